From an optimization exercise on the open Yosys and OpenROAD flow, aimed at small area, a short achievable clock period and few clock cycles per item; shortcuts taken in it are not production practice.
At most, simulation tests tie the RTL to the original design; equivalence was not proved.
Runs are listed by start time; runs that overlapped did not see each other's results, and the first one shown may already differ from the original design.
Not every run is shown, and edits may drop behaviour that the tests do not exercise.
Function not checked in runs 1, 3 to 8 and 22: the RTL went through the layout flow alone.
Power is estimated from default activity; no workload was simulated.

## design/flow/config.mk

```make
export PLATFORM = sky130hd
export DESIGN_NAME = rational_arith_reduce
export DESIGN_NICKNAME = rational_arith_reduce
export VERILOG_FILES = /design/flow/design.v
export SDC_FILE = /design/flow/constraint.sdc
export NUM_CORES = 4
export LEC_CHECK = 0
export CAP_MARGIN = 20
export CORE_MARGIN = 2
export CORE_UTILIZATION = 40
export SLEW_MARGIN = 20
```

## design/flow/constraint.sdc

```tcl
create_clock -name core_clock -period 15.0 [get_ports {clock}]
set_input_delay 3.0000 -clock core_clock [delete_from_list [all_inputs] [get_ports {clock}]]
set_output_delay 3.0000 -clock core_clock [all_outputs]
set_load 0.01 [all_outputs]
```

## design/flow/design.v

```verilog
package rar_pkg;
   localparam logic [1:0] CMD_ADD = 2'd0;
   localparam logic [1:0] CMD_SUB = 2'd1;
   localparam logic [1:0] CMD_MUL = 2'd2;
   localparam logic [1:0] CMD_DIV = 2'd3;
   localparam int NUM_OUT_WIDTH = 33;
   localparam int DEN_OUT_WIDTH = 32;
   typedef struct packed {
      logic load;
      logic step;
   } div_ctl_type;
endpackage
module rar_cell (
   input  logic                 clock,
   input  rar_pkg::div_ctl_type ctl,
   input  logic                 load_bit,
   input  logic                 r_lo,
   input  logic                 q_lo,
   input  logic                 d_bit,
   input  logic                 borrow_in,
   input  logic                 sub,
   output logic                 r_bit,
   output logic                 q_bit,
   output logic                 borrow_out
);
   logic r_ff;
   logic q_ff;
   logic r_in;
   assign borrow_out = (~r_lo & d_bit) | (~(r_lo ^ d_bit) & borrow_in);
   assign r_in       = sub ? (r_lo ^ d_bit ^ borrow_in) : r_lo;
   always_ff @(posedge clock) begin
      if (ctl.load) begin
         r_ff <= 1'b0;
         q_ff <= load_bit;
      end else if (ctl.step) begin
         r_ff <= r_in;
         q_ff <= q_lo;
      end
   end
   assign r_bit = r_ff;
   assign q_bit = q_ff;
endmodule
module rar_div_row #(
   parameter int WIDTH = 32
) (
   input  logic                 clock,
   input  rar_pkg::div_ctl_type ctl,
   input  logic [WIDTH-1:0]     dividend,
   input  logic [WIDTH-1:0]     divisor,
   output logic [WIDTH-1:0]     quotient
);
   logic [WIDTH-1:0] r;
   logic [WIDTH-1:0] q;
   logic [WIDTH:0]   bw;
   logic             sub;
   assign bw[0] = 1'b0;
   assign sub   = r[WIDTH-1] | ~bw[WIDTH];
   for (genvar i = 0; i < WIDTH; i++) begin : g_cell
      logic r_lo;
      logic q_lo;
      if (i == 0) begin : g_first
         assign r_lo = q[WIDTH-1];
         assign q_lo = sub;
      end else begin : g_rest
         assign r_lo = r[i-1];
         assign q_lo = q[i-1];
      end
      rar_cell u_cell (
         .clock      (clock),
         .ctl        (ctl),
         .load_bit   (dividend[i]),
         .r_lo       (r_lo),
         .q_lo       (q_lo),
         .d_bit      (divisor[i]),
         .borrow_in  (bw[i]),
         .sub        (sub),
         .r_bit      (r[i]),
         .q_bit      (q[i]),
         .borrow_out (bw[i+1])
      );
   end
   assign quotient = q;
endmodule
module rational_arith_reduce #(
   parameter int OPERAND_WIDTH = 16
) (
   input  logic                                  clock,
   input  logic                                  reset,
   input  logic                                  req_tvalid,
   output logic                                  req_tready,
   input  logic [8*((2+4*OPERAND_WIDTH+7)/8)-1:0] req_tdata,
   output logic                                  rsp_tvalid,
   input  logic                                  rsp_tready,
   output logic [71:0]                           rsp_tdata,
   output logic                                  rsp_tuser
);
   localparam int W  = OPERAND_WIDTH;
   localparam int MW = 2 * OPERAND_WIDTH;
   localparam int KW = $clog2(MW);
   localparam int CW = $clog2(MW + 1);
   localparam int NW = rar_pkg::NUM_OUT_WIDTH;
   localparam int DW = rar_pkg::DEN_OUT_WIDTH;
   typedef enum logic [2:0] {
      ST_IDLE, ST_MUL, ST_SUM, ST_GCD, ST_DIV, ST_FIN
   } state_type;
   function automatic logic [OPERAND_WIDTH-1:0] mag_of(input logic [OPERAND_WIDTH-1:0] v);
      mag_of = v[OPERAND_WIDTH-1] ? (~v + 1'b1) : v;
   endfunction
   state_type      state_ff, state_in;
   logic [1:0]     cmd_ff, cmd_in;
   logic [W-1:0]   an_ff, ad_ff, bn_ff, bd_ff;
   logic [W-1:0]   an_in, ad_in, bn_in, bd_in;
   logic           ans_ff, ads_ff, bns_ff, bds_ff;
   logic           ans_in, ads_in, bns_in, bds_in;
   logic           err_ff, err_in;
   logic [MW-1:0]  pa_ff, pb_ff, pc_ff, pa_in, pb_in, pc_in;
   logic           sa_ff, sb_ff, sc_ff, sa_in, sb_in, sc_in;
   logic           special_ff, special_in;
   logic           neg_ff, neg_in;
   logic [MW-1:0]  nm_ff, dm_ff, nm_in, dm_in;
   logic [MW-1:0]  u_ff, v_ff, u_in, v_in;
   logic [KW-1:0]  k_ff, k_in;
   logic [MW-1:0]  g_ff, g_in;
   logic [CW-1:0]  cnt_ff, cnt_in;
   logic           rsp_valid_ff, rsp_valid_in;
   logic [NW-1:0]  rnum_ff, rnum_in;
   logic [DW-1:0]  rden_ff, rden_in;
   logic           rerr_ff, rerr_in;
   rar_pkg::div_ctl_type ctl;
   logic [MW-1:0]  qn, qd;
   logic [64:0]    n_wide, d_wide;
   logic [NW-1:0]  num_mag;
   logic           req_fire;
   logic           gcd_done;
   logic [W-1:0]   in_an, in_ad, in_bn, in_bd;
   logic [W-1:0]   mul_rhs;
   logic           mul_rhs_s;
   logic           t2_s;
   assign in_an = req_tdata[2 +: W];
   assign in_ad = req_tdata[2 + W +: W];
   assign in_bn = req_tdata[2 + 2*W +: W];
   assign in_bd = req_tdata[2 + 3*W +: W];
   assign req_tready = (state_ff == ST_IDLE);
   assign req_fire   = req_tvalid & req_tready;
   assign gcd_done   = (state_ff == ST_GCD) && (u_ff == v_ff);
   assign ctl.load = gcd_done;
   assign ctl.step = (state_ff == ST_DIV);
   assign mul_rhs   = (cmd_ff == rar_pkg::CMD_MUL) ? bn_ff : bd_ff;
   assign mul_rhs_s = (cmd_ff == rar_pkg::CMD_MUL) ? bns_ff : bds_ff;
   assign t2_s      = sb_ff ^ (cmd_ff == rar_pkg::CMD_SUB);
   assign n_wide  = 65'(qn);
   assign d_wide  = 65'(qd);
   assign num_mag = n_wide[NW-1:0];
   always_comb begin
      state_in     = state_ff;
      cmd_in       = cmd_ff;
      an_in = an_ff; ad_in = ad_ff; bn_in = bn_ff; bd_in = bd_ff;
      ans_in = ans_ff; ads_in = ads_ff; bns_in = bns_ff; bds_in = bds_ff;
      err_in       = err_ff;
      pa_in = pa_ff; pb_in = pb_ff; pc_in = pc_ff;
      sa_in = sa_ff; sb_in = sb_ff; sc_in = sc_ff;
      special_in   = special_ff;
      neg_in       = neg_ff;
      nm_in = nm_ff; dm_in = dm_ff;
      u_in = u_ff; v_in = v_ff; k_in = k_ff; g_in = g_ff;
      cnt_in       = cnt_ff;
      rsp_valid_in = rsp_valid_ff & ~rsp_tready;
      rnum_in = rnum_ff; rden_in = rden_ff; rerr_in = rerr_ff;
      unique case (state_ff)
         ST_IDLE: begin
            if (req_fire) begin
               cmd_in = req_tdata[1:0];
               an_in  = mag_of(in_an);  ans_in = in_an[W-1];
               ad_in  = mag_of(in_ad);  ads_in = in_ad[W-1];
               bn_in  = mag_of(in_bn);  bns_in = in_bn[W-1];
               bd_in  = mag_of(in_bd);  bds_in = in_bd[W-1];
               err_in = (in_ad == '0) || (in_bd == '0) ||
                        ((req_tdata[1:0] == rar_pkg::CMD_DIV) && (in_bn == '0));
               state_in = ST_MUL;
            end
         end
         ST_MUL: begin
            pa_in = MW'(an_ff) * MW'(mul_rhs);
            pb_in = MW'(ad_ff) * MW'(bn_ff);
            pc_in = MW'(ad_ff) * MW'(bd_ff);
            sa_in = ans_ff ^ mul_rhs_s;
            sb_in = ads_ff ^ bns_ff;
            sc_in = ads_ff ^ bds_ff;
            state_in = ST_SUM;
         end
         ST_SUM: begin
            case (cmd_ff)
               rar_pkg::CMD_MUL: begin
                  nm_in = pa_ff; dm_in = pc_ff; neg_in = sa_ff ^ sc_ff;
               end
               rar_pkg::CMD_DIV: begin
                  nm_in = pa_ff; dm_in = pb_ff; neg_in = sa_ff ^ sb_ff;
               end
               default: begin
                  dm_in = pc_ff;
                  if (sa_ff == t2_s) begin
                     nm_in = pa_ff + pb_ff; neg_in = sa_ff ^ sc_ff;
                  end else if (pa_ff >= pb_ff) begin
                     nm_in = pa_ff - pb_ff; neg_in = sa_ff ^ sc_ff;
                  end else begin
                     nm_in = pb_ff - pa_ff; neg_in = t2_s ^ sc_ff;
                  end
               end
            endcase
            u_in = nm_in;
            v_in = dm_in;
            k_in = '0;
            special_in = err_ff || (nm_in == '0);
            state_in = special_in ? ST_FIN : ST_GCD;
         end
         ST_GCD: begin
            if (gcd_done) begin
               g_in     = u_ff << k_ff;
               cnt_in   = '0;
               state_in = ST_DIV;
            end else if (!u_ff[0] && !v_ff[0]) begin
               u_in = u_ff >> 1;
               v_in = v_ff >> 1;
               k_in = k_ff + 1'b1;
            end else if (!u_ff[0]) begin
               u_in = u_ff >> 1;
            end else if (!v_ff[0]) begin
               v_in = v_ff >> 1;
            end else if (u_ff > v_ff) begin
               u_in = (u_ff - v_ff) >> 1;
            end else begin
               v_in = (v_ff - u_ff) >> 1;
            end
         end
         ST_DIV: begin
            cnt_in = cnt_ff + 1'b1;
            if (cnt_ff == CW'(MW - 1)) begin
               state_in = ST_FIN;
            end
         end
         ST_FIN: begin
            if (!rsp_valid_ff || rsp_tready) begin
               rsp_valid_in = 1'b1;
               if (special_ff) begin
                  rnum_in = '0;
                  rden_in = DW'(1);
                  rerr_in = err_ff;
               end else begin
                  rnum_in = neg_ff ? (NW'(0) - num_mag) : num_mag;
                  rden_in = d_wide[DW-1:0];
                  rerr_in = 1'b0;
               end
               state_in = ST_IDLE;
            end
         end
         default: state_in = ST_IDLE;
      endcase
   end
   always_ff @(posedge clock) begin
      if (reset) begin
         state_ff     <= ST_IDLE;
         rsp_valid_ff <= 1'b0;
      end else begin
         state_ff     <= state_in;
         rsp_valid_ff <= rsp_valid_in;
      end
      cmd_ff <= cmd_in;
      an_ff <= an_in; ad_ff <= ad_in; bn_ff <= bn_in; bd_ff <= bd_in;
      ans_ff <= ans_in; ads_ff <= ads_in; bns_ff <= bns_in; bds_ff <= bds_in;
      err_ff <= err_in;
      pa_ff <= pa_in; pb_ff <= pb_in; pc_ff <= pc_in;
      sa_ff <= sa_in; sb_ff <= sb_in; sc_ff <= sc_in;
      special_ff <= special_in;
      neg_ff <= neg_in;
      nm_ff <= nm_in; dm_ff <= dm_in;
      u_ff <= u_in; v_ff <= v_in; k_ff <= k_in; g_ff <= g_in;
      cnt_ff <= cnt_in;
      rnum_ff <= rnum_in; rden_ff <= rden_in; rerr_ff <= rerr_in;
   end
   rar_div_row #(.WIDTH(MW)) u_row_num (
      .clock    (clock),
      .ctl      (ctl),
      .dividend (nm_ff),
      .divisor  (g_ff),
      .quotient (qn)
   );
   rar_div_row #(.WIDTH(MW)) u_row_den (
      .clock    (clock),
      .ctl      (ctl),
      .dividend (dm_ff),
      .divisor  (g_ff),
      .quotient (qd)
   );
   assign rsp_tvalid = rsp_valid_ff;
   assign rsp_tdata  = {7'b0, rden_ff, rnum_ff};
   assign rsp_tuser  = rerr_ff;
endmodule
```

## design/flow/run.sh

```bash
#!/bin/bash
# synth_recipe.tcl (not shown) runs the flow's synth.tcl, then flattens the netlist and writes it again
# the make line also repeats each setting of config.mk as NAME=value (left out here)
make -C /OpenROAD-flow-scripts/flow DESIGN_CONFIG=/design/flow/config.mk WORK_HOME=/design/flow/orfs CLKGATE_MAP_FILE= SYNTH_SCRIPT=/design/flow/synth_recipe.tcl finish
```

==> flow_summary.toml, run 1 <==
[cts]
clkLatencyLatePin_ns = 0.70
htreeDepth = 2
numCtsBuffers = 61
cts.sinks = 541
root_buffer = "clkbuf_16"
cts_tree = "done"
clockBufferDepth = 3
cts_resized = 0
cts_setup_buffers = 0
holdBufCountCts = 0
path_clk_slew_ns = 0.06

[worst_setup_path]
r2r.worst_path.cells = 36
worst-path-buf-inv = 0
crit_slowest_cell = "nand2b_4"
cp.required_ns = 15.52
path_common_cell = "fa_1"
worst_setup_path_start_kind = "flip-flop"
cp_num_cells = 36
critPathMaxStageDelay_ns = 0.44
cpLargestDelayFamily = "adder cells"
cp_max_fo = 65
crit_path_end_kind = "flip-flop"
cp.arrival_ns = 14.39
regToRegStartpoint = "g_ff[0]"
path_class = "flip-flop to flip-flop"
crit_path_start = "g_ff[0]"

[detailed_routing]
wl_mm = 167
m1WireLength_mm = 74.2
first_pass_iters = 6
via_per_inst = 5.41
drt_first_iter_violations = 3446
drc_errors = 0
wl_per_cell_um = 20.0
maxUsedRoutingLayer = "met5"
route.met3.wl_mm = 10.5
antenna_left = 0
wl_met2_mm = 76.1
vias = 45100

[placed_design]
dp_hpwl_mm = 129
port_buffers = 137
dp_cells = 8219
dpl_cell_area_mm2 = 0.0625
gp_congestion = 0.959

[timing]
finalHoldViolations = 0
setup_viol = 0
rsz0062_at_grt = "false"
drv_slew = 0
max_slew_margin_pct = 13.8
fmax_ghz = 0.0721
post-route-period-util_pct = 92.5
fin_worst_skew_ns = 0.0543
setup_tns_ns = 0
worstMarginPinSlew_ns = 1.28
min_period_ns = 13.87

[yosys]
ys_types = 94
ys_seq_area_share_pct = 26.3
synth_area_leaders = "edfxtp_1 (24%), fa_1 (22%), ha_1 (10%), nand2_1 (6.0%), inv_1 (5.9%)"
yosysWarnings = 2
synth_area_per_cell_um2 = 9.27
synthCells = 6390
yosys.area.top_type_share_pct = 24.0
syn_area_mm2 = 0.0592
synth_edf_count = 473
synth_largest_area_cell = "edfxtp_1"
synth_seq_cells = 541
ys.flop_type = "edfxtp_1"
async_flop_share_pct = 0

[layout]
fin_cells = 8336
area_growth_syn_to_layout_pct = 9.23
drive_gt1_share_pct = 4.76
largest-register = "rnum_ff"
largest_register_ffs = 33
fill_cells = 14200
layout.nets = 7556
design_area_mm2 = 0.0647
multi_input_area_mm2 = 0.0390
regArea_mm2 = 0.0156

[worst_hold_path]
hold_class = "flip-flop to flip-flop"
min_from = "u_row_num.g_cell[31].u_cell.r_ff"
min_path_cells = 2

[global_routing]
grt_usage_pct = 22.2
grt_overflow_total = 0
grt_pass1_vias = 45600
grt_max_degree = 137
grt_pass1_wl_mm = 264
antenna_found_initial = 3

[die]
die_x_um = 389
die_h_um = 389
io_pins = 151
placementRows = 141
core_area_mm2 = 0.147
die-area_mm2 = 0.151
start_util_pct = 40.2

[status]
status = "timing/DRC/antenna clean"

[run]
maxCapViolations = 0
per-layer routing:
metal,up-vias,track usage [%]
li1,21000,-
met1,22400,30.7
met2,1483,35.9
met3,291,3.11
met4,4,7.40
met5,-,0
stage by stage:
step,hold WS [ns],utilization (%),setup slack [ns]
final,0.483,43.9,1.13
after global routing,0.511,43.9,0.611
after CTS,0.480,43.9,0.789
after detailed placement,0.466,42.4,0.850
after global placement,0.453,42.4,1.05
after floorplan,0.435,-,1.70
cell usage in the layout (no fill, tap or decap), types with 23 or more instances in the layout:
cell,count
xor2_1,80
o21ai_0,312
o31ai_1,37
a211oi_1,28
a21o_1,85
nor2_1,283
o211ai_1,31
a221oi_1,44
or3_1,29
fa_1,649
nand2b_1,52
a21oi_1,235
mux2_2,36
o21bai_1,31
and3_1,30
and2_1,256
dfxtp_1,68
nand3_1,138
inv_1,928
nor4_1,26
clkdlybuf4s50_1,137
xnor2_1,177
edfxtp_1,473
ha_1,479
clkbuf_16,61
o21a_1,54
a31oi_1,23
nand2_1,943
buf_4,84
nor2b_1,104
mux2i_1,54
nor3_1,74
nand4_1,24
area by class of cell:
cell class                      count  area share (%)
Tap cell                         1930            3.73
Timing Repair Buffer              223            3.13
Sequential cell                   541            24.1
Clock buffer                       72            2.49
Antenna cell                        1         0.00387
Clock inverter                     44           0.946
Multi-Input combinational cell   4591            60.2
Inverter                          934            5.42
worst min-delay path: cells and delay by family, from the launching register on:
kind,cells,cell delay [ns]
DFF,1,0.31
AOI/OAI and AO/OA,1,0.07
and+or+nand+nor,1,0.06
kinds of logic after synthesis:
| group | Yosys count | share of synthesized area [%] |
|---|---|---|
| AOI/OAI and AO/OA | 1064 | 11.7 |
| and+or+nand+nor | 2029 | 15.9 |
| buffers and inverters | 1264 | 8.15 |
| muxes | 104 | 2.09 |
| DFF | 541 | 26.3 |
| other | 1 | 0.00633 |
| adders and majority gates | 1128 | 32.1 |
| xor gates and xnor gates | 259 | 3.83 |
cell usage after synthesis (all sizes together), types with 10 or more instances:
master / instances
a211o: 12
a211oi: 29
a21o: 85
a21oi: 239
a221o: 18
a221oi: 47
a311oi: 11
a31oi: 23
and2: 258
and3: 31
buf: 55
clkbuf: 275
dfxtp: 68
edfxtp: 473
fa: 649
ha: 479
inv: 931
mux2: 38
mux2i: 54
mux4: 12
nand2: 949
nand2b: 55
nand3: 138
nand4: 24
nor2: 285
nor2b: 104
nor3: 77
nor4: 28
o211ai: 32
o21a: 54
o21ai: 323
o21bai: 31
o22ai: 12
o31a: 12
o31ai: 37
o41ai: 19
or2: 16
or3: 30
or4: 10
xnor2: 178
xor2: 81
final timing paths:
check             slack, ns                          endpoint
hold / removal         0.48  u_row_num.g_cell[31].u_cell.r_ff
setup / recovery       1.13   u_row_den.g_cell[3].u_cell.r_ff
setup reg to reg       1.13   u_row_den.g_cell[3].u_cell.r_ff
hold reg to reg        0.48  u_row_num.g_cell[31].u_cell.r_ff
Power of run 1 is not shown: default switching activity piles up to over one toggle a cycle in this logic, so the estimate is an artifact.
==> run 2: changes to the inputs <==
==> design/flow/design.v (replaced) <==
package rar_pkg;
   localparam logic [1:0] CMD_ADD = 2'd0;
   localparam logic [1:0] CMD_SUB = 2'd1;
   localparam logic [1:0] CMD_MUL = 2'd2;
   localparam logic [1:0] CMD_DIV = 2'd3;
   localparam int NUM_OUT_WIDTH = 33;
   localparam int DEN_OUT_WIDTH = 32;
   typedef struct packed {
      logic load;
      logic step;
   } div_ctl_type;
endpackage
module rar_cell (
   input  logic                 clock,
   input  rar_pkg::div_ctl_type ctl,
   input  logic                 load_bit,
   input  logic                 r_lo,
   input  logic                 q_lo,
   input  logic                 d_bit,
   input  logic                 borrow_in,
   input  logic                 sub,
   output logic                 r_bit,
   output logic                 q_bit,
   output logic                 borrow_out
);
   logic r_ff;
   logic q_ff;
   logic r_in;
   assign borrow_out = (~r_lo & d_bit) | (~(r_lo ^ d_bit) & borrow_in);
   assign r_in       = sub ? (r_lo ^ d_bit ^ borrow_in) : r_lo;
   always_ff @(posedge clock) begin
      if (ctl.load) begin
         r_ff <= 1'b0;
         q_ff <= load_bit;
      end else if (ctl.step) begin
         r_ff <= r_in;
         q_ff <= q_lo;
      end
   end
   assign r_bit = r_ff;
   assign q_bit = q_ff;
endmodule
module rar_div_row #(
   parameter int WIDTH = 32
) (
   input  logic                 clock,
   input  rar_pkg::div_ctl_type ctl,
   input  logic [WIDTH-1:0]     dividend,
   input  logic [WIDTH-1:0]     divisor,
   output logic [WIDTH-1:0]     quotient
);
   logic [WIDTH-1:0] r;
   logic [WIDTH-1:0] q;
   logic [WIDTH:0]   bw;
   logic             sub;
   assign bw[0] = 1'b0;
   assign sub   = r[WIDTH-1] | ~bw[WIDTH];
   for (genvar i = 0; i < WIDTH; i++) begin : g_cell
      logic r_lo;
      logic q_lo;
      if (i == 0) begin : g_first
         assign r_lo = q[WIDTH-1];
         assign q_lo = sub;
      end else begin : g_rest
         assign r_lo = r[i-1];
         assign q_lo = q[i-1];
      end
      rar_cell u_cell (
         .clock      (clock),
         .ctl        (ctl),
         .load_bit   (dividend[i]),
         .r_lo       (r_lo),
         .q_lo       (q_lo),
         .d_bit      (divisor[i]),
         .borrow_in  (bw[i]),
         .sub        (sub),
         .r_bit      (r[i]),
         .q_bit      (q[i]),
         .borrow_out (bw[i+1])
      );
   end
   assign quotient = q;
endmodule
module rational_arith_reduce #(
   parameter int OPERAND_WIDTH = 16
) (
   input  logic                                  clock,
   input  logic                                  reset,
   input  logic                                  req_tvalid,
   output logic                                  req_tready,
   input  logic [8*((2+4*OPERAND_WIDTH+7)/8)-1:0] req_tdata,
   output logic                                  rsp_tvalid,
   input  logic                                  rsp_tready,
   output logic [71:0]                           rsp_tdata,
   output logic                                  rsp_tuser
);
   localparam int W  = OPERAND_WIDTH;    
   localparam int NW = 2 * W + 1;        
   localparam int UW = 2 * W;            
   localparam int DW = 2 * W - 1;        
   localparam logic [1:0] F_IDLE = 2'd0, F_MUL = 2'd1, F_POST = 2'd2;
   logic [1:0]    fe_st;
   logic [1:0]    cmd_q;
   logic [W-1:0]  xa_q, xb_q;           
   logic [W:0]    y1_q, y2_q;           
   logic          sd_q;                 
   logic          err_q;
   logic [2:0]    cnt_q;
   logic [NW-1:0] accn_q;
   logic [UW-1:0] accd_q;
   logic          is_add, is_sub, is_mul, is_div;
   assign is_add = (cmd_q == rar_pkg::CMD_ADD);
   assign is_sub = (cmd_q == rar_pkg::CMD_SUB);
   assign is_mul = (cmd_q == rar_pkg::CMD_MUL);
   assign is_div = (cmd_q == rar_pkg::CMD_DIV);
   function automatic logic [2:0] booth(input logic [2:0] b);
      booth[0] = b[1] ^ b[0];
      booth[1] = (b[2] & ~b[1] & ~b[0]) | (~b[2] & b[1] & b[0]);
      booth[2] = b[2];
   endfunction
   function automatic logic [W+1:0] ppsel(input logic [2:0] dg, input logic [W-1:0] x);
      logic [W+1:0] xs;
      xs = {{2{x[W-1]}}, x};
      ppsel = ((dg[0] ? xs : '0) | (dg[1] ? (xs << 1) : '0)) ^ {(W+2){dg[2]}};
   endfunction
   logic [2:0]    dg1, dg2, dgn1, dgn2, dgd;
   logic [W+1:0]  ppn1, ppn2, ppd;
   logic [NW-1:0] accn_step;
   logic [UW-1:0] accd_step;
   assign dg1  = booth(y1_q[W:W-2]);
   assign dg2  = booth(y2_q[W:W-2]);
   assign dgn1 = is_mul ? dg2 : dg1;
   assign dgn2 = (is_add | is_sub) ? {dg2[2] ^ is_sub, dg2[1:0]} : 3'b000;
   assign dgd  = is_div ? {dg2[2] ^ sd_q, dg2[1:0]} : {dg1[2] ^ sd_q, dg1[1:0]};
   assign ppn1 = ppsel(dgn1, xa_q);
   assign ppn2 = ppsel(dgn2, xb_q);
   assign ppd  = ppsel(dgd,  xb_q);
   assign accn_step = {accn_q[NW-3:0], 2'b00} + {{(NW-W-2){ppn1[W+1]}}, ppn1}
                    + {{(NW-W-2){ppn2[W+1]}}, ppn2} + NW'(dgn1[2]) + NW'(dgn2[2]);
   assign accd_step = {accd_q[UW-3:0], 2'b00} + {{(UW-W-2){ppd[W+1]}}, ppd}
                    + UW'(dgd[2]);
   logic          special;
   logic          strip;
   logic          fe_rdy;
   logic          hand;
   assign special = err_q | (accn_q == '0);
   assign strip   = ~special & ~accn_q[0] & ~accd_q[0];
   assign fe_rdy  = (fe_st == F_POST) & ~strip;
   assign req_tready = (fe_st == F_IDLE);
   always_ff @(posedge clock) begin
      if (reset) begin
         fe_st <= F_IDLE;
      end else begin
         unique case (fe_st)
            F_IDLE:  if (req_tvalid) fe_st <= F_MUL;
            F_MUL:   if (cnt_q == 3'd7) fe_st <= F_POST;
            F_POST:  if (hand) fe_st <= F_IDLE;
            default: fe_st <= F_IDLE;
         endcase
      end
   end
   always_ff @(posedge clock) begin
      unique case (fe_st)
         F_IDLE: begin
            cmd_q  <= req_tdata[1:0];
            xa_q   <= req_tdata[2 +: W];
            xb_q   <= req_tdata[2 + W +: W];
            y2_q   <= {req_tdata[2 + 2*W +: W], 1'b0};
            y1_q   <= {req_tdata[2 + 3*W +: W], 1'b0};
            sd_q   <= req_tdata[2 + 2*W - 1] ^
                      ((req_tdata[1:0] == rar_pkg::CMD_DIV) ? req_tdata[2 + 3*W - 1]
                                                            : req_tdata[2 + 4*W - 1]);
            cnt_q  <= '0;
            accn_q <= '0;
            accd_q <= '0;
         end
         F_MUL: begin
            if (cnt_q == 3'd0)
               err_q <= (xb_q == '0) || (y1_q == '0) || (is_div && (y2_q == '0));
            y1_q   <= {y1_q[W-2:0], 2'b00};
            y2_q   <= {y2_q[W-2:0], 2'b00};
            cnt_q  <= cnt_q + 1'b1;
            accn_q <= accn_step;
            accd_q <= accd_step;
         end
         F_POST: begin
            if (strip) begin
               accn_q <= {accn_q[NW-1], accn_q[NW-1:1]};
               accd_q <= {1'b0, accd_q[UW-1:1]};
            end
         end
         default: ;
      endcase
   end
   logic          run_q, val_q, lerr_q;
   logic [UW-1:0] u_q, v_q;
   logic [NW-1:0] c0n_q, c1n_q;
   logic [DW-1:0] c0d_q, c1d_q;
   logic          loop_free;
   assign loop_free = ~run_q & (~val_q | rsp_tready);
   assign hand      = fe_rdy & loop_free;
   logic          h_sgn, h_sw;
   logic [UW-1:0] h_absn, h_d;
   logic [NW-1:0] h_one;
   assign h_sgn  = accn_q[NW-1];
   assign h_absn = h_sgn ? UW'(-accn_q) : accn_q[UW-1:0];
   assign h_d    = accd_q;
   assign h_sw   = ~accn_q[0] | special;
   assign h_one  = (h_sgn ^ sd_q) ? '1 : NW'(1);
   logic          vodd, neg, done;
   logic [UW:0]   d1;
   logic [UW-1:0] d2, mag, x;
   logic [1:0]    s;
   logic [UW-1:0] v_next;
   logic [NW-1:0] c1n_sh, c0n_sh;
   logic [DW-1:0] c1d_sh, c0d_sh;
   assign vodd = v_q[0];
   assign d1   = {1'b0, u_q} - {1'b0, v_q};
   assign d2   = v_q - u_q;
   assign neg  = d1[UW];
   assign mag  = neg ? d2 : d1[UW-1:0];
   assign x    = vodd ? mag : v_q;
   assign done = vodd & (u_q == v_q);
   assign s    = x[1] ? 2'd0 : x[2] ? 2'd1 : x[3] ? 2'd2 : 2'd3;
   assign v_next = x >> (s + 3'd1);
   assign c1n_sh = c1n_q << (s + 3'd1);
   assign c0n_sh = c0n_q << (s + 3'd1);
   assign c1d_sh = c1d_q << (s + 3'd1);
   assign c0d_sh = c0d_q << (s + 3'd1);
   always_ff @(posedge clock) begin
      if (reset) begin
         run_q <= 1'b0;
         val_q <= 1'b0;
      end else if (hand) begin
         run_q <= ~special;
         val_q <= special;
      end else if (run_q) begin
         if (done) begin
            run_q <= 1'b0;
            val_q <= 1'b1;
         end
      end else if (rsp_tready) begin
         val_q <= 1'b0;
      end
   end
   always_ff @(posedge clock) begin
      if (hand) begin
         lerr_q <= err_q;
         u_q    <= h_sw ? h_d : h_absn;
         v_q    <= h_sw ? h_absn : h_d;
         c0n_q  <= h_sw ? '0 : h_one;
         c0d_q  <= {{(DW-1){1'b0}}, h_sw};
         c1n_q  <= h_sw ? h_one : '0;
         c1d_q  <= {{(DW-1){1'b0}}, ~h_sw};
      end else if (run_q) begin
         v_q <= v_next;
         if (vodd) begin
            u_q   <= neg ? u_q : v_q;
            c0n_q <= c0n_q + c1n_q;
            c0d_q <= c0d_q + c1d_q;
            c1n_q <= neg ? c1n_sh : c0n_sh;
            c1d_q <= neg ? c1d_sh : c0d_sh;
         end else begin
            c1n_q <= c1n_sh;
            c1d_q <= c1d_sh;
         end
      end
   end
   assign rsp_tvalid = val_q;
   assign rsp_tdata  = {7'b0, 1'b0, c0d_q, c0n_q};
   assign rsp_tuser  = lerr_q;
endmodule
==> run 2 against run 1 <==
Compared with the run above: still clean; worst setup slack better by 7.3 ns; synthesized area is 50% lower; register-to-register slack better by 7.3 ns; cell area is 49% lower; maximum frequency is 110% higher; clock skew is 0.019 ns lower; global-route usage is 0.76 points lower; critical path type unchanged; critical endpoint is now c1n_q[32]; highest routed layer unchanged.
==> flow_summary.toml, run 2 <==
[status]
status = "timing/DRC/antenna clean"

[global_routing]
grt_pass1_wl_mm = 132
grt_max_degree = 69
grt_pass1_vias = 23600
grt_overflow_total = 0
antenna_found_initial = 1
grt_usage_pct = 21.5

[layout]
fill_cells = 7109
largestRegisters = "accn_q (33), c0n_q (33), c1n_q (33)"
most-common-layout-cells = "nand2_1 (314), a21oi_1 (271), edfxtp_1 (269)"
area_growth_syn_to_layout_pct = 12.3
diodes = 0
layout.nets = 3634
drive_gt1_share_pct = 6.99
finalCoreUtilization_pct = 45.4
layout_commonest_cell = "nand2_1"

[yosys]
yosysWarnings = 1
yosys.area.top_type_share_pct = 27.4
ys_seq_area_share_pct = 31.7
synthCells = 3283
syn_area_mm2 = 0.0295
synth_seq_cells = 333
ys_types = 98
synth_largest_area_cell = "edfxtp_1"
synth_common_cells = "nand2_1 (317), a21oi_1 (272), edfxtp_1 (269)"
synth_area_per_cell_um2 = 8.98
synth.most_common_cell = "nand2_1"
ys.flop_type = "edfxtp_1"
synth_area_leaders = "edfxtp_1 (27%), ha_1 (8.4%), mux2i_1 (6.0%), a21oi_1 (4.6%), dfxtp_1 (4.3%)"
synth_edf_count = 269
async_flop_share_pct = 0

[timing]
rsz0062_at_grt = "false"
max_slew_margin_pct = 36.9
fmax_ghz = 0.151
min_period_ns = 6.60
fin_ws_ns = 8.40
finalHoldViolations = 0
setup_viol = 0
setup_tns_ns = 0
drv_slew = 0
post-route-period-util_pct = 44.0
fin_worst_skew_ns = 0.0355
worstMarginPinSlew_ns = 0.944

[cts]
clockBufferDepth = 3
cts_setup_buffers = 0
path_clk_slew_ns = 0.06
htreeDepth = 2
clkLatencyLatePin_ns = 0.60
numCtsBuffers = 44
root_buffer = "clkbuf_16"
cts_tree = "done"
holdBufCountCts = 0
cts_resized = 0
cts.sinks = 333

[die]
die-area_mm2 = 0.0759
io_pins = 151
start_util_pct = 40.4
placementRows = 99
core_area_mm2 = 0.0730
die_x_um = 276
die_h_um = 276

[detailed_routing]
m1WireLength_mm = 39.8
wl_met2_mm = 36.5
drt_first_iter_violations = 1897
antenna_left = 0
first_pass_iters = 5
maxUsedRoutingLayer = "met5"
vias = 24700
via_per_inst = 5.72
wl_per_cell_um = 19.0
wl_mm = 82.1
route.met3.wl_mm = 4.32
drc_errors = 0

[worst_setup_path]
endpoint = "c1n_q[32]"
cp_max_fo = 55
crit_path_start = "v_q[0]"
critPathMaxStageDelay_ns = 0.75
cpLargestDelayFamily = "compound AO/OA/AOI/OAI gates"
cp.required_ns = 15.33
cp_cell_sequence = "buf_4 > ha_1 > fa_1 > nand3b_1 > a21oi_1 > o31ai_2 > a21oi_2 > nor4_1 > a311o_1 > a211oi_4 > buf_4 > buf_4 > mux4_2 > and2_1 > a31oi_1 > a211o_1 > nand2_1"
reg2reg_slack_ns = 8.40
worst_setup_path_start_kind = "flip-flop"
path_class = "flip-flop to flip-flop"
r2r.worst_path.cells = 17
regToRegEndpoint = "c1n_q[32]"
crit_path_end_kind = "flip-flop"
cp.arrival_ns = 6.94
crit_slowest_cell = "buf_4"
regToRegStartpoint = "v_q[0]"
path_common_cell = "buf_4"
worst-path-buf-inv = 3
cp_num_cells = 17

[power]
power.density_mw_per_mm2 = 187
p_leak_nw = 13.6
peakVddDrop_v = 0.000141

[placed_design]
gp_congestion = 0.917
dp_hpwl_mm = 61.3
port_buffers = 136
pre_cts_ws_ns = 8.12

[worst_hold_path]
min_path_cells = 2
hold_class = "flip-flop to flip-flop"

[run]
maxCapViolations = 0
-- run 2: changes by cell type after synthesis, moves of 204 or more --
cell,change
ha_1,-282
edfxtp_1,-204
and2_1,-243
fa_1,-614
inv_1,-754
nand2_1,-631
-- run 2: how the worst min path moves through the flow --
stage               from        end  slack [ns]
5_1_grt         c1d_q[3]   c1d_q[3]        0.56
3_3_place_gp   c0d_q[19]  c0d_q[19]        0.52
6_report       c0d_q[24]  c0d_q[24]        0.53
4_1_cts        c0d_q[10]  c0d_q[10]        0.54
3_5_place_dp   c0d_q[10]  c0d_q[10]        0.53
2_1_floorplan      err_q     lerr_q        0.43
-- run 2: worst min-delay path: stages (launching register included) --
cell	delay, ns
dfxtp_1	0.35
nand2_1	0.07
o21ai_0	0.06
-- run 2: power by group --
| group | leakage (nW) | total (mW) | switching, mW | internal, mW |
|---|---|---|---|---|
| logic | 9.56 | 3.61 | 2.05 | 1.56 |
| registers | 3.26 | 1.44 | 0.240 | 1.20 |
| clock network | 0.760 | 1.14 | 0.448 | 0.689 |
| total | 13.6 | 6.19 | 2.74 | 3.45 |
-- run 2: layout make-up --
class / count / area (um2) / area share, %
Sequential cell: 333 / 9360 / 28.3
Multi-Input combinational cell: 2592 / 18700 / 56.4
Clock inverter: 31 / 390 / 1.18
Clock buffer: 49 / 1140 / 3.45
Tap cell: 959 / 1200 / 3.62
Timing Repair Buffer: 176 / 1660 / 5.02
Inverter: 179 / 673 / 2.03
-- run 2: logic make-up (layout without fill, tap and decap cells) --
| logic type | Yosys count | count (layout) | synth area share (%) |
|---|---|---|---|
| compound gates | 1082 | 1082 | 23.8 |
| other cells | 1 | 8 | 0.0127 |
| flops | 333 | 333 | 31.7 |
| xor+xnor | 218 | 218 | 6.48 |
| mux | 237 | 237 | 9.14 |
| fa+ha+maj | 232 | 232 | 10.7 |
| simple gates | 815 | 815 | 12.8 |
| buf+inv | 365 | 435 | 5.34 |
-- run 2: per-stage QoR --
| stage | cell area, um2 | power (mW) | hold slack (ns) | instances |
|---|---|---|---|---|
| 2_1_floorplan | 29500 | 4.18 | 0.426 | 3290 |
| 3_3_place_gp | 31600 | 5.01 | 0.523 | 4239 |
| 3_5_place_dp | 31600 | 5.04 | 0.531 | 4239 |
| 4_1_cts | 33100 | 6.21 | 0.540 | 4319 |
| 5_1_grt | 33100 | 6.74 | 0.560 | 4319 |
| 6_report | 33100 | 6.19 | 0.533 | 4319 |
-- run 2: per-layer routing --
| metal | track usage (%) | vias up |
|---|---|---|
| met2 | 33.5 | 581 |
| li1 | - | 12300 |
| met5 | 0 | - |
| met3 | 3.09 | 96 |
| met4 | 4.72 | 2 |
| met1 | 31.4 | 11800 |
Testbench counts for the RTL of run 2, summed over its fixed seeds: cycles 40,005, items 2,400.
==> run 3: changes to the inputs <==
--- a/design/flow/design.v
+++ b/design/flow/design.v
@@ -102,12 +102,12 @@
    logic [1:0]    fe_st;
    logic [1:0]    cmd_q;
    logic [W-1:0]  xa_q, xb_q;           
-   logic [W:0]    y1_q, y2_q;           
+   logic [W:0]    q1_q, q2_q;
+   logic [W+2:0]  hn_q;                 
+   logic [W+1:0]  hd_q;                 
    logic          sd_q;                 
    logic          err_q;
    logic [2:0]    cnt_q;
-   logic [NW-1:0] accn_q;
-   logic [UW-1:0] accd_q;
    logic          is_add, is_sub, is_mul, is_div;
    assign is_add = (cmd_q == rar_pkg::CMD_ADD);
    assign is_sub = (cmd_q == rar_pkg::CMD_SUB);
@@ -125,26 +125,29 @@
    endfunction
    logic [2:0]    dg1, dg2, dgn1, dgn2, dgd;
    logic [W+1:0]  ppn1, ppn2, ppd;
-   logic [NW-1:0] accn_step;
-   logic [UW-1:0] accd_step;
-   assign dg1  = booth(y1_q[W:W-2]);
-   assign dg2  = booth(y2_q[W:W-2]);
+   logic [W+2:0]  sumn;
+   logic [W+1:0]  sumd;
+   assign dg1  = booth(q1_q[2:0]);
+   assign dg2  = booth(q2_q[2:0]);
    assign dgn1 = is_mul ? dg2 : dg1;
    assign dgn2 = (is_add | is_sub) ? {dg2[2] ^ is_sub, dg2[1:0]} : 3'b000;
    assign dgd  = is_div ? {dg2[2] ^ sd_q, dg2[1:0]} : {dg1[2] ^ sd_q, dg1[1:0]};
    assign ppn1 = ppsel(dgn1, xa_q);
    assign ppn2 = ppsel(dgn2, xb_q);
    assign ppd  = ppsel(dgd,  xb_q);
-   assign accn_step = {accn_q[NW-3:0], 2'b00} + {{(NW-W-2){ppn1[W+1]}}, ppn1}
-                    + {{(NW-W-2){ppn2[W+1]}}, ppn2} + NW'(dgn1[2]) + NW'(dgn2[2]);
-   assign accd_step = {accd_q[UW-3:0], 2'b00} + {{(UW-W-2){ppd[W+1]}}, ppd}
-                    + UW'(dgd[2]);
+   assign sumn = hn_q + {ppn1[W+1], ppn1} + {ppn2[W+1], ppn2}
+               + (W+3)'(dgn1[2]) + (W+3)'(dgn2[2]);
+   assign sumd = hd_q + ppd + (W+2)'(dgd[2]);
+   logic [NW-1:0] accn;
+   logic [UW-1:0] accd;
+   assign accn = {hn_q[W:0], q2_q[W:1]};
+   assign accd = {hd_q[W-1:0], q1_q[W:1]};
    logic          special;
    logic          strip;
    logic          fe_rdy;
    logic          hand;
-   assign special = err_q | (accn_q == '0);
-   assign strip   = ~special & ~accn_q[0] & ~accd_q[0];
+   assign special = err_q | (accn == '0);
+   assign strip   = ~special & ~accn[0] & ~accd[0];
    assign fe_rdy  = (fe_st == F_POST) & ~strip;
    assign req_tready = (fe_st == F_IDLE);
    always_ff @(posedge clock) begin
@@ -162,31 +165,33 @@
    always_ff @(posedge clock) begin
       unique case (fe_st)
          F_IDLE: begin
-            cmd_q  <= req_tdata[1:0];
-            xa_q   <= req_tdata[2 +: W];
-            xb_q   <= req_tdata[2 + W +: W];
-            y2_q   <= {req_tdata[2 + 2*W +: W], 1'b0};
-            y1_q   <= {req_tdata[2 + 3*W +: W], 1'b0};
-            sd_q   <= req_tdata[2 + 2*W - 1] ^
-                      ((req_tdata[1:0] == rar_pkg::CMD_DIV) ? req_tdata[2 + 3*W - 1]
-                                                            : req_tdata[2 + 4*W - 1]);
-            cnt_q  <= '0;
-            accn_q <= '0;
-            accd_q <= '0;
+            cmd_q <= req_tdata[1:0];
+            xa_q  <= req_tdata[2 +: W];
+            xb_q  <= req_tdata[2 + W +: W];
+            q2_q  <= {req_tdata[2 + 2*W +: W], 1'b0};
+            q1_q  <= {req_tdata[2 + 3*W +: W], 1'b0};
+            sd_q  <= req_tdata[2 + 2*W - 1] ^
+                     ((req_tdata[1:0] == rar_pkg::CMD_DIV) ? req_tdata[2 + 3*W - 1]
+                                                           : req_tdata[2 + 4*W - 1]);
+            cnt_q <= '0;
+            hn_q  <= '0;
+            hd_q  <= '0;
          end
          F_MUL: begin
             if (cnt_q == 3'd0)
-               err_q <= (xb_q == '0) || (y1_q == '0) || (is_div && (y2_q == '0));
-            y1_q   <= {y1_q[W-2:0], 2'b00};
-            y2_q   <= {y2_q[W-2:0], 2'b00};
-            cnt_q  <= cnt_q + 1'b1;
-            accn_q <= accn_step;
-            accd_q <= accd_step;
+               err_q <= (xb_q == '0) || (q1_q == '0) || (is_div && (q2_q == '0));
+            q1_q  <= {sumd[1:0], q1_q[W:2]};
+            q2_q  <= {sumn[1:0], q2_q[W:2]};
+            hd_q  <= {{2{sumd[W+1]}}, sumd[W+1:2]};
+            hn_q  <= {{2{sumn[W+2]}}, sumn[W+2:2]};
+            cnt_q <= cnt_q + 1'b1;
          end
          F_POST: begin
             if (strip) begin
-               accn_q <= {accn_q[NW-1], accn_q[NW-1:1]};
-               accd_q <= {1'b0, accd_q[UW-1:1]};
+               hn_q <= {hn_q[W+2], hn_q[W+2:1]};
+               q2_q <= {hn_q[0], q2_q[W:1]};
+               hd_q <= {1'b0, hd_q[W+1:1]};
+               q1_q <= {hd_q[0], q1_q[W:1]};
             end
          end
          default: ;
@@ -202,10 +207,10 @@
    logic          h_sgn, h_sw;
    logic [UW-1:0] h_absn, h_d;
    logic [NW-1:0] h_one;
-   assign h_sgn  = accn_q[NW-1];
-   assign h_absn = h_sgn ? UW'(-accn_q) : accn_q[UW-1:0];
-   assign h_d    = accd_q;
-   assign h_sw   = ~accn_q[0] | special;
+   assign h_sgn  = accn[NW-1];
+   assign h_absn = h_sgn ? UW'(-accn) : accn[UW-1:0];
+   assign h_d    = accd;
+   assign h_sw   = ~accn[0] | special;
    assign h_one  = (h_sgn ^ sd_q) ? '1 : NW'(1);
    logic          vodd, neg, done;
    logic [UW:0]   d1;
==> run 3 against run 2 <==
Compared with the run above: register-to-register slack worse by 0.06 ns; maximum frequency is 0.86% lower; wire length down 3.4%; cell count fell by 4.5%; synthesized cell count is 2.6% lower; clock power down 11%; count of clock-buffer cells in the layout shrank 2; critical path depth rose by 2; critical path type unchanged; critical endpoint is now c1d_q[28]; largest power group unchanged.
==> flow_summary.toml, run 3 <==
[status]
status = "timing/DRC/antenna clean"

[cts]
clkLatencyLatePin_ns = 0.60
holdBufCountCts = 0
cts_resized = 0
htreeDepth = 2
cts_setup_buffers = 0
path_clk_slew_ns = 0.07
clockBufferDepth = 3
root_buffer = "clkbuf_16"
cts.sinks = 307
cts_tree = "done"
numCtsBuffers = 41

[detailed_routing]
vias = 24100
wl_mm = 79.3
antenna_left = 0
drc_errors = 0
drt_first_iter_violations = 2170
first_pass_iters = 6
wl_per_cell_um = 19.2
via_per_inst = 5.85

[global_routing]
grt_overflow_total = 0
grt_pass1_wl_mm = 127
grt_usage_pct = 22.2
grt_max_degree = 80
antenna_found_initial = 0
grt_pass1_vias = 23000

[timing]
setup_viol = 0
post-route-period-util_pct = 44.4
fin_worst_skew_ns = 0.0248
finalHoldViolations = 0
rsz0062_at_grt = "false"
fmax_ghz = 0.150
worstMarginPinSlew_ns = 1.12
setup_tns_ns = 0
min_period_ns = 6.66
max_slew_margin_pct = 25.2
drv_slew = 0

[die]
core_area_mm2 = 0.0673
start_util_pct = 40.5
io_pins = 151
placementRows = 95
die_x_um = 265
die-area_mm2 = 0.0702
die_h_um = 265

[yosys]
ys_seq_area_share_pct = 31.5
synth_area_per_cell_um2 = 8.52
ys_types = 94
ys.flop_type = "edfxtp_1"
synth_largest_area_cell = "edfxtp_1"
synth_seq_cells = 307
syn_area_mm2 = 0.0272
yosysWarnings = 1
synth.most_common_cell = "nand2_1"
synthCells = 3197
yosys.area.top_type_share_pct = 26.8
async_flop_share_pct = 0
synth_area_leaders = "edfxtp_1 (27%), ha_1 (7.9%), mux2i_1 (6.4%), dfxtp_1 (4.7%), o21ai_0 (4.6%)"
synth_edf_count = 243
synth_common_cells = "nand2_1 (319), o21ai_0 (252), nor2_1 (251)"

[layout]
layout_commonest_cell = "nand2_1"
largestRegisters = "c0n_q (33), c1n_q (33)"
fill_cells = 6616
diodes = 0
drive_gt1_share_pct = 5.32
layout.nets = 3492
most-common-layout-cells = "nand2_1 (317), o21ai_0 (252), nor2_1 (245)"
multi_input_area_mm2 = 0.0172
area_growth_syn_to_layout_pct = 12.3
regArea_mm2 = 0.00858

[worst_setup_path]
regToRegEndpoint = "c1d_q[28]"
cp_max_fo = 58
cp.arrival_ns = 7.14
reg2reg_slack_ns = 8.34
r2r.worst_path.cells = 19
regToRegStartpoint = "v_q[0]"
cp.required_ns = 15.48
crit_path_end_kind = "flip-flop"
worst_setup_path_start_kind = "flip-flop"
path_class = "flip-flop to flip-flop"

[power]
p_leak_nw = 12.5
peakVddDrop_v = 0.000117
finalPower_mw = 4.27
power.density_mw_per_mm2 = 140

[placed_design]
dp_hpwl_mm = 58.0
port_buffers = 136
gp_congestion = 0.874

[run]
maxCapViolations = 0

[worst_hold_path]
min_path_cells = 1
min_to = "c0d_q[30]"
min_from = "c0d_q[30]"
hold_class = "flip-flop to flip-flop"
run 3: cell type report:
class,instances,area share (%)
Inverter,190,2.34
Multi-Input combinational cell,2507,56.2
Sequential cell,307,28.0
Clock inverter,27,0.990
Tap cell,873,3.57
Timing Repair Buffer,175,5.47
Clock buffer,47,3.43
run 3: kinds of logic after synthesis:
group | count (synthesis) | share of synthesized area [%]
AO/OA/AOI/OAI | 1047 | 25.2
AND/OR/NAND/NOR | 892 | 15.0
buffers and inverters | 390 | 5.81
flip-flops | 307 | 31.5
adder cells (fa/ha/maj) | 194 | 9.54
multiplexers | 193 | 7.43
XOR/XNOR | 173 | 5.56
other | 1 | 0.0138
run 3: through the flow:
stage	setup slack, ns	cells	util, %	hold WS, ns	cell area [um2]
2_1_floorplan	9.33	3204	-	0.452	27300
3_3_place_gp	8.23	4051	43.4	0.479	29200
3_5_place_dp	8.21	4052	43.5	0.483	29200
4_1_cts	8.19	4126	45.5	0.503	30600
5_1_grt	8.00	4126	45.5	0.526	30600
6_report	8.34	4126	45.5	0.492	30600
run 3: worst max-delay path by stage:
stage | startpoint | cells after the start | slack (ns) | end
floorplan | q2_q[1] | 9 | 9.33 | hd_q[0]
global placement | q2_q[1] | 19 | 8.23 | hn_q[15]
detailed placement | rsp_tready | 13 | 8.21 | val_q
CTS | q2_q[1] | 19 | 8.19 | hn_q[15]
global route | v_q[0] | 19 | 8.00 | c1d_q[28]
finish | v_q[0] | 19 | 8.34 | c1d_q[28]
run 3: critical path, cell delays in order, from the launching register on:
cell and delay (ns):
edfxtp_1 0.45, buf_4 0.65, inv_1 0.57, ha_1 0.39
fa_1 0.44, nand2_1 0.10, nor4_1 0.06, a2111oi_2 0.40
buf_4 0.24, nand2b_1 0.11, buf_4 0.32, inv_1 0.45
ha_1 0.35, buf_4 0.22, nand2b_1 0.52, nor2_1 0.66
nand2_1 0.20, o22ai_1 0.20, a221oi_1 0.07, o311ai_1 0.10
run 3: layer usage:
metal | wire, um | GRT usage (%) | share of wire, %
met1 | 36100 | 30.8 | 45
met2 | 36500 | 36.2 | 46
met3 | 4650 | 2.78 | 5.9
met4 | 2120 | 6.58 | 2.7
met5 | 0 | 0 | 0
run 3: power by group:
part           internal, mW  switching [mW]  total [mW]
Sequential             1.06           0.169        1.23
Combinational         0.884            1.15        2.03
Clock                 0.591           0.417        1.01
==> run 4: changes to the inputs <==
--- a/design/flow/design.v
+++ b/design/flow/design.v
@@ -149,11 +149,17 @@
    assign special = err_q | (accn == '0);
    assign strip   = ~special & ~accn[0] & ~accd[0];
    assign fe_rdy  = (fe_st == F_POST) & ~strip;
-   assign req_tready = (fe_st == F_IDLE);
+   logic          rdy_q;
+   assign req_tready = rdy_q;
    always_ff @(posedge clock) begin
       if (reset) begin
          fe_st <= F_IDLE;
+         rdy_q <= 1'b1;
       end else begin
+         if (rdy_q && req_tvalid)
+            rdy_q <= 1'b0;
+         else if (hand)
+            rdy_q <= 1'b1;
          unique case (fe_st)
             F_IDLE:  if (req_tvalid) fe_st <= F_MUL;
             F_MUL:   if (cnt_q == 3'd7) fe_st <= F_POST;
@@ -197,13 +203,14 @@
          default: ;
       endcase
    end
-   logic          run_q, val_q, lerr_q;
+   logic          busy_q, first_q, val_q, lerr_q;
+   logic          p_sw_q, p_neg_q, p_sp_q, p_err_q;
    logic [UW-1:0] u_q, v_q;
    logic [NW-1:0] c0n_q, c1n_q;
    logic [DW-1:0] c0d_q, c1d_q;
-   logic          loop_free;
-   assign loop_free = ~run_q & (~val_q | rsp_tready);
-   assign hand      = fe_rdy & loop_free;
+   logic          step;
+   assign hand = fe_rdy & ~busy_q;
+   assign step = busy_q & ~val_q;
    logic          h_sgn, h_sw;
    logic [UW-1:0] h_absn, h_d;
    logic [NW-1:0] h_one;
@@ -211,7 +218,11 @@
    assign h_absn = h_sgn ? UW'(-accn) : accn[UW-1:0];
    assign h_d    = accd;
    assign h_sw   = ~accn[0] | special;
-   assign h_one  = (h_sgn ^ sd_q) ? '1 : NW'(1);
+   assign h_one  = {{(NW-1){h_sgn ^ sd_q}}, 1'b1};
+   logic [NW-1:0] c0n;
+   logic [DW-1:0] c0d;
+   assign c0n = first_q ? (p_sw_q ? '0 : {{(NW-1){p_neg_q}}, 1'b1}) : c0n_q;
+   assign c0d = first_q ? {{(DW-1){1'b0}}, p_sw_q} : c0d_q;
    logic          vodd, neg, done;
    logic [UW:0]   d1;
    logic [UW-1:0] d2, mag, x;
@@ -226,48 +237,66 @@
    assign mag  = neg ? d2 : d1[UW-1:0];
    assign x    = vodd ? mag : v_q;
    assign done = vodd & (u_q == v_q);
-   assign s    = x[1] ? 2'd0 : x[2] ? 2'd1 : x[3] ? 2'd2 : 2'd3;
-   assign v_next = x >> (s + 3'd1);
-   assign c1n_sh = c1n_q << (s + 3'd1);
-   assign c0n_sh = c0n_q << (s + 3'd1);
-   assign c1d_sh = c1d_q << (s + 3'd1);
-   assign c0d_sh = c0d_q << (s + 3'd1);
+   logic [3:1]    xl;
+   assign xl   = vodd ? d1[3:1] : v_q[3:1];
+   assign s    = xl[1] ? 2'd0 : xl[2] ? 2'd1 : xl[3] ? 2'd2 : 2'd3;
+   function automatic logic [UW-1:0] rsh(input logic [UW-1:0] a, input logic [1:0] k);
+      logic [UW-1:0] b;
+      b = {1'b0, a[UW-1:1]};
+      rsh = b >> k;
+   endfunction
+   assign v_next = vodd ? (neg ? rsh(d2, s) : rsh(d1[UW-1:0], s)) : rsh(v_q, s);
+   assign c1n_sh = {c1n_q[NW-2:0], 1'b0} << s;
+   assign c0n_sh = {c0n[NW-2:0], 1'b0} << s;
+   assign c1d_sh = {c1d_q[DW-2:0], 1'b0} << s;
+   assign c0d_sh = {c0d[DW-2:0], 1'b0} << s;
    always_ff @(posedge clock) begin
       if (reset) begin
-         run_q <= 1'b0;
-         val_q <= 1'b0;
-      end else if (hand) begin
-         run_q <= ~special;
-         val_q <= special;
-      end else if (run_q) begin
-         if (done) begin
-            run_q <= 1'b0;
+         busy_q <= 1'b0;
+         val_q  <= 1'b0;
+      end else begin
+         if (hand)
+            busy_q <= 1'b1;
+         else if (step && (p_sp_q || done))
+            busy_q <= 1'b0;
+         if (step && (p_sp_q || done))
             val_q <= 1'b1;
-         end
-      end else if (rsp_tready) begin
-         val_q <= 1'b0;
+         else if (rsp_tready)
+            val_q <= 1'b0;
       end
    end
    always_ff @(posedge clock) begin
       if (hand) begin
-         lerr_q <= err_q;
-         u_q    <= h_sw ? h_d : h_absn;
-         v_q    <= h_sw ? h_absn : h_d;
-         c0n_q  <= h_sw ? '0 : h_one;
-         c0d_q  <= {{(DW-1){1'b0}}, h_sw};
-         c1n_q  <= h_sw ? h_one : '0;
-         c1d_q  <= {{(DW-1){1'b0}}, ~h_sw};
-      end else if (run_q) begin
-         v_q <= v_next;
-         if (vodd) begin
-            u_q   <= neg ? u_q : v_q;
-            c0n_q <= c0n_q + c1n_q;
-            c0d_q <= c0d_q + c1d_q;
-            c1n_q <= neg ? c1n_sh : c0n_sh;
-            c1d_q <= neg ? c1d_sh : c0d_sh;
+         first_q <= 1'b1;
+         p_sw_q  <= h_sw;
+         p_neg_q <= h_sgn ^ sd_q;
+         p_sp_q  <= special;
+         p_err_q <= err_q;
+         u_q     <= h_sw ? h_d : h_absn;
+         v_q     <= h_sw ? h_absn : h_d;
+         c1n_q   <= h_sw ? h_one : '0;
+         c1d_q   <= {{(DW-1){1'b0}}, ~h_sw};
+      end else if (step) begin
+         first_q <= 1'b0;
+         if (p_sp_q) begin
+            lerr_q <= p_err_q;
+            c0n_q  <= c0n;
+            c0d_q  <= c0d;
          end else begin
-            c1n_q <= c1n_sh;
-            c1d_q <= c1d_sh;
+            lerr_q <= 1'b0;
+            v_q    <= v_next;
+            if (vodd) begin
+               u_q   <= neg ? u_q : v_q;
+               c0n_q <= c0n + c1n_q;
+               c0d_q <= c0d + c1d_q;
+               c1n_q <= neg ? c1n_sh : c0n_sh;
+               c1d_q <= neg ? c1d_sh : c0d_sh;
+            end else begin
+               c0n_q <= c0n;
+               c0d_q <= c0d;
+               c1n_q <= c1n_sh;
+               c1d_q <= c1d_sh;
+            end
          end
       end
    end
--- a/design/flow/config.mk
+++ b/design/flow/config.mk
@@ -5,7 +5,7 @@
 export SDC_FILE = /design/flow/constraint.sdc
 export NUM_CORES = 4
 export LEC_CHECK = 0
-export CAP_MARGIN = 20
+export CAP_MARGIN = 80
 export CORE_MARGIN = 2
 export CORE_UTILIZATION = 40
-export SLEW_MARGIN = 20
+export SLEW_MARGIN = 80
==> run 4 against run 3 <==
Compared with the run above: sequential share of layout area decreased by 1.3 points; die area shrank 0.12%; count of clock-buffer cells in the layout rose by 6; still clean; wire length hardly changed; via count down 0.58%; worst hold slack better by 0.029 ns; critical path type unchanged; critical path depth rose by 2; clock power barely moved; synthesized area shrank 0.12%.
==> flow_summary.toml, run 4 <==
[status]
status = "timing/DRC/antenna clean"

[yosys]
syn_area_mm2 = 0.0272
synth.most_common_cell = "nand2_1"
synthCells = 3163
synth_seq_cells = 313
synth_largest_area_cell = "edfxtp_1"
ys_seq_area_share_pct = 33.2
synth_common_cells = "nand2_1 (290), a21oi_1 (282), nor2_1 (278)"
synth_edf_count = 277
synth_area_per_cell_um2 = 8.60
yosys.area.top_type_share_pct = 30.6
yosysWarnings = 1
synth_area_leaders = "edfxtp_1 (31%), ha_1 (7.8%), mux2i_1 (5.4%), a21oi_1 (5.2%), o21ai_0 (4.7%)"
async_flop_share_pct = 0
ys_types = 92
ys.flop_type = "edfxtp_1"

[global_routing]
grt_overflow_total = 0
grt_pass1_wl_mm = 126
antenna_found_initial = 0
grt_pass1_vias = 22800
grt_max_degree = 46
grt_usage_pct = 22.2

[cts]
holdBufCountCts = 0
clkLatencyLatePin_ns = 0.58
root_buffer = "clkbuf_16"
cts.sinks = 313
cts_resized = 0
path_clk_slew_ns = 0.06
clockBufferDepth = 3
cts_tree = "done"
cts_setup_buffers = 0
htreeDepth = 2
numCtsBuffers = 41

[layout]
diodes = 0
design_area_mm2 = 0.0338
layout.nets = 3575
layout_commonest_cell = "nand2_1"
area_growth_syn_to_layout_pct = 24.3
multi_input_area_mm2 = 0.0183
regArea_mm2 = 0.00904
drive_gt1_share_pct = 15.8
most-common-layout-cells = "nand2_1 (282), edfxtp_1 (277), nor2_1 (262)"
largestRegisters = "c0n_q (33), c1n_q (33)"
fin_cells = 4211
finalCoreUtilization_pct = 50.3
fill_cells = 6271

[die]
core_area_mm2 = 0.0673
die_h_um = 265
io_pins = 151
die_x_um = 265
die-area_mm2 = 0.0701
start_util_pct = 40.5
placementRows = 95

[timing]
fin_worst_skew_ns = 0.0285
finalHoldViolations = 0
min_period_ns = 5.06
setup_viol = 0
post-route-period-util_pct = 33.8
setup_tns_ns = 0
fin_ws_ns = 9.94
fmax_ghz = 0.197
hold_ws_ns = 0.521
drv_slew = 0
rsz0062_at_grt = "false"

[placed_design]
gp_congestion = 0.871
dpl_cell_area_mm2 = 0.0316
dp_cells = 4117
port_buffers = 136
dp_hpwl_mm = 59.8
pre_cts_ws_ns = 9.86

[power]
p_leak_nw = 13.3
power.density_mw_per_mm2 = 138
peakVddDrop_v = 0.000129
finalPower_mw = 4.68

[run]
maxCapViolations = 0

[worst_setup_path]
path_class = "flip-flop to flip-flop"
worst_setup_path_start_kind = "flip-flop"
cp.arrival_ns = 5.48
crit_path_end_kind = "flip-flop"
crit_path_start = "v_q[0]"
cp_max_fo = 23
cp.required_ns = 15.41
regToRegStartpoint = "v_q[0]"

[detailed_routing]
wl_per_cell_um = 18.8
vias = 24000
via_per_inst = 5.70
wl_mm = 79.3
antenna_left = 0
drt_first_iter_violations = 1940
first_pass_iters = 6
drc_errors = 0

[worst_hold_path]
min_from = "c1d_q[13]"
hold_class = "flip-flop to flip-flop"
run 4: cell count changes after synthesis, sizes merged, moves of 13 or more:
cell,change
nand2,-30
a21oi,+59
and3,-14
edfxtp,+34
nor2b,+27
mux2i,-27
nand3,-18
a22oi,-13
nor2,+28
dfxtp,-28
a211oi,+22
o22ai,-26
o221ai,-25
run 4: critical path, cell delays in order, from the launching register on:
cell and delay, ns:
edfxtp_1 0.37, buf_6 0.20, ha_1 0.24, fa_1 0.42
nand2b_1 0.20, a21oi_2 0.30, a32oi_4 0.18, buf_2 0.18
o211ai_1 0.24, a21oi_1 0.10, buf_4 0.22, or2_1 0.28
buf_8 0.14, buf_12 0.16, o21ai_1 0.26, xnor2_1 0.18
mux2i_1 0.14, a22oi_1 0.20, clkdlybuf4s50_1 0.57, buf_1 0.13
nand2_1 0.06, a31oi_1 0.15
run 4: cell families (layout without fill, tap and decap cells):
logic type | count (synthesis) | after routing | share of synthesized area [%]
XOR/XNOR | 184 | 184 | 5.92
buffers and inverters | 391 | 559 | 6.05
AO/OA/AOI/OAI | 1052 | 1052 | 24.5
multiplexers | 166 | 166 | 6.40
flip-flops | 313 | 313 | 33.2
adder cells (fa/ha/maj) | 193 | 193 | 9.51
AND/OR/NAND/NOR | 863 | 863 | 14.3
other | 1 | 8 | 0.0138
run 4: metal layers:
metal / GRT usage, % / up-vias / part of all wire, %
met1: 31.6 / 11500 / 47
met4: 6.11 / 0 / 2.4
li1: - / 11800 / -
met5: 0 / - / 0
met2: 35.4 / 604 / 46
met3: 2.55 / 106 / 4.9
run 4: area by class of cell:
class / count / share of cell area (%)
well taps: 873 / 3.23
clock inverters: 22 / 0.833
inverters: 184 / 2.12
flip-flops and latches: 313 / 26.7
multi-input cells: 2466 / 54.2
repair buffers: 300 / 9.56
clock buffers: 53 / 3.35
run 4: report_power, final:
| group | internal (mW) | switching (mW) |
|---|---|---|
| Clock | 0.624 | 0.417 |
| Combinational | 1.05 | 1.38 |
| Sequential | 1.09 | 0.120 |
| Total | 2.76 | 1.91 |
run 4: path summary, 6_finish.rpt:
check	endpoint	slack, ns	cells after the start
worst max-delay path	v_q[3]	9.94	21
worst min-delay path	c1d_q[13]	0.52	2
worst max register to register	v_q[3]	9.94	21
worst min register to register	c1d_q[13]	0.52	2
==> run 5: changes to the inputs <==
--- a/design/flow/config.mk
+++ b/design/flow/config.mk
@@ -5,7 +5,7 @@
 export SDC_FILE = /design/flow/constraint.sdc
 export NUM_CORES = 4
 export LEC_CHECK = 0
-export CAP_MARGIN = 80
+export CAP_MARGIN = 20
 export CORE_MARGIN = 2
 export CORE_UTILIZATION = 40
-export SLEW_MARGIN = 80
+export SLEW_MARGIN = 20
==> run 5 against run 4 <==
Compared with the run above: still clean on timing, DRC and antenna; critical path depth down 4; cell count down 3.0%; clock power shrank 4%; worst hold slack worse by 0.0077 ns; register-to-register slack got worse by 0.62 ns; via count shrank 3.0%; die area is the same; core utilization decreased by 4.9 points; flip-flop and latch count is the same; first-iteration DRC count is 2.1% lower; largest power group unchanged.
==> flow_summary.toml, run 5 <==
[cts]
cts_resized = 0
clkLatencyLatePin_ns = 0.57
path_clk_slew_ns = 0.06
numCtsBuffers = 40
clockBufferDepth = 3
root_buffer = "clkbuf_16"
holdBufCountCts = 0
cts.sinks = 313
htreeDepth = 2
cts_tree = "done"
cts_setup_buffers = 0

[yosys]
ys.flop_type = "edfxtp_1"
synth_edf_count = 277
synth.most_common_cell = "nand2_1"
synth_common_cells = "nand2_1 (290), a21oi_1 (282), nor2_1 (278)"
synth_area_leaders = "edfxtp_1 (31%), ha_1 (7.8%), mux2i_1 (5.4%), a21oi_1 (5.2%), o21ai_0 (4.7%)"
synth_largest_area_cell = "edfxtp_1"
ys_seq_area_share_pct = 33.2
async_flop_share_pct = 0
synth_seq_cells = 313
yosysWarnings = 1
ys_types = 92
syn_area_mm2 = 0.0272
yosys.area.top_type_share_pct = 30.6
synthCells = 3163
synth_area_per_cell_um2 = 8.60

[layout]
fill_cells = 6565
multi_input_area_mm2 = 0.0167
drive_gt1_share_pct = 5.54
area_growth_syn_to_layout_pct = 12.1
diodes = 0
regArea_mm2 = 0.00904
layout.nets = 3448
layout_commonest_cell = "nand2_1"
design_area_mm2 = 0.0305
most-common-layout-cells = "nand2_1 (287), a21oi_1 (282), edfxtp_1 (277)"
largestRegisters = "c0n_q (33), c1n_q (33)"

[placed_design]
port_buffers = 136
dp_hpwl_mm = 55.4
gp_congestion = 0.871
dpl_cell_area_mm2 = 0.0291
pre_cts_ws_ns = 9.39

[detailed_routing]
via_per_inst = 5.70
wl_met2_mm = 34.7
maxUsedRoutingLayer = "met4"
first_pass_iters = 5
m1WireLength_mm = 36.7
antenna_left = 0
wl_per_cell_um = 18.8
drc_errors = 0
wl_mm = 76.6
vias = 23300
drt_first_iter_violations = 1900
route.met3.wl_mm = 3.57

[global_routing]
grt_overflow_total = 0
grt_pass1_vias = 21800
grt_max_degree = 127
grt_pass1_wl_mm = 122
antenna_found_initial = 0
grt_usage_pct = 21.4

[run]
maxCapViolations = 0

[power]
finalPower_mw = 4.34
p_leak_nw = 12.1
power.density_mw_per_mm2 = 142
peakVddDrop_v = 0.000101

[worst_setup_path]
cpLargestDelayFamily = "compound AO/OA/AOI/OAI gates"
r2r.worst_path.cells = 17
cp_num_cells = 17
crit_path_end_kind = "flip-flop"
regToRegStartpoint = "v_q[0]"
cp_cell_sequence = "buf_4 > ha_1 > fa_1 > nand2b_1 > a21oi_1 > a32oi_1 > o211ai_1 > a21oi_1 > buf_4 > nor2_1 > buf_4 > mux2_2 > a221oi_1 > a2111oi_0 > a311o_1 > a22oi_1 > o21ai_0"
crit_path_start = "v_q[0]"
cp.arrival_ns = 5.97
critPathMaxStageDelay_ns = 0.82
worst_setup_path_start_kind = "flip-flop"
path_class = "flip-flop to flip-flop"
crit_slowest_cell = "nor2_1"
cp.required_ns = 15.28
path_common_cell = "buf_4"
cp_max_fo = 23
worst-path-buf-inv = 3

[timing]
fmax_ghz = 0.176
fin_worst_skew_ns = 0.0231
min_period_ns = 5.68
fin_ws_ns = 9.32
rsz0062_at_grt = "false"
post-route-period-util_pct = 37.9
setup_tns_ns = 0
setup_viol = 0
finalHoldViolations = 0
max_slew_margin_pct = 26.4
drv_slew = 0
worstMarginPinSlew_ns = 1.10

[die]
placementRows = 95
die_x_um = 265
core_area_mm2 = 0.0673
io_pins = 151
die_h_um = 265
start_util_pct = 40.5
die-area_mm2 = 0.0701

[worst_hold_path]
min_path_cells = 2
min_from = "busy_q"
hold_class = "flip-flop to flip-flop"

[status]
status = "timing/DRC/antenna clean"
==> run 5: power by group <==
group          internal (mW)  switching (mW)  total (mW)
logic                  0.895            1.23        2.12
clock network          0.599           0.404        1.00
registers               1.09           0.124        1.21
==> run 5: area by class of cell <==
cell class / count / share of cell area (%)
Sequential cell: 313 / 29.6
Timing Repair Buffer: 174 / 5.40
Multi-Input combinational cell: 2466 / 54.7
Clock inverter: 17 / 0.673
Clock buffer: 57 / 3.72
Tap cell: 873 / 3.58
Inverter: 184 / 2.28
==> run 5: cell families (layout without fill, tap and decap cells) <==
logic type | count (synthesis) | after routing | synth area share (%)
compound gates | 1052 | 1052 | 24.5
buf+inv | 391 | 432 | 6.05
flops | 313 | 313 | 33.2
fa+ha+maj | 193 | 193 | 9.51
xor+xnor | 184 | 184 | 5.92
simple gates | 863 | 863 | 14.3
mux | 166 | 166 | 6.40
other cells | 1 | 8 | 0.0138
==> run 5: worst reg2reg max path, cell delays in order, from the launching register on <==
cell and delay (ns):
edfxtp_1 0.35, buf_4 0.23, ha_1 0.25, fa_1 0.42
nand2b_1 0.18, a21oi_1 0.28, a32oi_1 0.30, o211ai_1 0.30
a21oi_1 0.10, buf_4 0.21, nor2_1 0.82, buf_4 0.33
mux2_2 0.35, a221oi_1 0.39, a2111oi_0 0.18, a311o_1 0.39
a22oi_1 0.22, o21ai_0 0.11
==> run 5: path summary, 6_finish.rpt <==
path / slack (ns) / endpoint
setup / recovery: 9.32 / v_q[5]
hold / removal: 0.51 / busy_q
setup reg to reg: 9.32 / v_q[5]
hold reg to reg: 0.51 / busy_q
==> run 5: layer usage <==
metal / up-vias / track usage, %
met5: - / 0
met4: 0 / 5.28
met3: 91 / 2.25
met2: 596 / 34.4
met1: 11000 / 30.8
li1: 11600 / -
==> run 5: per-stage QoR <==
| stage | cells | hold WS [ns] | util [%] |
|---|---|---|---|
| after CTS | 4084 | 0.516 | 45.3 |
| after detailed placement | 4010 | 0.504 | 43.3 |
| after global placement | 4010 | 0.499 | 43.3 |
| final | 4084 | 0.513 | 45.3 |
| after global routing | 4084 | 0.540 | 45.3 |
| after floorplan | 3170 | 0.416 | - |
==> run 6: changes to the inputs <==
--- a/design/flow/design.v
+++ b/design/flow/design.v
@@ -230,13 +230,33 @@
    logic [UW-1:0] v_next;
    logic [NW-1:0] c1n_sh, c0n_sh;
    logic [DW-1:0] c1d_sh, c0d_sh;
+   logic [UW-1:0] pg_g [0:5];
+   logic [UW-1:0] pg_p [0:5];
+   logic [UW-1:0] hp, c_lo, c_hi;
+   assign hp       = u_q ^ ~v_q;
+   assign pg_g[0]  = u_q & ~v_q;
+   assign pg_p[0]  = hp;
+   for (genvar l = 0; l < 5; l++) begin : g_lvl
+      for (genvar i = 0; i < UW; i++) begin : g_bit
+         if (((i >> l) & 1) == 1) begin : g_op
+            localparam int J = ((i >> (l + 1)) << (l + 1)) + (1 << l) - 1;
+            assign pg_g[l+1][i] = pg_g[l][i] | (pg_p[l][i] & pg_g[l][J]);
+            assign pg_p[l+1][i] = pg_p[l][i] & pg_p[l][J];
+         end else begin : g_pass
+            assign pg_g[l+1][i] = pg_g[l][i];
+            assign pg_p[l+1][i] = pg_p[l][i];
+         end
+      end
+   end
+   assign c_lo = {pg_g[5][UW-2:0], 1'b0};
+   assign c_hi = {pg_g[5][UW-2:0] | pg_p[5][UW-2:0], 1'b1};
    assign vodd = v_q[0];
-   assign d1   = {1'b0, u_q} - {1'b0, v_q};
-   assign d2   = v_q - u_q;
-   assign neg  = d1[UW];
+   assign d1   = {pg_g[5][UW-1] | pg_p[5][UW-1], hp ^ c_hi};    
+   assign d2   = ~(hp ^ c_lo);                                   
+   assign neg  = ~d1[UW];
    assign mag  = neg ? d2 : d1[UW-1:0];
    assign x    = vodd ? mag : v_q;
-   assign done = vodd & (u_q == v_q);
+   assign done = vodd & pg_p[5][UW-1];
    logic [3:1]    xl;
    assign xl   = vodd ? d1[3:1] : v_q[3:1];
    assign s    = xl[1] ? 2'd0 : xl[2] ? 2'd1 : xl[3] ? 2'd2 : 2'd3;
==> design/flow/flow/run.sh (new file) <==
#!/bin/bash
# Standard layout (standard synthesis, floorplan, placement, CTS, routing) with
# the timing repair steps asked to leave 10.5 ns of setup slack at the design's
# clock period, so they size the critical paths up. The make output goes to
# make_finish.log; each ORFS step logs under orfs/logs/.
set -euo pipefail
bash standard.sh SETUP_SLACK_MARGIN=10.5 finish > make_finish.log 2>&1
==> design/flow/standard.sh (new file) <==
#!/bin/bash
# synth_recipe.tcl (not shown) runs the flow's synth.tcl, then flattens the netlist and writes it again
# the make line also repeats each setting of config.mk as NAME=value (left out here)
make -C /OpenROAD-flow-scripts/flow DESIGN_CONFIG=/design/flow/config.mk WORK_HOME=/design/flow/orfs CLKGATE_MAP_FILE= SYNTH_SCRIPT=/design/flow/synth_recipe.tcl "${@:-finish}"
removed: design/flow/run.sh
==> run 6 against run 5 <==
Compared with the run above: first-iteration DRC count down 8.4%; register-to-register slack gained 1.3 ns; synthesized area is 3.8% lower; clock skew down 0.0045 ns; non-clock buffer count rose by 48; sequential share of layout area grew 0.18 points; worst setup slack better by 1.2 ns; global-route usage is 0.47 points higher; combinational power up about 20%; largest power group unchanged.
==> flow_summary.toml, run 6 <==
[power]
switchingPower_mw = 1.96
peakVddDrop_v = 0.000153
combPwrFrac_pct = 54.0
power.density_mw_per_mm2 = 155
seqPwrFrac_pct = 25.9
netSwitchingFraction_pct = 41.7
clockPowerShare_pct = 20.1
p_int_mw = 2.75
p_leak_nw = 12.2

[yosys]
synth_area_per_cell_um2 = 8.87
synth_largest_area_cell = "edfxtp_1"
ys.flop_type = "edfxtp_1"
synth_edf_count = 277
yosys.area.top_type_share_pct = 31.8
yosysWarnings = 3
synth-xor-area-share_pct = 6.26
synth_seq_cells = 313
ys_types = 92
async_flop_share_pct = 0
syn_area_mm2 = 0.0262
synthMuxAreaShare_pct = 5.85
synthCells = 2952
synth_common_cells = "edfxtp_1 (277), nand2_1 (269), nor2_1 (258)"
synth_comb_area_leader = "compound AO/OA/AOI/OAI gates"
yosys.area_share.adder_pct = 8.68
synth-compound-area-share_pct = 24.5
synth.most_common_cell = "edfxtp_1"
yosys.area_share.simple_pct = 14.5
synth_area_leaders = "edfxtp_1 (32%), ha_1 (6.7%), a21oi_1 (4.9%), o21ai_0 (4.4%), mux2i_1 (4.1%)"
ys_seq_area_share_pct = 34.5

[worst_setup_path]
regToRegStartpoint = "q1_q[1]"
worst-path-buf-inv = 1
crit_slowest_cell = "clkdlybuf4s50_1"
cp_max_fo = 2
worst_setup_path_start_kind = "flip-flop"
path_class = "flip-flop to output port"
endpoint = "rsp_tdata[60]"
cp_cell_sequence = "clkdlybuf4s50_1"
cp.required_ns = 12.00
cp_num_cells = 1
cp.arrival_ns = 1.46
r2r.worst_path.cells = 18
crit_path_end_kind = "output port"
reg2reg_slack_ns = 10.62
cpLargestDelayFamily = "buffers and inverters"
crit_path_start = "c0d_q[27]"
regToRegEndpoint = "hn_q[17]"
critPathMaxStageDelay_ns = 0.54

[layout]
layout_commonest_cell = "edfxtp_1"
drive_gt1_share_pct = 9.92
area_growth_syn_to_layout_pct = 15.8
largestRegisters = "c0n_q (33), c1n_q (33)"
most-common-layout-cells = "edfxtp_1 (277), nand2_1 (266), nor2_1 (252), a21oi_1 (252), o21ai_0 (221)"
layout.nets = 3279
diodes = 0

[die]
die_h_um = 260
io_pins = 151
die-area_mm2 = 0.0675
die_x_um = 260
placementRows = 93
core_area_mm2 = 0.0646
start_util_pct = 40.5

[timing]
finalHoldViolations = 0
rsz0062_at_grt = "true"
setup_tns_ns = 0
fmax_ghz = 0.224
fin_ws_ns = 10.54
max_slew_margin_pct = 27.6
post-route-period-util_pct = 29.7
setup_viol = 0
min_period_ns = 4.46
fin_worst_skew_ns = 0.0186
worstMarginPinSlew_ns = 1.08
drv_slew = 0

[detailed_routing]
wl_mm = 76.2
drt_first_iter_violations = 1741
vias = 22800
drc_errors = 0
antenna_left = 0
first_pass_iters = 5
wl_per_cell_um = 19.4
via_per_inst = 5.81

[cts]
htreeDepth = 2
clkLatencyLatePin_ns = 0.57
cts_tree = "done"
root_buffer = "clkbuf_16"
clockBufferDepth = 3
numCtsBuffers = 41
cts.sinks = 313
path_clk_slew_ns = 0.06

[run]
maxCapViolations = 0

[global_routing]
grt_max_degree = 89
grt_usage_pct = 21.9
antenna_found_initial = 0
grt_overflow_total = 0
grt_pass1_wl_mm = 120
grt_pass1_vias = 22100

[placed_design]
port_buffers = 136
dp_hpwl_mm = 53.4
pre_cts_ws_ns = 8.40
gp_congestion = 0.906

[status]
status = "timing/DRC/antenna clean"

[worst_hold_path]
hold_class = "flip-flop to flip-flop"
## run 6: timing repair
| action | in CTS | in global routing |
|---|---|---|
| hold buffers | 0 | 0 |
| gates resized for setup | 62 | 93 |
| pin swaps | 6 | 21 |
| setup endpoints to repair | 173 | 106 |
| setup buffers | 18 | 23 |
| gates cloned | 4 | 2 |
## run 6: layout make-up
cell class	count	area, um2
clock inverters	13	85.1
multi-input cells	2301	16100
fillers	6156	34300
inverters	158	603
clock buffers	59	1170
flip-flops and latches	313	9040
repair buffers	222	2210
well taps	855	1070
## run 6: power groups by stage
stage	Sequential, mW	Combinational (mW)	Clock, mW
6_report	1.22	2.54	0.948
5_1_grt	1.23	2.82	1.00
4_1_cts	1.21	2.34	0.969
3_5_place_dp	1.23	2.25	0
3_3_place_gp	1.23	2.20	0
2_1_floorplan	1.18	1.80	0
## run 6: cells by family (layout without fill, tap and decap cells)
logic type                 after synthesis  count (layout)
and+or+nand+nor                        817             818
adders and majority gates              166             166
buffers and inverters                  346             452
other                                    1               8
DFF                                    313             313
muxes                                  141             141
xor gates and xnor gates               187             187
AOI/OAI and AO/OA                      981             981
## run 6: layer usage
metal  track usage, %  part of all wire, %  vias to the layer above
met1             29.3                   45                    10900
li1                 -                    -                    11100
met2             36.7                   47                      712
met3             3.10                  5.8                      118
met5                0                    0                        -
met4             6.45                  2.4                        0
## run 6: worst min path at each step
stage	cells past startpoint	from	to
global route	2	c1d_q[29]	c1d_q[29]
CTS	2	c1d_q[29]	c1d_q[29]
floorplan	0	err_q	p_err_q
detailed placement	2	c1d_q[29]	c1d_q[29]
finish	2	c1d_q[29]	c1d_q[29]
global placement	2	c1d_q[29]	c1d_q[29]
## run 6: per-stage QoR
stage / hold WS [ns] / cells / util, % / area, um2 / power [mW]
after floorplan: 0.427 / 2959 / - / 26200 / 2.97
after global placement: 0.487 / 3801 / 43.5 / 28100 / 3.43
after detailed placement: 0.498 / 3801 / 43.5 / 28100 / 3.48
after CTS: 0.507 / 3895 / 46.0 / 29700 / 4.52
after global routing: 0.548 / 3921 / 46.9 / 30300 / 5.06
final: 0.507 / 3921 / 46.9 / 30300 / 4.71
==> run 7: changes to the inputs <==
==> design/flow/flow/run.sh (replaced) <==
#!/bin/bash
# Standard layout (standard synthesis, floorplan, placement, CTS, routing) with
# the timing repair steps asked to leave 9.5 ns of setup slack at the design's
# clock period, so they size the critical paths up. The make output goes to
# make_finish.log; each ORFS step logs under orfs/logs/.
set -euo pipefail
bash standard.sh SETUP_SLACK_MARGIN=9.5 finish > make_finish.log 2>&1
==> run 7 against run 6 <==
Compared with the run above: core utilization fell by 1.2 points; maximum frequency down 13%; largest power group unchanged; synthesized cell count stayed put; register-to-register slack got worse by 0.75 ns; global-route usage down 0.14 points; count of clock-buffer cells in the layout down 6; highest routed layer unchanged; critical path depth grew 18; via count fell by 1.0%; sequential share of layout area increased by 0.80 points.
==> flow_summary.toml, run 7 <==
[status]
status = "timing/DRC/antenna clean"

[layout]
most-common-layout-cells = "edfxtp_1 (277), nand2_1 (267), a21oi_1 (255)"
largestRegisters = "c0n_q (33), c1n_q (33)"
drive_gt1_share_pct = 7.03
area_growth_syn_to_layout_pct = 12.8
layout.nets = 3239
layout_commonest_cell = "edfxtp_1"

[power]
clockPowerShare_pct = 22.3
power.density_mw_per_mm2 = 152
p_int_mw = 2.63
p_leak_nw = 11.8
netSwitchingFraction_pct = 41.4
peakVddDrop_v = 0.000133
combPwrFrac_pct = 50.3
switchingPower_mw = 1.86
seqPwrFrac_pct = 27.4

[global_routing]
antenna_found_initial = 0
grt_usage_pct = 21.8
grt_overflow_total = 0
grt_pass1_vias = 22000
grt_max_degree = 89
grt_pass1_wl_mm = 119

[run]
maxCapViolations = 0

[worst_hold_path]
min_path_cells = 2
min_from = "c1d_q[29]"
hold_class = "flip-flop to flip-flop"
min_to = "c1d_q[29]"

[timing]
setup_viol = 0
fin_worst_skew_ns = 0.0317
fmax_ghz = 0.195
rsz0062_at_grt = "false"
max_slew_margin_pct = 31.3
worstMarginPinSlew_ns = 1.03
hold_ws_ns = 0.492
setup_tns_ns = 0
post-route-period-util_pct = 34.2
min_period_ns = 5.13
drv_slew = 0
finalHoldViolations = 0

[yosys]
ys.flop_type = "edfxtp_1"
ys_seq_area_share_pct = 34.5
synth.most_common_cell = "edfxtp_1"
synth_largest_area_cell = "edfxtp_1"
yosysWarnings = 3
synth_area_leaders = "edfxtp_1 (32%), ha_1 (6.7%), a21oi_1 (4.9%), o21ai_0 (4.4%), mux2i_1 (4.1%)"
async_flop_share_pct = 0
synth_area_per_cell_um2 = 8.87
synthCells = 2952
synth_seq_cells = 313
synth_edf_count = 277
syn_area_mm2 = 0.0262
synth_common_cells = "edfxtp_1 (277), nand2_1 (269), nor2_1 (258)"
ys_types = 92
yosys.area.top_type_share_pct = 31.8

[die]
start_util_pct = 40.5
die_x_um = 260
placementRows = 93
io_pins = 151
core_area_mm2 = 0.0646
die-area_mm2 = 0.0675
die_h_um = 260

[detailed_routing]
wl_mm = 74.7
vias = 22500
wl_per_cell_um = 19.2
via_per_inst = 5.80
first_pass_iters = 5
drt_first_iter_violations = 1918
antenna_left = 0
drc_errors = 0

[worst_setup_path]
regToRegStartpoint = "q2_q[1]"
worst_setup_path_start_kind = "flip-flop"
reg2reg_slack_ns = 9.87
cp_max_fo = 16
regToRegEndpoint = "hn_q[17]"
cp.required_ns = 15.32
crit_path_end_kind = "flip-flop"
cp.arrival_ns = 5.45
r2r.worst_path.cells = 19
path_class = "flip-flop to flip-flop"

[cts]
path_clk_slew_ns = 0.06
clkLatencyLatePin_ns = 0.59
cts_tree = "done"
numCtsBuffers = 41
htreeDepth = 2
holdBufCountCts = 0
root_buffer = "clkbuf_16"
clockBufferDepth = 3
cts.sinks = 313

[placed_design]
gp_congestion = 0.908
dp_hpwl_mm = 53.4
port_buffers = 136
-- run 7: metal layers --
| layer | up-vias | GRT usage [%] | part of all wire [%] |
|---|---|---|---|
| met2 | 668 | 36.2 | 47 |
| li1 | 11000 | - | - |
| met1 | 10800 | 29.6 | 45 |
| met4 | 0 | 6.93 | 2.6 |
| met5 | - | 0 | 0 |
| met3 | 127 | 2.43 | 5.4 |
-- run 7: stage by stage --
step,total power [mW],util [%],std cells,setup WS [ns],cell area [um2]
2_1_floorplan,2.96,-,2959,9.77,26200
3_3_place_gp,3.42,43.5,3799,8.88,28100
3_5_place_dp,3.46,43.5,3799,8.79,28100
4_1_cts,4.49,45.6,3876,9.57,29400
5_1_grt,4.84,45.7,3885,9.56,29500
6_report,4.49,45.7,3886,9.87,29500
-- run 7: worst max-delay path by stage --
stage             from  endpoint  cells past startpoint
2_1_floorplan  q2_q[2]   hd_q[0]                      8
3_3_place_gp    v_q[0]   v_q[13]                     13
3_5_place_dp    v_q[0]   v_q[13]                     13
4_1_cts        q2_q[2]  hn_q[17]                     19
5_1_grt        q2_q[2]  hn_q[17]                     19
6_report       q2_q[1]  hn_q[17]                     19
-- run 7: power groups by stage --
stage               Clock (mW)  Combinational, mW  Sequential (mW)
floorplan                    0               1.79             1.18
global placement             0               2.17             1.24
detailed placement           0               2.21             1.25
CTS                       1.02               2.23             1.23
global route              1.06               2.54             1.25
finish                    1.00               2.26             1.23
-- run 7: repair_timing --
| action | in CTS | in global routing |
|---|---|---|
| setup buffers | 1 | 8 |
| endpoints found under the setup margin | 102 | 42 |
| resized for setup | 3 | 3 |
-- run 7: logic make-up (layout without fill, tap and decap cells) --
family                   Yosys count  in the layout  share of synthesized area [%]
AO/OA/AOI/OAI                    981            981                           24.5
AND/OR/NAND/NOR                  817            817                           14.5
buffers and inverters            346            417                           5.74
flip-flops                       313            313                           34.5
XOR/XNOR                         187            187                           6.26
adder cells (fa/ha/maj)          166            166                           8.68
multiplexers                     141            141                           5.85
other                              1              9                         0.0143
-- run 7: critical path: stages (launching register included) --
cell and delay [ns]:
edfxtp_1 0.50, buf_4 0.19, ha_1 0.18, mux2i_1 0.28, mux2i_1 0.15, buf_4 0.22, a22oi_1 0.22, xnor2_1 0.16
fa_1 0.48, fa_1 0.48, nor2b_1 0.11, o21ai_0 0.09, a21boi_0 0.26, o21ai_0 0.19, a221oi_2 0.46, a211o_1 0.24
a211oi_1 0.12, o21ai_0 0.21, nand3_1 0.15, a21o_1 0.18
-- run 7: final cells by class --
type                       instances  area, um2
fill                            6221      35000
clock inverter                    23        233
multi-input combinational       2300      15800
sequential                       313       9040
timing repair buffer             183       1710
antenna                            1       2.50
clock buffer                      53       1110
inverter                         158        599
tap                              855       1070
==> run 8: changes to the inputs <==
--- a/design/flow/design.v
+++ b/design/flow/design.v
@@ -123,15 +123,27 @@
       xs = {{2{x[W-1]}}, x};
       ppsel = ((dg[0] ? xs : '0) | (dg[1] ? (xs << 1) : '0)) ^ {(W+2){dg[2]}};
    endfunction
-   logic [2:0]    dg1, dg2, dgn1, dgn2, dgd;
+   function automatic logic [8:0] digits(input logic [1:0] cmd, input logic sd,
+                                         input logic [2:0] b1, input logic [2:0] b2);
+      logic [2:0] d1, d2, n1, n2, dd;
+      d1 = booth(b1);
+      d2 = booth(b2);
+      n1 = (cmd == rar_pkg::CMD_MUL) ? d2 : d1;
+      n2 = (cmd == rar_pkg::CMD_ADD) ? d2 :
+           (cmd == rar_pkg::CMD_SUB) ? {~d2[2], d2[1:0]} : 3'b000;
+      dd = (cmd == rar_pkg::CMD_DIV) ? {d2[2] ^ sd, d2[1:0]} : {d1[2] ^ sd, d1[1:0]};
+      digits = {n1, n2, dd};
+   endfunction
+   logic [8:0]    dg_q;
+   logic [2:0]    dgn1, dgn2, dgd;
    logic [W+1:0]  ppn1, ppn2, ppd;
    logic [W+2:0]  sumn;
    logic [W+1:0]  sumd;
-   assign dg1  = booth(q1_q[2:0]);
-   assign dg2  = booth(q2_q[2:0]);
-   assign dgn1 = is_mul ? dg2 : dg1;
-   assign dgn2 = (is_add | is_sub) ? {dg2[2] ^ is_sub, dg2[1:0]} : 3'b000;
-   assign dgd  = is_div ? {dg2[2] ^ sd_q, dg2[1:0]} : {dg1[2] ^ sd_q, dg1[1:0]};
+   logic          in_sd;
+   assign {dgn1, dgn2, dgd} = dg_q;
+   assign in_sd = req_tdata[2 + 2*W - 1] ^
+                  ((req_tdata[1:0] == rar_pkg::CMD_DIV) ? req_tdata[2 + 3*W - 1]
+                                                        : req_tdata[2 + 4*W - 1]);
    assign ppn1 = ppsel(dgn1, xa_q);
    assign ppn2 = ppsel(dgn2, xb_q);
    assign ppd  = ppsel(dgd,  xb_q);
@@ -176,9 +188,9 @@
             xb_q  <= req_tdata[2 + W +: W];
             q2_q  <= {req_tdata[2 + 2*W +: W], 1'b0};
             q1_q  <= {req_tdata[2 + 3*W +: W], 1'b0};
-            sd_q  <= req_tdata[2 + 2*W - 1] ^
-                     ((req_tdata[1:0] == rar_pkg::CMD_DIV) ? req_tdata[2 + 3*W - 1]
-                                                           : req_tdata[2 + 4*W - 1]);
+            sd_q  <= in_sd;
+            dg_q  <= digits(req_tdata[1:0], in_sd, {req_tdata[2 + 3*W +: 2], 1'b0},
+                            {req_tdata[2 + 2*W +: 2], 1'b0});
             cnt_q <= '0;
             hn_q  <= '0;
             hd_q  <= '0;
@@ -186,6 +198,7 @@
          F_MUL: begin
             if (cnt_q == 3'd0)
                err_q <= (xb_q == '0) || (q1_q == '0) || (is_div && (q2_q == '0));
+            dg_q  <= digits(cmd_q, sd_q, q1_q[4:2], q2_q[4:2]);
             q1_q  <= {sumd[1:0], q1_q[W:2]};
             q2_q  <= {sumn[1:0], q2_q[W:2]};
             hd_q  <= {{2{sumd[W+1]}}, sumd[W+1:2]};
==> design/flow/flow/run.sh (replaced) <==
#!/bin/bash
# Standard layout (standard synthesis, floorplan, placement, CTS, routing) with
# the timing repair steps asked to leave 11.0 ns of setup slack at the design's
# clock period, so they size the critical paths up. The make output goes to
# make_finish.log; each ORFS step logs under orfs/logs/.
set -euo pipefail
bash standard.sh SETUP_SLACK_MARGIN=11.0 finish > make_finish.log 2>&1
==> run 8 against run 7 <==
Compared with the run above: worst hold slack worse by 0.010 ns; cell area is 3.7% higher; flip-flop and latch count is 9 higher; critical path depth is 18 lower; first-iteration DRC count is 12% lower; worst setup slack better by 0.91 ns; core utilization is 1.7 points higher; sequential share of layout area is 0.20 points lower; via count is 2.0% higher; critical path type is now flip-flop to output port.
==> flow_summary.toml, run 8 <==
[status]
status = "timing/DRC/antenna clean"

[die]
core_area_mm2 = 0.0646
die_h_um = 260
die_x_um = 260
io_pins = 151
placementRows = 93
die-area_mm2 = 0.0674
start_util_pct = 40.5

[cts]
htreeDepth = 2
holdBufCountCts = 0
cts.sinks = 322
numCtsBuffers = 43
root_buffer = "clkbuf_16"
clkLatencyLatePin_ns = 0.58
path_clk_slew_ns = 0.06
clockBufferDepth = 3
cts_tree = "done"

[worst_setup_path]
crit_slowest_cell = "edfxtp_1"
path_class = "flip-flop to output port"
cp_cell_sequence = "buf_2"
crit_path_end_kind = "output port"
cp.arrival_ns = 1.23
cpLargestDelayFamily = "flip-flops"
worst_setup_path_start_kind = "flip-flop"
cp_max_fo = 2
cp.required_ns = 12.00
critPathMaxStageDelay_ns = 0.47
worst-path-buf-inv = 1

[yosys]
ys.flop_type = "edfxtp_1"
ys_seq_area_share_pct = 35.6
synth_seq_cells = 322
yosys.area.top_type_share_pct = 32.9
synth.most_common_cell = "nand2_1"
synth_area_per_cell_um2 = 8.66
synthCells = 3020
syn_area_mm2 = 0.0261
synth_area_leaders = "edfxtp_1 (33%), ha_1 (6.6%), o21ai_0 (5.4%), nand2_1 (4.9%), mux2i_1 (4.6%)"
synth_largest_area_cell = "edfxtp_1"
synth_edf_count = 286
synth_common_cells = "nand2_1 (339), edfxtp_1 (286), o21ai_0 (280)"
yosysWarnings = 3
ys_types = 90
async_flop_share_pct = 0

[timing]
min_period_ns = 4.23
fin_worst_skew_ns = 0.0310
post-route-period-util_pct = 28.2
setup_tns_ns = 0
worstMarginPinSlew_ns = 1.10
finalHoldViolations = 0
setup_viol = 0
rsz0062_at_grt = "true"
drv_slew = 0
fmax_ghz = 0.237
max_slew_margin_pct = 26.7

[placed_design]
dpl_cell_area_mm2 = 0.0281
port_buffers = 136
gp_congestion = 0.893
dp_hpwl_mm = 51.6

[layout]
diodes = 0
layout.nets = 3388
most-common-layout-cells = "nand2_1 (331), edfxtp_1 (286), nor2_1 (274)"
area_growth_syn_to_layout_pct = 17.2
finalCoreUtilization_pct = 47.4
largestRegisters = "c0n_q (33), c1n_q (33)"
layout_commonest_cell = "nand2_1"
drive_gt1_share_pct = 12.3
design_area_mm2 = 0.0306

[detailed_routing]
wl_per_cell_um = 18.8
drc_errors = 0
via_per_inst = 5.70
wl_mm = 76.0
drt_first_iter_violations = 1694
first_pass_iters = 5
antenna_left = 0
vias = 23000

[global_routing]
grt_pass1_wl_mm = 119
grt_usage_pct = 21.8
antenna_found_initial = 0
grt_overflow_total = 0
grt_pass1_vias = 22200
grt_max_degree = 125

[worst_hold_path]
hold_class = "flip-flop to flip-flop"

[run]
maxCapViolations = 0
-- run 8: cell count changes in the layout (fill, tap and decap cells not counted), sizes merged, moves of 18 or more --
cell	before	now
inv	159	184
xnor2	116	135
a21o	67	48
nor2	261	279
a221o	31	3
a21oi	258	236
buf	47	181
nand2	269	339
xor2	71	53
o21ai	237	288
clkdlybuf4s50	136	67
-- run 8: cell families after synthesis --
group	after synthesis	share of synthesized area (%)
flip-flops	322	35.6
other	1	0.0143
AO/OA/AOI/OAI	950	23.0
adder cells (fa/ha/maj)	166	8.75
AND/OR/NAND/NOR	891	15.2
multiplexers	136	5.59
XOR/XNOR	188	6.30
buffers and inverters	366	5.52
-- run 8: what timing repair did --
item / in CTS / in global routing
pin swaps: 12 / 24
resized for setup: 347 / 89
setup endpoints to repair: 309 / 220
setup buffers: 56 / 31
gates cloned: 6 / 3
-- run 8: final timing paths --
kind	slack [ns]	start	cells after the start	to
setup / recovery	10.77	c0d_q[1]	1	rsp_tdata[34]
hold / removal	0.48	err_q	0	p_err_q
setup reg to reg	11.13	first_q	18	c0n_q[29]
hold reg to reg	0.48	err_q	0	p_err_q
-- run 8: area by class of cell --
class | instances | area [um2]
Clock buffer | 58 | 1230
Clock inverter | 18 | 198
Fill cell | 6200 | 34000
Inverter | 182 | 699
Multi-Input combinational cell | 2343 | 15900
Sequential cell | 322 | 9320
Tap cell | 855 | 1070
Timing Repair Buffer | 254 | 2180
-- run 8: stage by stage --
stage               hold slack, ns  instances  setup WS [ns]
floorplan                    0.426       3027          10.65
global placement             0.450       3860          10.02
detailed placement           0.463       3860           9.98
CTS                          0.479       3998          10.76
global route                 0.500       4032          10.75
finish                       0.481       4032          10.77
-- run 8: routing by layer --
| layer | vias up | part of all wire (%) | global-route usage, % |
|---|---|---|---|
| met3 | 136 | 5.1 | 3.01 |
| met5 | - | 0 | 0 |
| met1 | 11000 | 44 | 28.5 |
| met4 | 0 | 3.2 | 7.84 |
| li1 | 11200 | - | - |
| met2 | 628 | 47 | 36.6 |
Power of run 8 is not shown: the default activity estimate is doubtful for this run.
==> run 9: changes to the inputs <==
--- a/design/flow/design.v
+++ b/design/flow/design.v
@@ -241,8 +241,8 @@
    logic [UW-1:0] d2, mag, x;
    logic [1:0]    s;
    logic [UW-1:0] v_next;
-   logic [NW-1:0] c1n_sh, c0n_sh;
-   logic [DW-1:0] c1d_sh, c0d_sh;
+   logic [NW-1:0] c1n_sh;
+   logic [DW-1:0] c1d_sh;
    logic [UW-1:0] pg_g [0:5];
    logic [UW-1:0] pg_p [0:5];
    logic [UW-1:0] hp, c_lo, c_hi;
@@ -278,11 +278,13 @@
       b = {1'b0, a[UW-1:1]};
       rsh = b >> k;
    endfunction
-   assign v_next = vodd ? (neg ? rsh(d2, s) : rsh(d1[UW-1:0], s)) : rsh(v_q, s);
-   assign c1n_sh = {c1n_q[NW-2:0], 1'b0} << s;
-   assign c0n_sh = {c0n[NW-2:0], 1'b0} << s;
-   assign c1d_sh = {c1d_q[DW-2:0], 1'b0} << s;
-   assign c0d_sh = {c0d[DW-2:0], 1'b0} << s;
+   assign v_next = rsh(x, s);
+   logic [NW-1:0] cmn;
+   logic [DW-1:0] cmd_;
+   assign cmn    = (vodd & ~neg) ? c0n : c1n_q;
+   assign cmd_   = (vodd & ~neg) ? c0d : c1d_q;
+   assign c1n_sh = {cmn[NW-2:0], 1'b0} << s;
+   assign c1d_sh = {cmd_[DW-2:0], 1'b0} << s;
    always_ff @(posedge clock) begin
       if (reset) begin
          busy_q <= 1'b0;
@@ -322,8 +324,8 @@
                u_q   <= neg ? u_q : v_q;
                c0n_q <= c0n + c1n_q;
                c0d_q <= c0d + c1d_q;
-               c1n_q <= neg ? c1n_sh : c0n_sh;
-               c1d_q <= neg ? c1d_sh : c0d_sh;
+               c1n_q <= c1n_sh;
+               c1d_q <= c1d_sh;
             end else begin
                c0n_q <= c0n;
                c0d_q <= c0d;
==> design/flow/flow/run.sh (replaced) <==
#!/bin/bash
# Standard layout (standard synthesis, floorplan, placement, CTS, routing) with
# the timing repair steps asked to leave 11.0 ns of setup slack at the design's
# clock period, so they size the critical paths up, and every port buffered
# with buf_4 rather than the default delay-buffer cell. The make output goes to
# make_finish.log; each ORFS step logs under orfs/logs/.
set -euo pipefail
bash standard.sh SETUP_SLACK_MARGIN=11.0 "BUFFER_PORTS_ARGS=-buffer_cell sky130_fd_sc_hd__buf_4" finish > make_finish.log 2>&1
==> run 9 against run 8 <==
Compared with the run above: core utilization increased by 2.0 points; clock skew shrank 0.011 ns; sequential share of layout area fell by 0.46 points; critical path type is now flip-flop to flip-flop; critical endpoint is now c0n_q[32].
==> flow_summary.toml, run 9 <==
[layout]
drive_gt1_share_pct = 17.7
area_growth_syn_to_layout_pct = 22.1
layout_commonest_cell = "nor2_1"
finalCoreUtilization_pct = 49.4
diodes = 0
fin_cells = 3902
largestRegisters = "c0n_q (33), c1n_q (33)"
layout.nets = 3265
most-common-layout-cells = "nor2_1 (319), edfxtp_1 (286), nand2_1 (230)"

[yosys]
synth_common_cells = "nor2_1 (331), edfxtp_1 (286), nand2_1 (237)"
yosysWarnings = 3
synth_seq_cells = 322
synth.most_common_cell = "nor2_1"
ys.flop_type = "edfxtp_1"
ys_seq_area_share_pct = 36.6
synth_edf_count = 286
async_flop_share_pct = 0
yosys.area.top_type_share_pct = 33.7
synth_largest_area_cell = "edfxtp_1"
synth_area_per_cell_um2 = 8.97
synth_area_leaders = "edfxtp_1 (34%), ha_1 (6.8%), mux2i_1 (4.9%), nor2_1 (4.9%), a21oi_1 (4.6%)"
syn_area_mm2 = 0.0255
ys_types = 92
synthCells = 2840

[timing]
rsz0062_at_grt = "true"
min_period_ns = 4.27
worstMarginPinSlew_ns = 1.01
fmax_ghz = 0.234
fin_worst_skew_ns = 0.0196
drv_slew = 0
max_slew_margin_pct = 32.5
setup_tns_ns = 0
post-route-period-util_pct = 28.5
finalHoldViolations = 0
setup_viol = 0
hold_ws_ns = 0.494

[cts]
numCtsBuffers = 42
cts.sinks = 322
holdBufCountCts = 0
clockBufferDepth = 3
cts_tree = "done"
htreeDepth = 2
clkLatencyLatePin_ns = 0.57
path_clk_slew_ns = 0.06
root_buffer = "clkbuf_16"

[worst_setup_path]
crit_slowest_cell = "o41ai_2"
cp.required_ns = 15.32
cp_num_cells = 19
cp_max_fo = 7
path_class = "flip-flop to flip-flop"
worst_setup_path_start_kind = "flip-flop"
cp_cell_sequence = "buf_12 > clkinv_16 > nor3b_4 > buf_6 > clkbuf_16 > a21o_1 > ha_4 > and4_4 > and4_4 > o211ai_1 > buf_4 > a21oi_4 > o31a_1 > o2111ai_2 > a21oi_2 > a41o_1 > o41ai_2 > mux2i_1 > xnor2_1"
r2r.worst_path.cells = 19
worst-path-buf-inv = 5
crit_path_end_kind = "flip-flop"
cpLargestDelayFamily = "compound AO/OA/AOI/OAI gates"
path_common_cell = "and4_4"
cp.arrival_ns = 4.58
critPathMaxStageDelay_ns = 0.37

[status]
status = "timing/DRC/antenna clean"

[detailed_routing]
drt_first_iter_violations = 1784
antenna_left = 0
wl_mm = 73.8
wl_per_cell_um = 18.9
first_pass_iters = 6
vias = 22300
via_per_inst = 5.71
drc_errors = 0

[die]
core_area_mm2 = 0.0630
placementRows = 92
die_h_um = 256
die-area_mm2 = 0.0657
die_x_um = 256
start_util_pct = 40.4
io_pins = 151

[placed_design]
dp_hpwl_mm = 48.7
dp_cells = 3688
port_buffers = 136
gp_congestion = 0.886

[global_routing]
grt_overflow_total = 0
grt_pass1_vias = 21400
grt_pass1_wl_mm = 113
grt_usage_pct = 21.0
antenna_found_initial = 0
grt_max_degree = 94

[power]
peakVddDrop_v = 0.000111
power.density_mw_per_mm2 = 139
p_leak_nw = 12.9
finalPower_mw = 4.33

[run]
maxCapViolations = 0

[worst_hold_path]
hold_class = "flip-flop to flip-flop"
min_path_cells = 2
-- run 9: cell count changes after synthesis, sizes merged, moves of 21 or more --
cell    before  now
nand2      339  238
o21ai      288  217
inv        182  140
buf         50   71
a21o        48   79
clkbuf     134   98
nor2       279  332
o22ai        7   28
-- run 9: path summary, 6_finish.rpt --
| kind | slack, ns | start | end |
|---|---|---|---|
| setup / recovery | 10.73 | first_q | c0n_q[32] |
| hold / removal | 0.49 | c1d_q[12] | c1d_q[12] |
| setup reg to reg | 10.73 | first_q | c0n_q[32] |
| hold reg to reg | 0.49 | c1d_q[12] | c1d_q[12] |
-- run 9: layout make-up --
cell class | count | area, um2
clock buffers | 57 | 1190
well taps | 846 | 1060
clock inverters | 20 | 221
repair buffers | 293 | 2840
flip-flops and latches | 322 | 9320
inverters | 142 | 574
multi-input cells | 2220 | 15900
repair inverters | 2 | 16.3
fillers | 5882 | 31900
-- run 9: cells by family after synthesis --
family | count (synthesis) | synth area share, %
AOI/OAI and AO/OA | 888 | 22.7
xor gates and xnor gates | 195 | 6.71
adders and majority gates | 166 | 8.98
buffers and inverters | 311 | 5.08
DFF | 322 | 36.6
muxes | 137 | 5.58
other | 1 | 0.0147
and+or+nand+nor | 820 | 14.3
-- run 9: through the flow --
step	area (um2)	setup WS [ns]
3_3_place_gp	27100	9.62
2_1_floorplan	25500	11.00
4_1_cts	29700	10.78
5_1_grt	31100	10.58
3_5_place_dp	27100	9.59
6_report	31100	10.73
-- run 9: repair_timing --
item	4_1_cts	5_1_grt
cloned	7	10
setup buffers	69	50
pin swaps	9	52
endpoints found under the setup margin	338	255
resized for setup	131	171
-- run 9: worst reg2reg max path: cells and delay by family, from the launching register on --
family	cells	cell delay (ns)
buf+inv	5	0.65
compound gates	8	1.71
mux	1	0.31
fa+ha+maj	1	0.25
xor+xnor	1	0.09
flops	1	0.35
simple gates	3	0.65
-- run 9: power breakdown --
group          switching (mW)  internal [mW]  leakage (nW)
logic                    1.18          0.891          9.10
registers               0.108           1.10          3.13
clock network           0.406          0.641         0.686
total                    1.69           2.63          12.9
-- run 9: routing by layer --
layer	GRT usage [%]	share of wire, %
met1	27.3	43
met5	0	0
met3	2.32	5.1
met2	36.9	50
met4	5.56	2.3
Testbench counts for the RTL of run 9, summed over its fixed seeds: cycles 40,005, items 2,400.
==> run 10: changes to the inputs <==
==> design/flow/flow/run.sh (replaced) <==
#!/bin/bash
# Standard layout (standard synthesis, floorplan, placement, CTS, routing) with
# the timing repair steps asked to leave 10.8 ns of setup slack at the design's
# clock period, so they size the critical paths up, and every port buffered
# with buf_4 rather than the default delay-buffer cell. The make output goes to
# make_finish.log; each ORFS step logs under orfs/logs/.
set -euo pipefail
bash standard.sh SETUP_SLACK_MARGIN=10.8 "BUFFER_PORTS_ARGS=-buffer_cell sky130_fd_sc_hd__buf_4" finish > make_finish.log 2>&1
==> run 10 against run 9 <==
Compared with the run above: power fell by 3.4%; first-iteration DRC count shrank 19%; sequential power about the same; clock skew fell by 0.0043 ns; sequential share of layout area rose by 1.6 points; worst hold slack lost 0.011 ns; flip-flop and latch count stayed put; core utilization down 2.6 points; register-to-register slack better by 0.03 ns; die area unchanged; critical path type unchanged; critical endpoint unchanged.
==> flow_summary.toml, run 10 <==
[worst_setup_path]
r2r.worst_path.cells = 19
regToRegStartpoint = "first_q"
cp_max_fo = 4
regToRegEndpoint = "c0n_q[32]"
cp.arrival_ns = 4.57
reg2reg_slack_ns = 10.76
cp.required_ns = 15.33
worst_setup_path_start_kind = "flip-flop"
crit_path_end_kind = "flip-flop"
path_class = "flip-flop to flip-flop"

[power]
seqPwrFrac_pct = 28.9
switchingPower_mw = 1.66
clockPowerShare_pct = 23.1
netSwitchingFraction_pct = 39.7
finalPower_mw = 4.18
peakVddDrop_v = 0.0000999
power.density_mw_per_mm2 = 142
p_leak_nw = 12.3
combPwrFrac_pct = 48.1
p_int_mw = 2.52

[worst_hold_path]
hold_class = "flip-flop to flip-flop"
min_from = "err_q"
min_path_cells = 0
min_to = "p_err_q"

[global_routing]
grt_usage_pct = 20.6
grt_pass1_wl_mm = 111
antenna_found_initial = 0
grt_overflow_total = 0
grt_pass1_vias = 21200
grt_max_degree = 94

[detailed_routing]
via_per_inst = 5.67
wl_mm = 69.8
first_pass_iters = 6
drc_errors = 0
vias = 21700
drt_first_iter_violations = 1446
wl_per_cell_um = 18.2
antenna_left = 0

[yosys]
synth_seq_cells = 322
ys_seq_area_share_pct = 36.6
synth_common_cells = "nor2_1 (331), edfxtp_1 (286), nand2_1 (237)"
synth_area_leaders = "edfxtp_1 (34%), ha_1 (6.8%), mux2i_1 (4.9%), nor2_1 (4.9%), a21oi_1 (4.6%)"
synth_largest_area_cell = "edfxtp_1"
yosys.area.top_type_share_pct = 33.7
syn_area_mm2 = 0.0255
synthCells = 2840
ys.flop_type = "edfxtp_1"
ys_types = 92
synth_edf_count = 286
yosysWarnings = 3
synth.most_common_cell = "nor2_1"
async_flop_share_pct = 0
synth_area_per_cell_um2 = 8.97

[timing]
drv_slew = 0
fin_worst_skew_ns = 0.0153
setup_tns_ns = 0
rsz0062_at_grt = "true"
worstMarginPinSlew_ns = 1.04
fmax_ghz = 0.236
finalHoldViolations = 0
fin_ws_ns = 10.76
setup_viol = 0
max_slew_margin_pct = 30.6
min_period_ns = 4.24
hold_ws_ns = 0.483
post-route-period-util_pct = 28.2

[layout]
largestRegisters = "c0n_q (33), c1n_q (33)"
area_growth_syn_to_layout_pct = 15.7
layout.nets = 3188
layout_commonest_cell = "nor2_1"
diodes = 0
drive_gt1_share_pct = 13.1
design_area_mm2 = 0.0295
most-common-layout-cells = "nor2_1 (326), edfxtp_1 (286), nand2_1 (231)"

[cts]
htreeDepth = 2
cts.sinks = 322
clockBufferDepth = 3
path_clk_slew_ns = 0.06
numCtsBuffers = 41
cts_tree = "done"
holdBufCountCts = 0
root_buffer = "clkbuf_16"
clkLatencyLatePin_ns = 0.58

[die]
io_pins = 151
start_util_pct = 40.4
core_area_mm2 = 0.0630
die-area_mm2 = 0.0657
placementRows = 92
die_h_um = 256
die_x_um = 256

[placed_design]
gp_congestion = 0.885
dp_hpwl_mm = 48.9
port_buffers = 136
pre_cts_ws_ns = 9.85
dpl_cell_area_mm2 = 0.0271

[status]
status = "timing/DRC/antenna clean"

[run]
maxCapViolations = 0
[run 10: cell counts after synthesis]
Identical to the previous run, type by type.
[run 10: kinds of logic after synthesis]
family | share of synthesized area (%)
muxes | 5.58
DFF | 36.6
xor gates and xnor gates | 6.71
buffers and inverters | 5.08
and+or+nand+nor | 14.3
other | 0.0147
adders and majority gates | 8.98
AOI/OAI and AO/OA | 22.7
[run 10: final cells by class]
class	instances	area [um2]
inverters	142	569
multi-input cells	2214	15300
repair buffers	224	1940
clock buffers	55	1120
fillers	6060	33500
well taps	846	1060
clock inverters	20	141
flip-flops and latches	322	9310
repair inverters	1	11.3
[run 10: critical path, cell delays in order, from the launching register on]
cell,delay (ns)
dfxtp_4,0.35
buf_12,0.13
clkinv_16,0.05
nor3b_4,0.29
buf_6,0.16
clkbuf_16,0.13
a21o_1,0.16
ha_4,0.23
o21a_1,0.17
or2_2,0.27
o211ai_1,0.08
buf_4,0.16
a21oi_2,0.06
o31a_1,0.34
o2111ai_2,0.29
a21oi_2,0.11
a41o_1,0.24
o41ai_4,0.40
mux2i_2,0.28
xnor2_1,0.08
[run 10: how the worst max path moves through the flow]
stage | from | to | slack [ns] | cells after the start
2_1_floorplan | dg_q[5] | hn_q[17] | 10.82 | 16
3_3_place_gp | first_q | c0n_q[32] | 9.95 | 17
3_5_place_dp | first_q | c0n_q[32] | 9.85 | 17
4_1_cts | first_q | c0n_q[32] | 10.68 | 17
5_1_grt | first_q | c0n_q[32] | 10.66 | 19
6_report | first_q | c0n_q[32] | 10.76 | 19
[run 10: per-layer routing]
metal	global-route usage, %	wire length [um]	vias up
li1	-	-	10600
met1	27.0	30800	10400
met2	35.8	34100	551
met3	2.39	3300	105
met4	5.57	1580	0
met5	0	0	-
[run 10: power groups by stage]
stage               clock network (mW)  logic [mW]  registers (mW)
floorplan                            0        1.49            1.18
global placement                     0        1.76            1.24
detailed placement                   0        1.81            1.25
CTS                              0.984        1.88            1.22
global route                      1.01        2.26            1.22
finish                           0.964        2.01            1.21
[run 10: timing repair]
action / 4_1_cts / 5_1_grt
gates resized for setup: 57 / 65
pin swaps: 8 / 19
cloned: 2 / 2
endpoints found under the setup margin: 270 / 243
setup buffers: 23 / 32
[run 10: metrics by stage]
stage	util (%)	std cells
global route	46.8	3824
detailed placement	43.1	3690
floorplan	-	2847
CTS	45.9	3790
global placement	43.1	3690
finish	46.8	3824
==> run 11: changes to the inputs <==
--- a/design/flow/design.v
+++ b/design/flow/design.v
@@ -103,8 +103,8 @@
    logic [1:0]    cmd_q;
    logic [W-1:0]  xa_q, xb_q;           
    logic [W:0]    q1_q, q2_q;
-   logic [W+2:0]  hn_q;                 
-   logic [W+1:0]  hd_q;                 
+   logic [W:0]    hn_q;                 
+   logic [W-1:0]  hd_q;                 
    logic          sd_q;                 
    logic          err_q;
    logic [2:0]    cnt_q;
@@ -147,9 +147,9 @@
    assign ppn1 = ppsel(dgn1, xa_q);
    assign ppn2 = ppsel(dgn2, xb_q);
    assign ppd  = ppsel(dgd,  xb_q);
-   assign sumn = hn_q + {ppn1[W+1], ppn1} + {ppn2[W+1], ppn2}
+   assign sumn = {{2{hn_q[W]}}, hn_q} + {ppn1[W+1], ppn1} + {ppn2[W+1], ppn2}
                + (W+3)'(dgn1[2]) + (W+3)'(dgn2[2]);
-   assign sumd = hd_q + ppd + (W+2)'(dgd[2]);
+   assign sumd = {{2{hd_q[W-1]}}, hd_q} + ppd + (W+2)'(dgd[2]);
    logic [NW-1:0] accn;
    logic [UW-1:0] accd;
    assign accn = {hn_q[W:0], q2_q[W:1]};
@@ -201,15 +201,15 @@
             dg_q  <= digits(cmd_q, sd_q, q1_q[4:2], q2_q[4:2]);
             q1_q  <= {sumd[1:0], q1_q[W:2]};
             q2_q  <= {sumn[1:0], q2_q[W:2]};
-            hd_q  <= {{2{sumd[W+1]}}, sumd[W+1:2]};
-            hn_q  <= {{2{sumn[W+2]}}, sumn[W+2:2]};
+            hd_q  <= sumd[W+1:2];
+            hn_q  <= sumn[W+2:2];
             cnt_q <= cnt_q + 1'b1;
          end
          F_POST: begin
             if (strip) begin
-               hn_q <= {hn_q[W+2], hn_q[W+2:1]};
+               hn_q <= {hn_q[W], hn_q[W:1]};
                q2_q <= {hn_q[0], q2_q[W:1]};
-               hd_q <= {1'b0, hd_q[W+1:1]};
+               hd_q <= {1'b0, hd_q[W-1:1]};
                q1_q <= {hd_q[0], q1_q[W:1]};
             end
          end
@@ -221,9 +221,10 @@
    logic [UW-1:0] u_q, v_q;
    logic [NW-1:0] c0n_q, c1n_q;
    logic [DW-1:0] c0d_q, c1d_q;
-   logic          step;
-   assign hand = fe_rdy & ~busy_q;
-   assign step = busy_q & ~val_q;
+   logic          step, fin;
+   assign step = busy_q & (~val_q | (first_q & ~v_q[0] & ~p_sp_q));
+   assign fin  = step & (p_sp_q | done);
+   assign hand = fe_rdy & (~busy_q | fin);
    logic          h_sgn, h_sw;
    logic [UW-1:0] h_absn, h_d;
    logic [NW-1:0] h_one;
@@ -292,15 +293,35 @@
       end else begin
          if (hand)
             busy_q <= 1'b1;
-         else if (step && (p_sp_q || done))
+         else if (fin)
             busy_q <= 1'b0;
-         if (step && (p_sp_q || done))
+         if (fin)
             val_q <= 1'b1;
          else if (rsp_tready)
             val_q <= 1'b0;
       end
    end
    always_ff @(posedge clock) begin
+      if (step) begin
+         if (p_sp_q) begin
+            lerr_q <= p_err_q;
+            c0n_q  <= c0n;
+            c0d_q  <= c0d;
+         end else begin
+            v_q <= v_next;
+            c1n_q <= c1n_sh;
+            c1d_q <= c1d_sh;
+            if (vodd) begin
+               first_q <= 1'b0;
+               lerr_q  <= 1'b0;
+               u_q     <= neg ? u_q : v_q;
+               c0n_q <= first_q ? (p_sw_q ? c1n_q : {{(NW-1){p_neg_q}}, 1'b1})
+                                : c0n_q + c1n_q;
+               c0d_q <= first_q ? (p_sw_q ? {{(DW-1){1'b0}}, 1'b1} : c1d_q)
+                                : c0d_q + c1d_q;
+            end
+         end
+      end
       if (hand) begin
          first_q <= 1'b1;
          p_sw_q  <= h_sw;
@@ -311,28 +332,6 @@
          v_q     <= h_sw ? h_absn : h_d;
          c1n_q   <= h_sw ? h_one : '0;
          c1d_q   <= {{(DW-1){1'b0}}, ~h_sw};
-      end else if (step) begin
-         first_q <= 1'b0;
-         if (p_sp_q) begin
-            lerr_q <= p_err_q;
-            c0n_q  <= c0n;
-            c0d_q  <= c0d;
-         end else begin
-            lerr_q <= 1'b0;
-            v_q    <= v_next;
-            if (vodd) begin
-               u_q   <= neg ? u_q : v_q;
-               c0n_q <= c0n + c1n_q;
-               c0d_q <= c0d + c1d_q;
-               c1n_q <= c1n_sh;
-               c1d_q <= c1d_sh;
-            end else begin
-               c0n_q <= c0n;
-               c0d_q <= c0d;
-               c1n_q <= c1n_sh;
-               c1d_q <= c1d_sh;
-            end
-         end
       end
    end
    assign rsp_tvalid = val_q;
==> design/flow/flow/run.sh (replaced) <==
#!/bin/bash
# Standard layout (standard synthesis, floorplan, placement, CTS, routing) with
# the timing repair steps asked to leave 10.6 ns of setup slack at the design's
# clock period, so they size the critical paths up, and every port buffered
# with buf_4 rather than the default delay-buffer cell. The make output goes to
# make_finish.log; each ORFS step logs under orfs/logs/.
set -euo pipefail
bash standard.sh SETUP_SLACK_MARGIN=10.6 "BUFFER_PORTS_ARGS=-buffer_cell sky130_fd_sc_hd__buf_4" finish > make_finish.log 2>&1
==> run 11 against run 10 <==
Compared with the run above: wire length up 8.3%; global-route usage up 1.5 points; first-iteration DRC count up 30%.
==> flow_summary.toml, run 11 <==
[status]
status = "timing/DRC/antenna clean"

[layout]
area_growth_syn_to_layout_pct = 14.5
drive_gt1_share_pct = 11.3
diodes = 0
layout.nets = 3191
layout_commonest_cell = "a21oi_1"
fill_cells = 6064
largestRegisters = "c0n_q (33), c1n_q (33)"
most-common-layout-cells = "a21oi_1 (324), edfxtp_1 (282), nor2_1 (241)"

[global_routing]
grt_usage_pct = 22.1
grt_overflow_total = 0
antenna_found_initial = 1
grt_pass1_vias = 21900
grt_pass1_wl_mm = 119
grt_max_degree = 81

[yosys]
ys.flop_type = "edfxtp_1"
synthCells = 2891
ys_seq_area_share_pct = 35.9
ys_types = 86
synth_largest_area_cell = "edfxtp_1"
synth_area_leaders = "edfxtp_1 (33%), ha_1 (6.7%), a21oi_1 (6.3%), o21ai_0 (4.6%), xnor2_1 (3.7%)"
syn_area_mm2 = 0.0256
async_flop_share_pct = 0
synth_common_cells = "a21oi_1 (324), edfxtp_1 (282), nor2_1 (247)"
yosysWarnings = 3
yosys.area.top_type_share_pct = 33.0
synth_edf_count = 282
synth.most_common_cell = "a21oi_1"
synth_seq_cells = 318
synth_area_per_cell_um2 = 8.86

[cts]
htreeDepth = 2
root_buffer = "clkbuf_16"
clkLatencyLatePin_ns = 0.59
cts.sinks = 318
holdBufCountCts = 0
numCtsBuffers = 42
cts_tree = "done"
clockBufferDepth = 3
path_clk_slew_ns = 0.06

[worst_hold_path]
hold_class = "flip-flop to flip-flop"
min_from = "c1d_q[2]"
min_to = "c1d_q[2]"
min_path_cells = 2

[timing]
finalHoldViolations = 0
max_slew_margin_pct = 28.1
drv_slew = 0
min_period_ns = 4.35
rsz0062_at_grt = "true"
setup_viol = 0
setup_tns_ns = 0
worstMarginPinSlew_ns = 1.08
post-route-period-util_pct = 29.0
fmax_ghz = 0.230
fin_worst_skew_ns = 0.0216

[worst_setup_path]
reg2reg_slack_ns = 10.65
regToRegStartpoint = "q2_q[11]"
cp_max_fo = 70
cp_cell_sequence = "or4_4 > nor3_4 > nand3_1 > or2_4 > or4_4 > o41ai_4 > buf_6 > o31a_1 > nand2_4 > buf_6 > nand2_4"
crit_path_end_kind = "flip-flop"
worst-path-buf-inv = 2
cpLargestDelayFamily = "simple AND/OR/NAND/NOR gates"
crit_path_start = "q2_q[11]"
crit_slowest_cell = "or4_4"
critPathMaxStageDelay_ns = 0.60
worst_setup_path_start_kind = "flip-flop"
regToRegEndpoint = "c1n_q[10]"
path_class = "flip-flop to flip-flop"
cp.arrival_ns = 4.55
cp.required_ns = 15.21
r2r.worst_path.cells = 11

[detailed_routing]
drc_errors = 0
vias = 22600
first_pass_iters = 6
antenna_left = 0
wl_mm = 75.6
drt_first_iter_violations = 1879
via_per_inst = 5.91
wl_per_cell_um = 19.7

[die]
die_x_um = 257
io_pins = 151
placementRows = 92
die-area_mm2 = 0.0661
core_area_mm2 = 0.0632
start_util_pct = 40.6
die_h_um = 257

[placed_design]
port_buffers = 136
gp_congestion = 0.950
dp_hpwl_mm = 51.5

[run]
maxCapViolations = 0
-- run 11: cell types whose count changed after synthesis, sizes merged, moves of 24 or more --
cell,previous run,this run
clkbuf,98,145
mux2i,126,91
a221o,9,33
nor2,332,247
o221ai,34,10
o211ai,9,50
o21ai,217,242
nor3b,1,29
a21oi,237,325
-- run 11: layout make-up --
cell class / count / area [um2] / area share (%)
inverters: 135 / 514 / 1.75
well taps: 846 / 1060 / 3.61
clock inverters: 21 / 262 / 0.891
flip-flops and latches: 318 / 9190 / 31.3
repair inverters: 1 / 6.26 / 0.0213
multi-input cells: 2255 / 15400 / 52.5
clock buffers: 56 / 1210 / 4.11
repair buffers: 197 / 1710 / 5.84
-- run 11: worst min-delay path: stages (launching register included) --
cell     delay, ns
dfxtp_1       0.35
nand2_1       0.07
a21oi_1       0.05
-- run 11: timing repair --
action / in CTS / in global routing
resized for setup: 42 / 25
setup buffers: 10 / 12
gates cloned: 6 / 2
endpoints found under the setup margin: 216 / 133
pin swaps: 2 / 7
-- run 11: worst max-delay path by stage --
stage,to,slack (ns),cells after the start
2_1_floorplan,u_q[0],10.66,9
3_3_place_gp,c1n_q[16],9.45,13
3_5_place_dp,c1n_q[13],9.38,13
4_1_cts,v_q[19],10.61,14
5_1_grt,fe_st[0],10.57,14
6_report,c1n_q[10],10.65,11
-- run 11: layer usage --
layer,track usage [%],wire (um),vias to the layer above
li1,-,-,10900
met1,29.5,33100,10800
met2,37.3,36000,744
met3,2.55,4460,126
met4,6.85,2110,0
met5,0,0,-
-- run 11: kinds of logic after synthesis --
group | Yosys count | synth area share (%)
multiplexers | 101 | 4.35
buffers and inverters | 328 | 5.16
XOR/XNOR | 189 | 6.46
AND/OR/NAND/NOR | 733 | 13.1
AO/OA/AOI/OAI | 1056 | 26.2
other | 1 | 0.0146
adder cells (fa/ha/maj) | 165 | 8.85
flip-flops | 318 | 35.9
-- run 11: stage by stage --
| stage | cells | instance area (um2) | hold WS [ns] | util (%) | setup slack [ns] |
|---|---|---|---|---|---|
| 4_1_cts | 3815 | 29100 | 0.512 | 46.1 | 10.61 |
| 6_report | 3829 | 29400 | 0.524 | 46.5 | 10.65 |
| 3_3_place_gp | 3722 | 27300 | 0.491 | 43.2 | 9.45 |
| 5_1_grt | 3829 | 29400 | 0.539 | 46.5 | 10.57 |
| 3_5_place_dp | 3722 | 27300 | 0.504 | 43.2 | 9.38 |
| 2_1_floorplan | 2898 | 25700 | 0.426 | - | 10.66 |
Testbench counts for the RTL of run 11, summed over its fixed seeds: cycles 38,469, items 2,400.
Power of run 11 is not shown: the default activity estimate is doubtful for this run.
==> run 12: changes to the inputs <==
==> design/flow/flow/run.sh (replaced) <==
#!/bin/bash
# Standard layout (standard synthesis, floorplan, placement, CTS, routing) with
# the timing repair steps asked to leave 10.8 ns of setup slack at the design's
# clock period, so they size the critical paths up, and every port buffered
# with buf_4 rather than the default delay-buffer cell. The make output goes to
# make_finish.log; each ORFS step logs under orfs/logs/.
set -euo pipefail
bash standard.sh SETUP_SLACK_MARGIN=10.8 "BUFFER_PORTS_ARGS=-buffer_cell sky130_fd_sc_hd__buf_4" finish > make_finish.log 2>&1
==> run 12 against run 11 <==
Compared with the run above: still clean; cell count increased by 2.9%; die area unchanged; worst setup slack improved by 0.14 ns; count of clock-buffer cells in the layout decreased by 1; clock skew decreased by 0.0063 ns; synthesized area unchanged; critical endpoint is now rsp_tdata[61].
==> flow_summary.toml, run 12 <==
[global_routing]
grt_overflow_total = 0
grt_max_degree = 81
grt_pass1_wl_mm = 121
antenna_found_initial = 0
grt_usage_pct = 22.5
grt_pass1_vias = 22400

[yosys]
synthCells = 2891
synth_edf_count = 282
ys_seq_area_share_pct = 35.9
synth_largest_area_cell = "edfxtp_1"
synth.most_common_cell = "a21oi_1"
synth_seq_cells = 318
async_flop_share_pct = 0
ys_types = 86
ys.flop_type = "edfxtp_1"
yosys.area.top_type_share_pct = 33.0
yosysWarnings = 3
syn_area_mm2 = 0.0256
synth_area_per_cell_um2 = 8.86
synth_common_cells = "a21oi_1 (324), edfxtp_1 (282), nor2_1 (247)"
synth_area_leaders = "edfxtp_1 (33%), ha_1 (6.7%), a21oi_1 (6.3%), o21ai_0 (4.6%), xnor2_1 (3.7%)"

[die]
io_pins = 151
die-area_mm2 = 0.0661
die_x_um = 257
core_area_mm2 = 0.0632
placementRows = 92
start_util_pct = 40.6
die_h_um = 257

[worst_setup_path]
critPathMaxStageDelay_ns = 0.47
crit_path_end_kind = "output port"
cp_max_fo = 2
cp.required_ns = 12.00
path_class = "flip-flop to output port"
cp.arrival_ns = 1.21
worst_setup_path_start_kind = "flip-flop"
cp_cell_sequence = "buf_6"
worst-path-buf-inv = 1
crit_slowest_cell = "edfxtp_1"
cpLargestDelayFamily = "flip-flops"

[layout]
drive_gt1_share_pct = 15.0
diodes = 0
layout.nets = 3303
layout_commonest_cell = "a21oi_1"
area_growth_syn_to_layout_pct = 18.9
largestRegisters = "c0n_q (33), c1n_q (33)"
most-common-layout-cells = "a21oi_1 (314), edfxtp_1 (282), buf_4 (259)"

[status]
status = "timing/DRC/antenna clean"

[cts]
holdBufCountCts = 0
htreeDepth = 2
cts_tree = "done"
clockBufferDepth = 3
path_clk_slew_ns = 0.06
root_buffer = "clkbuf_16"
cts.sinks = 318
clkLatencyLatePin_ns = 0.58
numCtsBuffers = 42

[run]
maxCapViolations = 0

[timing]
max_slew_margin_pct = 27.5
min_period_ns = 4.21
finalHoldViolations = 0
fmax_ghz = 0.238
post-route-period-util_pct = 28.1
setup_viol = 0
worstMarginPinSlew_ns = 1.09
drv_slew = 0
rsz0062_at_grt = "true"
fin_worst_skew_ns = 0.0153
setup_tns_ns = 0

[detailed_routing]
wl_mm = 78.5
drt_first_iter_violations = 2075
drc_errors = 0
wl_per_cell_um = 19.9
vias = 23300
antenna_left = 0
first_pass_iters = 6
via_per_inst = 5.90

[placed_design]
dp_hpwl_mm = 51.5
gp_congestion = 0.950
port_buffers = 136

[worst_hold_path]
hold_class = "flip-flop to flip-flop"
-- run 12: cell counts after synthesis --
Identical to the previous run, type by type.
-- run 12: routing by layer --
metal	vias up	track usage, %	wire [um]	share of wire [%]
met2	875	38.5	37700	48
met5	-	0	0	0
li1	11200	-	-	-
met4	0	7.59	2420	3.1
met1	11100	29.6	33100	42
met3	173	2.60	5350	6.8
-- run 12: cell families after synthesis --
family | count (synthesis) | share of synthesized area [%]
adder cells (fa/ha/maj) | 165 | 8.85
flip-flops | 318 | 35.9
buffers and inverters | 328 | 5.16
multiplexers | 101 | 4.35
AND/OR/NAND/NOR | 733 | 13.1
other | 1 | 0.0146
AO/OA/AOI/OAI | 1056 | 26.2
XOR/XNOR | 189 | 6.46
-- run 12: path summary, 6_finish.rpt --
check | depth (start not counted) | startpoint | end | slack, ns
max reg2reg | 14 | q2_q[11] | c1n_q[30] | 10.88
min reg2reg | 2 | c1d_q[1] | c1d_q[1] | 0.53
min | 2 | c1d_q[1] | c1d_q[1] | 0.53
max | 1 | c0d_q[28] | rsp_tdata[61] | 10.79
-- run 12: stage by stage --
step | utilization, % | instance area [um2] | instances | setup slack (ns) | hold WS [ns]
global route | 48.2 | 30500 | 3941 | 10.77 | 0.535
floorplan | - | 25700 | 2898 | 10.83 | 0.426
CTS | 47.2 | 29800 | 3895 | 10.75 | 0.520
finish | 48.2 | 30500 | 3941 | 10.79 | 0.529
detailed placement | 43.1 | 27300 | 3721 | 9.39 | 0.508
global placement | 43.1 | 27300 | 3721 | 9.44 | 0.500
-- run 12: final cells by class --
cell class	instances	area, um2
tap	846	1060
sequential	318	9190
fill	5976	32700
inverter	135	519
timing repair buffer	306	2790
clock buffer	55	1200
multi-input combinational	2258	15600
clock inverter	22	141
timing repair inverter	1	6.26
-- run 12: timing repair --
action                                  in CTS  in global routing
gates resized for setup                     90                 45
endpoints found under the setup margin     298                235
endpoints found under the hold margin        0                  0
pin swaps                                    8                 19
gates cloned                                10                  9
setup buffers                               87                 37
Power of run 12 is not shown: the default activity estimate is doubtful for this run.
==> run 13: changes to the inputs <==
==> design/flow/flow/run.sh (replaced) <==
#!/bin/bash
# Standard layout (standard synthesis, floorplan, placement, CTS, routing) with
# the timing repair steps asked to leave 10.8 ns of setup slack at the design's
# clock period, so they size the critical paths up, and every port buffered
# with buf_2 rather than the default delay-buffer cell. The make output goes to
# make_finish.log; each ORFS step logs under orfs/logs/.
set -euo pipefail
bash standard.sh SETUP_SLACK_MARGIN=10.8 "BUFFER_PORTS_ARGS=-buffer_cell sky130_fd_sc_hd__buf_2" finish > make_finish.log 2>&1
==> run 13 against run 12 <==
Compared with the run above: still clean; wire length down 1.3%; cell area down 2.0%; clock skew grew 0.013 ns; sequential share of layout area is 0.61 points higher; via count down 0.23%; synthesized area unchanged; synthesized cell count is the same; cell count shrank 0.36%; register-to-register slack barely moved; critical path depth unchanged; die area is the same; count of clock-buffer cells in the layout decreased by 2; critical path type unchanged; largest cell class unchanged.
==> flow_summary.toml, run 13 <==
[worst_setup_path]
worst-path-buf-inv = 1
critPathMaxStageDelay_ns = 0.44
path_class = "flip-flop to output port"
worst_setup_path_start_kind = "flip-flop"
cp_cell_sequence = "buf_2"
cp.arrival_ns = 1.21
cpLargestDelayFamily = "flip-flops"
crit_slowest_cell = "edfxtp_1"
cp.required_ns = 12.00
crit_path_end_kind = "output port"
cp_max_fo = 2

[yosys]
synth_area_leaders = "edfxtp_1 (33%), ha_1 (6.7%), a21oi_1 (6.3%), o21ai_0 (4.6%), xnor2_1 (3.7%)"
async_flop_share_pct = 0
synth_area_per_cell_um2 = 8.86
synth_edf_count = 282
ys_types = 86
ys_seq_area_share_pct = 35.9
synth_largest_area_cell = "edfxtp_1"
synth_common_cells = "a21oi_1 (324), edfxtp_1 (282), nor2_1 (247)"
ys.flop_type = "edfxtp_1"
synth_seq_cells = 318
yosysWarnings = 3
synth.most_common_cell = "a21oi_1"
syn_area_mm2 = 0.0256
synthCells = 2891
yosys.area.top_type_share_pct = 33.0

[detailed_routing]
vias = 23200
first_pass_iters = 9
drc_errors = 0
antenna_left = 0
wl_per_cell_um = 19.8
wl_mm = 77.6
via_per_inst = 5.91
drt_first_iter_violations = 2051

[cts]
path_clk_slew_ns = 0.06
htreeDepth = 2
numCtsBuffers = 42
root_buffer = "clkbuf_16"
cts_tree = "done"
cts.sinks = 318
clockBufferDepth = 3
clkLatencyLatePin_ns = 0.59

[layout]
layout.nets = 3292
most-common-layout-cells = "a21oi_1 (320), edfxtp_1 (282), nor2_1 (242)"
finalCoreUtilization_pct = 47.3
largestRegisters = "c0n_q (33), c1n_q (33)"
drive_gt1_share_pct = 14.4
area_growth_syn_to_layout_pct = 16.6
diodes = 0
layout_commonest_cell = "a21oi_1"
design_area_mm2 = 0.0299

[die]
placementRows = 92
die-area_mm2 = 0.0661
die_x_um = 257
core_area_mm2 = 0.0632
start_util_pct = 40.6
die_h_um = 257
io_pins = 151

[placed_design]
port_buffers = 136
gp_congestion = 0.952
dp_hpwl_mm = 51.6
dpl_cell_area_mm2 = 0.0269

[timing]
finalHoldViolations = 0
setup_tns_ns = 0
fmax_ghz = 0.238
rsz0062_at_grt = "true"
drv_slew = 0
hold_ws_ns = 0.516
setup_viol = 0
max_slew_margin_pct = 28.4
worstMarginPinSlew_ns = 1.07
min_period_ns = 4.21
fin_worst_skew_ns = 0.0280
post-route-period-util_pct = 28.1

[status]
status = "timing/DRC/antenna clean"

[global_routing]
grt_max_degree = 81
grt_pass1_vias = 22900
grt_usage_pct = 22.6
grt_pass1_wl_mm = 122
antenna_found_initial = 1
grt_overflow_total = 0

[worst_hold_path]
hold_class = "flip-flop to flip-flop"

[run]
maxCapViolations = 0
==> run 13: changes by cell type in the layout (fill, tap and decap cells not counted), moves of 3 or more <==
cell	delta
buf_4	-122
a21oi_1	+6
buf_8	+3
a21oi_2	-6
clkbuf_8	-3
buf_6	-18
buf_2	+134
clkbuf_16	-8
clkbuf_1	+4
==> run 13: kinds of logic (layout without fill, tap and decap cells) <==
kind of cell / after synthesis / count (layout) / share of synthesized area, %
other: 1 / 8 / 0.0146
adders and majority gates: 165 / 165 / 8.85
AOI/OAI and AO/OA: 1056 / 1056 / 26.2
buffers and inverters: 328 / 508 / 5.16
muxes: 101 / 101 / 4.35
and+or+nand+nor: 733 / 736 / 13.1
DFF: 318 / 318 / 35.9
xor gates and xnor gates: 189 / 189 / 6.46
==> run 13: final timing paths <==
check	start	endpoint	slack (ns)	depth (start not counted)
setup / recovery	c0d_q[26]	rsp_tdata[59]	10.79	1
hold / removal	val_q	val_q	0.52	2
setup reg to reg	v_q[0]	v_q[19]	10.89	17
hold reg to reg	val_q	val_q	0.52	2
==> run 13: metal layers <==
layer	vias to the layer above	track usage [%]	wire [um]
met1	11100	29.4	33100
met3	159	2.96	4930
met2	811	38.8	37000
met4	2	7.70	2440
li1	11100	-	-
met5	-	0	13
==> run 13: per-stage QoR <==
stage | worst slack, ns | std cells
global placement | 9.40 | 3720
global route | 10.72 | 3927
CTS | 10.75 | 3900
finish | 10.79 | 3927
detailed placement | 9.25 | 3720
floorplan | 10.83 | 2898
==> run 13: what timing repair did <==
action	CTS	global route
hold buffers	0	0
resized for setup	66	40
setup endpoints to repair	302	131
gates cloned	10	3
setup buffers	96	23
pin swaps	5	21
==> run 13: final cells by class <==
type | instances | area [um2]
inverters | 135 | 519
flip-flops and latches | 318 | 9190
multi-input cells | 2255 | 15500
repair buffers | 297 | 2250
well taps | 846 | 1060
repair inverters | 2 | 12.5
fillers | 6061 | 33300
clock buffers | 53 | 1100
clock inverters | 21 | 201
==> run 13: worst min-delay path, delay by kind of cell, from the launching register on <==
family,cells,cell delay [ns]
flops,1,0.34
simple gates,1,0.08
compound gates,1,0.06
Power of run 13 is not shown: the default activity estimate is doubtful for this run.
==> run 14: changes to the inputs <==
--- a/design/flow/config.mk
+++ b/design/flow/config.mk
@@ -7,5 +7,5 @@
 export LEC_CHECK = 0
 export CAP_MARGIN = 20
 export CORE_MARGIN = 2
-export CORE_UTILIZATION = 40
+export CORE_UTILIZATION = 70
 export SLEW_MARGIN = 20
==> run 14 against run 13 <==
Compared with the run above: first-iteration DRC count rose by 25%; worst hold slack got worse by 0.0097 ns; cell area shrank 4.3%; core utilization is 31 points higher; maximum frequency up 0.44%; flip-flop and latch count stayed put; cell count shrank 11%; register-to-register slack worse by 0.08 ns; largest cell class unchanged; highest routed layer unchanged.
==> flow_summary.toml, run 14 <==
[timing]
drv_slew = 0
fmax_ghz = 0.239
max_slew_margin_pct = 30.1
min_period_ns = 4.19
post-route-period-util_pct = 27.9
fin_worst_skew_ns = 0.0132
setup_viol = 0
finalHoldViolations = 0
setup_tns_ns = 0
fin_ws_ns = 10.81
worstMarginPinSlew_ns = 1.05
rsz0062_at_grt = "true"

[worst_setup_path]
regToRegEndpoint = "c1n_q[18]"
crit_path_end_kind = "output port"
r2r.worst_path.cells = 14
crit_slowest_cell = "edfxtp_1"
cp_cell_sequence = "buf_2"
worst-path-buf-inv = 1
cp.arrival_ns = 1.19
path_class = "flip-flop to output port"
cp_max_fo = 4
reg2reg_slack_ns = 10.81
critPathMaxStageDelay_ns = 0.46
worst_setup_path_start_kind = "flip-flop"
cpLargestDelayFamily = "flip-flops"
cp.required_ns = 12.00
regToRegStartpoint = "q2_q[11]"

[yosys]
ys_seq_area_share_pct = 35.9
yosys.area.top_type_share_pct = 33.0
yosys.area_share.simple_pct = 13.1
synth_largest_area_cell = "edfxtp_1"
ys_types = 86
yosys.area_share.adder_pct = 8.85
synth_area_leaders = "edfxtp_1 (33%), ha_1 (6.7%), a21oi_1 (6.3%), o21ai_0 (4.6%), xnor2_1 (3.7%)"
synth-compound-area-share_pct = 26.2
async_flop_share_pct = 0
synth_comb_area_leader = "compound AO/OA/AOI/OAI gates"
synthMuxAreaShare_pct = 4.35
synth_common_cells = "a21oi_1 (324), edfxtp_1 (282), nor2_1 (247)"
synthCells = 2891
synth-xor-area-share_pct = 6.46
synth.most_common_cell = "a21oi_1"
synth_seq_cells = 318
syn_area_mm2 = 0.0256
synth_area_per_cell_um2 = 8.86
synth_edf_count = 282
ys.flop_type = "edfxtp_1"
yosysWarnings = 3

[placed_design]
dp_cells = 3336
pre_cts_ws_ns = 9.48
gp_congestion = 0.954
dp_hpwl_mm = 49.8
port_buffers = 136
dpl_cell_area_mm2 = 0.0264

[cts]
cts.sinks = 318
htreeDepth = 2
numCtsBuffers = 37
holdBufCountCts = 0
clkLatencyLatePin_ns = 0.56
cts_tree = "done"
clockBufferDepth = 3
path_clk_slew_ns = 0.06
root_buffer = "clkbuf_16"

[worst_hold_path]
min_to = "rdy_q"
hold_class = "flip-flop to flip-flop"
min_path_cells = 1
min_from = "rdy_q"

[die]
core_area_mm2 = 0.0363
die_x_um = 195
io_pins = 151
die_h_um = 195
die-area_mm2 = 0.0382
start_util_pct = 70.5
placementRows = 70

[layout]
fin_cells = 3477
largestRegisters = "c0n_q (33), c1n_q (33)"
drive_gt1_share_pct = 12.3
layout.nets = 3223
most-common-layout-cells = "a21oi_1 (323), edfxtp_1 (282), nor2_1 (242)"
layout_commonest_cell = "a21oi_1"
area_growth_syn_to_layout_pct = 11.6
design_area_mm2 = 0.0286

[detailed_routing]
drc_errors = 0
wl_per_cell_um = 22.1
vias = 24000
drt_first_iter_violations = 2557
via_per_inst = 6.91
wl_mm = 76.8
first_pass_iters = 9
antenna_left = 0

[global_routing]
grt_pass1_vias = 22500
grt_pass1_wl_mm = 115
antenna_found_initial = 2
grt_usage_pct = 37.3
grt_overflow_total = 0
grt_max_degree = 81

[run]
maxCapViolations = 0

[status]
status = "timing/DRC/antenna clean"
[run 14: cell counts after synthesis]
Identical to the previous run, type by type.
[run 14: final cells by class]
| cell class | instances | area (um2) |
|---|---|---|
| Multi-Input combinational cell | 2258 | 15500 |
| Antenna cell | 1 | 2.50 |
| Sequential cell | 318 | 9190 |
| Clock inverter | 12 | 110 |
| Timing Repair Buffer | 230 | 1630 |
| Clock buffer | 53 | 1060 |
| Fill cell | 2466 | 7750 |
| Timing Repair inverter | 2 | 12.5 |
| Tap cell | 468 | 586 |
| Inverter | 135 | 524 |
[run 14: per-layer routing]
layer,part of all wire (%),track usage [%]
met5,0.025,0
met4,4.8,19.1
met3,10,6.15
met2,47,61.7
met1,38,47.6
[run 14: stage by stage]
stage	util (%)	hold slack [ns]
floorplan	-	0.426
global placement	72.6	0.468
detailed placement	72.6	0.481
CTS	76.9	0.498
global route	78.7	0.527
finish	78.7	0.506
[run 14: worst max path at each step]
stage / depth (start not counted) / endpoint / from
after CTS: 14 / c1n_q[9] / hn_q[1]
after floorplan: 18 / v_q[13] / v_q[0]
after global routing: 17 / hn_q[16] / dg_q[6]
after global placement: 13 / c1n_q[17] / q2_q[4]
final: 1 / rsp_tdata[58] / c0d_q[25]
after detailed placement: 13 / c1n_q[24] / q2_q[4]
[run 14: kinds of logic (layout without fill, tap and decap cells)]
group,Yosys count,in the layout
xor gates and xnor gates,189,189
buffers and inverters,328,432
and+or+nand+nor,733,738
other,1,9
muxes,101,101
adders and majority gates,165,165
DFF,318,318
AOI/OAI and AO/OA,1056,1057
[run 14: repair_timing]
item | in CTS | in global routing
cloned | 5 | 9
pin swaps | 6 | 9
gates resized for setup | 29 | 48
endpoints found under the hold margin | 0 | 0
setup endpoints to repair | 237 | 178
setup buffers | 25 | 36
Power of run 14 is not shown: the default activity estimate is doubtful for this run.
==> run 15: changes to the inputs <==
==> design/flow/flow/run.sh (replaced) <==
#!/bin/bash
# Standard layout (standard synthesis, floorplan, placement, CTS, routing) with
# the timing repair steps asked to leave 10.8 ns of setup slack at the design's
# clock period, so they size the critical paths up, and every port buffered
# with buf_1 rather than the default delay-buffer cell. The make output goes to
# make_finish.log; each ORFS step logs under orfs/logs/.
set -euo pipefail
bash standard.sh SETUP_SLACK_MARGIN=10.8 "BUFFER_PORTS_ARGS=-buffer_cell sky130_fd_sc_hd__buf_1" finish > make_finish.log 2>&1
--- a/design/flow/config.mk
+++ b/design/flow/config.mk
@@ -7,5 +7,5 @@
 export LEC_CHECK = 0
 export CAP_MARGIN = 20
 export CORE_MARGIN = 2
-export CORE_UTILIZATION = 70
+export CORE_UTILIZATION = 55
 export SLEW_MARGIN = 20
==> run 15 against run 14 <==
Compared with the run above: critical path depth is 15 higher; cell count is 6.0% higher; largest cell class unchanged; maximum frequency shrank 0.44%; wire length increased by 3.2%; sequential share of layout area down 0.91 points; synthesized cell count stayed put; worst setup slack worse by 0.018 ns; critical path type is now flip-flop to flip-flop; worst hold slack got worse by 0.018 ns; via count down 2.1%; count of clock-buffer cells in the layout shrank 3; register-to-register slack lost 0.02 ns.
==> flow_summary.toml, run 15 <==
[detailed_routing]
drt_first_iter_violations = 2248
antenna_left = 0
drc_errors = 0
via_per_inst = 6.39
wl_mm = 79.2
vias = 23500
first_pass_iters = 6
wl_per_cell_um = 21.5

[timing]
fin_worst_skew_ns = 0.0113
worstMarginPinSlew_ns = 1.00
min_period_ns = 4.21
max_slew_margin_pct = 32.9
drv_slew = 0
setup_viol = 0
finalHoldViolations = 0
fmax_ghz = 0.238
setup_tns_ns = 0
post-route-period-util_pct = 28.1
fin_ws_ns = 10.79
rsz0062_at_grt = "true"

[worst_hold_path]
min_path_cells = 1
min_from = "rdy_q"
hold_class = "flip-flop to flip-flop"

[layout]
layout.nets = 3289
layout_commonest_cell = "a21oi_1"
fill_cells = 3990
largestRegisters = "c0n_q (33), c1n_q (33)"
diodes = 0
fin_cells = 3687
most-common-layout-cells = "a21oi_1 (322), edfxtp_1 (282), nor2_1 (242)"
area_growth_syn_to_layout_pct = 14.8
drive_gt1_share_pct = 10.3
design_area_mm2 = 0.0294

[global_routing]
grt_max_degree = 81
grt_usage_pct = 31.0
grt_overflow_total = 0
grt_pass1_vias = 21800
antenna_found_initial = 0
grt_pass1_wl_mm = 119

[yosys]
synth_seq_cells = 318
synth_area_leaders = "edfxtp_1 (33%), ha_1 (6.7%), a21oi_1 (6.3%), o21ai_0 (4.6%), xnor2_1 (3.7%)"
synth_edf_count = 282
ys_seq_area_share_pct = 35.9
async_flop_share_pct = 0
synthMuxAreaShare_pct = 4.35
synth_largest_area_cell = "edfxtp_1"
synthCells = 2891
yosys.area.top_type_share_pct = 33.0
synth_comb_area_leader = "compound AO/OA/AOI/OAI gates"
synth.most_common_cell = "a21oi_1"
syn_area_mm2 = 0.0256
yosys.area_share.simple_pct = 13.1
synth_area_per_cell_um2 = 8.86
ys_types = 86
ys.flop_type = "edfxtp_1"
yosys.area_share.adder_pct = 8.85
synth-compound-area-share_pct = 26.2
synth_common_cells = "a21oi_1 (324), edfxtp_1 (282), nor2_1 (247)"
yosysWarnings = 3
synth-xor-area-share_pct = 6.46

[die]
die_x_um = 220
start_util_pct = 55.4
placementRows = 79
die_h_um = 220
core_area_mm2 = 0.0463
die-area_mm2 = 0.0483
io_pins = 151

[cts]
cts_tree = "done"
numCtsBuffers = 41
clkLatencyLatePin_ns = 0.58
holdBufCountCts = 0
root_buffer = "clkbuf_16"
path_clk_slew_ns = 0.06
htreeDepth = 2
clockBufferDepth = 3
cts.sinks = 318

[worst_setup_path]
cp.arrival_ns = 4.52
path_common_cell = "fa_1"
worst_setup_path_start_kind = "flip-flop"
crit_slowest_cell = "a2111oi_1"
crit_path_end_kind = "flip-flop"
cp_cell_sequence = "buf_12 > clkinvlp_4 > ha_1 > fa_1 > nand3_2 > a211oi_1 > a211oi_2 > buf_4 > o21ai_4 > inv_1 > fa_1 > o21ai_0 > xor2_1 > a21oi_1 > a2111oi_1 > nor3_1"
cp.required_ns = 15.31
r2r.worst_path.cells = 16
path_class = "flip-flop to flip-flop"
cp_max_fo = 12
regToRegStartpoint = "v_q[0]"
crit_path_start = "v_q[0]"
critPathMaxStageDelay_ns = 0.51

[run]
maxCapViolations = 0

[placed_design]
port_buffers = 136
dp_cells = 3481
pre_cts_ws_ns = 8.90
gp_congestion = 0.901
dp_hpwl_mm = 52.7
dpl_cell_area_mm2 = 0.0265

[status]
status = "timing/DRC/antenna clean"
## run 15: worst paths after layout
check	end	slack, ns
setup reg to reg	v_q[13]	10.79
hold / removal	rdy_q	0.49
setup / recovery	v_q[13]	10.79
hold reg to reg	rdy_q	0.49
## run 15: kinds of logic (layout without fill, tap and decap cells)
| group | count (synthesis) | after routing |
|---|---|---|
| muxes | 101 | 101 |
| xor gates and xnor gates | 189 | 189 |
| adders and majority gates | 165 | 165 |
| other | 1 | 8 |
| and+or+nand+nor | 733 | 739 |
| buffers and inverters | 328 | 504 |
| DFF | 318 | 318 |
| AOI/OAI and AO/OA | 1056 | 1056 |
## run 15: cell type report
class | instances | area, um2 | share of cell area, %
Timing Repair Buffer | 292 | 2070 | 7.04
Clock inverter | 25 | 258 | 0.876
Tap cell | 607 | 759 | 2.58
Timing Repair inverter | 2 | 17.5 | 0.0595
Multi-Input combinational cell | 2258 | 15500 | 52.6
Inverter | 135 | 532 | 1.81
Clock buffer | 50 | 1110 | 3.78
Sequential cell | 318 | 9190 | 31.2
## run 15: worst max-delay path, delay by kind of cell, from the launching register on
| family | cells | cell delay (ns) |
|---|---|---|
| xor+xnor | 1 | 0.22 |
| compound gates | 6 | 1.51 |
| fa+ha+maj | 3 | 0.81 |
| buf+inv | 4 | 0.66 |
| flops | 1 | 0.45 |
| simple gates | 2 | 0.30 |
## run 15: per-stage QoR
| step | utilization (%) | hold WS, ns |
|---|---|---|
| final | 63.6 | 0.489 |
| after global routing | 63.6 | 0.535 |
| after floorplan | - | 0.426 |
| after global placement | 57.2 | 0.472 |
| after detailed placement | 57.2 | 0.475 |
| after CTS | 62.0 | 0.490 |
## run 15: what timing repair did
action                                 4_1_cts  5_1_grt
gates cloned                                 8       11
pin swaps                                    8       15
endpoints found under the hold margin        0        0
resized for setup                           57       36
setup endpoints to repair                  334      214
setup buffers                               68       44
## run 15: metal layers
metal,vias to the layer above,global-route usage (%),wire (um)
met5,-,0,0
met4,0,9.13,2200
met3,154,4.54,6200
met2,984,52.6,37600
met1,11300,41.1,33100
li1,11100,-,-
Power of run 15 is not shown: the default activity estimate is doubtful for this run.
==> run 16: changes to the inputs <==
==> design/flow/flow/run.sh (replaced) <==
#!/bin/bash
# Standard layout (standard synthesis, floorplan, placement, CTS, routing) with
# the timing repair steps asked to leave 10.8 ns of setup slack at the design's
# clock period, so they size the critical paths up, and every port buffered
# with buf_2 rather than the default delay-buffer cell. The make output goes to
# make_finish.log; each ORFS step logs under orfs/logs/.
set -euo pipefail
bash standard.sh SETUP_SLACK_MARGIN=10.8 "BUFFER_PORTS_ARGS=-buffer_cell sky130_fd_sc_hd__buf_2" finish > make_finish.log 2>&1
==> run 16 against run 15 <==
Compared with the run above: critical endpoint is now rsp_tdata[44]; synthesized cell count is the same; core utilization is 0.33 points lower; still clean; cell count is 0.54% lower; critical path depth down 15; critical path type is now flip-flop to output port; synthesized area unchanged.
==> flow_summary.toml, run 16 <==
[cts]
cts_tree = "done"
clockBufferDepth = 3
root_buffer = "clkbuf_16"
clkLatencyLatePin_ns = 0.59
numCtsBuffers = 40
path_clk_slew_ns = 0.06
cts.sinks = 318
htreeDepth = 2

[layout]
multi_input_area_mm2 = 0.0155
drive_gt1_share_pct = 13.9
design_area_mm2 = 0.0293
largestRegisters = "c0n_q (33), c1n_q (33)"
layout.nets = 3272
most-common-layout-cells = "a21oi_1 (322), edfxtp_1 (282), nor2_1 (242)"
fill_cells = 4054
layout_commonest_cell = "a21oi_1"
area_growth_syn_to_layout_pct = 14.3
regArea_mm2 = 0.00919
diodes = 0
fin_cells = 3667

[worst_setup_path]
cp_num_cells = 1
crit_path_end_kind = "output port"
regToRegStartpoint = "q2_q[11]"
cp.required_ns = 12.00
worst_setup_path_start_kind = "flip-flop"
crit_path_start = "c0d_q[11]"
path_class = "flip-flop to output port"
cp.arrival_ns = 1.19
critPathMaxStageDelay_ns = 0.44
r2r.worst_path.cells = 14
cp_cell_sequence = "buf_2"
crit_slowest_cell = "edfxtp_1"
worst-path-buf-inv = 1
cp_max_fo = 2
cpLargestDelayFamily = "flip-flops"

[status]
status = "timing/DRC/antenna clean"

[yosys]
synth_area_leaders = "edfxtp_1 (33%), ha_1 (6.7%), a21oi_1 (6.3%), o21ai_0 (4.6%), xnor2_1 (3.7%)"
synth_area_per_cell_um2 = 8.86
synth_common_cells = "a21oi_1 (324), edfxtp_1 (282), nor2_1 (247)"
synth_edf_count = 282
syn_area_mm2 = 0.0256
async_flop_share_pct = 0
synthCells = 2891
synth_largest_area_cell = "edfxtp_1"
ys_seq_area_share_pct = 35.9
synth_seq_cells = 318
ys_types = 86
yosysWarnings = 3
yosys.area.top_type_share_pct = 33.0
ys.flop_type = "edfxtp_1"
synth.most_common_cell = "a21oi_1"

[timing]
setup_tns_ns = 0
finalHoldViolations = 0
fin_ws_ns = 10.81
fmax_ghz = 0.239
min_period_ns = 4.19
setup_viol = 0
post-route-period-util_pct = 28.0
worstMarginPinSlew_ns = 1.01
fin_worst_skew_ns = 0.0272
drv_slew = 0
max_slew_margin_pct = 32.5
rsz0062_at_grt = "true"

[detailed_routing]
drt_first_iter_violations = 1996
via_per_inst = 6.36
vias = 23300
wl_mm = 77.0
drc_errors = 0
first_pass_iters = 5
antenna_left = 0
wl_per_cell_um = 21.0

[placed_design]
dpl_cell_area_mm2 = 0.0266
dp_cells = 3481
dp_hpwl_mm = 52.4
pre_cts_ws_ns = 9.16
gp_congestion = 0.890
port_buffers = 136

[worst_hold_path]
hold_class = "flip-flop to flip-flop"
min_from = "rdy_q"
min_path_cells = 1

[die]
die-area_mm2 = 0.0483
die_x_um = 220
die_h_um = 220
core_area_mm2 = 0.0463
start_util_pct = 55.4
placementRows = 79
io_pins = 151

[global_routing]
grt_max_degree = 81
antenna_found_initial = 0
grt_overflow_total = 0
grt_pass1_vias = 21600
grt_usage_pct = 30.7
grt_pass1_wl_mm = 118

[run]
maxCapViolations = 0
[run 16: cell counts after synthesis]
Identical to the previous run, type by type.
[run 16: logic make-up (layout without fill, tap and decap cells)]
kind of cell,Yosys count,in the layout,synth area share (%)
AO/OA/AOI/OAI,1056,1056,26.2
flip-flops,318,318,35.9
buffers and inverters,328,487,5.16
XOR/XNOR,189,189,6.46
AND/OR/NAND/NOR,733,736,13.1
other,1,8,0.0146
adder cells (fa/ha/maj),165,165,8.85
multiplexers,101,101,4.35
[run 16: worst paths after layout]
check	slack (ns)	endpoint
worst min register to register	0.50	rdy_q
worst max register to register	10.88	c1n_q[20]
worst min-delay path	0.50	rdy_q
worst max-delay path	10.81	rsp_tdata[44]
[run 16: what timing repair did]
| action | CTS | global route |
|---|---|---|
| resized for setup | 41 | 46 |
| setup endpoints to repair | 331 | 202 |
| setup buffers | 67 | 37 |
| pin swaps | 6 | 6 |
| hold buffers | 0 | 0 |
| gates cloned | 7 | 4 |
[run 16: final cells by class]
class                   instances  area share, %
multi-input cells            2255           52.9
flip-flops and latches        318           31.4
repair buffers                279           6.99
clock buffers                  47           3.58
well taps                     607           2.59
inverters                     135           1.81
clock inverters                24          0.709
repair inverters                2         0.0513
[run 16: per-stage QoR]
| stage | util [%] | hold slack [ns] |
|---|---|---|
| floorplan | - | 0.426 |
| global placement | 57.5 | 0.468 |
| finish | 63.3 | 0.497 |
| CTS | 62.0 | 0.497 |
| global route | 63.3 | 0.523 |
| detailed placement | 57.6 | 0.480 |
[run 16: layer usage]
layer | up-vias | global-route usage, % | part of all wire [%] | wire length (um)
met4 | 0 | 9.96 | 3.0 | 2350
met3 | 150 | 3.51 | 6.3 | 4880
met1 | 11200 | 41.7 | 43 | 33200
li1 | 11100 | - | - | -
met2 | 854 | 51.2 | 47 | 36600
met5 | - | 0 | 0 | 0
Power of run 16 is not shown: the default activity estimate is doubtful for this run.
==> run 17: changes to the inputs <==
--- a/design/flow/config.mk
+++ b/design/flow/config.mk
@@ -8,4 +8,6 @@
 export CAP_MARGIN = 20
 export CORE_MARGIN = 2
 export CORE_UTILIZATION = 55
+export CTS_CLUSTER_DIAMETER = 100
+export CTS_CLUSTER_SIZE = 20
 export SLEW_MARGIN = 20
==> run 17 against run 16 <==
Compared with the run above: wire length increased by 0.35%; first-iteration DRC count hardly changed; still clean; flip-flop and latch count stayed put; worst setup slack improved by 0.016 ns; critical path depth stayed put; synthesized cell count unchanged; sequential share of layout area up 0.69 points; core utilization fell by 1.4 points; non-clock buffer count up 12; register-to-register slack is essentially flat; maximum frequency up 0.39%; cell area down 2.1%.
==> flow_summary.toml, run 17 <==
[timing]
max_slew_margin_pct = 35.0
worstMarginPinSlew_ns = 0.972
finalHoldViolations = 0
post-route-period-util_pct = 27.8
rsz0062_at_grt = "true"
fin_worst_skew_ns = 0.0170
fmax_ghz = 0.239
setup_tns_ns = 0
min_period_ns = 4.18
setup_viol = 0
drv_slew = 0

[worst_setup_path]
crit_slowest_cell = "edfxtp_1"
cp_cell_sequence = "buf_2"
critPathMaxStageDelay_ns = 0.45
cpLargestDelayFamily = "flip-flops"
worst_setup_path_start_kind = "flip-flop"
crit_path_end_kind = "output port"
cp.required_ns = 12.00
cp_max_fo = 2
path_class = "flip-flop to output port"
cp.arrival_ns = 1.18
worst-path-buf-inv = 1

[yosys]
synth_area_leaders = "edfxtp_1 (33%), ha_1 (6.7%), a21oi_1 (6.3%), o21ai_0 (4.6%), xnor2_1 (3.7%)"
synth_seq_cells = 318
ys_types = 86
synth.most_common_cell = "a21oi_1"
async_flop_share_pct = 0
synth_largest_area_cell = "edfxtp_1"
synth_area_per_cell_um2 = 8.86
ys_seq_area_share_pct = 35.9
synthCells = 2891
ys.flop_type = "edfxtp_1"
yosys.area.top_type_share_pct = 33.0
yosysWarnings = 3
syn_area_mm2 = 0.0256
synth_edf_count = 282
synth_common_cells = "a21oi_1 (324), edfxtp_1 (282), nor2_1 (247)"

[detailed_routing]
via_per_inst = 6.39
first_pass_iters = 6
vias = 23300
wl_mm = 77.3
drt_first_iter_violations = 1995
wl_per_cell_um = 21.2
drc_errors = 0
antenna_left = 0

[run]
maxCapViolations = 0

[layout]
finalCoreUtilization_pct = 61.9
drive_gt1_share_pct = 12.8
largestRegisters = "c0n_q (33), c1n_q (33)"
most-common-layout-cells = "a21oi_1 (323), edfxtp_1 (282), nor2_1 (242)"
layout.nets = 3263
diodes = 0
layout_commonest_cell = "a21oi_1"
area_growth_syn_to_layout_pct = 11.8

[cts]
cts_tree = "done"
root_buffer = "clkbuf_16"
path_clk_slew_ns = 0.10
clockBufferDepth = 3
clkLatencyLatePin_ns = 0.56
cts.sinks = 318
numCtsBuffers = 19
htreeDepth = 1

[status]
status = "timing/DRC/antenna clean"

[die]
die_h_um = 220
start_util_pct = 55.4
core_area_mm2 = 0.0463
die-area_mm2 = 0.0483
die_x_um = 220
io_pins = 151
placementRows = 79

[global_routing]
grt_pass1_wl_mm = 117
grt_overflow_total = 0
grt_max_degree = 81
grt_usage_pct = 30.4
grt_pass1_vias = 21500
antenna_found_initial = 1

[placed_design]
dp_hpwl_mm = 52.4
port_buffers = 136
gp_congestion = 0.890

[worst_hold_path]
hold_class = "flip-flop to flip-flop"
-- run 17: cell count changes in the layout (fill, tap and decap cells not counted), moves of 5 or more --
cell        before  now
clkinv_4         5    0
buf_4          121  130
clkbuf_1         6   13
clkbuf_16       45   25
clkinv_2         5    0
clkinvlp_4       6    1
-- run 17: logic make-up (layout without fill, tap and decap cells) --
kind of cell	after synthesis	in the layout	synth area share [%]
compound gates	1056	1056	26.2
simple gates	733	736	13.1
buf+inv	328	461	5.16
flops	318	318	35.9
xor+xnor	189	189	6.46
fa+ha+maj	165	165	8.85
mux	101	101	4.35
other cells	1	8	0.0146
-- run 17: layout make-up --
class                      count  area (um2)
clock buffer                  32         524
clock inverter                 1        8.76
fill                        4128       17600
inverter                     135         528
multi-input combinational   2255       15400
sequential                   318        9190
tap                          607         759
timing repair buffer         291        2180
timing repair inverter         2        15.0
-- run 17: what timing repair did --
| action | CTS | global route |
|---|---|---|
| hold buffers | 0 | 0 |
| gates cloned | 7 | 7 |
| resized for setup | 41 | 38 |
| endpoints found under the setup margin | 340 | 193 |
| pin swaps | 7 | 8 |
| setup buffers | 78 | 35 |
-- run 17: worst reg2reg max path, cell delays in order (launching register included) --
cell and delay, ns:
edfxtp_1 0.42, or4_4 0.56, nor3_4 0.24, nand3_2 0.15, or2_4 0.28, or4_4 0.52, o41ai_4 0.21, buf_4 0.20
o31a_1 0.20, nand2_4 0.13, inv_12 0.13, buf_16 0.15, nor2_4 0.12, clkbuf_16 0.24, a221o_1 0.31
-- run 17: routing by layer --
layer,vias to the layer above,part of all wire (%),GRT usage (%)
met5,-,0,0
met4,0,2.8,9.24
met3,124,6.4,2.61
met2,891,48,51.3
met1,11200,43,41.6
li1,11100,-,-
-- run 17: per-stage QoR --
stage / hold slack, ns / worst slack, ns / std cells / area (um2)
floorplan: 0.426 / 10.83 / 2898 / 25700
global placement: 0.468 / 9.25 / 3480 / 26600
detailed placement: 0.480 / 9.16 / 3481 / 26600
CTS: 0.505 / 10.80 / 3599 / 28100
global route: 0.528 / 10.73 / 3641 / 28700
finish: 0.505 / 10.82 / 3641 / 28700
-- run 17: path summary, 6_finish.rpt --
path / start / to / slack, ns / cells after the start
max: c0d_q[25] / rsp_tdata[58] / 10.82 / 1
max reg2reg: q2_q[11] / c1n_q[9] / 10.89 / 14
min: rdy_q / rdy_q / 0.51 / 1
min reg2reg: rdy_q / rdy_q / 0.51 / 1
Power of run 17 is not shown: the default activity estimate is doubtful for this run.
==> run 18: changes to the inputs <==
--- a/design/flow/config.mk
+++ b/design/flow/config.mk
@@ -7,7 +7,7 @@
 export LEC_CHECK = 0
 export CAP_MARGIN = 20
 export CORE_MARGIN = 2
-export CORE_UTILIZATION = 55
+export CORE_UTILIZATION = 65
 export CTS_CLUSTER_DIAMETER = 100
 export CTS_CLUSTER_SIZE = 20
 export SLEW_MARGIN = 20
==> run 18 against run 17 <==
Compared with the run above: cell area is 1.2% lower; synthesized area stayed put; worst hold slack worse by 0.0061 ns; global-route usage is 3.9 points higher; register-to-register slack worse by 0.04 ns; sequential share of layout area is 0.39 points higher; wire length is 3.4% lower; cell count is 2.8% lower; still clean on timing, DRC and antenna; die area is 15% lower.
==> flow_summary.toml, run 18 <==
[run]
maxCapViolations = 0

[layout]
largestRegisters = "c0n_q (33), c1n_q (33)"
multi_input_area_mm2 = 0.0154
area_growth_syn_to_layout_pct = 10.5
layout.nets = 3253
drive_gt1_share_pct = 12.4
diodes = 0
regArea_mm2 = 0.00919
fill_cells = 3040
most-common-layout-cells = "a21oi_1 (322), edfxtp_1 (282), nor2_1 (241)"
layout_commonest_cell = "a21oi_1"

[timing]
min_period_ns = 4.18
setup_viol = 0
fin_worst_skew_ns = 0.0237
setup_tns_ns = 0
post-route-period-util_pct = 27.9
fmax_ghz = 0.239
rsz0062_at_grt = "true"
max_slew_margin_pct = 35.5
drv_slew = 0
worstMarginPinSlew_ns = 0.965
finalHoldViolations = 0

[global_routing]
grt_max_degree = 85
grt_usage_pct = 34.3
grt_overflow_total = 0
grt_pass1_vias = 22100
antenna_found_initial = 1
grt_pass1_wl_mm = 115

[cts]
cts_tree = "done"
path_clk_slew_ns = 0.09
htreeDepth = 1
cts.sinks = 318
clockBufferDepth = 3
root_buffer = "clkbuf_16"
clkLatencyLatePin_ns = 0.55
numCtsBuffers = 20
holdBufCountCts = 0

[placed_design]
gp_congestion = 0.926
dp_hpwl_mm = 50.6
port_buffers = 136

[yosys]
synth_area_per_cell_um2 = 8.86
synth_edf_count = 282
ys_seq_area_share_pct = 35.9
yosysWarnings = 3
synth_seq_cells = 318
ys.flop_type = "edfxtp_1"
synth.most_common_cell = "a21oi_1"
syn_area_mm2 = 0.0256
ys_types = 86
synth_common_cells = "a21oi_1 (324), edfxtp_1 (282), nor2_1 (247)"
yosys.area.top_type_share_pct = 33.0
synth_largest_area_cell = "edfxtp_1"
synth_area_leaders = "edfxtp_1 (33%), ha_1 (6.7%), a21oi_1 (6.3%), o21ai_0 (4.6%), xnor2_1 (3.7%)"
async_flop_share_pct = 0
synthCells = 2891

[die]
die-area_mm2 = 0.0410
placementRows = 72
die_x_um = 203
start_util_pct = 66.0
core_area_mm2 = 0.0388
die_h_um = 203
io_pins = 151

[detailed_routing]
wl_mm = 74.7
vias = 23700
first_pass_iters = 7
wl_per_cell_um = 21.1
via_per_inst = 6.69
drc_errors = 0
drt_first_iter_violations = 2492
antenna_left = 0

[worst_setup_path]
cpLargestDelayFamily = "flip-flops"
crit_path_start = "c0n_q[17]"
worst-path-buf-inv = 1
reg2reg_slack_ns = 10.85
path_class = "flip-flop to output port"
cp.arrival_ns = 1.18
worst_setup_path_start_kind = "flip-flop"
regToRegStartpoint = "q2_q[11]"
critPathMaxStageDelay_ns = 0.45
cp_cell_sequence = "buf_2"
cp_max_fo = 4
crit_slowest_cell = "edfxtp_1"
regToRegEndpoint = "c1n_q[12]"
r2r.worst_path.cells = 14
crit_path_end_kind = "output port"
endpoint = "rsp_tdata[17]"
cp.required_ns = 12.00
cp_num_cells = 1

[status]
status = "timing/DRC/antenna clean"

[worst_hold_path]
hold_class = "flip-flop to flip-flop"
min_from = "rdy_q"
run 18: repair_timing:
item / in CTS / in global routing
pin swaps: 5 / 9
cloned: 4 / 8
setup buffers: 38 / 68
endpoints found under the setup margin: 237 / 228
resized for setup: 26 / 37
run 18: how the worst min path moves through the flow:
stage,cells after the start,slack [ns],endpoint
3_3_place_gp,1,0.47,rdy_q
5_1_grt,1,0.52,rdy_q
4_1_cts,1,0.50,rdy_q
3_5_place_dp,1,0.48,rdy_q
6_report,1,0.50,rdy_q
2_1_floorplan,0,0.43,p_err_q
run 18: layer usage:
| layer | track usage (%) | vias to the layer above | wire [um] |
|---|---|---|---|
| met2 | 57.9 | 1247 | 35400 |
| met5 | 0 | - | 47 |
| met4 | 12.6 | 2 | 2750 |
| met3 | 4.01 | 198 | 6360 |
| met1 | 45.6 | 11200 | 30100 |
| li1 | - | 11000 | - |
run 18: final cells by class:
type	instances	area share (%)
clock inverters	1	0.0707
well taps	518	2.29
clock buffers	29	2.04
repair buffers	278	6.84
inverters	135	1.83
repair inverters	2	0.0442
flip-flops and latches	318	32.5
multi-input cells	2257	54.4
run 18: stage by stage:
| stage | utilization, % | hold slack [ns] | cell area [um2] | std cells | worst slack (ns) |
|---|---|---|---|---|---|
| after floorplan | - | 0.426 | 25700 | 2898 | 10.83 |
| after global placement | 68.2 | 0.469 | 26500 | 3390 | 9.48 |
| after detailed placement | 68.2 | 0.481 | 26500 | 3390 | 9.40 |
| after CTS | 70.9 | 0.505 | 27500 | 3462 | 10.79 |
| after global routing | 72.9 | 0.520 | 28300 | 3538 | 10.71 |
| final | 72.9 | 0.499 | 28300 | 3538 | 10.82 |
run 18: cells by family after synthesis:
group	synth area share, %
AO/OA/AOI/OAI	26.2
XOR/XNOR	6.46
adder cells (fa/ha/maj)	8.85
buffers and inverters	5.16
flip-flops	35.9
multiplexers	4.35
other	0.0146
AND/OR/NAND/NOR	13.1
Power of run 18 is not shown: the default activity estimate is doubtful for this run.
==> run 19: changes to the inputs <==
--- a/design/flow/config.mk
+++ b/design/flow/config.mk
@@ -7,7 +7,8 @@
 export LEC_CHECK = 0
 export CAP_MARGIN = 20
 export CORE_MARGIN = 2
-export CORE_UTILIZATION = 65
+export CORE_UTILIZATION = 55
 export CTS_CLUSTER_DIAMETER = 100
 export CTS_CLUSTER_SIZE = 20
+export PLACE_DENSITY = 0.75
 export SLEW_MARGIN = 20
==> run 19 against run 18 <==
Compared with the run above: flip-flop and latch count is the same; worst setup slack lost 0.032 ns; core utilization shrank 12 points; clock skew shrank 0.0030 ns; die area grew 18%; critical path depth is the same; cell area shrank 0.19%; register-to-register slack is essentially flat; via count shrank 1.0%; cell count grew 2.0%.
==> flow_summary.toml, run 19 <==
[placed_design]
port_buffers = 136
dp_hpwl_mm = 48.9
gp_congestion = 0.954

[timing]
worstMarginPinSlew_ns = 1.00
min_period_ns = 4.21
rsz0062_at_grt = "true"
drv_slew = 0
setup_tns_ns = 0
fmax_ghz = 0.237
fin_worst_skew_ns = 0.0207
setup_viol = 0
post-route-period-util_pct = 28.1
max_slew_margin_pct = 33.2
finalHoldViolations = 0

[yosys]
synth_largest_area_cell = "edfxtp_1"
yosys.area.top_type_share_pct = 33.0
synth.most_common_cell = "a21oi_1"
synth_area_leaders = "edfxtp_1 (33%), ha_1 (6.7%), a21oi_1 (6.3%), o21ai_0 (4.6%), xnor2_1 (3.7%)"
ys_types = 86
synth_common_cells = "a21oi_1 (324), edfxtp_1 (282), nor2_1 (247)"
ys_seq_area_share_pct = 35.9
yosysWarnings = 3
synth_edf_count = 282
ys.flop_type = "edfxtp_1"
synth_area_per_cell_um2 = 8.86
synth_seq_cells = 318
syn_area_mm2 = 0.0256
synthCells = 2891
async_flop_share_pct = 0

[layout]
diodes = 0
largestRegisters = "c0n_q (33), c1n_q (33)"
layout.nets = 3231
area_growth_syn_to_layout_pct = 10.3
drive_gt1_share_pct = 11.9
layout_commonest_cell = "a21oi_1"
most-common-layout-cells = "a21oi_1 (324), edfxtp_1 (282), nor2_1 (242)"

[die]
die_h_um = 220
io_pins = 151
die_x_um = 220
start_util_pct = 55.4
core_area_mm2 = 0.0463
die-area_mm2 = 0.0483
placementRows = 79

[detailed_routing]
antenna_left = 0
first_pass_iters = 7
via_per_inst = 6.49
vias = 23400
wl_per_cell_um = 20.1
wl_mm = 72.4
drc_errors = 0
m1WireLength_mm = 28.8
maxUsedRoutingLayer = "met4"
drt_first_iter_violations = 2651
route.met3.wl_mm = 6.28
wl_met2_mm = 34.9

[cts]
path_clk_slew_ns = 0.10
root_buffer = "clkbuf_16"
htreeDepth = 1
cts_tree = "done"
clockBufferDepth = 3
cts.sinks = 318
clkLatencyLatePin_ns = 0.56
holdBufCountCts = 0
numCtsBuffers = 19

[global_routing]
grt_usage_pct = 28.3
grt_pass1_wl_mm = 112
grt_overflow_total = 0
grt_pass1_vias = 22100
antenna_found_initial = 0
grt_max_degree = 87

[worst_setup_path]
path_class = "flip-flop to output port"
cp.required_ns = 12.00
regToRegStartpoint = "q2_q[11]"
worst-path-buf-inv = 1
cp_cell_sequence = "buf_2"
critPathMaxStageDelay_ns = 0.48
r2r.worst_path.cells = 13
cp_max_fo = 4
cpLargestDelayFamily = "flip-flops"
worst_setup_path_start_kind = "flip-flop"
crit_path_start = "c0n_q[9]"
crit_slowest_cell = "edfxtp_1"
cp_num_cells = 1
cp.arrival_ns = 1.21
crit_path_end_kind = "output port"
reg2reg_slack_ns = 10.85

[worst_hold_path]
min_path_cells = 1
hold_class = "flip-flop to flip-flop"
min_from = "rdy_q"

[status]
status = "timing/DRC/antenna clean"

[run]
maxCapViolations = 0
## run 19: cells by family after synthesis
group,after synthesis,share of synthesized area (%)
AOI/OAI and AO/OA,1056,26.2
and+or+nand+nor,733,13.1
buffers and inverters,328,5.16
DFF,318,35.9
xor gates and xnor gates,189,6.46
adders and majority gates,165,8.85
muxes,101,4.35
other,1,0.0146
## run 19: path summary, 6_finish.rpt
| check | endpoint |
|---|---|
| max | rsp_tdata[9] |
| min | rdy_q |
| max reg2reg | c1n_q[13] |
| min reg2reg | rdy_q |
## run 19: repair_timing
action	in CTS	in global routing
endpoints found under the setup margin	312	197
pin swaps	4	8
gates cloned	3	5
gates resized for setup	30	40
setup buffers	37	54
## run 19: layout make-up
type | instances | area [um2]
fillers | 3937 | 18000
multi-input cells | 2255 | 15400
flip-flops and latches | 318 | 9190
repair buffers | 260 | 1820
well taps | 607 | 759
clock buffers | 33 | 538
inverters | 135 | 518
repair inverters | 1 | 5.00
## run 19: per-layer routing
metal	track usage [%]	up-vias
met5	0	-
met4	9.62	0
met3	3.42	202
met1	36.6	11000
met2	49.1	1172
li1	-	11000
## run 19: per-stage QoR
step	worst slack (ns)	std cells	area [um2]	utilization (%)	hold WS, ns
floorplan	10.83	2898	25700	-	0.426
global placement	9.76	3477	26600	57.5	0.472
detailed placement	9.66	3477	26600	57.5	0.480
CTS	10.71	3550	27600	59.6	0.505
global route	10.73	3609	28300	61.1	0.534
finish	10.79	3609	28300	61.1	0.499
Power of run 19 is not shown: the default activity estimate is doubtful for this run.
==> run 20: changes to the inputs <==
--- a/design/flow/config.mk
+++ b/design/flow/config.mk
@@ -7,8 +7,8 @@
 export LEC_CHECK = 0
 export CAP_MARGIN = 20
 export CORE_MARGIN = 2
-export CORE_UTILIZATION = 55
+export CORE_UTILIZATION = 65
 export CTS_CLUSTER_DIAMETER = 100
 export CTS_CLUSTER_SIZE = 20
-export PLACE_DENSITY = 0.75
+export PLACE_DENSITY = 0.8
 export SLEW_MARGIN = 20
==> run 20 against run 19 <==
Compared with the run above: still clean; cell count fell by 2.5%; worst hold slack gained 0.0051 ns; first-iteration DRC count up 15%; sequential share of layout area is 0.089 points lower; critical path type unchanged; critical endpoint is now rsp_tdata[62].
==> flow_summary.toml, run 20 <==
[timing]
setup_viol = 0
worstMarginPinSlew_ns = 1.22
fmax_ghz = 0.239
setup_tns_ns = 0
fin_ws_ns = 10.81
finalHoldViolations = 0
post-route-period-util_pct = 27.9
rsz0062_at_grt = "true"
drv_slew = 0
max_slew_margin_pct = 18.2
fin_worst_skew_ns = 0.0281
min_period_ns = 4.19

[detailed_routing]
drt_first_iter_violations = 3056
wl_per_cell_um = 21.3
vias = 24000
via_per_inst = 6.82
antenna_left = 0
first_pass_iters = 6
wl_mm = 74.8
drc_errors = 0

[placed_design]
dpl_cell_area_mm2 = 0.0265
port_buffers = 136
dp_hpwl_mm = 49.8
pre_cts_ws_ns = 9.15
gp_congestion = 0.983

[layout]
finalCoreUtilization_pct = 73.0
area_growth_syn_to_layout_pct = 10.6
largestRegisters = "c0n_q (33), c1n_q (33)"
layout.nets = 3228
design_area_mm2 = 0.0283
most-common-layout-cells = "a21oi_1 (321), edfxtp_1 (282), nor2_1 (241)"
drive_gt1_share_pct = 12.4
layout_commonest_cell = "a21oi_1"

[worst_setup_path]
worst-path-buf-inv = 1
cp_max_fo = 3
crit_slowest_cell = "edfxtp_1"
cp_cell_sequence = "buf_2"
critPathMaxStageDelay_ns = 0.47
path_class = "flip-flop to output port"
crit_path_end_kind = "output port"
worst_setup_path_start_kind = "flip-flop"
cp.required_ns = 12.00
cp.arrival_ns = 1.19
cpLargestDelayFamily = "flip-flops"

[die]
placementRows = 72
core_area_mm2 = 0.0388
die_h_um = 203
io_pins = 151
die-area_mm2 = 0.0410
die_x_um = 203
start_util_pct = 66.0

[yosys]
synth_largest_area_cell = "edfxtp_1"
async_flop_share_pct = 0
ys.flop_type = "edfxtp_1"
ys_seq_area_share_pct = 35.9
synth.most_common_cell = "a21oi_1"
yosysWarnings = 3
synth_seq_cells = 318
syn_area_mm2 = 0.0256
ys_types = 86
yosys.area.top_type_share_pct = 33.0
synth_common_cells = "a21oi_1 (324), edfxtp_1 (282), nor2_1 (247)"
synthCells = 2891
synth_edf_count = 282
synth_area_per_cell_um2 = 8.86
synth_area_leaders = "edfxtp_1 (33%), ha_1 (6.7%), a21oi_1 (6.3%), o21ai_0 (4.6%), xnor2_1 (3.7%)"

[global_routing]
grt_usage_pct = 34.1
grt_pass1_vias = 22300
grt_max_degree = 81
grt_pass1_wl_mm = 114
grt_overflow_total = 0
antenna_found_initial = 0

[worst_hold_path]
hold_class = "flip-flop to flip-flop"

[cts]
numCtsBuffers = 19
clockBufferDepth = 3
htreeDepth = 1
cts.sinks = 318
path_clk_slew_ns = 0.09
cts_tree = "done"
root_buffer = "clkbuf_16"
clkLatencyLatePin_ns = 0.55

[run]
maxCapViolations = 0

[status]
status = "timing/DRC/antenna clean"
-- run 20: cell counts after synthesis --
Identical to the previous run, type by type.
-- run 20: cell type report --
type | instances | area, um2
fillers | 2885 | 10500
diodes | 1 | 2.50
multi-input cells | 2258 | 15600
well taps | 518 | 648
repair buffers | 253 | 1860
flip-flops and latches | 318 | 9190
repair inverters | 2 | 17.5
clock buffers | 32 | 534
inverters | 135 | 524
-- run 20: worst paths after layout --
| path | end | startpoint | slack [ns] | cells past startpoint |
|---|---|---|---|---|
| worst max-delay path | rsp_tdata[62] | c0d_q[29] | 10.81 | 1 |
| worst min-delay path | rdy_q | rdy_q | 0.50 | 1 |
| worst max register to register | c1n_q[14] | q2_q[9] | 10.84 | 14 |
| worst min register to register | rdy_q | rdy_q | 0.50 | 1 |
-- run 20: cells by family (layout without fill, tap and decap cells) --
logic type               count (synthesis)  after routing  synth area share, %
AND/OR/NAND/NOR                        733            737                 13.1
adder cells (fa/ha/maj)                165            165                 8.85
flip-flops                             318            318                 35.9
multiplexers                           101            101                 4.35
XOR/XNOR                               189            189                 6.46
AO/OA/AOI/OAI                         1056           1058                 26.2
other                                    1              9               0.0146
buffers and inverters                  328            422                 5.16
-- run 20: what timing repair did --
action                                  4_1_cts  5_1_grt
hold buffers                                  0        0
gates resized for setup                      45       54
endpoints found under the setup margin      246      200
endpoints found under the hold margin         0        0
setup buffers                                31       51
cloned                                        9        5
pin swaps                                    11       18
-- run 20: metrics by stage --
step | hold WS (ns) | instances
global placement | 0.469 | 3388
CTS | 0.503 | 3460
detailed placement | 0.479 | 3388
finish | 0.504 | 3517
floorplan | 0.426 | 2898
global route | 0.529 | 3516
-- run 20: metal layers --
metal / part of all wire, % / global-route usage (%) / wire length (um)
met1: 39 / 44.1 / 29100
met2: 48 / 58.0 / 35600
met3: 9.4 / 4.59 / 7030
met4: 4.1 / 13.5 / 3080
met5: 0 / 0 / 0
Power of run 20 is not shown: the default activity estimate is doubtful for this run.
==> run 21: changes to the inputs <==
--- a/design/flow/config.mk
+++ b/design/flow/config.mk
@@ -9,6 +9,5 @@
 export CORE_MARGIN = 2
 export CORE_UTILIZATION = 65
 export CTS_CLUSTER_DIAMETER = 100
-export CTS_CLUSTER_SIZE = 20
-export PLACE_DENSITY = 0.8
+export CTS_CLUSTER_SIZE = 24
 export SLEW_MARGIN = 20
==> run 21 against run 20 <==
Compared with the run above: count of clock-buffer cells in the layout down 7; highest routed layer is now met5; maximum frequency up 0.42%; cell count grew 0.11%; critical path depth unchanged; largest cell class unchanged; register-to-register slack gained 0.04 ns; cell area fell by 0.65%; via count fell by 2.0%; core utilization decreased by 0.47 points; sequential share of layout area increased by 0.21 points.
==> flow_summary.toml, run 21 <==
[timing]
fin_worst_skew_ns = 0.0359
drv_slew = 0
setup_tns_ns = 0
post-route-period-util_pct = 27.8
min_period_ns = 4.17
finalHoldViolations = 0
worstMarginPinSlew_ns = 0.960
fmax_ghz = 0.240
setup_viol = 0
rsz0062_at_grt = "true"
max_slew_margin_pct = 35.8

[die]
die-area_mm2 = 0.0410
placementRows = 72
die_x_um = 203
core_area_mm2 = 0.0388
start_util_pct = 66.0
die_h_um = 203
io_pins = 151

[yosys]
yosysWarnings = 3
synth_area_leaders = "edfxtp_1 (33%), ha_1 (6.7%), a21oi_1 (6.3%), o21ai_0 (4.6%), xnor2_1 (3.7%)"
synth_area_per_cell_um2 = 8.86
synth_common_cells = "a21oi_1 (324), edfxtp_1 (282), nor2_1 (247)"
synth_largest_area_cell = "edfxtp_1"
ys.flop_type = "edfxtp_1"
synth.most_common_cell = "a21oi_1"
yosys.area.top_type_share_pct = 33.0
async_flop_share_pct = 0
synthCells = 2891
syn_area_mm2 = 0.0256
synth_seq_cells = 318
ys_seq_area_share_pct = 35.9
ys_types = 86
synth_edf_count = 282

[worst_setup_path]
cp.arrival_ns = 1.17
cp.required_ns = 12.00
crit_slowest_cell = "edfxtp_1"
cpLargestDelayFamily = "flip-flops"
cp_max_fo = 4
worst_setup_path_start_kind = "flip-flop"
critPathMaxStageDelay_ns = 0.46
crit_path_end_kind = "output port"
path_class = "flip-flop to output port"
cp_cell_sequence = "buf_2"
worst-path-buf-inv = 1

[cts]
clkLatencyLatePin_ns = 0.56
path_clk_slew_ns = 0.10
htreeDepth = 1
holdBufCountCts = 0
cts_tree = "done"
root_buffer = "clkbuf_16"
cts.sinks = 318
numCtsBuffers = 17
clockBufferDepth = 3

[global_routing]
grt_max_degree = 85
grt_usage_pct = 34.1
grt_overflow_total = 0
grt_pass1_vias = 22000
antenna_found_initial = 0
grt_pass1_wl_mm = 114

[placed_design]
port_buffers = 136
dp_hpwl_mm = 50.6
gp_congestion = 0.926

[detailed_routing]
antenna_left = 0
wl_mm = 74.4
vias = 23500
via_per_inst = 6.68
drc_errors = 0
wl_per_cell_um = 21.1
drt_first_iter_violations = 2408
first_pass_iters = 6

[layout]
drive_gt1_share_pct = 12.0
layout_commonest_cell = "a21oi_1"
most-common-layout-cells = "a21oi_1 (321), edfxtp_1 (282), nor2_1 (241)"
area_growth_syn_to_layout_pct = 9.86
largestRegisters = "c0n_q (33), c1n_q (33)"
fill_cells = 3079
layout.nets = 3234
diodes = 0

[worst_hold_path]
hold_class = "flip-flop to flip-flop"

[status]
status = "timing/DRC/antenna clean"

[run]
maxCapViolations = 0
[run 21: cell count changes in the layout (fill, tap and decap cells not counted), moves of 4 or more]
cell      before  now
buf_8          0    4
a22oi_2        4    0
buf_12        10    4
clkbuf_1      12    7
buf_4         96  108
a22oi_1       98  102
[run 21: final cells by class]
type	count	area, um2	area share [%]
Sequential cell	318	9190	32.6
Multi-Input combinational cell	2256	15400	54.8
Clock inverter	4	47.5	0.169
Clock buffer	25	465	1.65
Timing Repair inverter	2	12.5	0.0444
Tap cell	518	648	2.30
Inverter	135	524	1.86
Timing Repair Buffer	263	1850	6.56
[run 21: logic make-up (layout without fill, tap and decap cells)]
group / Yosys count / count (layout) / synth area share, %
AO/OA/AOI/OAI: 1056 / 1057 / 26.2
AND/OR/NAND/NOR: 733 / 736 / 13.1
buffers and inverters: 328 / 429 / 5.16
flip-flops: 318 / 318 / 35.9
XOR/XNOR: 189 / 189 / 6.46
adder cells (fa/ha/maj): 165 / 165 / 8.85
multiplexers: 101 / 101 / 4.35
other: 1 / 8 / 0.0146
[run 21: path summary, 6_finish.rpt]
path / end / slack [ns] / from / cells past startpoint
worst max-delay path: rsp_tdata[34] / 10.83 / c0d_q[1] / 1
worst min-delay path: rdy_q / 0.51 / rdy_q / 1
worst max register to register: hn_q[15] / 10.88 / dg_q[8] / 15
worst min register to register: rdy_q / 0.51 / rdy_q / 1
[run 21: timing repair]
item                                    in CTS  in global routing
endpoints found under the setup margin     242                206
pin swaps                                    5                 10
gates resized for setup                     26                 46
cloned                                       4                  8
setup buffers                               42                 48
[run 21: per-layer routing]
metal / wire (um) / vias up / track usage [%]
li1: - / 11000 / -
met1: 29800 / 11100 / 45.0
met2: 35400 / 1230 / 57.4
met3: 6450 / 200 / 4.43
met4: 2630 / 2 / 12.9
met5: 86 / - / 0
[run 21: through the flow]
stage	cells	utilization [%]	worst slack, ns	hold slack [ns]	cell area [um2]
final	3521	72.5	10.83	0.506	28200
after global routing	3521	72.5	10.67	0.523	28200
after CTS	3465	70.8	10.80	0.506	27500
after floorplan	2898	-	10.83	0.426	25700
after global placement	3390	68.2	9.48	0.469	26500
after detailed placement	3390	68.2	9.40	0.481	26500
Power of run 21 is not shown: the default activity estimate is doubtful for this run.
==> run 22: changes to the inputs <==
--- a/design/flow/design.v
+++ b/design/flow/design.v
@@ -162,7 +162,12 @@
    assign strip   = ~special & ~accn[0] & ~accd[0];
    assign fe_rdy  = (fe_st == F_POST) & ~strip;
    logic          rdy_q;
+   logic          loop_free_nx;
+   logic          fe_rdy_nx;
    assign req_tready = rdy_q;
+   assign loop_free_nx = ~hand & (~busy_q | fin);
+   assign fe_rdy_nx    = (fe_st == F_MUL) ? ((cnt_q == 3'd7) & (q2_q[3] | q1_q[3]))
+                       : (fe_st == F_POST) & (~strip | special | accn[1] | accd[1]);
    always_ff @(posedge clock) begin
       if (reset) begin
          fe_st <= F_IDLE;
@@ -170,19 +175,23 @@
       end else begin
          if (rdy_q && req_tvalid)
             rdy_q <= 1'b0;
-         else if (hand)
+         else if (hand || (fe_st == F_IDLE))
             rdy_q <= 1'b1;
-         unique case (fe_st)
-            F_IDLE:  if (req_tvalid) fe_st <= F_MUL;
-            F_MUL:   if (cnt_q == 3'd7) fe_st <= F_POST;
-            F_POST:  if (hand) fe_st <= F_IDLE;
-            default: fe_st <= F_IDLE;
-         endcase
+         else
+            rdy_q <= fe_rdy_nx & loop_free_nx;
+         if (rdy_q && req_tvalid)
+            fe_st <= F_MUL;
+         else
+            unique case (fe_st)
+               F_IDLE:  ;
+               F_MUL:   if (cnt_q == 3'd7) fe_st <= F_POST;
+               F_POST:  if (hand) fe_st <= F_IDLE;
+               default: fe_st <= F_IDLE;
+            endcase
       end
    end
    always_ff @(posedge clock) begin
-      unique case (fe_st)
-         F_IDLE: begin
+      if (rdy_q) begin
             cmd_q <= req_tdata[1:0];
             xa_q  <= req_tdata[2 +: W];
             xb_q  <= req_tdata[2 + W +: W];
@@ -194,7 +203,7 @@
             cnt_q <= '0;
             hn_q  <= '0;
             hd_q  <= '0;
-         end
+      end else unique case (fe_st)
          F_MUL: begin
             if (cnt_q == 3'd0)
                err_q <= (xb_q == '0) || (q1_q == '0) || (is_div && (q2_q == '0));
==> run 22 against run 21 <==
Compared with the run above: synthesized cell count is 5.3% higher; synthesized area is 2.3% higher; worst hold slack worse by 0.018 ns; first-iteration DRC count is 27% higher; critical path type is now flip-flop to flip-flop; die area is 2.3% higher.
==> flow_summary.toml, run 22 <==
[status]
status = "timing/DRC/antenna clean"

[detailed_routing]
via_per_inst = 6.67
wl_mm = 78.9
drt_first_iter_violations = 3069
antenna_left = 0
wl_per_cell_um = 21.3
drc_errors = 0
first_pass_iters = 7
vias = 24700

[yosys]
ys.flop_type = "edfxtp_1"
synth-xor-area-share_pct = 6.45
yosys.area_share.simple_pct = 14.7
synth_edf_count = 244
synth_seq_cells = 318
async_flop_share_pct = 0
yosysWarnings = 3
synth_comb_area_leader = "compound AO/OA/AOI/OAI gates"
synth_area_per_cell_um2 = 8.61
ys_types = 93
synthMuxAreaShare_pct = 6.27
yosys.area.top_type_share_pct = 27.9
synth_common_cells = "a21oi_1 (333), nand2_1 (298), edfxtp_1 (244)"
synth_area_leaders = "edfxtp_1 (28%), ha_1 (6.4%), a21oi_1 (6.4%), dfxtp_1 (5.7%), mux2i_1 (5.4%)"
synthCells = 3045
yosys.area_share.adder_pct = 8.46
ys_seq_area_share_pct = 33.6
syn_area_mm2 = 0.0262
synth-compound-area-share_pct = 25.3
synth.most_common_cell = "a21oi_1"
synth_largest_area_cell = "edfxtp_1"

[cts]
holdBufCountCts = 0
path_clk_slew_ns = 0.11
clkLatencyLatePin_ns = 0.55
numCtsBuffers = 18
clockBufferDepth = 3
root_buffer = "clkbuf_16"
cts.sinks = 318
cts_tree = "done"
htreeDepth = 1

[power]
p_leak_nw = 11.9
power.density_mw_per_mm2 = 89.8
finalPower_mw = 2.62
peakVddDrop_v = 0.000142

[worst_setup_path]
crit_path_end_kind = "flip-flop"
path_class = "flip-flop to flip-flop"
cp.required_ns = 15.31
cp_cell_sequence = "buf_12 > clkinvlp_4 > ha_2 > fa_2 > a211oi_4 > o211ai_4 > a22oi_4 > a21oi_4 > buf_12 > nor3_4 > buf_6 > mux2i_4 > xnor2_2 > mux4_2 > a221o_1 > a21o_1"
cp_max_fo = 6
path_common_cell = "buf_12"
critPathMaxStageDelay_ns = 0.51
worst_setup_path_start_kind = "flip-flop"
crit_slowest_cell = "mux4_2"
r2r.worst_path.cells = 16
cp.arrival_ns = 4.53

[global_routing]
grt_overflow_total = 0
grt_pass1_vias = 22800
grt_pass1_wl_mm = 121
antenna_found_initial = 0
grt_max_degree = 102
grt_usage_pct = 35.8

[layout]
largestRegisters = "c0n_q (33), c1n_q (33)"
layout.nets = 3402
regArea_mm2 = 0.00881
multi_input_area_mm2 = 0.0164
layout_commonest_cell = "a21oi_1"
area_growth_syn_to_layout_pct = 11.2
most-common-layout-cells = "a21oi_1 (331), nand2_1 (294), edfxtp_1 (244)"
fill_cells = 3099
diodes = 0
drive_gt1_share_pct = 13.0

[placed_design]
port_buffers = 136
gp_congestion = 0.936
dp_hpwl_mm = 52.9

[worst_hold_path]
hold_class = "flip-flop to flip-flop"
min_path_cells = 2

[die]
placementRows = 73
start_util_pct = 66.0
die_x_um = 205
io_pins = 151
die_h_um = 205
core_area_mm2 = 0.0397
die-area_mm2 = 0.0420

[timing]
drv_slew = 0
fmax_ghz = 0.237
rsz0062_at_grt = "true"
worstMarginPinSlew_ns = 1.21
setup_viol = 0
finalHoldViolations = 0
post-route-period-util_pct = 28.1
max_slew_margin_pct = 19.3
setup_tns_ns = 0
fin_worst_skew_ns = 0.0283
min_period_ns = 4.22

[run]
maxCapViolations = 0
==> run 22: cell types whose count changed in the layout (fill, tap and decap cells not counted), sizes merged, moves of 26 or more <==
cell | before | now
edfxtp | 282 | 244
nor3 | 32 | 58
nand3 | 49 | 82
mux2i | 91 | 142
nand2 | 234 | 299
buf | 258 | 289
nor2 | 247 | 215
dfxtp | 36 | 74
==> run 22: metrics by stage <==
stage | setup WS, ns | area, um2 | hold WS (ns) | instances | utilization [%]
final | 10.78 | 29200 | 0.488 | 3702 | 73.4
after global routing | 10.70 | 29200 | 0.519 | 3702 | 73.4
after CTS | 10.80 | 28300 | 0.487 | 3623 | 71.2
after detailed placement | 9.14 | 27100 | 0.472 | 3541 | 68.1
after global placement | 9.25 | 27100 | 0.461 | 3541 | 68.1
after floorplan | 10.82 | 26300 | 0.426 | 3052 | -
==> run 22: path summary, 6_finish.rpt <==
kind              startpoint       end  slack (ns)
setup reg to reg      v_q[0]   v_q[21]       10.78
hold reg to reg     cnt_q[2]  cnt_q[2]        0.49
hold / removal      cnt_q[2]  cnt_q[2]        0.49
setup / recovery      v_q[0]   v_q[21]       10.78
==> run 22: kinds of logic (layout without fill, tap and decap cells) <==
group	Yosys count	in the layout
buffers and inverters	340	461
AOI/OAI and AO/OA	1043	1043
DFF	318	318
and+or+nand+nor	834	838
muxes	155	155
adders and majority gates	161	161
other	1	8
xor gates and xnor gates	193	193
==> run 22: worst max-delay path: cells and delay by family, from the launching register on <==
kind	cells	cell delay [ns]
xor gates and xnor gates	1	0.11
muxes	2	0.77
DFF	1	0.41
buffers and inverters	4	0.57
adders and majority gates	2	0.59
AOI/OAI and AO/OA	6	1.32
and+or+nand+nor	1	0.21
==> run 22: layout make-up <==
cell class	instances	area share [%]
well taps	525	2.25
inverters	134	1.81
flip-flops and latches	318	30.2
multi-input cells	2398	56.3
repair buffers	293	7.31
clock inverters	6	0.322
repair inverters	2	0.0472
clock buffers	26	1.72
==> run 22: timing repair <==
action	in CTS	in global routing
gates cloned	6	4
pin swaps	5	15
resized for setup	41	36
setup buffers	44	72
endpoints found under the hold margin	0	0
endpoints found under the setup margin	248	168
==> run 22: where the power goes <==
part / leakage, nW / total, mW / switching [mW] / internal, mW
clock: 0.292 / 0.591 / 0.323 / 0.269
combinational: 8.75 / 0.953 / 0.550 / 0.403
sequential: 2.90 / 1.07 / 0.0743 / 0.998
==> run 22: metal layers <==
metal / GRT usage (%) / wire length (um) / up-vias
met3: 3.60 / 6410 / 278
met5: 0 / 0 / -
met4: 17.0 / 4060 / 0
li1: - / - / 11500
met2: 59.2 / 37200 / 1335
met1: 47.2 / 31200 / 11600
==> run 23: changes to the inputs <==
--- a/design/flow/design.v
+++ b/design/flow/design.v
@@ -162,12 +162,7 @@
    assign strip   = ~special & ~accn[0] & ~accd[0];
    assign fe_rdy  = (fe_st == F_POST) & ~strip;
    logic          rdy_q;
-   logic          loop_free_nx;
-   logic          fe_rdy_nx;
    assign req_tready = rdy_q;
-   assign loop_free_nx = ~hand & (~busy_q | fin);
-   assign fe_rdy_nx    = (fe_st == F_MUL) ? ((cnt_q == 3'd7) & (q2_q[3] | q1_q[3]))
-                       : (fe_st == F_POST) & (~strip | special | accn[1] | accd[1]);
    always_ff @(posedge clock) begin
       if (reset) begin
          fe_st <= F_IDLE;
@@ -175,23 +170,19 @@
       end else begin
          if (rdy_q && req_tvalid)
             rdy_q <= 1'b0;
-         else if (hand || (fe_st == F_IDLE))
+         else if (hand)
             rdy_q <= 1'b1;
-         else
-            rdy_q <= fe_rdy_nx & loop_free_nx;
-         if (rdy_q && req_tvalid)
-            fe_st <= F_MUL;
-         else
-            unique case (fe_st)
-               F_IDLE:  ;
-               F_MUL:   if (cnt_q == 3'd7) fe_st <= F_POST;
-               F_POST:  if (hand) fe_st <= F_IDLE;
-               default: fe_st <= F_IDLE;
-            endcase
+         unique case (fe_st)
+            F_IDLE:  if (req_tvalid) fe_st <= F_MUL;
+            F_MUL:   if (cnt_q == 3'd7) fe_st <= F_POST;
+            F_POST:  if (hand) fe_st <= F_IDLE;
+            default: fe_st <= F_IDLE;
+         endcase
       end
    end
    always_ff @(posedge clock) begin
-      if (rdy_q) begin
+      unique case (fe_st)
+         F_IDLE: begin
             cmd_q <= req_tdata[1:0];
             xa_q  <= req_tdata[2 +: W];
             xb_q  <= req_tdata[2 + W +: W];
@@ -203,7 +194,7 @@
             cnt_q <= '0;
             hn_q  <= '0;
             hd_q  <= '0;
-      end else unique case (fe_st)
+         end
          F_MUL: begin
             if (cnt_q == 3'd0)
                err_q <= (xb_q == '0) || (q1_q == '0) || (is_div && (q2_q == '0));
==> design/flow/flow/run.sh (replaced) <==
#!/bin/bash
# Standard layout (standard synthesis, floorplan, placement, CTS, routing) with
# the timing repair steps asked to leave 11.0 ns of setup slack at the design's
# clock period, so they size the critical paths up, and every port buffered
# with buf_2 rather than the default delay-buffer cell. The make output goes to
# make_finish.log; each ORFS step logs under orfs/logs/.
set -euo pipefail
bash standard.sh SETUP_SLACK_MARGIN=11.0 "BUFFER_PORTS_ARGS=-buffer_cell sky130_fd_sc_hd__buf_2" finish > make_finish.log 2>&1
==> run 23 against run 22 <==
Compared with the run above: clock skew shrank 0.0073 ns; count of clock-buffer cells in the layout is the same; non-clock buffer count grew 48; flip-flop and latch count is the same; first-iteration DRC count shrank 5.4%; sequential share of layout area grew 1.1 points; worst setup slack gained 0.027 ns; wire length is essentially flat; global-route usage grew 0.10 points.
==> flow_summary.toml, run 23 <==
[worst_setup_path]
crit_path_start = "lerr_q"
critPathMaxStageDelay_ns = 0.47
cpLargestDelayFamily = "flip-flops"
worst_setup_path_start_kind = "flip-flop"
reg2reg_slack_ns = 10.98
cp_cell_sequence = "buf_2"
cp_max_fo = 1
crit_slowest_cell = "edfxtp_1"
cp.arrival_ns = 1.19
cp.required_ns = 12.00
regToRegStartpoint = "q2_q[10]"
crit_path_end_kind = "output port"
path_class = "flip-flop to output port"
worst-path-buf-inv = 1

[timing]
max_slew_margin_pct = 27.3
setup_viol = 0
rsz0062_at_grt = "true"
fmax_ghz = 0.239
min_period_ns = 4.19
hold_ws_ns = 0.515
drv_slew = 0
setup_tns_ns = 0
finalHoldViolations = 0
worstMarginPinSlew_ns = 1.09
post-route-period-util_pct = 27.9
fin_worst_skew_ns = 0.0210

[global_routing]
use_met2_pct = 59.8
grt_util_met1_pct = 47.0
busiest_layer = "met2"
grt_overflow_total = 0
met3_usage_pct = 5.18
grt_pass1_wl_mm = 120
grt_max_degree = 81
grt_usage_pct = 35.9
grt_pass1_vias = 22700
antenna_found_initial = 0

[cts]
path_clk_slew_ns = 0.11
cts_tree = "done"
numCtsBuffers = 17
root_buffer = "clkbuf_16"
holdBufCountCts = 0
htreeDepth = 1
cts.sinks = 318
clockBufferDepth = 3
clkLatencyLatePin_ns = 0.54

[yosys]
synth_area_leaders = "edfxtp_1 (33%), ha_1 (6.7%), a21oi_1 (6.3%), o21ai_0 (4.6%), xnor2_1 (3.7%)"
synth_largest_area_cell = "edfxtp_1"
yosys.area.top_type_share_pct = 33.0
synth_comb_area_leader = "compound AO/OA/AOI/OAI gates"
synthMuxAreaShare_pct = 4.35
synth.most_common_cell = "a21oi_1"
yosysWarnings = 3
synth_seq_cells = 318
ys_seq_area_share_pct = 35.9
async_flop_share_pct = 0
synth_edf_count = 282
syn_area_mm2 = 0.0256
ys_types = 86
ys.flop_type = "edfxtp_1"
synthCells = 2891
synth-xor-area-share_pct = 6.46
synth_common_cells = "a21oi_1 (324), edfxtp_1 (282), nor2_1 (247)"
yosys.area_share.adder_pct = 8.85
synth_area_per_cell_um2 = 8.86
yosys.area_share.simple_pct = 13.1
synth-compound-area-share_pct = 26.2

[worst_hold_path]
min_from = "c1d_q[30]"
hold_class = "flip-flop to flip-flop"

[layout]
layout_commonest_cell = "a21oi_1"
regArea_mm2 = 0.00920
most-common-layout-cells = "a21oi_1 (317), edfxtp_1 (282), nor2_1 (240)"
layout.nets = 3319
finalCoreUtilization_pct = 75.6
diodes = 0
fill_cells = 2845
area_growth_syn_to_layout_pct = 14.5
multi_input_area_mm2 = 0.0157
largestRegisters = "c0n_q (33), c1n_q (33)"
drive_gt1_share_pct = 15.6

[die]
die_x_um = 203
placementRows = 72
io_pins = 151
core_area_mm2 = 0.0388
start_util_pct = 66.0
die-area_mm2 = 0.0410
die_h_um = 203

[detailed_routing]
wl_mm = 78.8
drc_errors = 0
via_per_inst = 6.75
first_pass_iters = 6
drt_first_iter_violations = 2904
vias = 24300
antenna_left = 0
wl_per_cell_um = 21.9

[run]
maxCapViolations = 0

[placed_design]
gp_congestion = 0.934
dp_hpwl_mm = 50.2
port_buffers = 136

[status]
status = "timing/DRC/antenna clean"
## run 23: cell count changes after synthesis, sizes merged, moves of 11 or more
| cell | previous run | this run |
|---|---|---|
| a21o | 48 | 59 |
| dfxtp | 74 | 36 |
| edfxtp | 244 | 282 |
| mux2i | 142 | 91 |
| nand2 | 299 | 233 |
| nand3 | 79 | 49 |
| nor2 | 215 | 247 |
| nor3 | 58 | 32 |
| o211ai | 30 | 50 |
| o21a | 26 | 11 |
| o22ai | 9 | 27 |
| xnor2 | 130 | 109 |
| xor2 | 63 | 80 |
## run 23: per-layer routing
metal	vias up	share of wire, %
li1	11200	-
met1	11500	39
met2	1402	47
met3	262	9.3
met4	2	4.3
met5	-	0.067
## run 23: cells by family after synthesis
| group | count (synthesis) |
|---|---|
| compound gates | 1056 |
| simple gates | 733 |
| buf+inv | 328 |
| flops | 318 |
| xor+xnor | 189 |
| fa+ha+maj | 165 |
| mux | 101 |
| other cells | 1 |
## run 23: what timing repair did
| action | 4_1_cts | 5_1_grt |
|---|---|---|
| cloned | 16 | 9 |
| setup buffers | 105 | 59 |
| endpoints found under the setup margin | 378 | 306 |
| pin swaps | 15 | 32 |
| gates resized for setup | 63 | 90 |
## run 23: final timing paths
path / to / cells past startpoint
worst max-delay path: rsp_tuser / 1
worst min-delay path: c1d_q[30] / 2
worst max register to register: v_q[18] / 14
worst min register to register: c1d_q[30] / 2
## run 23: layout make-up
cell class              instances  area share [%]
multi-input cells            2263            53.5
repair buffers                341            9.38
flip-flops and latches        318            31.3
clock inverters                 3          0.0682
well taps                     518            2.21
inverters                     135            1.84
repair inverters                2          0.0597
clock buffers                  26            1.60
## run 23: through the flow
stage | std cells | area, um2 | setup slack, ns
final | 3606 | 29300 | 10.81
after global routing | 3606 | 29300 | 10.80
after CTS | 3538 | 28200 | 10.81
after detailed placement | 3388 | 26500 | 9.20
after global placement | 3388 | 26500 | 9.32
after floorplan | 2898 | 25800 | 10.97
Testbench counts for the RTL of run 23, summed over its fixed seeds: cycles 38,469, items 2,400.
Power of run 23 is not shown: the default activity estimate is doubtful for this run.
==> run 24: changes to the inputs <==
==> design/flow/flow/run.sh (replaced) <==
#!/bin/bash
# Standard layout (standard synthesis, floorplan, placement, CTS, routing) with
# the timing repair steps asked to leave 10.7 ns of setup slack at the design's
# clock period, so they size the critical paths up, and every port buffered
# with buf_2 rather than the default delay-buffer cell. The make output goes to
# make_finish.log; each ORFS step logs under orfs/logs/.
set -euo pipefail
bash standard.sh SETUP_SLACK_MARGIN=10.7 "BUFFER_PORTS_ARGS=-buffer_cell sky130_fd_sc_hd__buf_2" finish > make_finish.log 2>&1
==> run 24 against run 23 <==
Compared with the run above: count of clock-buffer cells in the layout is 1 lower; largest cell class unchanged; cell count is 3.8% lower; synthesized cell count stayed put; maximum frequency is 1.7% lower; still clean on timing, DRC and antenna; global-route usage is 1.9 points lower; first-iteration DRC count is 25% lower; register-to-register slack worse by 0.24 ns; clock skew is 0.0058 ns higher; worst setup slack worse by 0.071 ns.
==> flow_summary.toml, run 24 <==
[status]
status = "timing/DRC/antenna clean"

[worst_setup_path]
crit_path_start = "q2_q[11]"
regToRegStartpoint = "q2_q[11]"
cp.arrival_ns = 4.70
cp.required_ns = 15.44
crit_slowest_cell = "or4_4"
worst_setup_path_start_kind = "flip-flop"
critPathMaxStageDelay_ns = 0.59
worst-path-buf-inv = 3
r2r.worst_path.cells = 14
reg2reg_slack_ns = 10.74
cp_cell_sequence = "or4_4 > nor3_4 > nand3_2 > or2_1 > or4_4 > o41ai_4 > buf_4 > o31a_1 > nand2_2 > buf_6 > a222oi_1 > buf_4 > mux2i_1 > nor2_1"
regToRegEndpoint = "fe_st[0]"
cpLargestDelayFamily = "simple AND/OR/NAND/NOR gates"
crit_path_end_kind = "flip-flop"
cp_max_fo = 67
path_class = "flip-flop to flip-flop"

[detailed_routing]
wl_per_cell_um = 20.9
first_pass_iters = 6
wl_mm = 72.4
vias = 23200
antenna_left = 0
drt_first_iter_violations = 2191
via_per_inst = 6.68
drc_errors = 0

[die]
die_x_um = 203
placementRows = 72
die-area_mm2 = 0.0410
io_pins = 151
core_area_mm2 = 0.0388
start_util_pct = 66.0
die_h_um = 203

[timing]
finalHoldViolations = 0
fmax_ghz = 0.235
fin_worst_skew_ns = 0.0268
worstMarginPinSlew_ns = 1.08
post-route-period-util_pct = 28.4
max_slew_margin_pct = 27.8
rsz0062_at_grt = "true"
min_period_ns = 4.26
drv_slew = 0
setup_tns_ns = 0
setup_viol = 0

[worst_hold_path]
hold_class = "flip-flop to flip-flop"
min_from = "c1d_q[30]"
min_path_cells = 2
min_to = "c1d_q[30]"

[yosys]
synth_largest_area_cell = "edfxtp_1"
synth_seq_cells = 318
synth_area_per_cell_um2 = 8.86
async_flop_share_pct = 0
synth_area_leaders = "edfxtp_1 (33%), ha_1 (6.7%), a21oi_1 (6.3%), o21ai_0 (4.6%), xnor2_1 (3.7%)"
yosysWarnings = 3
synth.most_common_cell = "a21oi_1"
synth_common_cells = "a21oi_1 (324), edfxtp_1 (282), nor2_1 (247)"
ys_seq_area_share_pct = 35.9
syn_area_mm2 = 0.0256
ys.flop_type = "edfxtp_1"
ys_types = 86
synth_edf_count = 282
yosys.area.top_type_share_pct = 33.0
synthCells = 2891

[cts]
htreeDepth = 1
clockBufferDepth = 3
path_clk_slew_ns = 0.10
cts.sinks = 318
cts_tree = "done"
numCtsBuffers = 18
root_buffer = "clkbuf_16"
clkLatencyLatePin_ns = 0.55

[placed_design]
port_buffers = 136
gp_congestion = 0.932
dp_cells = 3392
dp_hpwl_mm = 50.2

[layout]
layout_commonest_cell = "a21oi_1"
diodes = 0
drive_gt1_share_pct = 10.1
largestRegisters = "c0n_q (33), c1n_q (33)"
layout.nets = 3181
most-common-layout-cells = "a21oi_1 (323), edfxtp_1 (282), nor2_1 (242)"
fill_cells = 3031
area_growth_syn_to_layout_pct = 7.99
multi_input_area_mm2 = 0.0153
fin_cells = 3468
regArea_mm2 = 0.00919

[global_routing]
antenna_found_initial = 0
grt_overflow_total = 0
grt_usage_pct = 34.0
grt_max_degree = 81
grt_pass1_wl_mm = 114
grt_pass1_vias = 22000

[run]
maxCapViolations = 0
run 24: how the worst max path moves through the flow:
stage          depth (start not counted)         to  slack, ns
6_report                              14   fe_st[0]      10.74
4_1_cts                               14  c1n_q[20]      10.69
5_1_grt                               14    v_q[13]      10.64
3_5_place_dp                          12  c1n_q[20]       9.56
3_3_place_gp                          12  c1n_q[10]       9.63
2_1_floorplan                         18    v_q[13]      10.73
run 24: logic make-up (layout without fill, tap and decap cells):
| logic type | Yosys count | after routing | share of synthesized area (%) |
|---|---|---|---|
| mux | 101 | 101 | 4.35 |
| other cells | 1 | 8 | 0.0146 |
| simple gates | 733 | 735 | 13.1 |
| flops | 318 | 318 | 35.9 |
| compound gates | 1056 | 1056 | 26.2 |
| buf+inv | 328 | 378 | 5.16 |
| xor+xnor | 189 | 189 | 6.46 |
| fa+ha+maj | 165 | 165 | 8.85 |
run 24: layout make-up:
class / count / share of cell area [%]
clock buffers: 25 / 1.88
clock inverters: 5 / 0.185
well taps: 518 / 2.34
repair buffers: 213 / 5.18
inverters: 135 / 1.85
flip-flops and latches: 318 / 33.2
multi-input cells: 2254 / 55.4
run 24: metal layers:
| layer | vias to the layer above | GRT usage [%] | part of all wire, % |
|---|---|---|---|
| li1 | 10900 | - | - |
| met1 | 11000 | 44.4 | 40 |
| met2 | 1065 | 57.9 | 48 |
| met3 | 192 | 4.35 | 8.2 |
| met4 | 0 | 12.7 | 3.6 |
| met5 | - | 0 | 0 |
run 24: timing repair:
action,CTS,global route
setup buffers,18,24
pin swaps,4,2
hold buffers,0,0
endpoints found under the setup margin,213,152
gates resized for setup,18,26
cloned,3,1
run 24: stage by stage:
stage	worst slack [ns]	instance area (um2)	utilization (%)	hold WS (ns)
detailed placement	9.56	26500	68.3	0.487
floorplan	10.73	25700	-	0.426
global placement	9.63	26500	68.2	0.469
CTS	10.69	27400	70.6	0.513
finish	10.74	27700	71.3	0.520
global route	10.64	27700	71.3	0.555
run 24: tightest hold or removal path, delay by kind of cell (launching register included):
| family | cells | cell delay (ns) |
|---|---|---|
| DFF | 1 | 0.33 |
| and+or+nand+nor | 2 | 0.15 |
Power of run 24 is not shown: the default activity estimate is doubtful for this run.
==> run 25: changes to the inputs <==
==> design/flow/flow/run.sh (replaced) <==
#!/bin/bash
# Standard layout (standard synthesis, floorplan, placement, CTS, routing) with
# the timing repair steps asked to leave 10.8 ns of setup slack at the design's
# clock period, so they size the critical paths up, and every port buffered
# with buf_2 rather than the default delay-buffer cell. The make output goes to
# make_finish.log; each ORFS step logs under orfs/logs/.
set -euo pipefail
bash standard.sh SETUP_SLACK_MARGIN=10.8 "BUFFER_PORTS_ARGS=-buffer_cell sky130_fd_sc_hd__buf_2" finish > make_finish.log 2>&1
--- a/design/flow/config.mk
+++ b/design/flow/config.mk
@@ -7,7 +7,7 @@
 export LEC_CHECK = 0
 export CAP_MARGIN = 20
 export CORE_MARGIN = 2
-export CORE_UTILIZATION = 65
+export CORE_UTILIZATION = 60
 export CTS_CLUSTER_DIAMETER = 100
 export CTS_CLUSTER_SIZE = 24
 export SLEW_MARGIN = 20
==> run 25 against run 24 <==
Compared with the run above: still clean; worst setup slack better by 0.076 ns; critical path depth is 13 lower; synthesized cell count stayed put; die area is 8.2% higher; cell count is 2.5% higher; flip-flop and latch count stayed put; count of clock-buffer cells in the layout is 1 higher; register-to-register slack better by 0.11 ns; first-iteration DRC count is 21% higher; wire length is 5.7% higher.
==> flow_summary.toml, run 25 <==
[worst_setup_path]
path_class = "flip-flop to output port"
cp_max_fo = 2
worst-path-buf-inv = 1
crit_path_end_kind = "output port"
r2r.worst_path.cells = 14
reg2reg_slack_ns = 10.85
cp_cell_sequence = "buf_2"
cp.arrival_ns = 1.19
cpLargestDelayFamily = "flip-flops"
worst_setup_path_start_kind = "flip-flop"
cp.required_ns = 12.00
crit_slowest_cell = "edfxtp_1"
cp_num_cells = 1
critPathMaxStageDelay_ns = 0.44

[yosys]
ys_seq_area_share_pct = 35.9
yosysWarnings = 3
synthCells = 2891
synth_largest_area_cell = "edfxtp_1"
syn_area_mm2 = 0.0256
ys.flop_type = "edfxtp_1"
yosys.area.top_type_share_pct = 33.0
synth.most_common_cell = "a21oi_1"
ys_types = 86
synth_edf_count = 282
synth_seq_cells = 318
async_flop_share_pct = 0
synth_common_cells = "a21oi_1 (324), edfxtp_1 (282), nor2_1 (247)"
synth_area_per_cell_um2 = 8.86
synth_area_leaders = "edfxtp_1 (33%), ha_1 (6.7%), a21oi_1 (6.3%), o21ai_0 (4.6%), xnor2_1 (3.7%)"

[detailed_routing]
vias = 23500
drt_first_iter_violations = 2645
via_per_inst = 6.60
first_pass_iters = 5
wl_per_cell_um = 21.6
wl_mm = 76.6
drc_errors = 0
antenna_left = 0

[cts]
clockBufferDepth = 3
htreeDepth = 1
numCtsBuffers = 17
cts.sinks = 318
holdBufCountCts = 0
path_clk_slew_ns = 0.11
root_buffer = "clkbuf_16"
clkLatencyLatePin_ns = 0.56
cts_tree = "done"

[die]
core_area_mm2 = 0.0420
die_x_um = 211
io_pins = 151
placementRows = 75
die_h_um = 211
start_util_pct = 61.0
die-area_mm2 = 0.0444

[global_routing]
grt_pass1_wl_mm = 117
grt_pass1_vias = 21800
grt_usage_pct = 33.0
grt_overflow_total = 0
antenna_found_initial = 1
grt_max_degree = 87

[layout]
layout.nets = 3245
finalCoreUtilization_pct = 67.3
most-common-layout-cells = "a21oi_1 (321), edfxtp_1 (282), nor2_1 (242)"
layout_commonest_cell = "a21oi_1"
fill_cells = 3428
largestRegisters = "c0n_q (33), c1n_q (33)"
area_growth_syn_to_layout_pct = 10.5
drive_gt1_share_pct = 12.8

[timing]
setup_viol = 0
min_period_ns = 4.19
drv_slew = 0
fmax_ghz = 0.239
post-route-period-util_pct = 27.9
rsz0062_at_grt = "true"
worstMarginPinSlew_ns = 1.04
setup_tns_ns = 0
max_slew_margin_pct = 30.3
fin_worst_skew_ns = 0.0205
finalHoldViolations = 0

[placed_design]
dp_hpwl_mm = 51.7
port_buffers = 136
gp_congestion = 0.962

[run]
maxCapViolations = 0

[status]
status = "timing/DRC/antenna clean"

[worst_hold_path]
hold_class = "flip-flop to flip-flop"
min_path_cells = 1
run 25: per-layer routing:
layer,track usage [%],wire (um),share of wire [%]
met1,44.5,31900,42
met2,55.5,36700,48
met3,3.37,5480,7.2
met4,11.4,2520,3.3
met5,0,0,0
run 25: cell families after synthesis:
group	synth area share (%)
adder cells (fa/ha/maj)	8.85
multiplexers	4.35
AO/OA/AOI/OAI	26.2
flip-flops	35.9
buffers and inverters	5.16
AND/OR/NAND/NOR	13.1
XOR/XNOR	6.46
other	0.0146
run 25: cell type report:
type                       instances  area (um2)  share of cell area (%)
clock buffer                      26         479                    1.69
multi-input combinational       2256       15500                    54.7
tap                              539         674                    2.38
timing repair buffer             276        1920                    6.77
clock inverter                     3        43.8                   0.155
inverter                         135         514                    1.82
sequential                       318        9190                    32.5
antenna                            1        2.50                 0.00884
run 25: repair_timing:
action | in CTS | in global routing
pin swaps | 6 | 4
resized for setup | 24 | 55
hold endpoints to repair | 0 | 0
setup buffers | 49 | 56
setup endpoints to repair | 266 | 223
gates cloned | 5 | 3
run 25: path summary, 6_finish.rpt:
kind,from,end
min,rdy_q,rdy_q
max,c0d_q[23],rsp_tdata[56]
max reg2reg,q2_q[11],c1n_q[18]
min reg2reg,rdy_q,rdy_q
run 25: stage by stage:
stage	hold WS (ns)	area [um2]	cells	setup slack, ns
floorplan	0.426	25700	2898	10.83
global placement	0.468	26500	3411	9.28
detailed placement	0.474	26500	3411	9.21
CTS	0.498	27600	3494	10.80
global route	0.513	28300	3553	10.74
finish	0.496	28300	3554	10.81
Power of run 25 is not shown: the default activity estimate is doubtful for this run.
==> run 26: changes to the inputs <==
--- a/design/flow/config.mk
+++ b/design/flow/config.mk
@@ -7,7 +7,7 @@
 export LEC_CHECK = 0
 export CAP_MARGIN = 20
 export CORE_MARGIN = 2
-export CORE_UTILIZATION = 60
-export CTS_CLUSTER_DIAMETER = 100
-export CTS_CLUSTER_SIZE = 24
+export CORE_UTILIZATION = 65
+export CTS_CLUSTER_DIAMETER = 120
+export CTS_CLUSTER_SIZE = 22
 export SLEW_MARGIN = 20
==> run 26 against run 25 <==
Compared with the run above: worst hold slack gained 0.0072 ns; non-clock buffer count shrank 14; clock skew grew 0.014 ns; critical path depth is the same; register-to-register slack gained 0.05 ns; count of clock-buffer cells in the layout grew 4; synthesized area is the same; flip-flop and latch count is the same; global-route usage grew 1.1 points; largest cell class unchanged.
==> flow_summary.toml, run 26 <==
[yosys]
synth_seq_cells = 318
async_flop_share_pct = 0
yosysWarnings = 3
yosys.area.top_type_share_pct = 33.0
ys.flop_type = "edfxtp_1"
syn_area_mm2 = 0.0256
synth_area_per_cell_um2 = 8.86
ys_types = 86
synth_largest_area_cell = "edfxtp_1"
ys_seq_area_share_pct = 35.9
synth_area_leaders = "edfxtp_1 (33%), ha_1 (6.7%), a21oi_1 (6.3%), o21ai_0 (4.6%), xnor2_1 (3.7%)"
synth_edf_count = 282
synth.most_common_cell = "a21oi_1"
synthCells = 2891
synth_common_cells = "a21oi_1 (324), edfxtp_1 (282), nor2_1 (247)"

[worst_setup_path]
regToRegEndpoint = "c0n_q[32]"
cp.required_ns = 12.00
crit_path_end_kind = "output port"
crit_slowest_cell = "edfxtp_1"
path_class = "flip-flop to output port"
worst_setup_path_start_kind = "flip-flop"
cpLargestDelayFamily = "flip-flops"
cp_cell_sequence = "buf_2"
worst-path-buf-inv = 1
reg2reg_slack_ns = 10.90
r2r.worst_path.cells = 15
cp_max_fo = 2
endpoint = "rsp_tdata[5]"
crit_path_start = "c0n_q[5]"
regToRegStartpoint = "c0n_q[0]"
cp.arrival_ns = 1.20
critPathMaxStageDelay_ns = 0.47
cp_num_cells = 1

[die]
die-area_mm2 = 0.0410
start_util_pct = 66.0
core_area_mm2 = 0.0388
placementRows = 72
die_h_um = 203
die_x_um = 203
io_pins = 151

[timing]
setup_viol = 0
min_period_ns = 4.20
drv_slew = 0
max_slew_margin_pct = 34.9
fin_worst_skew_ns = 0.0347
finalHoldViolations = 0
setup_tns_ns = 0
post-route-period-util_pct = 28.0
rsz0062_at_grt = "true"
worstMarginPinSlew_ns = 0.975
fmax_ghz = 0.238

[layout]
area_growth_syn_to_layout_pct = 9.95
layout_commonest_cell = "a21oi_1"
drive_gt1_share_pct = 11.9
layout.nets = 3234
most-common-layout-cells = "a21oi_1 (322), edfxtp_1 (282), nor2_1 (241)"
largestRegisters = "c0n_q (33), c1n_q (33)"

[cts]
clkLatencyLatePin_ns = 0.56
root_buffer = "clkbuf_16"
holdBufCountCts = 0
numCtsBuffers = 18
htreeDepth = 1
cts_tree = "done"
path_clk_slew_ns = 0.11
cts.sinks = 318
clockBufferDepth = 3

[placed_design]
gp_congestion = 0.926
dp_hpwl_mm = 50.6
port_buffers = 136

[global_routing]
grt_usage_pct = 34.1
grt_pass1_wl_mm = 114
grt_overflow_total = 0
grt_max_degree = 85
antenna_found_initial = 3
grt_pass1_vias = 22000

[detailed_routing]
wl_mm = 74.0
antenna_left = 0
drc_errors = 0
vias = 23500
first_pass_iters = 6
via_per_inst = 6.67
drt_first_iter_violations = 2557
wl_per_cell_um = 21.0

[status]
status = "timing/DRC/antenna clean"

[worst_hold_path]
hold_class = "flip-flop to flip-flop"

[run]
maxCapViolations = 0
## run 26: cell counts after synthesis
Identical to the previous run, type by type.
## run 26: worst min-delay path by stage
stage | cells after the start | slack [ns] | startpoint | endpoint
after floorplan | 0 | 0.43 | err_q | p_err_q
after global placement | 1 | 0.47 | rdy_q | rdy_q
after detailed placement | 1 | 0.48 | rdy_q | rdy_q
after CTS | 1 | 0.50 | rdy_q | rdy_q
after global routing | 1 | 0.52 | rdy_q | rdy_q
final | 1 | 0.50 | rdy_q | rdy_q
## run 26: kinds of logic after synthesis
group	after synthesis	share of synthesized area [%]
AO/OA/AOI/OAI	1056	26.2
AND/OR/NAND/NOR	733	13.1
buffers and inverters	328	5.16
flip-flops	318	35.9
XOR/XNOR	189	6.46
adder cells (fa/ha/maj)	165	8.85
multiplexers	101	4.35
other	1	0.0146
## run 26: layer usage
layer	vias up	wire [um]	GRT usage [%]
met3	204	6460	4.19
met4	0	2690	13.0
met5	-	0	1.19
li1	11000	-	-
met1	11100	29700	45.0
met2	1217	35100	57.5
## run 26: cell type report
type	instances	area (um2)
Antenna cell	2	5.00
Clock buffer	30	517
Clock inverter	1	16.3
Fill cell	3075	10700
Inverter	135	524
Multi-Input combinational cell	2256	15400
Sequential cell	318	9190
Tap cell	518	648
Timing Repair Buffer	262	1830
Timing Repair inverter	2	12.5
## run 26: metrics by stage
step | utilization, % | cell area (um2) | std cells | setup slack (ns) | hold WS, ns
CTS | 70.8 | 27500 | 3464 | 10.78 | 0.505
detailed placement | 68.2 | 26500 | 3390 | 9.40 | 0.481
floorplan | - | 25700 | 2898 | 10.83 | 0.426
finish | 72.6 | 28200 | 3524 | 10.80 | 0.503
global placement | 68.2 | 26500 | 3390 | 9.48 | 0.469
global route | 72.6 | 28200 | 3522 | 10.74 | 0.521
## run 26: timing repair
action                     in CTS  in global routing
setup buffers                  38                 51
setup endpoints to repair     238                217
cloned                          5                  7
resized for setup              26                 45
pin swaps                       6                  9
Power of run 26 is not shown: the default activity estimate is doubtful for this run.
==> run 27: changes to the inputs <==
--- a/design/flow/config.mk
+++ b/design/flow/config.mk
@@ -7,7 +7,7 @@
 export LEC_CHECK = 0
 export CAP_MARGIN = 20
 export CORE_MARGIN = 2
-export CORE_UTILIZATION = 65
-export CTS_CLUSTER_DIAMETER = 120
-export CTS_CLUSTER_SIZE = 22
+export CORE_UTILIZATION = 70
+export CTS_CLUSTER_DIAMETER = 100
+export CTS_CLUSTER_SIZE = 24
 export SLEW_MARGIN = 20
==> run 27 against run 26 <==
Compared with the run above: global-route usage grew 2.6 points; cell count shrank 2.3%; core utilization grew 4.5 points; sequential share of layout area grew 0.20 points; still clean on timing, DRC and antenna; worst setup slack lost 0.060 ns; worst hold slack gained 0.0055 ns; critical path type is now flip-flop to flip-flop; first-iteration DRC count grew 6.8%; critical endpoint is now hn_q[14]; wire length grew 1.5%; critical path depth grew 16.
==> flow_summary.toml, run 27 <==
[status]
status = "timing/DRC/antenna clean"

[detailed_routing]
drt_first_iter_violations = 2730
vias = 23800
wl_per_cell_um = 21.8
wl_mm = 75.1
via_per_inst = 6.91
drc_errors = 0
first_pass_iters = 8
antenna_left = 0

[worst_setup_path]
crit_slowest_cell = "edfxtp_1"
cp_cell_sequence = "buf_4 > a22oi_2 > xor2_1 > fa_1 > inv_1 > ha_1 > nor2b_1 > o21ai_1 > a21boi_1 > o21ai_0 > nand2b_1 > a31o_2 > a41oi_2 > a21oi_1 > a21o_1 > xnor2_1 > o21ai_0"
crit_path_start = "xb_q[1]"
crit_path_end_kind = "flip-flop"
path_common_cell = "o21ai_0"
worst-path-buf-inv = 2
cp.required_ns = 15.24
critPathMaxStageDelay_ns = 0.50
regToRegStartpoint = "xb_q[1]"
cp.arrival_ns = 4.50
cp_max_fo = 3
path_class = "flip-flop to flip-flop"
worst_setup_path_start_kind = "flip-flop"
cpLargestDelayFamily = "compound AO/OA/AOI/OAI gates"

[die]
placementRows = 70
die_x_um = 195
start_util_pct = 70.5
core_area_mm2 = 0.0363
die-area_mm2 = 0.0382
io_pins = 151
die_h_um = 195

[cts]
clkLatencyLatePin_ns = 0.54
numCtsBuffers = 17
cts.sinks = 318
clockBufferDepth = 3
path_clk_slew_ns = 0.10
cts_tree = "done"
root_buffer = "clkbuf_16"
htreeDepth = 1
holdBufCountCts = 0

[worst_hold_path]
hold_class = "flip-flop to flip-flop"
min_from = "rdy_q"

[timing]
fmax_ghz = 0.235
setup_tns_ns = 0
min_period_ns = 4.26
max_slew_margin_pct = 31.8
fin_worst_skew_ns = 0.0223
finalHoldViolations = 0
rsz0062_at_grt = "true"
post-route-period-util_pct = 28.4
worstMarginPinSlew_ns = 1.02
setup_viol = 0
drv_slew = 0

[yosys]
syn_area_mm2 = 0.0256
synth_area_leaders = "edfxtp_1 (33%), ha_1 (6.7%), a21oi_1 (6.3%), o21ai_0 (4.6%), xnor2_1 (3.7%)"
synthCells = 2891
ys_seq_area_share_pct = 35.9
synth_area_per_cell_um2 = 8.86
synth_common_cells = "a21oi_1 (324), edfxtp_1 (282), nor2_1 (247)"
ys_types = 86
synth_seq_cells = 318
ys.flop_type = "edfxtp_1"
synth_largest_area_cell = "edfxtp_1"
synth.most_common_cell = "a21oi_1"
async_flop_share_pct = 0
synth_edf_count = 282
yosysWarnings = 3
yosys.area.top_type_share_pct = 33.0

[placed_design]
port_buffers = 136
dp_hpwl_mm = 49.8
dp_cells = 3336
dpl_cell_area_mm2 = 0.0264
gp_congestion = 0.954

[global_routing]
antenna_found_initial = 2
grt_overflow_total = 0
grt_pass1_wl_mm = 114
grt_usage_pct = 36.7
grt_max_degree = 81
grt_pass1_vias = 22100

[layout]
drive_gt1_share_pct = 11.7
fin_cells = 3442
area_growth_syn_to_layout_pct = 9.27
design_area_mm2 = 0.0280
layout_commonest_cell = "a21oi_1"
largestRegisters = "c0n_q (33), c1n_q (33)"
fill_cells = 2541
layout.nets = 3205
multi_input_area_mm2 = 0.0156
most-common-layout-cells = "a21oi_1 (322), edfxtp_1 (282), nor2_1 (241)"
regArea_mm2 = 0.00919

[run]
maxCapViolations = 0
-- run 27: cell types whose count changed in the layout (fill, tap and decap cells not counted), sizes merged --
cell,previous run,this run
buf,257,228
clkbuf,34,31
diode,2,1
nand2,234,235
-- run 27: cells by family after synthesis --
| group | share of synthesized area [%] |
|---|---|
| other | 0.0146 |
| AOI/OAI and AO/OA | 26.2 |
| adders and majority gates | 8.85 |
| and+or+nand+nor | 13.1 |
| muxes | 4.35 |
| xor gates and xnor gates | 6.46 |
| DFF | 35.9 |
| buffers and inverters | 5.16 |
-- run 27: what timing repair did --
action | 4_1_cts | 5_1_grt
gates cloned | 5 | 6
hold endpoints to repair | 0 | 0
endpoints found under the setup margin | 239 | 150
setup buffers | 30 | 34
pin swaps | 6 | 22
resized for setup | 29 | 56
-- run 27: routing by layer --
| layer | global-route usage, % | wire length, um | part of all wire [%] |
|---|---|---|---|
| met3 | 4.61 | 7290 | 9.7 |
| met5 | 0 | 0 | 0 |
| met2 | 61.4 | 35200 | 47 |
| met4 | 16.4 | 3370 | 4.5 |
| met1 | 48.1 | 29300 | 39 |
-- run 27: final timing paths --
path / end / slack [ns] / cells after the start
max: hn_q[14] / 10.74 / 17
min: rdy_q / 0.51 / 1
max reg2reg: hn_q[14] / 10.74 / 17
min reg2reg: rdy_q / 0.51 / 1
-- run 27: stage by stage --
step                      util [%]  hold slack, ns  worst slack (ns)
final                         77.0           0.509             10.74
after global routing          77.0           0.537             10.67
after CTS                     75.2           0.507             10.80
after detailed placement      72.6           0.481              9.48
after global placement        72.6           0.468              9.49
after floorplan                  -           0.426             10.83
-- run 27: area by class of cell --
type / count / share of cell area, %
Antenna cell: 1 / 0.00894
Timing Repair Buffer: 233 / 5.79
Tap cell: 468 / 2.09
Timing Repair inverter: 2 / 0.0447
Clock inverter: 1 / 0.0581
Clock buffer: 27 / 1.73
Inverter: 135 / 1.86
Sequential cell: 318 / 32.8
Multi-Input combinational cell: 2257 / 55.6
Power of run 27 is not shown: the default activity estimate is doubtful for this run.

separate check: timing with driven ports:
The flow's constraints put no driver on any port. The routed layouts listed below were extracted and timed again, unchanged, in two steps. Step 1 assumes that a clkbuf_16 drives the clock port and a buf_2 every other input. Step 2 also shifts input and output timing later by t, the mid clock arrival at the registers, as if the neighbouring blocks saw the same clock. Slacks: ideal / step 1 / step 2; pairs: ideal / step 1.
| run | shift t [ns] | slack for setup (ns) | hold slack, ns | worst setup path at the end | slew at the worst register clock pin (ns) |
|---|---|---|---|---|---|
| run 1 | 0.744 | 1.128 / 1.128 / 1.128 | 0.483 / 0.483 / 0.483 | register to register | 0.08 / 0.08 |
| run 2 | 0.655 | 8.398 / 8.398 / 8.042 | 0.533 / 0.533 / 0.533 | input to register | 0.06 / 0.06 |
| run 3 | 0.646 | 8.341 / 8.341 / 8.158 | 0.492 / 0.492 / 0.492 | input to register | 0.07 / 0.07 |
| run 4 | 0.631 | 9.936 / 9.936 / 9.936 | 0.521 / 0.521 / 0.521 | register to register | 0.06 / 0.06 |
| run 5 | 0.621 | 9.317 / 9.317 / 9.317 | 0.513 / 0.513 / 0.513 | register to register | 0.06 / 0.06 |
| run 6 | 0.625 | 10.542 / 10.479 / 10.623 | 0.507 / 0.507 / 0.507 | register to register | 0.06 / 0.06 |
| run 7 | 0.633 | 9.866 / 9.866 / 9.866 | 0.492 / 0.492 / 0.492 | register to register | 0.07 / 0.07 |
| run 8 | 0.622 | 10.774 / 10.715 / 10.418 | 0.481 / 0.481 / 0.481 | input to register | 0.06 / 0.06 |
| run 9 | 0.620 | 10.732 / 10.732 / 10.676 | 0.494 / 0.494 / 0.494 | input to register | 0.06 / 0.06 |
| run 10 | 0.630 | 10.765 / 10.747 / 10.605 | 0.483 / 0.483 / 0.483 | input to register | 0.06 / 0.06 |
| run 11 | 0.633 | 10.652 / 10.652 / 10.605 | 0.524 / 0.524 / 0.524 | input to register | 0.06 / 0.06 |
| run 12 | 0.632 | 10.790 / 10.731 / 10.587 | 0.529 / 0.529 / 0.529 | input to register | 0.06 / 0.06 |
| run 13 | 0.633 | 10.790 / 10.734 / 10.621 | 0.516 / 0.516 / 0.516 | input to register | 0.06 / 0.06 |
| run 14 | 0.607 | 10.809 / 10.751 / 10.549 | 0.506 / 0.506 / 0.506 | input to register | 0.06 / 0.06 |
| run 15 | 0.632 | 10.790 / 10.732 / 10.584 | 0.489 / 0.489 / 0.489 | input to register | 0.06 / 0.06 |
| run 16 | 0.629 | 10.807 / 10.750 / 10.608 | 0.497 / 0.497 / 0.497 | input to register | 0.07 / 0.07 |
| run 17 | 0.612 | 10.824 / 10.765 / 10.636 | 0.505 / 0.505 / 0.505 | input to register | 0.10 / 0.10 |
| run 18 | 0.601 | 10.817 / 10.759 / 10.604 | 0.499 / 0.499 / 0.499 | input to register | 0.10 / 0.10 |
| run 19 | 0.603 | 10.786 / 10.730 / 10.708 | 0.499 / 0.499 / 0.499 | input to register | 0.10 / 0.10 |
| run 20 | 0.591 | 10.808 / 10.751 / 10.640 | 0.504 / 0.504 / 0.504 | input to register | 0.10 / 0.10 |
| run 21 | 0.597 | 10.826 / 10.768 / 10.602 | 0.506 / 0.506 / 0.506 | input to register | 0.11 / 0.11 |
| run 22 | 0.593 | 10.782 / 10.746 / 10.641 | 0.488 / 0.488 / 0.488 | input to register | 0.11 / 0.11 |
| run 23 | 0.587 | 10.809 / 10.753 / 10.668 | 0.515 / 0.515 / 0.515 | input to register | 0.11 / 0.11 |
| run 24 | 0.597 | 10.738 / 10.706 / 10.663 | 0.520 / 0.520 / 0.520 | input to register | 0.10 / 0.10 |
| run 25 | 0.604 | 10.814 / 10.755 / 10.646 | 0.496 / 0.496 / 0.496 | input to register | 0.11 / 0.11 |
| run 26 | 0.599 | 10.804 / 10.746 / 10.613 | 0.503 / 0.503 / 0.503 | input to register | 0.11 / 0.11 |
| run 27 | 0.587 | 10.744 / 10.744 / 10.574 | 0.509 / 0.509 / 0.509 | input to register | 0.11 / 0.11 |
After both steps setup and hold are still met in every run listed.
